Context: an optimization exercise on an open-source flow, tuned for small area and a short achievable clock period. The choices shown serve that exercise and are no tape-out recipe. At most, simulation tests tie the RTL to the original design; equivalence was not proved. The runs stand in the order in which they began. Some may have run side by side, so a run need not build on the results above it, and the first need not be the original design. The series may have gaps, and a smaller design here may also do less where the tests do not look. Only the layout flow was run in runs 2 to 4 and 8 to 11; the RTL was not checked for function there.

--- config.mk ---
export PLATFORM = sky130hd
export DESIGN_NAME = cycle_uart_in
export DESIGN_NICKNAME = cycle_uart_in
export VERILOG_FILES = /design/flow/design.v
export SDC_FILE = /design/flow/constraint.sdc
export NUM_CORES = 4
export LEC_CHECK = 0
export CAP_MARGIN = 20
export CORE_MARGIN = 2
export CORE_UTILIZATION = 40
export SLEW_MARGIN = 20
--- constraint.sdc ---
create_clock -name core_clock -period 4.0 [get_ports {clock}]
set_input_delay 0.8000 -clock core_clock [delete_from_list [all_inputs] [get_ports {clock}]]
set_output_delay 0.8000 -clock core_clock [all_outputs]
set_load 0.01 [all_outputs]
--- design.v ---
`default_nettype none
module cycle_uart_in #(
    parameter int WORD_SIZE = 32,
    parameter int WORD_PART = 8,
    parameter int MEM_SIZE  = 64,
    parameter int CLQ_FREQ  = 1_843_200,
    parameter int BAUD_RATE = 115200
) (
    input  logic                 clock,
    input  logic                 reset,
    input  logic                 sig,
    output logic [WORD_SIZE-1:0] data_out,
    output logic                 valid_out,
    input  logic                 ready_in,
    output logic                 full,
    output logic                 empty,
    output logic                 frame_err,
    output logic                 overflow
);
    localparam int CLKS_PER_BIT = CLQ_FREQ / BAUD_RATE;
    localparam int HALF_BIT     = CLKS_PER_BIT / 2;
    localparam int NUM_PARTS    = WORD_SIZE / WORD_PART;
    localparam int CNT_W        = (CLKS_PER_BIT > 1) ? $clog2(CLKS_PER_BIT) : 1;
    localparam int BIT_W        = (WORD_PART > 1) ? $clog2(WORD_PART) : 1;
    localparam int PART_W       = (NUM_PARTS > 1) ? $clog2(NUM_PARTS) : 1;
    localparam int ADDR_W       = (MEM_SIZE > 1) ? $clog2(MEM_SIZE) : 1;
    localparam logic [CNT_W-1:0]  CNT_LAST   = CNT_W'(CLKS_PER_BIT - 1);
    localparam logic [CNT_W-1:0]  CNT_HALF   = CNT_W'(HALF_BIT - 1);
    localparam logic [BIT_W-1:0]  BIT_LAST   = BIT_W'(WORD_PART - 1);
    localparam logic [PART_W-1:0] PART_LAST  = PART_W'(NUM_PARTS - 1);
    localparam logic [ADDR_W:0]   COUNT_FULL = (ADDR_W + 1)'(MEM_SIZE);
    typedef enum logic [2:0] {
        ST_ARM,
        ST_IDLE,
        ST_START,
        ST_DATA,
        ST_STOP
    } state_t;
    logic                 sig_meta_q, sig_meta_d;
    logic                 sig_s_q, sig_s_d;
    logic                 sig_prev_q, sig_prev_d;
    state_t               state_q, state_d;
    logic [CNT_W-1:0]     cnt_q, cnt_d;
    logic [BIT_W-1:0]     bit_idx_q, bit_idx_d;
    logic [WORD_PART-1:0] shift_q, shift_d;
    logic                 byte_stb_q, byte_stb_d;
    logic                 ferr_q, ferr_d;
    logic [PART_W-1:0]    part_q, part_d;
    logic [WORD_SIZE-1:0] word_q, word_d;
    logic                 push_q, push_d;
    logic [WORD_SIZE-1:0] mem_q [MEM_SIZE];
    logic [ADDR_W-1:0]    wr_ptr_q, wr_ptr_d;
    logic [ADDR_W-1:0]    rd_ptr_q, rd_ptr_d;
    logic [ADDR_W:0]      count_q, count_d;
    logic                 full_q, full_d;
    logic                 empty_q, empty_d;
    logic                 ovf_q, ovf_d;
    logic [WORD_SIZE-1:0] data_q, data_d;
    logic                 do_pop;
    logic                 do_push;
    logic [ADDR_W:0]      remain;
    always_comb begin
        sig_meta_d = sig;
        sig_s_d    = sig_meta_q;
        sig_prev_d = sig_s_q;
    end
    always_comb begin
        state_d    = state_q;
        cnt_d      = cnt_q;
        bit_idx_d  = bit_idx_q;
        shift_d    = shift_q;
        byte_stb_d = 1'b0;
        ferr_d     = 1'b0;
        case (state_q)
            ST_ARM: begin
                if (!sig_s_q) begin
                    cnt_d = '0;
                end else if (cnt_q == CNT_LAST) begin
                    cnt_d   = '0;
                    state_d = ST_IDLE;
                end else begin
                    cnt_d = cnt_q + 1'b1;
                end
            end
            ST_IDLE: begin
                if (sig_prev_q && !sig_s_q) begin
                    cnt_d   = '0;
                    state_d = ST_START;
                end
            end
            ST_START: begin
                if (cnt_q == CNT_HALF) begin
                    cnt_d     = '0;
                    bit_idx_d = '0;
                    state_d   = sig_s_q ? ST_IDLE : ST_DATA;
                end else begin
                    cnt_d = cnt_q + 1'b1;
                end
            end
            ST_DATA: begin
                if (cnt_q == CNT_LAST) begin
                    cnt_d   = '0;
                    shift_d = WORD_PART'({sig_s_q, shift_q} >> 1);
                    if (bit_idx_q == BIT_LAST) begin
                        state_d = ST_STOP;
                    end else begin
                        bit_idx_d = bit_idx_q + 1'b1;
                    end
                end else begin
                    cnt_d = cnt_q + 1'b1;
                end
            end
            ST_STOP: begin
                if (cnt_q == CNT_LAST) begin
                    cnt_d = '0;
                    if (sig_s_q) begin
                        byte_stb_d = 1'b1;
                        state_d    = ST_IDLE;
                    end else begin
                        ferr_d  = 1'b1;
                        state_d = ST_ARM;
                    end
                end else begin
                    cnt_d = cnt_q + 1'b1;
                end
            end
            default: begin
                cnt_d   = '0;
                state_d = ST_ARM;
            end
        endcase
    end
    always_comb begin
        word_d = word_q;
        part_d = part_q;
        push_d = 1'b0;
        if (ferr_q) begin
            word_d = '0;
            part_d = '0;
        end else if (byte_stb_q) begin
            word_d = (word_q << WORD_PART) | WORD_SIZE'(shift_q);
            if (part_q == PART_LAST) begin
                part_d = '0;
                push_d = 1'b1;
            end else begin
                part_d = part_q + 1'b1;
            end
        end
    end
    always_comb begin
        do_pop   = !empty_q && ready_in;
        do_push  = push_q && (!full_q || do_pop);
        wr_ptr_d = wr_ptr_q;
        rd_ptr_d = rd_ptr_q;
        count_d  = count_q;
        ovf_d    = ovf_q | (push_q && !do_push);
        data_d   = data_q;
        if (do_push) begin
            wr_ptr_d = wr_ptr_q + 1'b1;
        end
        if (do_pop) begin
            rd_ptr_d = rd_ptr_q + 1'b1;
        end
        case ({do_push, do_pop})
            2'b10:   count_d = count_q + 1'b1;
            2'b01:   count_d = count_q - 1'b1;
            default: count_d = count_q;
        endcase
        full_d  = (count_d == COUNT_FULL);
        empty_d = (count_d == '0);
        remain = count_q - {{ADDR_W{1'b0}}, do_pop};
        if (count_d != '0) begin
            if (remain == '0) begin
                data_d = word_q;
            end else begin
                data_d = mem_q[rd_ptr_d];
            end
        end
    end
    always_ff @(posedge clock) begin
        if (do_push) begin
            mem_q[wr_ptr_q] <= word_q;
        end
    end
    always_ff @(posedge clock) begin
        if (reset) begin
            sig_meta_q <= 1'b1;
            sig_s_q    <= 1'b1;
            sig_prev_q <= 1'b1;
            state_q    <= ST_ARM;
            cnt_q      <= '0;
            bit_idx_q  <= '0;
            shift_q    <= '0;
            byte_stb_q <= 1'b0;
            ferr_q     <= 1'b0;
            part_q     <= '0;
            word_q     <= '0;
            push_q     <= 1'b0;
            wr_ptr_q   <= '0;
            rd_ptr_q   <= '0;
            count_q    <= '0;
            full_q     <= 1'b0;
            empty_q    <= 1'b1;
            ovf_q      <= 1'b0;
            data_q     <= '0;
        end else begin
            sig_meta_q <= sig_meta_d;
            sig_s_q    <= sig_s_d;
            sig_prev_q <= sig_prev_d;
            state_q    <= state_d;
            cnt_q      <= cnt_d;
            bit_idx_q  <= bit_idx_d;
            shift_q    <= shift_d;
            byte_stb_q <= byte_stb_d;
            ferr_q     <= ferr_d;
            part_q     <= part_d;
            word_q     <= word_d;
            push_q     <= push_d;
            wr_ptr_q   <= wr_ptr_d;
            rd_ptr_q   <= rd_ptr_d;
            count_q    <= count_d;
            full_q     <= full_d;
            empty_q    <= empty_d;
            ovf_q      <= ovf_d;
            data_q     <= data_d;
        end
    end
    assign data_out  = data_q;
    assign valid_out = !empty_q;
    assign full      = full_q;
    assign empty     = empty_q;
    assign frame_err = ferr_q;
    assign overflow  = ovf_q;
endmodule
`default_nettype wire
--- run.sh ---
#!/bin/bash
# synth_recipe.tcl (not shown) runs the flow's synth.tcl, then flattens the netlist and writes it again
# the make line also repeats each setting of config.mk as NAME=value (left out here)
make -C /OpenROAD-flow-scripts/flow DESIGN_CONFIG=/design/flow/config.mk WORK_HOME=/design/flow/orfs CLKGATE_MAP_FILE= SYNTH_SCRIPT=/design/flow/synth_recipe.tcl finish
==> results of run 1 <==
worst max path at each step:
stage | start | endpoint | slack, ns | cells past startpoint
finish | ready_in | data_q[0]$_SDFFE_PP0P_ | 0.23 | 15
global route | ready_in | data_q[0]$_SDFFE_PP0P_ | 0.13 | 15
CTS | ready_in | data_q[0]$_SDFFE_PP0P_ | 0.12 | 13
detailed placement | ready_in | data_q[0]$_SDFFE_PP0P_ | -0.79 | 13
global placement | ready_in | data_q[0]$_SDFFE_PP0P_ | -0.83 | 13
floorplan | ready_in | data_q[13]$_SDFFE_PP0P_ | 0.002 | 20
placed cells by master, fill, tap and decap left out, types with 71 or more instances in the layout:
cell and instances:
a211oi_1 105, a21oi_1 191, a32oi_1 76, buf_12 128
buf_4 412, clkbuf_1 71, clkbuf_16 219, dfxtp_1 77
edfxtp_1 2048, mux2i_1 270, mux4_2 299, nand2_1 665
nand3_1 340, nand4_1 88, nor2_1 187, nor2b_1 89
o21ai_0 82
sequential cells by signal, summed over array words and instances, names as in the netlist:
register / flops
bit_idx_q: 3
byte_stb_q: 1
cnt_q: 4
count_q: 7
data_q: 32
empty_q: 1
ferr_q: 1
full_q: 1
mem_q: 2048
ovf_q: 1
part_q: 2
push_q: 1
rd_ptr_q: 6
shift_q: 8
sig_meta_q: 1
sig_prev_q: 1
sig_s_q: 1
state_q: 3
word_q: 32
wr_ptr_q: 6
area by class of cell:
| cell class | count | area, sq um |
|---|---|---|
| multi-input cells | 2876 | 22310 |
| inverters | 8 | 35.03 |
| clock buffers | 305 | 5953 |
| well taps | 2854 | 3571 |
| clock inverters | 104 | 1105 |
| repair buffers | 580 | 6057 |
| flip-flops and latches | 2160 | 63790 |
| fillers | 18350 | 114100 |
logic make-up (layout without fill, tap and decap cells):
| group | after synthesis | after routing | synth area share |
|---|---|---|---|
| AOI/OAI and AO/OA | 679 | 679 | 0.05181 |
| xor gates and xnor gates | 24 | 24 | 0.002711 |
| adders and majority gates | 10 | 10 | 0.001434 |
| buffers and inverters | 382 | 997 | 0.02091 |
| DFF | 2160 | 2160 | 0.7307 |
| muxes | 585 | 585 | 0.1102 |
| and+or+nand+nor | 1578 | 1578 | 0.08221 |
worst reg2reg max path: stages, from the launching register on:
cell and delay, ns:
dfxtp_2 0.51, buf_4 0.36, nand2_1 0.22, or4_1 0.58, o31ai_4 0.14, buf_4 0.37, o21ai_0 0.17, buf_4 0.18
o311a_1 0.18, a31oi_1 0.62, a211oi_1 0.17
metrics by stage:
stage	TNS, ns	cells	hold WS (ns)	area [sq um]
finish	0	8887	0.1864	102800
floorplan	0	5418	0.3895	87240
CTS	0	8887	0.1265	102800
global placement	-14.17	8477	0.3922	95740
detailed placement	-13.93	8478	0.3946	95750
global route	0	8887	0.1599	102800
routing by layer:
metal	global-route usage	vias to the layer above
met1	0.3141	27540
met3	0.03997	445
met5	0	-
met4	0.08120	0
li1	-	22290
met2	0.3634	2476
==> flow_metrics.env, run 1 <==
export IMPL_critical_path_top_delay_family="buffers and inverters"
export IMPL_cts_resized=0
export IMPL_clock_sinks=2160
export IMPL_arrival_ns=4.52
export IMPL_cts_buffers=218
export IMPL_crit_required_ns=4.76
export IMPL_slowest_delay_ns=0.45
export IMPL_dp_slack_ns=-0.7936
export IMPL_endpoint_kind="flip-flop"
export IMPL_pin_count=41
export IMPL_hold_viol_final=0
export IMPL_h_tree_depth=4
export IMPL_ctsHoldBuffers=0
export IMPL_grt_remaining_overflow=0
export IMPL_synthFlopType="edfxtp_1"
export IMPL_cts_tree="built"
export IMPL_maxCapViolCount=0
export IMPL_die_w_um=471.0
export IMPL_status="no timing/DRC/antenna violations"
export IMPL_ys_async_sr_fraction=0
export IMPL_final_layout_size_suffix_gt1_frac=0.2140
export IMPL_cp_common_cell="buf_4"
export IMPL_syn_to_final_growth_pct=17.88
export IMPL_ys_seq_area_frac=0.7307
export IMPL_clockBufferDepth=3
export IMPL_core_sq_um=217000
export IMPL_io_buffer_count=40
export IMPL_final_period_utilization=0.9413
export IMPL_clock_latency_ns=0.87
export IMPL_worst_path_max_delay_cell="clkdlybuf4s50_1"
export IMPL_setup_viol=0
export IMPL_r2r_cells=10
export IMPL_synth_most_common_cell="edfxtp_1"
export IMPL_hold_path_class="primary input to flip-flop"
export IMPL_routed_wl_um=256400
export IMPL_startpoint_type="primary input"
export IMPL_yosys_warnings=1
export IMPL_synth_area_sq_um=87230
export IMPL_highest_layer="met4"
export IMPL_crit_fanout=31
export IMPL_clk_pin_slew_ns=0.06
export IMPL_die_h_um=471.0
export IMPL_ys_ff_latch=2160
export IMPL_grt_use_total=0.2277
export IMPL_synth_edff_count=2048
export IMPL_antenna_found_initial=8
export IMPL_period_needed_ns=3.765
export IMPL_syn_nets=5432
export IMPL_slew_headroom=0.2660
export IMPL_min_to="bit_idx_q[2]$_SDFFE_PP0P_"
export IMPL_syn_avg_cell_area_sq_um=16.10
export IMPL_hp_start="reset"
export IMPL_dp_hpwl_um=153300
export IMPL_num_vias=52750
export IMPL_dr_pass1_iters=7
export IMPL_cts_root_buf="clkbuf_16"
export IMPL_cp_buffers_inverters=7
export IMPL_grt_pass1_vias=51500
export IMPL_ant_nets=0
export IMPL_cts_setup_buffers=0
export IMPL_synthCells=5418
export IMPL_r2r_start="rd_ptr_q[0]$_SDFF_PP0_"
export IMPL_synth_area_leader_cell="edfxtp_1"
export IMPL_nets=5858
export IMPL_grt_pass1_wl_um=367800
export IMPL_final_core_util=0.4739
export IMPL_achievable_frequency_mhz=265.6
export IMPL_criticalPathCategory="primary input to flip-flop"
export IMPL_postLayoutSetupSlackWorst_ns=0.2347
export IMPL_drt_iter0_drc=6432
export IMPL_path_cells="clkdlybuf4s50_1, buf_12, nand2b_4, buf_4, inv_6, xnor2_4, buf_12, buf_4, buf_4, nand2_1, nand3_1, nand3_1, a32oi_1, nand4_1, a311oi_1"
export IMPL_reg2reg_to="data_q[17]$_SDFFE_PP0P_"
export IMPL_min_path_cells=2
export IMPL_diodes=0
export IMPL_worstMarginPinSlew_ns=1.101
export IMPL_drcViolationCount=0
export IMPL_rsz0062_at_grt="no"
export IMPL_wl_met2_um=120900
export IMPL_met3_wirelength_um=22670
export IMPL_synth_area_leaders="edfxtp_1, mux4_2, mux2i_1"
export IMPL_gp_congestion=0.8243
export IMPL_final_max_slew_viol_count=0
export IMPL_r2r_setup_slack_ns=0.34
export IMPL_start_util=0.4021
export IMPL_die_area_sq_um=221800
export IMPL_wl_met1_um=103600
export IMPL_post_drt_wl_per_cell_um=28.85
export IMPL_num_rows=171
export IMPL_grt_max_degree=138
export IMPL_avgViaCountPerCell=5.936
export IMPL_synth_top_area_share=0.7050
export IMPL_finClkSkew_ns=0.04901
export IMPL_ys_types=73
export IMPL_synth_common_cells="edfxtp_1, nand2_1, nand3_1"
Power of run 1 is not shown: the default activity estimate is doubtful for this run.
==> inputs of run 2 (changes only) <==
--- a/design.v
+++ b/design.v
@@ -49,7 +49,8 @@
     logic [WORD_SIZE-1:0] word_q, word_d;
     logic                 push_q, push_d;
-    logic [WORD_SIZE-1:0] mem_q [MEM_SIZE];
-    logic [ADDR_W-1:0]    wr_ptr_q, wr_ptr_d;
-    logic [ADDR_W-1:0]    rd_ptr_q, rd_ptr_d;
+    logic [WORD_SIZE-1:0] ring_q [MEM_SIZE];
+    logic [ADDR_W-1:0]    rsel_q, rsel_d;    
+    logic [ADDR_W-1:0]    ppos_q, ppos_d;    
+    logic                 pend_q, pend_d;    
     logic [ADDR_W:0]      count_q, count_d;
     logic                 full_q, full_d;
@@ -59,5 +60,7 @@
     logic                 do_pop;
     logic                 do_push;
-    logic [ADDR_W:0]      remain;
+    logic                 ring_wr;
+    logic                 next_is_word;
+    logic [WORD_SIZE-1:0] ring_next;
     always_comb begin
         sig_meta_d = sig;
@@ -136,5 +139,4 @@
         push_d = 1'b0;
         if (ferr_q) begin
-            word_d = '0;
             part_d = '0;
         end else if (byte_stb_q) begin
@@ -149,17 +151,7 @@
     end
     always_comb begin
-        do_pop   = !empty_q && ready_in;
-        do_push  = push_q && (!full_q || do_pop);
-        wr_ptr_d = wr_ptr_q;
-        rd_ptr_d = rd_ptr_q;
-        count_d  = count_q;
-        ovf_d    = ovf_q | (push_q && !do_push);
-        data_d   = data_q;
-        if (do_push) begin
-            wr_ptr_d = wr_ptr_q + 1'b1;
-        end
-        if (do_pop) begin
-            rd_ptr_d = rd_ptr_q + 1'b1;
-        end
+        do_pop  = !empty_q && ready_in;
+        do_push = push_q && (!full_q || do_pop);
+        ovf_d   = ovf_q | (push_q && !do_push);
         case ({do_push, do_pop})
             2'b10:   count_d = count_q + 1'b1;
@@ -169,17 +161,33 @@
         full_d  = (count_d == COUNT_FULL);
         empty_d = (count_d == '0);
-        remain = count_q - {{ADDR_W{1'b0}}, do_pop};
-        if (count_d != '0) begin
-            if (remain == '0) begin
-                data_d = word_q;
-            end else begin
-                data_d = mem_q[rd_ptr_d];
-            end
+        rsel_d = do_pop ? rsel_q : rsel_q - 1'b1;
+        ring_wr = pend_q && (ppos_q == '0);
+        pend_d  = pend_q && !ring_wr;
+        ppos_d  = ppos_q - 1'b1;
+        if (do_push) begin
+            pend_d = 1'b1;
+            ppos_d = rsel_q + ADDR_W'(count_q) - ADDR_W'(2);
+        end
+        next_is_word = (count_q == (ADDR_W + 1)'(1)) || (pend_q && count_q == (ADDR_W + 1)'(2));
+        ring_next    = ring_q[rsel_q];
+        if (do_pop) begin
+            data_d = next_is_word ? word_q : ring_next;
+        end else begin
+            data_d = empty_q ? word_q : data_q;
         end
     end
     always_ff @(posedge clock) begin
-        if (do_push) begin
-            mem_q[wr_ptr_q] <= word_q;
-        end
+        for (int j = 0; j < MEM_SIZE - 1; j++) begin
+            ring_q[j] <= ring_q[j+1];
+        end
+        ring_q[MEM_SIZE-1] <= ring_wr ? word_q : ring_q[0];
+    end
+    always_ff @(posedge clock) begin
+        shift_q   <= shift_d;
+        bit_idx_q <= bit_idx_d;
+        word_q    <= word_d;
+        rsel_q    <= rsel_d;
+        ppos_q    <= ppos_d;
+        data_q    <= data_d;
     end
     always_ff @(posedge clock) begin
@@ -190,18 +198,13 @@
             state_q    <= ST_ARM;
             cnt_q      <= '0;
-            bit_idx_q  <= '0;
-            shift_q    <= '0;
             byte_stb_q <= 1'b0;
             ferr_q     <= 1'b0;
             part_q     <= '0;
-            word_q     <= '0;
             push_q     <= 1'b0;
-            wr_ptr_q   <= '0;
-            rd_ptr_q   <= '0;
+            pend_q     <= 1'b0;
             count_q    <= '0;
             full_q     <= 1'b0;
             empty_q    <= 1'b1;
             ovf_q      <= 1'b0;
-            data_q     <= '0;
         end else begin
             sig_meta_q <= sig_meta_d;
@@ -210,18 +213,13 @@
             state_q    <= state_d;
             cnt_q      <= cnt_d;
-            bit_idx_q  <= bit_idx_d;
-            shift_q    <= shift_d;
             byte_stb_q <= byte_stb_d;
             ferr_q     <= ferr_d;
             part_q     <= part_d;
-            word_q     <= word_d;
             push_q     <= push_d;
-            wr_ptr_q   <= wr_ptr_d;
-            rd_ptr_q   <= rd_ptr_d;
+            pend_q     <= pend_d;
             count_q    <= count_d;
             full_q     <= full_d;
             empty_q    <= empty_d;
             ovf_q      <= ovf_d;
-            data_q     <= data_d;
         end
     end
==> flow_metrics.env, run 2 <==
export IMPL_achievable_frequency_mhz=258.0
export IMPL_synth_area_leader_cell="dfxtp_1"
export IMPL_busiest_layer="met2"
export IMPL_grt_max_degree=46
export IMPL_syn_to_final_growth_pct=18.20
export IMPL_met3_usage=0.07167
export IMPL_ys_types=65
export IMPL_maxCapViolCount=0
export IMPL_drcViolationCount=0
export IMPL_die_h_um=387.0
export IMPL_synth_area_sq_um=58670
export IMPL_synthXorXnorAreaFrac=0.002389
export IMPL_dp_hpwl_um=140800
export IMPL_grt_use_total=0.2909
export IMPL_antenna_found_initial=4
export IMPL_worst_path_max_delay_cell="nor2_4"
export IMPL_use_met2=0.4357
export IMPL_h_tree_depth=4
export IMPL_synth_area_leaders="dfxtp_1, a22oi_1, edfxtp_1"
export IMPL_tns_ns=0
export IMPL_finClkSkew_ns=0.04327
export IMPL_dr_pass1_iters=8
export IMPL_path_cells="inv_1, ha_1, nand2_1, nor2_4, buf_4, a22o_1, a221oi_1, nand4_1, nor4_1, o221ai_1"
export IMPL_avgViaCountPerCell=6.120
export IMPL_startpoint_type="flip-flop"
export IMPL_ys_seq_area_frac=0.7513
export IMPL_synth_comb_area_leader="compound AO/OA/AOI/OAI gates"
export IMPL_yosys_warnings=2
export IMPL_endpoint_kind="flip-flop"
export IMPL_final_period_utilization=0.9689
export IMPL_drt_iter0_drc=6208
export IMPL_hold_viol_final=0
export IMPL_final_max_slew_viol_count=0
export IMPL_ctsHoldBuffers=0
export IMPL_cts_root_buf="clkbuf_16"
export IMPL_final_common_cell="dfxtp_1"
export IMPL_clk_pin_slew_ns=0.06
export IMPL_cts_resized=0
export IMPL_die_area_sq_um=149700
export IMPL_synth_common_cells="dfxtp_1, a22oi_1, nand2_1"
export IMPL_synth_edff_count=81
export IMPL_ys_async_sr_fraction=0
export IMPL_clockBufferDepth=3
export IMPL_synthFlopType="dfxtp_1"
export IMPL_slew_headroom=0.1238
export IMPL_num_vias=40600
export IMPL_crit_required_ns=4.64
export IMPL_crit_fanout=17
export IMPL_core_sq_um=145600
export IMPL_final_layout_size_suffix_gt1_frac=0.1353
export IMPL_cts_buffers=193
export IMPL_synth_mux_area_frac=0.008382
export IMPL_clock_latency_ns=0.83
export IMPL_clock_sinks=2161
export IMPL_yosys_area_share_adder=0.005673
export IMPL_syn_avg_cell_area_sq_um=13.44
export IMPL_slowest_delay_ns=0.98
export IMPL_post_drt_wl_per_cell_um=33.86
export IMPL_period_needed_ns=3.875
export IMPL_synth_compound_area_frac=0.1503
export IMPL_synth_most_common_cell="dfxtp_1"
export IMPL_gp_congestion=0.9345
export IMPL_rsz0062_at_grt="no"
export IMPL_synth_top_area_share=0.7098
export IMPL_ant_nets=0
export IMPL_die_w_um=387.0
export IMPL_grt_pass1_wl_um=307000
export IMPL_hold_path_class="flip-flop to flip-flop"
export IMPL_arrival_ns=4.51
export IMPL_grt_remaining_overflow=0
export IMPL_status="no timing/DRC/antenna violations"
export IMPL_pin_count=41
export IMPL_routed_wl_um=224600
export IMPL_largest_register_ffs=2048
export IMPL_num_rows=140
export IMPL_final_cell_mix="dfxtp_1, a22oi_1, clkbuf_16"
export IMPL_worstMarginPinSlew_ns=1.311
export IMPL_cts_setup_buffers=0
export IMPL_nets=4584
export IMPL_synthCells=4366
export IMPL_grt_pass1_vias=39540
export IMPL_top_register="ring_q"
export IMPL_largestRegisters="ring_q x2048, data_q x32, word_q x32"
export IMPL_start_util=0.4030
export IMPL_synth_simple_area_share=0.06217
export IMPL_syn_nets=4396
export IMPL_ys_ff_latch=2161
export IMPL_met1_usage=0.3884
export IMPL_setup_viol=0
export IMPL_cts_tree="built"
export IMPL_io_buffer_count=40
export IMPL_criticalPathCategory="flip-flop to flip-flop"
run 2: changes by cell type in the layout (fill, tap and decap cells not counted), moves of 267 or more:
cell	change
dfxtp_1	+2003
nand3_1	-306
mux2i_1	-267
nand2_1	-471
edfxtp_1	-1967
mux4_2	-299
a22oi_1	+620
run 2: worst paths after layout:
check	from	to	slack (ns)	cells past startpoint
worst min-delay path	ring_q[32][9]$_DFF_P_	ring_q[31][9]$_DFF_P_	0.32	0
worst min register to register	ring_q[32][9]$_DFF_P_	ring_q[31][9]$_DFF_P_	0.32	0
worst max-delay path	rsel_q[1]$_DFFE_PN_	data_q[25]$_DFFE_PP_	0.12	10
worst max register to register	rsel_q[1]$_DFFE_PN_	data_q[25]$_DFFE_PP_	0.12	10
run 2: cell type report:
type	instances	area, sq um
fillers	12650	76220
flip-flops and latches	2161	44070
multi-input cells	1926	13950
clock buffers	290	5774
well taps	1917	2399
repair buffers	239	2367
clock inverters	66	651.9
inverters	33	123.9
diodes	2	5.005
run 2: cell families after synthesis:
logic type                 Yosys count
muxes                               44
adders and majority gates           26
AOI/OAI and AO/OA                 1125
buffers and inverters              279
and+or+nand+nor                    715
DFF                               2161
xor gates and xnor gates            16
run 2: per-stage QoR:
step	area [sq um]	hold WS [ns]	cells	setup WS, ns	util
3_5_place_dp	62880	0.3341	6275	0.3128	0.4320
3_3_place_gp	62740	0.3269	6268	0.3452	0.4310
5_1_grt	69340	0.3348	6632	0.05188	0.4763
6_report	69340	0.3194	6634	0.1246	0.4764
2_1_floorplan	58670	0.3231	4366	0.9406	-
4_1_cts	69310	0.3241	6631	0.2969	0.4761
run 2: worst max-delay path, delay by kind of cell (launching register included):
family / cells / cell delay, ns
compound gates: 3 / 0.44
flops: 1 / 0.44
buf+inv: 2 / 0.74
simple gates: 4 / 1.57
fa+ha+maj: 1 / 0.49
run 2: metal layers:
| layer | vias up | share of wire |
|---|---|---|
| li1 | 16650 | - |
| met1 | 20090 | 0.40 |
| met2 | 3139 | 0.43 |
| met3 | 717 | 0.12 |
| met4 | 4 | 0.059 |
| met5 | - | 0.00012 |
Power of run 2 is not shown: the default activity estimate is doubtful for this run.
==> inputs of run 3 (changes only) <==
--- a/design.v
+++ b/design.v
@@ -50,6 +50,9 @@
     logic                 push_q, push_d;
     logic [WORD_SIZE-1:0] ring_q [MEM_SIZE];
-    logic [ADDR_W-1:0]    rsel_q, rsel_d;    
-    logic [ADDR_W-1:0]    ppos_q, ppos_d;    
+    localparam int LO_N = 8;
+    localparam int HI_N = MEM_SIZE / LO_N;
+    logic [LO_N-1:0]      lo_q, lo_d;
+    logic [HI_N-1:0]      hi_q, hi_d;
+    logic [ADDR_W-1:0]    wpos_q, wpos_d;    
     logic                 pend_q, pend_d;    
     logic [ADDR_W:0]      count_q, count_d;
@@ -57,5 +60,8 @@
     logic                 empty_q, empty_d;
     logic                 ovf_q, ovf_d;
-    logic [WORD_SIZE-1:0] data_q, data_d;
+    logic [WORD_SIZE-1:0] data_q, data_d;    
+    logic [WORD_SIZE-1:0] out_q;             
+    logic                 data_ld;
+    logic [WORD_SIZE-1:0] data_nx;
     logic                 do_pop;
     logic                 do_push;
@@ -63,4 +69,5 @@
     logic                 next_is_word;
     logic [WORD_SIZE-1:0] ring_next;
+    logic [WORD_SIZE-1:0] grp [HI_N];
     always_comb begin
         sig_meta_d = sig;
@@ -161,19 +168,28 @@
         full_d  = (count_d == COUNT_FULL);
         empty_d = (count_d == '0);
-        rsel_d = do_pop ? rsel_q : rsel_q - 1'b1;
-        ring_wr = pend_q && (ppos_q == '0);
-        pend_d  = pend_q && !ring_wr;
-        ppos_d  = ppos_q - 1'b1;
-        if (do_push) begin
-            pend_d = 1'b1;
-            ppos_d = rsel_q + ADDR_W'(count_q) - ADDR_W'(2);
-        end
+        if (do_pop) begin
+            lo_d = lo_q;
+            hi_d = hi_q;
+        end else begin
+            lo_d = {lo_q[0], lo_q[LO_N-1:1]};
+            hi_d = lo_q[0] ? {hi_q[0], hi_q[HI_N-1:1]} : hi_q;
+        end
+        wpos_d = do_push ? wpos_q : wpos_q - 1'b1;
+        ring_wr = pend_q && (wpos_q == ADDR_W'(1));
+        pend_d  = (pend_q && !ring_wr) || do_push;
         next_is_word = (count_q == (ADDR_W + 1)'(1)) || (pend_q && count_q == (ADDR_W + 1)'(2));
-        ring_next    = ring_q[rsel_q];
-        if (do_pop) begin
-            data_d = next_is_word ? word_q : ring_next;
-        end else begin
-            data_d = empty_q ? word_q : data_q;
-        end
+        for (int i = 0; i < HI_N; i++) begin
+            grp[i] = '0;
+            for (int j = 0; j < LO_N; j++) begin
+                grp[i] = grp[i] | (ring_q[i*LO_N + j] & {WORD_SIZE{lo_q[j]}});
+            end
+        end
+        ring_next = '0;
+        for (int i = 0; i < HI_N; i++) begin
+            ring_next = ring_next | (grp[i] & {WORD_SIZE{hi_q[i]}});
+        end
+        data_nx = next_is_word ? word_q : ring_next;
+        data_ld = do_pop || empty_q;
+        data_d  = do_pop ? data_nx : (empty_q ? word_q : data_q);
     end
     always_ff @(posedge clock) begin
@@ -187,7 +203,8 @@
         bit_idx_q <= bit_idx_d;
         word_q    <= word_d;
-        rsel_q    <= rsel_d;
-        ppos_q    <= ppos_d;
-        data_q    <= data_d;
+        out_q     <= data_d;
+        if (data_ld) begin
+            data_q <= do_pop ? data_nx : word_q;
+        end
     end
     always_ff @(posedge clock) begin
@@ -203,4 +220,7 @@
             push_q     <= 1'b0;
             pend_q     <= 1'b0;
+            lo_q       <= LO_N'(1);
+            hi_q       <= HI_N'(1);
+            wpos_q     <= '1;
             count_q    <= '0;
             full_q     <= 1'b0;
@@ -218,4 +238,7 @@
             push_q     <= push_d;
             pend_q     <= pend_d;
+            lo_q       <= lo_d;
+            hi_q       <= hi_d;
+            wpos_q     <= wpos_d;
             count_q    <= count_d;
             full_q     <= full_d;
@@ -224,5 +247,5 @@
         end
     end
-    assign data_out  = data_q;
+    assign data_out  = out_q;
     assign valid_out = !empty_q;
     assign full      = full_q;
--- a/config.mk
+++ b/config.mk
@@ -8,4 +8,4 @@
 export CAP_MARGIN = 20
 export CORE_MARGIN = 2
-export CORE_UTILIZATION = 40
+export CORE_UTILIZATION = 60
 export SLEW_MARGIN = 20
==> flow_metrics.env, run 3 <==
export IMPL_ant_nets=0
export IMPL_yosys_warnings=3
export IMPL_hold_viol_final=0
export IMPL_slew_headroom=0.3027
export IMPL_synth_edff_count=75
export IMPL_r2r_setup_slack_ns=0.95
export IMPL_post_drt_wl_per_cell_um=24.51
export IMPL_synth_most_common_cell="dfxtp_1"
export IMPL_synth_area_leader_cell="dfxtp_1"
export IMPL_multi_input_area_sq_um=13380
export IMPL_avgViaCountPerCell=6.118
export IMPL_crit_required_ns=4.62
export IMPL_cts_buffers=197
export IMPL_worstMarginPinSlew_ns=1.046
export IMPL_cts_resized=0
export IMPL_num_vias=35580
export IMPL_final_period_utilization=0.7631
export IMPL_top_register="ring_q"
export IMPL_syn_nets=4349
export IMPL_nets=4386
export IMPL_io_buffer_count=40
export IMPL_ys_ff_latch=2203
export IMPL_clock_sinks=2203
export IMPL_gp_congestion=0.8262
export IMPL_drt_iter0_drc=2827
export IMPL_rsz0062_at_grt="no"
export IMPL_die_h_um=319.0
export IMPL_whs_ns=0.3390
export IMPL_tns_ns=0
export IMPL_final_cell_mix="dfxtp_1, a22oi_1, clkbuf_16"
export IMPL_synth_area_leaders="dfxtp_1, a22oi_1, edfxtp_1"
export IMPL_startpoint_type="flip-flop"
export IMPL_synthFlopType="dfxtp_1"
export IMPL_num_rows=115
export IMPL_arrival_ns=3.67
export IMPL_fillCellCount=6980
export IMPL_grt_use_total=0.2766
export IMPL_largest_register_ffs=2048
export IMPL_cts_root_buf="clkbuf_16"
export IMPL_crit_fanout=32
export IMPL_status="no timing/DRC/antenna violations"
export IMPL_syn_avg_cell_area_sq_um=13.74
export IMPL_grt_pass1_vias=36000
export IMPL_period_needed_ns=3.052
export IMPL_setup_viol=0
export IMPL_h_tree_depth=4
export IMPL_drcViolationCount=0
export IMPL_antenna_found_initial=1
export IMPL_clockBufferDepth=3
export IMPL_ctsHoldBuffers=0
export IMPL_synth_top_area_share=0.7157
export IMPL_endpoint_kind="flip-flop"
export IMPL_achievable_frequency_mhz=327.6
export IMPL_start_util=0.6048
export IMPL_ys_async_sr_fraction=0
export IMPL_synth_common_cells="dfxtp_1, a22oi_1, clkbuf_1"
export IMPL_pin_count=41
export IMPL_cts_tree="built"
export IMPL_clk_pin_slew_ns=0.06
export IMPL_dp_slack_ns=0.4446
export IMPL_hold_path_class="flip-flop to flip-flop"
export IMPL_dp_hpwl_um=79490
export IMPL_grt_pass1_wl_um=218700
export IMPL_core_sq_um=98420
export IMPL_maxCapViolCount=0
export IMPL_diodes=0
export IMPL_postLayoutSetupSlackWorst_ns=0.9478
export IMPL_finClkSkew_ns=0.02114
export IMPL_grt_max_degree=86
export IMPL_grt_remaining_overflow=0
export IMPL_synthCells=4333
export IMPL_die_area_sq_um=101700
export IMPL_synth_area_sq_um=59520
export IMPL_ys_seq_area_frac=0.7536
export IMPL_final_common_cell="dfxtp_1"
export IMPL_routed_wl_um=142500
export IMPL_dpl_cell_area_sq_um=61420
export IMPL_criticalPathCategory="flip-flop to flip-flop"
export IMPL_clock_latency_ns=0.78
export IMPL_stdcell_area_sq_um=67880
export IMPL_final_layout_size_suffix_gt1_frac=0.1128
export IMPL_final_max_slew_viol_count=0
export IMPL_ys_types=64
export IMPL_ff_latch_area_sq_um=44890
export IMPL_dr_pass1_iters=6
export IMPL_syn_to_final_growth_pct=14.05
export IMPL_die_w_um=319.0
export IMPL_cts_setup_buffers=0
==> run 3: cell count changes in the layout (fill, tap and decap cells not counted), moves of 49 or more <==
cell	change
buf_4	-90
a221oi_1	-132
nor2_1	-58
a22oi_1	+425
a22o_1	-169
nand4_1	-69
a41oi_1	+160
nand2_1	-158
nor2_4	-49
==> run 3: area by class of cell <==
cell class / count / area share
Inverter: 25 / 0.001401
Clock inverter: 52 / 0.007612
Timing Repair Buffer: 138 / 0.02134
Multi-Input combinational cell: 1805 / 0.1971
Clock buffer: 306 / 0.08762
Sequential cell: 2203 / 0.6612
Tap cell: 1287 / 0.02372
==> run 3: final timing paths <==
kind                                        startpoint                     end  depth (start not counted)
worst max-delay path             count_q[0]$_SDFF_PP0_    data_q[31]$_DFFE_PP_                          8
worst min-delay path            ring_q[50][27]$_DFF_P_  ring_q[49][27]$_DFF_P_                          0
worst max register to register   count_q[0]$_SDFF_PP0_    data_q[31]$_DFFE_PP_                          8
worst min register to register  ring_q[50][27]$_DFF_P_  ring_q[49][27]$_DFF_P_                          0
==> run 3: cells by family (layout without fill, tap and decap cells) <==
logic type	count (synthesis)	in the layout	synth area share
and+or+nand+nor	280	280	0.03059
xor gates and xnor gates	5	5	0.0007359
AOI/OAI and AO/OA	1471	1471	0.1837
DFF	2203	2203	0.7536
muxes	37	37	0.006895
buffers and inverters	325	521	0.02201
adders and majority gates	12	12	0.002522
==> run 3: worst max-delay path: stages, from the launching register on <==
cell     delay, ns
dfxtp_1       0.47
inv_1         0.16
ha_1          0.22
a21oi_1       0.12
or3_4         0.58
buf_4         0.34
and2_4        0.74
nor2_1        0.08
a21oi_1       0.14
==> run 3: through the flow <==
stage | util | instances
final | 0.6897 | 5816
after floorplan | - | 4333
after global placement | 0.6241 | 5458
after CTS | 0.6897 | 5816
after global routing | 0.6897 | 5816
after detailed placement | 0.6241 | 5458
==> run 3: layer usage <==
metal | global-route usage | vias up | part of all wire
met5 | 0 | - | 0
met4 | 0.08302 | 0 | 0.024
met3 | 0.03848 | 215 | 0.046
met2 | 0.4454 | 970 | 0.46
met1 | 0.3904 | 17890 | 0.46
li1 | - | 16500 | -
Power of run 3 is not shown: the default activity estimate is doubtful for this run.
==> inputs of run 4 (changes only) <==
--- a/config.mk
+++ b/config.mk
@@ -9,3 +9,6 @@
 export CORE_MARGIN = 2
 export CORE_UTILIZATION = 60
+export CTS_BUF_LIST = sky130_fd_sc_hd__clkbuf_4 sky130_fd_sc_hd__clkbuf_8
+export CTS_CLUSTER_SIZE = 20
+export SETUP_SLACK_MARGIN = 1.8
 export SLEW_MARGIN = 20
==> flow_metrics.env, run 4 <==
export IMPL_criticalPathCategory="flip-flop to flip-flop"
export IMPL_synth_most_common_cell="dfxtp_1"
export IMPL_synth_common_cells="dfxtp_1, a22oi_1, clkbuf_1"
export IMPL_crit_required_ns=4.67
export IMPL_finClkSkew_ns=0.05655
export IMPL_worst_path_max_delay_cell="or4_4"
export IMPL_dr_pass1_iters=6
export IMPL_dp_hpwl_um=80670
export IMPL_top_register="ring_q"
export IMPL_critical_path_top_delay_family="simple AND/OR/NAND/NOR gates"
export IMPL_cts_buffers=335
export IMPL_dp_cells=5472
export IMPL_ant_nets=0
export IMPL_final_period_utilization=0.5894
export IMPL_startpoint_type="flip-flop"
export IMPL_drcViolationCount=0
export IMPL_syn_avg_cell_area_sq_um=13.74
export IMPL_grt_pass1_vias=39170
export IMPL_final_layout_size_suffix_gt1_frac=0.2709
export IMPL_worstMarginPinSlew_ns=0.8775
export IMPL_final_common_cell="dfxtp_1"
export IMPL_gp_congestion=0.7816
export IMPL_h_tree_depth=5
export IMPL_cts_tree="built"
export IMPL_cts_root_buf="clkbuf_8"
export IMPL_stdcell_area_sq_um=73360
export IMPL_whs_ns=0.3174
export IMPL_die_area_sq_um=101700
export IMPL_grt_pass1_wl_um=242700
export IMPL_achievable_frequency_mhz=424.2
export IMPL_synth_edff_count=75
export IMPL_nets=4686
export IMPL_antenna_found_initial=2
export IMPL_hold_path_class="flip-flop to flip-flop"
export IMPL_synth_area_leaders="dfxtp_1, a22oi_1, edfxtp_1"
export IMPL_die_w_um=319.0
export IMPL_core_sq_um=98420
export IMPL_tns_ns=0
export IMPL_yosys_warnings=3
export IMPL_status="no timing/DRC/antenna violations"
export IMPL_ys_ff_latch=2203
export IMPL_rsz0062_at_grt="yes"
export IMPL_hold_viol_final=0
export IMPL_cp_buffers_inverters=1
export IMPL_clock_sinks=2203
export IMPL_grt_use_total=0.3142
export IMPL_routed_wl_um=166500
export IMPL_die_h_um=319.0
export IMPL_synth_top_area_share=0.7157
export IMPL_clockBufferDepth=4
export IMPL_ys_types=64
export IMPL_ys_seq_area_frac=0.7536
export IMPL_slowest_delay_ns=0.58
export IMPL_stdcell_count=6200
export IMPL_endpoint_kind="flip-flop"
export IMPL_pin_count=41
export IMPL_syn_nets=4349
export IMPL_synth_area_leader_cell="dfxtp_1"
export IMPL_post_drt_wl_per_cell_um=26.86
export IMPL_grt_remaining_overflow=0
export IMPL_io_buffer_count=40
export IMPL_clk_pin_slew_ns=0.07
export IMPL_dpl_cell_area_sq_um=61530
export IMPL_r2r_setup_slack_ns=1.64
export IMPL_final_cell_mix="dfxtp_1, a22oi_1, clkbuf_8"
export IMPL_period_needed_ns=2.357
export IMPL_drt_iter0_drc=3557
export IMPL_num_vias=38320
export IMPL_maxCapViolCount=0
export IMPL_slew_headroom=0.4150
export IMPL_num_rows=115
export IMPL_clock_latency_ns=0.99
export IMPL_crit_fanout=8
export IMPL_synthFlopType="dfxtp_1"
export IMPL_path_cells="or4_4, or3_4, buf_12, and2_4, nor2_2, a21oi_1"
export IMPL_synth_area_sq_um=59520
export IMPL_start_util=0.6048
export IMPL_synthCells=4333
export IMPL_arrival_ns=3.03
export IMPL_avgViaCountPerCell=6.181
export IMPL_setup_viol=0
export IMPL_largest_register_ffs=2048
export IMPL_syn_to_final_growth_pct=23.25
export IMPL_ys_async_sr_fraction=0
export IMPL_grt_max_degree=58
export IMPL_final_max_slew_viol_count=0
-- run 4: cell count changes in the layout (fill, tap and decap cells not counted), sizes merged, moves of 5 or more --
cell	before	now
buf	98	273
bufbuf	0	8
bufinv	9	4
clkbuf	306	548
clkdlybuf4s50	40	3
clkinv	36	27
-- run 4: cells by family (layout without fill, tap and decap cells) --
kind of cell | count (synthesis) | in the layout | share of synthesized area
muxes | 37 | 37 | 0.006895
other | 0 | 3 | 0
buffers and inverters | 325 | 898 | 0.02201
AOI/OAI and AO/OA | 1471 | 1471 | 0.1837
xor gates and xnor gates | 5 | 5 | 0.0007359
DFF | 2203 | 2203 | 0.7536
adders and majority gates | 12 | 12 | 0.002522
and+or+nand+nor | 280 | 284 | 0.03059
-- run 4: per-layer routing --
metal | vias up | global-route usage | part of all wire | wire length, um
met1 | 19160 | 0.4316 | 0.44 | 73110
met4 | 0 | 0.1459 | 0.044 | 7250
met3 | 399 | 0.05201 | 0.063 | 10540
met5 | - | 0 | 0 | 0
met2 | 1571 | 0.4896 | 0.45 | 75590
li1 | 17190 | - | - | -
-- run 4: what timing repair did --
action,4_1_cts,5_1_grt
setup buffers,91,24
resized for setup,523,315
endpoints found under the setup margin,107,135
pin swaps,67,114
hold buffers,0,0
cloned,22,11
-- run 4: metrics by stage --
step	util	worst slack (ns)
CTS	0.7264	1.603
global placement	0.6252	0.7326
finish	0.7453	1.643
detailed placement	0.6252	0.6858
global route	0.7453	1.591
floorplan	-	1.366
-- run 4: worst paths after layout --
| path | start | end | cells past startpoint |
|---|---|---|---|
| max | count_q[5]$_SDFF_PP0_ | data_q[8]$_DFFE_PP_ | 6 |
| min | ring_q[34][20]$_DFF_P_ | ring_q[33][20]$_DFF_P_ | 0 |
| max reg2reg | count_q[5]$_SDFF_PP0_ | data_q[8]$_DFFE_PP_ | 6 |
| min reg2reg | ring_q[34][20]$_DFF_P_ | ring_q[33][20]$_DFF_P_ | 0 |
-- run 4: cell type report --
cell class	instances	area (sq um)
multi-input combinational	1809	15420
tap	1287	1610
timing repair buffer	296	4244
inverter	25	118.9
clock inverter	40	321.6
antenna	3	7.507
sequential	2203	45000
fill	6348	25060
clock buffer	537	6634
Power of run 4 is not shown: the default activity estimate is doubtful for this run.
==> inputs of run 5 (changes only) <==
--- a/design.v
+++ b/design.v
@@ -49,9 +49,7 @@
     logic [WORD_SIZE-1:0] word_q, word_d;
     logic                 push_q, push_d;
-    logic [WORD_SIZE-1:0] ring_q [MEM_SIZE];
-    localparam int LO_N = 8;
-    localparam int HI_N = MEM_SIZE / LO_N;
-    logic [LO_N-1:0]      lo_q, lo_d;
-    logic [HI_N-1:0]      hi_q, hi_d;
+    localparam int RING_N = MEM_SIZE - 1;
+    logic [WORD_SIZE-1:0] ring_q [RING_N];
+    logic [RING_N-1:0]    sel_q, sel_d;
     logic [ADDR_W-1:0]    wpos_q, wpos_d;    
     logic                 pend_q, pend_d;    
@@ -59,9 +57,8 @@
     logic                 full_q, full_d;
     logic                 empty_q, empty_d;
+    logic                 full_o, empty_o, valid_o;
     logic                 ovf_q, ovf_d;
-    logic [WORD_SIZE-1:0] data_q, data_d;    
-    logic [WORD_SIZE-1:0] out_q;             
-    logic                 data_ld;
-    logic [WORD_SIZE-1:0] data_nx;
+    logic [WORD_SIZE-1:0] data_q, out_q;
+    logic                 sel_ring, sel_word, sel_hold;
     logic                 do_pop;
     logic                 do_push;
@@ -69,5 +66,4 @@
     logic                 next_is_word;
     logic [WORD_SIZE-1:0] ring_next;
-    logic [WORD_SIZE-1:0] grp [HI_N];
     always_comb begin
         sig_meta_d = sig;
@@ -166,36 +162,35 @@
             default: count_d = count_q;
         endcase
-        full_d  = (count_d == COUNT_FULL);
-        empty_d = (count_d == '0);
-        if (do_pop) begin
-            lo_d = lo_q;
-            hi_d = hi_q;
+        if (do_push) begin
+            full_d  = do_pop ? full_q : (count_q == COUNT_FULL - 1'b1);
+            empty_d = do_pop ? empty_q : 1'b0;
         end else begin
-            lo_d = {lo_q[0], lo_q[LO_N-1:1]};
-            hi_d = lo_q[0] ? {hi_q[0], hi_q[HI_N-1:1]} : hi_q;
-        end
-        wpos_d = do_push ? wpos_q : wpos_q - 1'b1;
+            full_d  = do_pop ? 1'b0 : full_q;
+            empty_d = do_pop ? (count_q == (ADDR_W + 1)'(1)) : empty_q;
+        end
+        sel_d = do_pop ? sel_q : {sel_q[0], sel_q[RING_N-1:1]};
+        if (do_push) begin
+            wpos_d = wpos_q;
+        end else if (wpos_q == '0) begin
+            wpos_d = ADDR_W'(RING_N - 1);
+        end else begin
+            wpos_d = wpos_q - 1'b1;
+        end
         ring_wr = pend_q && (wpos_q == ADDR_W'(1));
         pend_d  = (pend_q && !ring_wr) || do_push;
         next_is_word = (count_q == (ADDR_W + 1)'(1)) || (pend_q && count_q == (ADDR_W + 1)'(2));
-        for (int i = 0; i < HI_N; i++) begin
-            grp[i] = '0;
-            for (int j = 0; j < LO_N; j++) begin
-                grp[i] = grp[i] | (ring_q[i*LO_N + j] & {WORD_SIZE{lo_q[j]}});
-            end
-        end
         ring_next = '0;
-        for (int i = 0; i < HI_N; i++) begin
-            ring_next = ring_next | (grp[i] & {WORD_SIZE{hi_q[i]}});
-        end
-        data_nx = next_is_word ? word_q : ring_next;
-        data_ld = do_pop || empty_q;
-        data_d  = do_pop ? data_nx : (empty_q ? word_q : data_q);
+        for (int p = 0; p < RING_N; p++) begin
+            ring_next = ring_next | (ring_q[p] & {WORD_SIZE{sel_q[p]}});
+        end
+        sel_ring = do_pop && !next_is_word;
+        sel_word = do_pop ? next_is_word : empty_q;
+        sel_hold = !do_pop && !empty_q;
     end
     always_ff @(posedge clock) begin
-        for (int j = 0; j < MEM_SIZE - 1; j++) begin
+        for (int j = 0; j < RING_N - 1; j++) begin
             ring_q[j] <= ring_q[j+1];
         end
-        ring_q[MEM_SIZE-1] <= ring_wr ? word_q : ring_q[0];
+        ring_q[RING_N-1] <= ring_wr ? word_q : ring_q[0];
     end
     always_ff @(posedge clock) begin
@@ -203,8 +198,8 @@
         bit_idx_q <= bit_idx_d;
         word_q    <= word_d;
-        out_q     <= data_d;
-        if (data_ld) begin
-            data_q <= do_pop ? data_nx : word_q;
-        end
+        out_q     <= ({WORD_SIZE{sel_ring}} & ring_next) | ({WORD_SIZE{sel_word}} & word_q) |
+                     ({WORD_SIZE{sel_hold}} & data_q);
+        data_q    <= ({WORD_SIZE{sel_ring}} & ring_next) | ({WORD_SIZE{sel_word}} & word_q) |
+                     ({WORD_SIZE{sel_hold}} & out_q);
     end
     always_ff @(posedge clock) begin
@@ -220,10 +215,12 @@
             push_q     <= 1'b0;
             pend_q     <= 1'b0;
-            lo_q       <= LO_N'(1);
-            hi_q       <= HI_N'(1);
-            wpos_q     <= '1;
+            sel_q      <= RING_N'(1);
+            wpos_q     <= ADDR_W'(RING_N - 1);
             count_q    <= '0;
             full_q     <= 1'b0;
             empty_q    <= 1'b1;
+            full_o     <= 1'b0;
+            empty_o    <= 1'b1;
+            valid_o    <= 1'b0;
             ovf_q      <= 1'b0;
         end else begin
@@ -238,17 +235,19 @@
             push_q     <= push_d;
             pend_q     <= pend_d;
-            lo_q       <= lo_d;
-            hi_q       <= hi_d;
+            sel_q      <= sel_d;
             wpos_q     <= wpos_d;
             count_q    <= count_d;
             full_q     <= full_d;
             empty_q    <= empty_d;
+            full_o     <= (count_d == COUNT_FULL);
+            empty_o    <= (count_d == '0);
+            valid_o    <= (count_d != '0);
             ovf_q      <= ovf_d;
         end
     end
     assign data_out  = out_q;
-    assign valid_out = !empty_q;
-    assign full      = full_q;
-    assign empty     = empty_q;
+    assign valid_out = valid_o;
+    assign full      = full_o;
+    assign empty     = empty_o;
     assign frame_err = ferr_q;
     assign overflow  = ovf_q;
--- a/config.mk
+++ b/config.mk
@@ -9,6 +9,4 @@
 export CORE_MARGIN = 2
 export CORE_UTILIZATION = 60
-export CTS_BUF_LIST = sky130_fd_sc_hd__clkbuf_4 sky130_fd_sc_hd__clkbuf_8
-export CTS_CLUSTER_SIZE = 20
-export SETUP_SLACK_MARGIN = 1.8
+export SETUP_SLACK_MARGIN = 2.0
 export SLEW_MARGIN = 20
==> flow_metrics.env, run 5 <==
export IMPL_synth_most_common_cell="dfxtp_1"
export IMPL_period_needed_ns=2.138
export IMPL_cts_buffers=200
export IMPL_dp_slack_ns=0.5299
export IMPL_synth_common_cells="dfxtp_1, a221oi_1, a22o_1"
export IMPL_startpoint_type="flip-flop"
export IMPL_cts_root_buf="clkbuf_16"
export IMPL_nets=4629
export IMPL_ff_latch_area_sq_um=45230
export IMPL_syn_nets=4271
export IMPL_drcViolationCount=0
export IMPL_synthCells=4254
export IMPL_clock_latency_ns=0.80
export IMPL_grt_pass1_wl_um=320400
export IMPL_multi_input_area_sq_um=14320
export IMPL_hold_path_class="flip-flop to flip-flop"
export IMPL_synth_area_leader_cell="dfxtp_1"
export IMPL_ys_seq_area_frac=0.7605
export IMPL_die_w_um=317.7
export IMPL_final_cell_mix="dfxtp_1, a22o_1, a221oi_1"
export IMPL_synthFlopType="dfxtp_1"
export IMPL_largest_register_ffs=2016
export IMPL_status="no timing/DRC/antenna violations"
export IMPL_clock_sinks=2221
export IMPL_ys_ff_latch=2221
export IMPL_h_tree_depth=4
export IMPL_r2r_setup_slack_ns=1.86
export IMPL_ys_async_sr_fraction=0
export IMPL_io_buffer_count=40
export IMPL_postLayoutSetupSlackWorst_ns=1.862
export IMPL_routed_wl_um=237000
export IMPL_post_drt_wl_per_cell_um=39.07
export IMPL_gp_congestion=0.9565
export IMPL_arrival_ns=2.79
export IMPL_ys_types=62
export IMPL_syn_to_final_growth_pct=23.91
export IMPL_cts_tree="built"
export IMPL_slowest_delay_ns=0.45
export IMPL_hold_viol_final=0
export IMPL_whs_ns=0.3178
export IMPL_grt_pass1_vias=41650
export IMPL_crit_fanout=6
export IMPL_grt_max_degree=65
export IMPL_num_vias=43030
export IMPL_dp_hpwl_um=128400
export IMPL_reg2reg_to="out_q[21]$_DFF_P_"
export IMPL_maxCapViolCount=0
export IMPL_final_max_slew_viol_count=0
export IMPL_syn_avg_cell_area_sq_um=13.88
export IMPL_rsz0062_at_grt="yes"
export IMPL_slew_headroom=0.4811
export IMPL_path_cells="buf_12, buf_6, a22o_1, a221oi_2, nand4_1, nor4_4, o211ai_1"
export IMPL_die_h_um=317.7
export IMPL_crit_required_ns=4.65
export IMPL_clk_pin_slew_ns=0.06
export IMPL_yosys_warnings=2
export IMPL_stdcell_area_sq_um=73140
export IMPL_setup_viol=0
export IMPL_antenna_found_initial=13
export IMPL_fillCellCount=6018
export IMPL_die_area_sq_um=100900
export IMPL_r2r_start="sel_q[47]$_SDFFE_PP0N_"
export IMPL_achievable_frequency_mhz=467.7
export IMPL_criticalPathCategory="flip-flop to flip-flop"
export IMPL_avgViaCountPerCell=7.095
export IMPL_worstMarginPinSlew_ns=0.7766
export IMPL_core_sq_um=97990
export IMPL_finClkSkew_ns=0.03716
export IMPL_final_common_cell="dfxtp_1"
export IMPL_dpl_cell_area_sq_um=61240
export IMPL_drt_iter0_drc=7120
export IMPL_pin_count=41
export IMPL_crit_start="sel_q[47]$_SDFFE_PP0N_"
export IMPL_worst_path_max_delay_cell="dfxtp_4"
export IMPL_min_path_cells=0
export IMPL_start_util=0.6024
export IMPL_final_period_utilization=0.5346
export IMPL_num_rows=115
export IMPL_largestRegisters="ring_q x2016, sel_q x63"
export IMPL_r2r_cells=7
export IMPL_worstSetupEndpoint="out_q[21]$_DFF_P_"
export IMPL_synth_edff_count=43
export IMPL_endpoint_kind="flip-flop"
export IMPL_ant_nets=0
export IMPL_grt_use_total=0.4519
export IMPL_clockBufferDepth=3
export IMPL_tns_ns=0
export IMPL_synth_area_leaders="dfxtp_1, a221oi_1, a22o_1"
export IMPL_synth_top_area_share=0.7386
export IMPL_top_register="ring_q"
export IMPL_grt_remaining_overflow=0
export IMPL_ctsHoldBuffers=0
export IMPL_synth_area_sq_um=59030
export IMPL_final_layout_size_suffix_gt1_frac=0.2336
export IMPL_dr_pass1_iters=6
==> run 5: worst max-delay path: cells and delay by family, from the launching register on <==
family,cells,cell delay (ns)
AOI/OAI and AO/OA,3,0.61
buffers and inverters,2,0.35
DFF,1,0.45
and+or+nand+nor,2,0.56
==> run 5: metal layers <==
layer,up-vias,part of all wire,GRT usage
met5,-,0.0012,0.01182
met4,18,0.073,0.2870
met3,1019,0.14,0.1381
met2,3770,0.42,0.6618
met1,21400,0.37,0.5843
li1,16820,-,-
==> run 5: what timing repair did <==
item                       in CTS  in global routing
setup endpoints to repair     158                120
pin swaps                      71                121
gates resized for setup       517                153
setup buffers                 230                 43
cloned                          5                  3
==> run 5: cell type report <==
| class | count | area share |
|---|---|---|
| clock buffer | 288 | 0.08125 |
| tap | 1287 | 0.02202 |
| inverter | 13 | 0.0008040 |
| antenna | 5 | 0.0001711 |
| timing repair buffer | 461 | 0.07109 |
| clock inverter | 75 | 0.01057 |
| sequential | 2221 | 0.6184 |
| multi-input combinational | 1715 | 0.1957 |
==> run 5: metrics by stage <==
stage               instances    util
floorplan                4254       -
global placement         5416  0.6249
detailed placement       5416  0.6249
CTS                      6014  0.7333
global route             6061  0.7463
finish                   6065  0.7464
==> run 5: worst min-delay path by stage <==
stage	endpoint	startpoint	slack (ns)
final	ring_q[32][7]$_DFF_P_	ring_q[33][7]$_DFF_P_	0.32
after global routing	ring_q[50][14]$_DFF_P_	ring_q[51][14]$_DFF_P_	0.35
after CTS	ring_q[32][7]$_DFF_P_	ring_q[33][7]$_DFF_P_	0.33
after detailed placement	ring_q[55][31]$_DFF_P_	ring_q[56][31]$_DFF_P_	0.34
after global placement	ring_q[34][21]$_DFF_P_	ring_q[35][21]$_DFF_P_	0.33
after floorplan	ring_q[25][5]$_DFF_P_	ring_q[26][5]$_DFF_P_	0.33
==> run 5: cell families after synthesis <==
group                      Yosys count  share of synthesized area
AOI/OAI and AO/OA                 1186                     0.1693
xor gates and xnor gates             4                  0.0005936
adders and majority gates           13                   0.002756
buffers and inverters              318                    0.02103
DFF                               2221                     0.7605
muxes                               34                   0.006444
and+or+nand+nor                    478                    0.03936
Power of run 5 is not shown: the default activity estimate is doubtful for this run.
==> inputs of run 6 (changes only) <==
--- a/config.mk
+++ b/config.mk
@@ -9,4 +9,7 @@
 export CORE_MARGIN = 2
 export CORE_UTILIZATION = 60
+export CTS_CLUSTER_DIAMETER = 80
+export CTS_CLUSTER_SIZE = 26
 export SETUP_SLACK_MARGIN = 2.0
 export SLEW_MARGIN = 20
+export TNS_END_PERCENT = 0
==> flow_metrics.env, run 6 <==
export IMPL_final_layout_size_suffix_gt1_frac=0.1325
export IMPL_synthCells=4254
export IMPL_hold_viol_final=0
export IMPL_grt_use_total=0.4311
export IMPL_dp_hpwl_um=123100
export IMPL_grt_pass1_wl_um=305000
export IMPL_ys_seq_area_frac=0.7605
export IMPL_reg2reg_to="data_q[14]$_DFF_P_"
export IMPL_synth_area_leader_cell="dfxtp_1"
export IMPL_period_needed_ns=2.209
export IMPL_routed_wl_um=222800
export IMPL_criticalPathCategory="flip-flop to flip-flop"
export IMPL_path_cells="buf_4, a22o_1, a221oi_1, nand4_1, nor4_2, o211ai_1"
export IMPL_cp_depth=6
export IMPL_yosys_warnings=2
export IMPL_ys_ff_latch=2221
export IMPL_ant_nets=0
export IMPL_ys_async_sr_fraction=0
export IMPL_slew_headroom=0.2301
export IMPL_startpoint_type="flip-flop"
export IMPL_core_sq_um=97990
export IMPL_synth_common_cells="dfxtp_1, a221oi_1, a22o_1"
export IMPL_critical_path_top_delay_family="compound AO/OA/AOI/OAI gates"
export IMPL_finClkSkew_ns=0.03804
export IMPL_ctsHoldBuffers=0
export IMPL_clockBufferDepth=3
export IMPL_slowest_delay_ns=0.52
export IMPL_min_path_cells=0
export IMPL_io_buffer_count=40
export IMPL_crit_fanout=16
export IMPL_crit_required_ns=4.60
export IMPL_avgViaCountPerCell=7.132
export IMPL_num_rows=115
export IMPL_drt_iter0_drc=6470
export IMPL_fillCellCount=6975
export IMPL_num_vias=40270
export IMPL_post_drt_wl_per_cell_um=39.46
export IMPL_largestRegisters="ring_q x2016, sel_q x63"
export IMPL_worst_path_max_delay_cell="dfxtp_4"
export IMPL_r2r_start="sel_q[56]$_SDFFE_PP0N_"
export IMPL_synth_area_sq_um=59030
export IMPL_ff_latch_area_sq_um=45200
export IMPL_worstSetupEndpoint="data_q[14]$_DFF_P_"
export IMPL_status="no timing/DRC/antenna violations"
export IMPL_final_cell_mix="dfxtp_1, a22o_1, a221oi_1"
export IMPL_cts_tree="built"
export IMPL_syn_avg_cell_area_sq_um=13.88
export IMPL_setup_viol=0
export IMPL_crit_start="sel_q[56]$_SDFFE_PP0N_"
export IMPL_clock_sinks=2221
export IMPL_syn_to_final_growth_pct=11.42
export IMPL_clk_pin_slew_ns=0.10
export IMPL_antenna_found_initial=7
export IMPL_gp_congestion=0.9221
export IMPL_final_period_utilization=0.5523
export IMPL_cp_buffers_inverters=1
export IMPL_r2r_setup_slack_ns=1.79
export IMPL_die_area_sq_um=100900
export IMPL_synthFlopType="dfxtp_1"
export IMPL_die_w_um=317.7
export IMPL_drcViolationCount=0
export IMPL_maxCapViolCount=0
export IMPL_multi_input_area_sq_um=13410
export IMPL_r2r_cells=6
export IMPL_grt_pass1_vias=39430
export IMPL_dr_pass1_iters=7
export IMPL_h_tree_depth=3
export IMPL_cts_root_buf="clkbuf_16"
export IMPL_final_max_slew_viol_count=0
export IMPL_hold_path_class="flip-flop to flip-flop"
export IMPL_synth_top_area_share=0.7386
export IMPL_cts_buffers=95
export IMPL_tns_ns=0
export IMPL_die_h_um=317.7
export IMPL_nets=4341
export IMPL_syn_nets=4271
export IMPL_synth_area_leaders="dfxtp_1, a221oi_1, a22o_1"
export IMPL_arrival_ns=2.81
export IMPL_clock_latency_ns=0.73
export IMPL_endpoint_kind="flip-flop"
export IMPL_final_common_cell="dfxtp_1"
export IMPL_synth_most_common_cell="dfxtp_1"
export IMPL_grt_max_degree=93
export IMPL_largest_register_ffs=2016
export IMPL_grt_remaining_overflow=0
export IMPL_pin_count=41
export IMPL_worstMarginPinSlew_ns=1.155
export IMPL_synth_edff_count=43
export IMPL_ys_types=62
export IMPL_top_register="ring_q"
export IMPL_start_util=0.6024
export IMPL_rsz0062_at_grt="yes"
export IMPL_achievable_frequency_mhz=452.7
==> run 6: cell families (layout without fill, tap and decap cells) <==
group / after synthesis / in the layout / share of synthesized area
AOI/OAI and AO/OA: 1186 / 1186 / 0.1693
xor gates and xnor gates: 4 / 4 / 0.0005936
adders and majority gates: 13 / 13 / 0.002756
buffers and inverters: 318 / 419 / 0.02103
DFF: 2221 / 2221 / 0.7605
muxes: 34 / 34 / 0.006444
other: 0 / 4 / 0
and+or+nand+nor: 478 / 478 / 0.03936
==> run 6: worst register-to-register path, delay by kind of cell (launching register included) <==
kind                   cells  cell delay (ns)
DFF                        1             0.52
and+or+nand+nor            2             0.56
buffers and inverters      1             0.31
AOI/OAI and AO/OA          3             0.69
==> run 6: worst min path at each step <==
stage | slack [ns] | end | start
after floorplan | 0.33 | ring_q[25][5]$_DFF_P_ | ring_q[26][5]$_DFF_P_
after global placement | 0.33 | ring_q[31][7]$_DFF_P_ | ring_q[32][7]$_DFF_P_
after detailed placement | 0.34 | ring_q[33][11]$_DFF_P_ | ring_q[34][11]$_DFF_P_
after CTS | 0.34 | ring_q[44][1]$_DFF_P_ | ring_q[45][1]$_DFF_P_
after global routing | 0.35 | ring_q[59][22]$_DFF_P_ | ring_q[60][22]$_DFF_P_
final | 0.33 | ring_q[14][6]$_DFF_P_ | ring_q[15][6]$_DFF_P_
==> run 6: layout make-up <==
type / instances / area share
Sequential cell: 2221 / 0.6873
Multi-Input combinational cell: 1715 / 0.2038
Timing Repair Buffer: 278 / 0.04328
Clock buffer: 124 / 0.03957
Tap cell: 1287 / 0.02448
Inverter: 13 / 0.0007800
Clock inverter: 4 / 0.0006278
Antenna cell: 4 / 0.0001522
==> run 6: repair_timing <==
action,4_1_cts,5_1_grt
setup buffers,121,10
gates cloned,0,1
setup endpoints to repair,165,150
gates resized for setup,345,11
pin swaps,7,1
==> run 6: metal layers <==
| layer | global-route usage | vias to the layer above | wire (um) |
|---|---|---|---|
| met5 | 0 | - | 135 |
| met4 | 0.2534 | 22 | 16130 |
| met3 | 0.1209 | 892 | 28870 |
| met2 | 0.6352 | 3188 | 93620 |
| met1 | 0.5705 | 20080 | 84040 |
| li1 | - | 16090 | - |
==> run 6: metrics by stage <==
step             util  cell area, sq um  worst slack, ns  hold WS (ns)  cells
2_1_floorplan       -             59160            1.642        0.3304   4254
3_3_place_gp   0.6225             61000           0.5855        0.3330   5382
3_5_place_dp   0.6225             61000           0.5620        0.3363   5382
4_1_cts        0.6695             65600            1.901        0.3441   5631
5_1_grt        0.6711             65760            1.782        0.3474   5642
6_report       0.6712             65770            1.791        0.3347   5646
Power of run 6 is not shown: the default activity estimate is doubtful for this run.
==> inputs of run 7 (changes only) <==
--- a/config.mk
+++ b/config.mk
@@ -13,3 +13,2 @@
 export SETUP_SLACK_MARGIN = 2.0
 export SLEW_MARGIN = 20
-export TNS_END_PERCENT = 0
==> flow_metrics.env, run 7 <==
export IMPL_status="no timing/DRC/antenna violations"
export IMPL_synthCells=4254
export IMPL_nets=4496
export IMPL_io_buffer_count=40
export IMPL_clock_sinks=2221
export IMPL_achievable_frequency_mhz=472.0
export IMPL_top_register="ring_q"
export IMPL_synth_area_leader_cell="dfxtp_1"
export IMPL_dr_pass1_iters=8
export IMPL_dp_hpwl_um=128400
export IMPL_reg2reg_to="out_q[15]$_DFF_P_"
export IMPL_worstSetupEndpoint="out_q[15]$_DFF_P_"
export IMPL_whs_ns=0.3437
export IMPL_period_needed_ns=2.119
export IMPL_final_period_utilization=0.5297
export IMPL_synthFlopType="dfxtp_1"
export IMPL_largest_register_ffs=2016
export IMPL_r2r_setup_slack_ns=1.88
export IMPL_r2r_start="sel_q[40]$_SDFFE_PP0N_"
export IMPL_synth_edff_count=43
export IMPL_use_met2=0.6351
export IMPL_dp_cells=5416
export IMPL_core_sq_um=97990
export IMPL_met3_usage=0.1126
export IMPL_die_w_um=317.7
export IMPL_cts_tree="built"
export IMPL_busiest_layer="met2"
export IMPL_cts_root_buf="clkbuf_16"
export IMPL_ys_ff_latch=2221
export IMPL_hold_path_class="flip-flop to flip-flop"
export IMPL_clk_pin_slew_ns=0.11
export IMPL_ys_seq_area_frac=0.7605
export IMPL_h_tree_depth=3
export IMPL_grt_max_degree=66
export IMPL_setup_viol=0
export IMPL_cts_buffers=95
export IMPL_drt_iter0_drc=6623
export IMPL_die_area_sq_um=100900
export IMPL_clock_latency_ns=0.73
export IMPL_final_cell_mix="dfxtp_1, a22o_1, a221oi_1"
export IMPL_rsz0062_at_grt="yes"
export IMPL_hold_viol_final=0
export IMPL_start_util=0.6024
export IMPL_syn_nets=4271
export IMPL_yosys_warnings=2
export IMPL_slew_headroom=0.4894
export IMPL_syn_avg_cell_area_sq_um=13.88
export IMPL_crit_required_ns=4.61
export IMPL_clockBufferDepth=3
export IMPL_die_h_um=317.7
export IMPL_met1_usage=0.5753
export IMPL_tns_ns=0
export IMPL_antenna_found_initial=11
export IMPL_final_max_slew_viol_count=0
export IMPL_grt_pass1_vias=39940
export IMPL_startpoint_type="flip-flop"
export IMPL_synth_area_leaders="dfxtp_1, a221oi_1, a22o_1"
export IMPL_finClkSkew_ns=0.02718
export IMPL_maxCapViolCount=0
export IMPL_ant_nets=0
export IMPL_syn_to_final_growth_pct=16.08
export IMPL_post_drt_wl_per_cell_um=39.08
export IMPL_avgViaCountPerCell=7.133
export IMPL_synth_common_cells="dfxtp_1, a221oi_1, a22o_1"
export IMPL_num_rows=115
export IMPL_synth_top_area_share=0.7386
export IMPL_gp_congestion=0.9565
export IMPL_final_layout_size_suffix_gt1_frac=0.1884
export IMPL_ys_async_sr_fraction=0
export IMPL_final_common_cell="dfxtp_1"
export IMPL_grt_pass1_wl_um=307900
export IMPL_ys_types=62
export IMPL_arrival_ns=2.73
export IMPL_pin_count=41
export IMPL_endpoint_kind="flip-flop"
export IMPL_worstMarginPinSlew_ns=0.7659
export IMPL_final_core_util=0.6993
export IMPL_synth_area_sq_um=59030
export IMPL_routed_wl_um=226700
export IMPL_criticalPathCategory="flip-flop to flip-flop"
export IMPL_stdcell_count=5801
export IMPL_grt_use_total=0.4338
export IMPL_crit_start="sel_q[40]$_SDFFE_PP0N_"
export IMPL_crit_fanout=14
export IMPL_grt_remaining_overflow=0
export IMPL_synth_most_common_cell="dfxtp_1"
export IMPL_largestRegisters="ring_q x2016, sel_q x63"
export IMPL_drcViolationCount=0
export IMPL_num_vias=41380
export IMPL_r2r_cells=6
-- run 7: cell counts after synthesis --
No cell type changed its count.
-- run 7: worst min-delay path by stage --
stage | endpoint | depth (start not counted) | start | slack (ns)
after global routing | ring_q[42][27]$_DFF_P_ | 0 | ring_q[43][27]$_DFF_P_ | 0.35
after global placement | ring_q[34][21]$_DFF_P_ | 0 | ring_q[35][21]$_DFF_P_ | 0.33
final | ring_q[22][1]$_DFF_P_ | 0 | ring_q[23][1]$_DFF_P_ | 0.34
after detailed placement | ring_q[55][31]$_DFF_P_ | 0 | ring_q[56][31]$_DFF_P_ | 0.34
after CTS | ring_q[40][26]$_DFF_P_ | 0 | ring_q[41][26]$_DFF_P_ | 0.34
after floorplan | ring_q[25][5]$_DFF_P_ | 0 | ring_q[26][5]$_DFF_P_ | 0.33
-- run 7: area by class of cell --
class,count,area [sq um]
fillers,6611,29470
flip-flops and latches,2221,45230
clock buffers,120,2535
well taps,1287,1610
clock inverters,5,51.30
repair buffers,433,4788
inverters,13,56.30
multi-input cells,1715,14230
diodes,7,17.52
-- run 7: through the flow --
stage | setup WS [ns] | area (sq um)
floorplan | 1.642 | 59160
global placement | 0.5909 | 61240
detailed placement | 0.5299 | 61240
CTS | 1.885 | 67320
global route | 1.755 | 68500
finish | 1.881 | 68520
-- run 7: critical path, stage by stage (launching register included) --
cell and delay (ns):
dfxtp_4 0.43, buf_6 0.22, a22o_1 0.24, a221oi_1 0.37, nand4_1 0.23, nor4_4 0.35, o211ai_1 0.14
-- run 7: logic make-up (layout without fill, tap and decap cells) --
kind of cell,Yosys count,in the layout,synth area share
flip-flops,2221,2221,0.7605
AO/OA/AOI/OAI,1186,1186,0.1693
AND/OR/NAND/NOR,478,478,0.03936
buffers and inverters,318,571,0.02103
multiplexers,34,34,0.006444
adder cells (fa/ha/maj),13,13,0.002756
XOR/XNOR,4,4,0.0005936
other,0,7,0
-- run 7: layer usage --
layer | share of wire | vias up | wire length (um)
met5 | 0.00028 | - | 63
met1 | 0.38 | 20630 | 85530
met2 | 0.42 | 3420 | 95200
met4 | 0.073 | 10 | 16640
met3 | 0.13 | 886 | 29250
li1 | - | 16430 | -
-- run 7: repair_timing --
action / in CTS / in global routing
setup buffers: 215 / 32
hold buffers: 0 / 0
pin swaps: 63 / 119
endpoints found under the setup margin: 159 / 112
resized for setup: 482 / 151
gates cloned: 3 / 3
Power of run 7 is not shown: the default activity estimate is doubtful for this run.
==> inputs of run 8 (changes only) <==
--- a/design.v
+++ b/design.v
@@ -240,7 +240,10 @@
             full_q     <= full_d;
             empty_q    <= empty_d;
-            full_o     <= (count_d == COUNT_FULL);
-            empty_o    <= (count_d == '0);
-            valid_o    <= (count_d != '0);
+            full_o     <= (do_push && !do_pop && count_q == COUNT_FULL - 1'b1) ||
+                          (full_q && !(do_pop && !do_push));
+            empty_o    <= (do_pop && !do_push && count_q == (ADDR_W + 1)'(1)) ||
+                          (empty_q && !do_push);
+            valid_o    <= !((do_pop && !do_push && count_q == (ADDR_W + 1)'(1)) ||
+                            (empty_q && !do_push));
             ovf_q      <= ovf_d;
         end
--- a/config.mk
+++ b/config.mk
@@ -8,5 +8,5 @@
 export CAP_MARGIN = 20
 export CORE_MARGIN = 2
-export CORE_UTILIZATION = 60
+export CORE_UTILIZATION = 70
 export CTS_CLUSTER_DIAMETER = 80
 export CTS_CLUSTER_SIZE = 26
==> flow_metrics.env, run 8 <==
export IMPL_status="no timing/DRC/antenna violations"
export IMPL_grt_pass1_wl_um=290800
export IMPL_ys_ff_latch=2221
export IMPL_criticalPathCategory="flip-flop to flip-flop"
export IMPL_wl_met1_um=75750
export IMPL_clock_latency_ns=0.72
export IMPL_finClkSkew_ns=0.02966
export IMPL_setup_viol=0
export IMPL_period_needed_ns=2.125
export IMPL_antenna_found_initial=15
export IMPL_yosys_warnings=2
export IMPL_ys_seq_area_frac=0.7627
export IMPL_clockBufferDepth=3
export IMPL_critical_path_top_delay_family="compound AO/OA/AOI/OAI gates"
export IMPL_ctsHoldBuffers=0
export IMPL_worstMarginPinSlew_ns=0.8075
export IMPL_cts_tree="built"
export IMPL_cts_buffers=95
export IMPL_wl_met2_um=89360
export IMPL_pin_count=41
export IMPL_die_area_sq_um=86420
export IMPL_yosys_area_share_adder=0.002763
export IMPL_synth_compound_area_frac=0.1690
export IMPL_path_cells="buf_12, buf_4, a22o_1, a221oi_1, nand4_1, nor4_4, o21ai_1"
export IMPL_dp_hpwl_um=120700
export IMPL_start_util=0.7056
export IMPL_final_common_cell="dfxtp_1"
export IMPL_arrival_ns=2.72
export IMPL_dr_pass1_iters=8
export IMPL_slowest_delay_ns=0.42
export IMPL_synth_area_sq_um=58860
export IMPL_post_drt_wl_per_cell_um=39.67
export IMPL_synthCells=4224
export IMPL_worst_path_max_delay_cell="dfxtp_4"
export IMPL_die_h_um=294.0
export IMPL_syn_nets=4241
export IMPL_h_tree_depth=3
export IMPL_clock_sinks=2221
export IMPL_largestRegisters="ring_q x2016, sel_q x63"
export IMPL_crit_required_ns=4.59
export IMPL_drcViolationCount=0
export IMPL_cp_buffers_inverters=2
export IMPL_largest_register_ffs=2016
export IMPL_rsz0062_at_grt="yes"
export IMPL_final_period_utilization=0.5312
export IMPL_drt_iter0_drc=7059
export IMPL_crit_fanout=5
export IMPL_grt_remaining_overflow=0
export IMPL_synthXorXnorAreaFrac=0.001637
export IMPL_synth_top_area_share=0.7408
export IMPL_synth_mux_area_frac=0.006632
export IMPL_startpoint_type="flip-flop"
export IMPL_top_register="ring_q"
export IMPL_gp_congestion=0.9651
export IMPL_synth_area_leaders="dfxtp_1, a221oi_1, a22o_1"
export IMPL_maxCapViolCount=0
export IMPL_num_vias=41070
export IMPL_final_max_slew_viol_count=0
export IMPL_clk_pin_slew_ns=0.11
export IMPL_cts_root_buf="clkbuf_16"
export IMPL_ys_types=48
export IMPL_hold_path_class="flip-flop to flip-flop"
export IMPL_synth_simple_area_share=0.03648
export IMPL_num_rows=106
export IMPL_synth_comb_area_leader="compound AO/OA/AOI/OAI gates"
export IMPL_synth_edff_count=43
export IMPL_ys_async_sr_fraction=0
export IMPL_synth_common_cells="dfxtp_1, a221oi_1, a22o_1"
export IMPL_fillCellCount=4542
export IMPL_grt_use_total=0.4815
export IMPL_ant_nets=0
export IMPL_achievable_frequency_mhz=470.6
export IMPL_endpoint_kind="flip-flop"
export IMPL_routed_wl_um=216200
export IMPL_io_buffer_count=40
export IMPL_avgViaCountPerCell=7.536
export IMPL_grt_max_degree=78
export IMPL_synth_most_common_cell="dfxtp_1"
export IMPL_slew_headroom=0.4617
export IMPL_core_sq_um=83420
export IMPL_syn_to_final_growth_pct=13.68
export IMPL_highest_layer="met5"
export IMPL_met3_wirelength_um=32110
export IMPL_grt_pass1_vias=39740
export IMPL_nets=4350
export IMPL_syn_avg_cell_area_sq_um=13.93
export IMPL_synth_area_leader_cell="dfxtp_1"
export IMPL_die_w_um=294.0
export IMPL_tns_ns=0
export IMPL_hold_viol_final=0
export IMPL_synthFlopType="dfxtp_1"
export IMPL_final_layout_size_suffix_gt1_frac=0.1707
export IMPL_final_cell_mix="dfxtp_1, a22o_1, a221oi_1"
[run 8: worst paths after layout]
check | endpoint | cells past startpoint | slack [ns] | start
setup / recovery | data_q[26]$_DFF_P_ | 7 | 1.88 | sel_q[52]$_SDFFE_PP0N_
hold / removal | ring_q[20][15]$_DFF_P_ | 0 | 0.34 | ring_q[21][15]$_DFF_P_
setup reg to reg | data_q[26]$_DFF_P_ | 7 | 1.88 | sel_q[52]$_SDFFE_PP0N_
hold reg to reg | ring_q[20][15]$_DFF_P_ | 0 | 0.34 | ring_q[21][15]$_DFF_P_
[run 8: logic make-up after synthesis]
kind of cell | count (synthesis)
AO/OA/AOI/OAI | 1222
XOR/XNOR | 11
adder cells (fa/ha/maj) | 13
buffers and inverters | 313
flip-flops | 2221
multiplexers | 35
AND/OR/NAND/NOR | 409
[run 8: what timing repair did]
item | in CTS | in global routing
pin swaps | 39 | 66
setup endpoints to repair | 150 | 101
resized for setup | 452 | 212
cloned | 10 | 1
setup buffers | 105 | 41
[run 8: routing by layer]
metal / global-route usage / vias up
li1: - / 16070
met1: 0.6145 / 19980
met2: 0.6877 / 3826
met3: 0.1557 / 1165
met4: 0.3537 / 25
met5: 0.004538 / -
[run 8: metrics by stage]
stage / utilization / instance area, sq um / setup slack, ns / cells / hold WS [ns]
floorplan: - / 58920 / 1.668 / 4224 / 0.3304
global placement: 0.7260 / 60560 / 0.7882 / 5159 / 0.3332
detailed placement: 0.7260 / 60560 / 0.7176 / 5159 / 0.3354
CTS: 0.7861 / 65580 / 1.978 / 5397 / 0.3320
global route: 0.8018 / 66890 / 1.846 / 5439 / 0.3408
finish: 0.8021 / 66910 / 1.875 / 5449 / 0.3352
[run 8: worst register-to-register path, stage by stage (launching register included)]
cell      delay [ns]
dfxtp_4         0.42
buf_12          0.15
buf_4           0.15
a22o_1          0.19
a221oi_1        0.33
nand4_1         0.22
nor4_4          0.40
o21ai_1         0.15
[run 8: final cells by class]
type,count,area (sq um),share of cell area
sequential,2221,45240,0.6761
multi-input combinational,1690,14060,0.2101
timing repair buffer,315,3605,0.05387
clock buffer,119,2541,0.03798
tap,1080,1351,0.02020
clock inverter,4,50.05,0.0007480
inverter,10,45.04,0.0006732
antenna,10,25.02,0.0003740
Power of run 8 is not shown: the default activity estimate is doubtful for this run.
==> inputs of run 9 (changes only) <==
--- a/config.mk
+++ b/config.mk
@@ -8,5 +8,6 @@
 export CAP_MARGIN = 20
 export CORE_MARGIN = 2
-export CORE_UTILIZATION = 70
+export CORE_UTILIZATION = 60
+export CTS_BUF_LIST = sky130_fd_sc_hd__clkbuf_8 sky130_fd_sc_hd__clkbuf_16
 export CTS_CLUSTER_DIAMETER = 80
 export CTS_CLUSTER_SIZE = 26
==> flow_metrics.env, run 9 <==
export IMPL_synth_common_cells="dfxtp_1, a221oi_1, a22o_1"
export IMPL_synthFlopType="dfxtp_1"
export IMPL_die_h_um=317.2
export IMPL_final_cell_mix="dfxtp_1, a22o_1, a221oi_1"
export IMPL_achievable_frequency_mhz=477.2
export IMPL_pin_count=41
export IMPL_drcViolationCount=0
export IMPL_largestRegisters="ring_q x2016, sel_q x63"
export IMPL_path_cells="buf_6"
export IMPL_hold_path_class="flip-flop to flip-flop"
export IMPL_cp_buffers_inverters=1
export IMPL_syn_nets=4241
export IMPL_synth_area_leader_cell="dfxtp_1"
export IMPL_dr_pass1_iters=6
export IMPL_startpoint_type="flip-flop"
export IMPL_slowest_delay_ns=0.45
export IMPL_synth_edff_count=43
export IMPL_nets=4364
export IMPL_crit_required_ns=3.20
export IMPL_dp_hpwl_um=122800
export IMPL_drt_iter0_drc=7176
export IMPL_clock_sinks=2221
export IMPL_io_buffer_count=40
export IMPL_grt_pass1_vias=38850
export IMPL_criticalPathCategory="flip-flop to primary output"
export IMPL_antenna_found_initial=10
export IMPL_worst_path_max_delay_cell="dfxtp_4"
export IMPL_status="no timing/DRC/antenna violations"
export IMPL_tns_ns=0
export IMPL_arrival_ns=1.30
export IMPL_rsz0062_at_grt="yes"
export IMPL_hold_viol_final=0
export IMPL_synth_most_common_cell="dfxtp_1"
export IMPL_endpoint_kind="primary output"
export IMPL_clock_latency_ns=0.74
export IMPL_postLayoutSetupSlackWorst_ns=1.904
export IMPL_syn_to_final_growth_pct=14.84
export IMPL_finClkSkew_ns=0.02794
export IMPL_grt_remaining_overflow=0
export IMPL_clk_pin_slew_ns=0.11
export IMPL_final_common_cell="dfxtp_1"
export IMPL_grt_max_degree=66
export IMPL_synth_top_area_share=0.7408
export IMPL_post_drt_wl_per_cell_um=39.34
export IMPL_cts_root_buf="clkbuf_16"
export IMPL_grt_use_total=0.4256
export IMPL_fillCellCount=6664
export IMPL_top_register="ring_q"
export IMPL_start_util=0.6068
export IMPL_ys_seq_area_frac=0.7627
export IMPL_synth_area_leaders="dfxtp_1, a221oi_1, a22o_1"
export IMPL_worstMarginPinSlew_ns=1.391
export IMPL_period_needed_ns=2.096
export IMPL_critical_path_top_delay_family="flip-flops"
export IMPL_ys_types=48
export IMPL_cts_tree="built"
export IMPL_ys_async_sr_fraction=0
export IMPL_synth_area_sq_um=58860
export IMPL_clockBufferDepth=3
export IMPL_grt_pass1_wl_um=295800
export IMPL_num_vias=40270
export IMPL_h_tree_depth=3
export IMPL_gp_congestion=0.9645
export IMPL_ys_ff_latch=2221
export IMPL_syn_avg_cell_area_sq_um=13.93
export IMPL_routed_wl_um=222500
export IMPL_maxCapViolCount=0
export IMPL_dp_slack_ns=0.7733
export IMPL_die_area_sq_um=100600
export IMPL_cts_buffers=95
export IMPL_core_sq_um=96990
export IMPL_final_max_slew_viol_count=0
export IMPL_synthCells=4224
export IMPL_avgViaCountPerCell=7.120
export IMPL_slew_headroom=0.07151
export IMPL_crit_fanout=2
export IMPL_ant_nets=0
export IMPL_setup_viol=0
export IMPL_yosys_warnings=2
export IMPL_ctsHoldBuffers=0
export IMPL_final_layout_size_suffix_gt1_frac=0.1771
export IMPL_num_rows=114
export IMPL_largest_register_ffs=2016
export IMPL_die_w_um=317.2
export IMPL_final_period_utilization=0.5239
-- run 9: cell type report --
class,instances,area (sq um),share of cell area
Tap cell,1276,1597,0.02362
Sequential cell,2221,45260,0.6695
Timing Repair Buffer,328,3956,0.05853
Antenna cell,9,22.52,0.0003332
Clock buffer,100,2502,0.03702
Multi-Input combinational cell,1691,14110,0.2087
Inverter,10,42.54,0.0006294
Clock inverter,21,106.4,0.001573
-- run 9: worst register-to-register path: stages (launching register included) --
cell,delay (ns)
dfxtp_4,0.47
buf_4,0.25
a22o_1,0.24
a221oi_1,0.37
nand4_1,0.25
nor4_4,0.28
o21ai_0,0.11
-- run 9: what timing repair did --
| item | 4_1_cts | 5_1_grt |
|---|---|---|
| pin swaps | 19 | 58 |
| hold endpoints to repair | 0 | 0 |
| resized for setup | 443 | 235 |
| cloned | 3 | 10 |
| setup buffers | 111 | 44 |
| endpoints found under the setup margin | 150 | 104 |
-- run 9: path summary, 6_finish.rpt --
path              cells after the start                endpoint                    from  slack [ns]
setup / recovery                      1             data_out[7]        out_q[7]$_DFF_P_        1.90
hold / removal                        0  ring_q[19][29]$_DFF_P_  ring_q[20][29]$_DFF_P_        0.35
setup reg to reg                      6       out_q[15]$_DFF_P_  sel_q[35]$_SDFFE_PP0N_        1.94
hold reg to reg                       0  ring_q[19][29]$_DFF_P_  ring_q[20][29]$_DFF_P_        0.35
-- run 9: cell families after synthesis --
group                      Yosys count  synth area share
xor gates and xnor gates            11          0.001637
adders and majority gates           13          0.002763
muxes                               35          0.006632
DFF                               2221            0.7627
buffers and inverters              313           0.02077
AOI/OAI and AO/OA                 1222            0.1690
and+or+nand+nor                    409           0.03648
-- run 9: stage by stage --
step                area (sq um)  hold slack (ns)  utilization  cells
floorplan                  58920           0.3304            -   4224
global placement           60940           0.3330       0.6283   5358
detailed placement         60940           0.3366       0.6283   5358
CTS                        65980           0.3408       0.6802   5593
global route               67580           0.3469       0.6968   5652
finish                     67590           0.3454       0.6969   5656
-- run 9: per-layer routing --
metal  wire [um]  share of wire  track usage
met1       83760           0.38       0.5675
met2       93530           0.42       0.6194
met3       29670           0.13       0.1238
met4       15420          0.069       0.2480
met5         143        0.00064            0
Power of run 9 is not shown: the default activity estimate is doubtful for this run.
==> inputs of run 10 (changes only) <==
--- a/design.v
+++ b/design.v
@@ -51,5 +51,7 @@
     localparam int RING_N = MEM_SIZE - 1;
     logic [WORD_SIZE-1:0] ring_q [RING_N];
+    localparam int HALF_W = WORD_SIZE / 2;
     logic [RING_N-1:0]    sel_q, sel_d;
+    logic [RING_N-1:0]    selb_q;
     logic [ADDR_W-1:0]    wpos_q, wpos_d;    
     logic                 pend_q, pend_d;    
@@ -182,5 +184,5 @@
         ring_next = '0;
         for (int p = 0; p < RING_N; p++) begin
-            ring_next = ring_next | (ring_q[p] & {WORD_SIZE{sel_q[p]}});
+            ring_next = ring_next | (ring_q[p] & {{HALF_W{selb_q[p]}}, {HALF_W{sel_q[p]}}});
         end
         sel_ring = do_pop && !next_is_word;
@@ -200,6 +202,7 @@
         out_q     <= ({WORD_SIZE{sel_ring}} & ring_next) | ({WORD_SIZE{sel_word}} & word_q) |
                      ({WORD_SIZE{sel_hold}} & data_q);
-        data_q    <= ({WORD_SIZE{sel_ring}} & ring_next) | ({WORD_SIZE{sel_word}} & word_q) |
-                     ({WORD_SIZE{sel_hold}} & out_q);
+        if (!sel_hold) begin
+            data_q <= ({WORD_SIZE{sel_ring}} & ring_next) | ({WORD_SIZE{sel_word}} & word_q);
+        end
     end
     always_ff @(posedge clock) begin
@@ -216,4 +219,5 @@
             pend_q     <= 1'b0;
             sel_q      <= RING_N'(1);
+            selb_q     <= RING_N'(1);
             wpos_q     <= ADDR_W'(RING_N - 1);
             count_q    <= '0;
@@ -236,4 +240,5 @@
             pend_q     <= pend_d;
             sel_q      <= sel_d;
+            selb_q     <= do_pop ? selb_q : {selb_q[0], selb_q[RING_N-1:1]};
             wpos_q     <= wpos_d;
             count_q    <= count_d;
--- a/config.mk
+++ b/config.mk
@@ -9,5 +9,4 @@
 export CORE_MARGIN = 2
 export CORE_UTILIZATION = 60
-export CTS_BUF_LIST = sky130_fd_sc_hd__clkbuf_8 sky130_fd_sc_hd__clkbuf_16
 export CTS_CLUSTER_DIAMETER = 80
 export CTS_CLUSTER_SIZE = 26
==> flow_metrics.env, run 10 <==
export IMPL_syn_nets=4489
export IMPL_tns_ns=0
export IMPL_clockBufferDepth=3
export IMPL_final_layout_size_suffix_gt1_frac=0.2066
export IMPL_crit_fanout=11
export IMPL_synth_edff_count=75
export IMPL_grt_pass1_wl_um=287000
export IMPL_synth_most_common_cell="dfxtp_1"
export IMPL_setup_viol=0
export IMPL_die_area_sq_um=104500
export IMPL_dp_cells=5728
export IMPL_stdcell_area_sq_um=70760
export IMPL_yosys_warnings=2
export IMPL_pin_count=41
export IMPL_largest_register_ffs=2016
export IMPL_cts_root_buf="clkbuf_16"
export IMPL_final_period_utilization=0.5358
export IMPL_criticalPathCategory="flip-flop to flip-flop"
export IMPL_start_util=0.6031
export IMPL_nets=4637
export IMPL_synth_area_sq_um=61190
export IMPL_synth_common_cells="dfxtp_1, a221oi_1, a22o_1"
export IMPL_achievable_frequency_mhz=466.6
export IMPL_dp_hpwl_um=137500
export IMPL_synth_area_leaders="dfxtp_1, a221oi_1, a22o_1"
export IMPL_startpoint_type="flip-flop"
export IMPL_clk_pin_slew_ns=0.10
export IMPL_num_rows=117
export IMPL_stdcell_count=6016
export IMPL_drcViolationCount=0
export IMPL_routed_wl_um=209800
export IMPL_slew_headroom=0.3238
export IMPL_clock_latency_ns=0.73
export IMPL_grt_remaining_overflow=0
export IMPL_endpoint_kind="flip-flop"
export IMPL_rsz0062_at_grt="yes"
export IMPL_grt_pass1_vias=38720
export IMPL_top_register="ring_q"
export IMPL_ys_types=50
export IMPL_final_max_slew_viol_count=0
export IMPL_maxCapViolCount=0
export IMPL_ys_async_sr_fraction=0
export IMPL_final_cell_mix="dfxtp_1, a22o_1, nand2_1"
export IMPL_synthFlopType="dfxtp_1"
export IMPL_r2r_cells=6
export IMPL_avgViaCountPerCell=6.579
export IMPL_cts_tree="built"
export IMPL_antenna_found_initial=2
export IMPL_gp_congestion=0.9284
export IMPL_io_buffer_count=40
export IMPL_ant_nets=0
export IMPL_hold_viol_final=0
export IMPL_min_path_cells=0
export IMPL_clock_sinks=2284
export IMPL_synthCells=4472
export IMPL_core_sq_um=101400
export IMPL_post_drt_wl_per_cell_um=34.88
export IMPL_num_vias=39580
export IMPL_status="no timing/DRC/antenna violations"
export IMPL_period_needed_ns=2.143
export IMPL_arrival_ns=2.62
export IMPL_dpl_cell_area_sq_um=63560
export IMPL_die_h_um=323.3
export IMPL_ys_seq_area_frac=0.7596
export IMPL_hold_path_class="flip-flop to flip-flop"
export IMPL_dr_pass1_iters=6
export IMPL_fillCellCount=7036
export IMPL_worstMarginPinSlew_ns=1.014
export IMPL_die_w_um=323.3
export IMPL_synth_top_area_share=0.7228
export IMPL_drt_iter0_drc=4853
export IMPL_ys_ff_latch=2284
export IMPL_crit_required_ns=4.48
export IMPL_largestRegisters="ring_q x2016, sel_q x63, selb_q x63"
export IMPL_syn_to_final_growth_pct=15.65
export IMPL_finClkSkew_ns=0.03494
export IMPL_synth_area_leader_cell="dfxtp_1"
export IMPL_cts_buffers=97
export IMPL_syn_avg_cell_area_sq_um=13.68
export IMPL_grt_use_total=0.3927
export IMPL_grt_max_degree=79
export IMPL_h_tree_depth=3
export IMPL_final_common_cell="dfxtp_1"
export IMPL_ctsHoldBuffers=0
==> run 10: final timing paths <==
path	slack, ns	startpoint	end
worst min-delay path	0.34	ring_q[26][8]$_DFF_P_	ring_q[25][8]$_DFF_P_
worst max register to register	1.86	sel_q[30]$_SDFFE_PP0N_	data_q[7]$_DFFE_PN_
worst max-delay path	1.86	sel_q[30]$_SDFFE_PP0N_	data_q[7]$_DFFE_PN_
worst min register to register	0.34	ring_q[26][8]$_DFF_P_	ring_q[25][8]$_DFF_P_
==> run 10: what timing repair did <==
item | in CTS | in global routing
resized for setup | 694 | 173
endpoints found under the setup margin | 210 | 96
gates cloned | 2 | 4
setup buffers | 118 | 36
pin swaps | 64 | 86
==> run 10: logic make-up after synthesis <==
group	synth area share
xor gates and xnor gates	0.001145
muxes	0.006380
AOI/OAI and AO/OA	0.1646
DFF	0.7596
buffers and inverters	0.02125
adders and majority gates	0.002658
and+or+nand+nor	0.04444
==> run 10: worst max-delay path, cell delays in order (launching register included) <==
cell      delay [ns]
dfxtp_2         0.45
buf_6           0.25
a221oi_2        0.27
nand4_1         0.21
nor4_4          0.43
buf_4           0.21
o21ai_1         0.05
==> run 10: per-layer routing <==
layer / wire (um) / track usage / vias to the layer above
met2: 97980 / 0.6432 / 2290
met3: 17710 / 0.07231 / 743
met1: 78450 / 0.4805 / 19580
met5: 13 / 0 / -
li1: - / - / 16960
met4: 15660 / 0.2471 / 2
==> run 10: through the flow <==
step                setup slack (ns)    util  hold slack [ns]
finish                         1.857  0.6975           0.3402
global route                   1.838  0.6975           0.3397
CTS                            1.900  0.6838           0.3421
detailed placement            0.7533  0.6266           0.3354
global placement              0.7932  0.6266           0.3323
floorplan                      1.599       -           0.3304
==> run 10: area by class of cell <==
class / instances / area (sq um) / area share
Clock inverter: 2 / 13.76 / 0.0001945
Tap cell: 1368 / 1712 / 0.02419
Antenna cell: 1 / 2.502 / 0.00003537
Timing Repair Buffer: 371 / 3988 / 0.05635
Multi-Input combinational cell: 1854 / 15380 / 0.2174
Sequential cell: 2284 / 46950 / 0.6635
Inverter: 12 / 53.80 / 0.0007603
Clock buffer: 124 / 2656 / 0.03754
Power of run 10 is not shown: the default activity estimate is doubtful for this run.
==> inputs of run 11 (changes only) <==
--- a/design.v
+++ b/design.v
@@ -51,7 +51,5 @@
     localparam int RING_N = MEM_SIZE - 1;
     logic [WORD_SIZE-1:0] ring_q [RING_N];
-    localparam int HALF_W = WORD_SIZE / 2;
     logic [RING_N-1:0]    sel_q, sel_d;
-    logic [RING_N-1:0]    selb_q;
     logic [ADDR_W-1:0]    wpos_q, wpos_d;    
     logic                 pend_q, pend_d;    
@@ -184,5 +182,5 @@
         ring_next = '0;
         for (int p = 0; p < RING_N; p++) begin
-            ring_next = ring_next | (ring_q[p] & {{HALF_W{selb_q[p]}}, {HALF_W{sel_q[p]}}});
+            ring_next = ring_next | (ring_q[p] & {WORD_SIZE{sel_q[p]}});
         end
         sel_ring = do_pop && !next_is_word;
@@ -202,7 +200,6 @@
         out_q     <= ({WORD_SIZE{sel_ring}} & ring_next) | ({WORD_SIZE{sel_word}} & word_q) |
                      ({WORD_SIZE{sel_hold}} & data_q);
-        if (!sel_hold) begin
-            data_q <= ({WORD_SIZE{sel_ring}} & ring_next) | ({WORD_SIZE{sel_word}} & word_q);
-        end
+        data_q    <= ({WORD_SIZE{sel_ring}} & ring_next) | ({WORD_SIZE{sel_word}} & word_q) |
+                     ({WORD_SIZE{sel_hold}} & out_q);
     end
     always_ff @(posedge clock) begin
@@ -219,5 +216,4 @@
             pend_q     <= 1'b0;
             sel_q      <= RING_N'(1);
-            selb_q     <= RING_N'(1);
             wpos_q     <= ADDR_W'(RING_N - 1);
             count_q    <= '0;
@@ -240,5 +236,4 @@
             pend_q     <= pend_d;
             sel_q      <= sel_d;
-            selb_q     <= do_pop ? selb_q : {selb_q[0], selb_q[RING_N-1:1]};
             wpos_q     <= wpos_d;
             count_q    <= count_d;
--- a/config.mk
+++ b/config.mk
@@ -11,4 +11,4 @@
 export CTS_CLUSTER_DIAMETER = 80
 export CTS_CLUSTER_SIZE = 26
-export SETUP_SLACK_MARGIN = 2.0
+export SETUP_SLACK_MARGIN = 2.2
 export SLEW_MARGIN = 20
==> flow_metrics.env, run 11 <==
export IMPL_final_period_utilization=0.5298
export IMPL_synth_area_leader_cell="dfxtp_1"
export IMPL_hold_viol_final=0
export IMPL_hold_path_class="flip-flop to flip-flop"
export IMPL_h_tree_depth=3
export IMPL_criticalPathCategory="flip-flop to primary output"
export IMPL_syn_to_final_growth_pct=15.27
export IMPL_reg2reg_to="out_q[4]$_DFF_P_"
export IMPL_tns_ns=0
export IMPL_synth_area_leaders="dfxtp_1, a221oi_1, a22o_1"
export IMPL_setup_viol=0
export IMPL_synthCells=4224
export IMPL_slowest_delay_ns=0.46
export IMPL_ys_types=48
export IMPL_slew_headroom=0.1496
export IMPL_grt_use_total=0.4298
export IMPL_critical_path_top_delay_family="flip-flops"
export IMPL_final_cell_mix="dfxtp_1, a22o_1, a221oi_1"
export IMPL_final_common_cell="dfxtp_1"
export IMPL_grt_max_degree=78
export IMPL_crit_required_ns=3.20
export IMPL_synth_edff_count=43
export IMPL_die_h_um=317.2
export IMPL_io_buffer_count=40
export IMPL_num_rows=114
export IMPL_r2r_setup_slack_ns=1.92
export IMPL_worstMarginPinSlew_ns=1.276
export IMPL_worst_path_max_delay_cell="dfxtp_4"
export IMPL_core_sq_um=96990
export IMPL_clockBufferDepth=3
export IMPL_maxCapViolCount=0
export IMPL_crit_fanout=2
export IMPL_clk_pin_slew_ns=0.10
export IMPL_arrival_ns=1.32
export IMPL_synth_top_area_share=0.7408
export IMPL_grt_remaining_overflow=0
export IMPL_syn_nets=4241
export IMPL_start_util=0.6068
export IMPL_cts_buffers=95
export IMPL_gp_congestion=0.9493
export IMPL_ys_ff_latch=2221
export IMPL_r2r_start="count_q[5]$_SDFFE_PP0P_"
export IMPL_top_register="ring_q"
export IMPL_path_cells="buf_6"
export IMPL_fillCellCount=6548
export IMPL_drt_iter0_drc=6543
export IMPL_cp_buffers_inverters=1
export IMPL_cts_root_buf="clkbuf_16"
export IMPL_period_needed_ns=2.119
export IMPL_synth_area_sq_um=58860
export IMPL_worstSetupEndpoint="data_out[15]"
export IMPL_die_w_um=317.2
export IMPL_pin_count=41
export IMPL_ys_seq_area_frac=0.7627
export IMPL_grt_pass1_vias=39130
export IMPL_largest_register_ffs=2016
export IMPL_final_max_slew_viol_count=0
export IMPL_finClkSkew_ns=0.03386
export IMPL_clock_latency_ns=0.75
export IMPL_drcViolationCount=0
export IMPL_endpoint_kind="primary output"
export IMPL_status="no timing/DRC/antenna violations"
export IMPL_synth_common_cells="dfxtp_1, a221oi_1, a22o_1"
export IMPL_die_area_sq_um=100600
export IMPL_dr_pass1_iters=7
export IMPL_yosys_warnings=2
export IMPL_syn_avg_cell_area_sq_um=13.93
export IMPL_grt_pass1_wl_um=298300
export IMPL_cts_tree="built"
export IMPL_achievable_frequency_mhz=471.9
export IMPL_antenna_found_initial=8
export IMPL_startpoint_type="flip-flop"
export IMPL_multi_input_area_sq_um=14180
export IMPL_synthFlopType="dfxtp_1"
export IMPL_ctsHoldBuffers=0
export IMPL_nets=4396
export IMPL_cp_depth=1
export IMPL_routed_wl_um=221200
export IMPL_ant_nets=0
export IMPL_ff_latch_area_sq_um=45240
export IMPL_post_drt_wl_per_cell_um=38.85
export IMPL_r2r_cells=8
export IMPL_rsz0062_at_grt="yes"
export IMPL_synth_most_common_cell="dfxtp_1"
export IMPL_crit_start="out_q[15]$_DFF_P_"
export IMPL_avgViaCountPerCell=7.108
export IMPL_num_vias=40470
export IMPL_largestRegisters="ring_q x2016, sel_q x63"
export IMPL_clock_sinks=2221
export IMPL_final_core_util=0.6995
export IMPL_dp_hpwl_um=123900
export IMPL_ys_async_sr_fraction=0
export IMPL_final_layout_size_suffix_gt1_frac=0.1869
run 11: what timing repair did:
action                                  CTS  global route
cloned                                   13             1
setup buffers                           158            31
pin swaps                                28            45
endpoints found under the setup margin  164           107
resized for setup                       534           161
run 11: layout make-up:
type,count,area share
Sequential cell,2221,0.6668
Multi-Input combinational cell,1692,0.2090
Timing Repair Buffer,359,0.06082
Clock buffer,123,0.03815
Tap cell,1276,0.02353
Inverter,10,0.0007376
Clock inverter,3,0.0006085
Antenna cell,9,0.0003319
run 11: metrics by stage:
stage          cell area, sq um  hold WS [ns]  setup slack (ns)  std cells
5_1_grt                   67830        0.3524             1.863       5685
6_report                  67850        0.3362             1.881       5693
4_1_cts                   66810        0.3473             1.921       5652
3_5_place_dp              60850        0.3366            0.7248       5355
3_3_place_gp              60850        0.3337            0.7983       5355
2_1_floorplan             58940        0.3304             1.668       4224
run 11: routing by layer:
layer	GRT usage	up-vias	wire [um]
li1	-	16190	-
met1	0.5535	20200	82260
met2	0.6365	3182	93550
met3	0.1246	883	27920
met4	0.2758	14	17330
met5	0	-	107
run 11: logic make-up (layout without fill, tap and decap cells):
family | count (synthesis) | after routing | share of synthesized area
flops | 2221 | 2221 | 0.7627
compound gates | 1222 | 1222 | 0.1690
simple gates | 409 | 411 | 0.03648
buf+inv | 313 | 495 | 0.02077
mux | 35 | 35 | 0.006632
fa+ha+maj | 13 | 13 | 0.002763
xor+xnor | 11 | 11 | 0.001637
other cells | 0 | 9 | 0
run 11: worst min path at each step:
stage / start / to / depth (start not counted)
floorplan: ring_q[40][0]$_DFF_P_ / ring_q[39][0]$_DFF_P_ / 0
global placement: ring_q[55][24]$_DFF_P_ / ring_q[54][24]$_DFF_P_ / 0
detailed placement: ring_q[47][6]$_DFF_P_ / ring_q[46][6]$_DFF_P_ / 0
CTS: ring_q[15][2]$_DFF_P_ / ring_q[14][2]$_DFF_P_ / 0
global route: ring_q[4][6]$_DFF_P_ / ring_q[3][6]$_DFF_P_ / 0
finish: ring_q[22][21]$_DFF_P_ / ring_q[21][21]$_DFF_P_ / 0
Power of run 11 is not shown: the default activity estimate is doubtful for this run.
==> inputs of run 12 (changes only) <==
--- a/design.v
+++ b/design.v
@@ -59,5 +59,5 @@
     logic                 full_o, empty_o, valid_o;
     logic                 ovf_q, ovf_d;
-    logic [WORD_SIZE-1:0] data_q, out_q;
+    logic [WORD_SIZE-1:0] out_q;
     logic                 sel_ring, sel_word, sel_hold;
     logic                 do_pop;
@@ -199,6 +199,4 @@
         word_q    <= word_d;
         out_q     <= ({WORD_SIZE{sel_ring}} & ring_next) | ({WORD_SIZE{sel_word}} & word_q) |
-                     ({WORD_SIZE{sel_hold}} & data_q);
-        data_q    <= ({WORD_SIZE{sel_ring}} & ring_next) | ({WORD_SIZE{sel_word}} & word_q) |
                      ({WORD_SIZE{sel_hold}} & out_q);
     end
--- a/config.mk
+++ b/config.mk
@@ -11,4 +11,4 @@
 export CTS_CLUSTER_DIAMETER = 80
 export CTS_CLUSTER_SIZE = 26
-export SETUP_SLACK_MARGIN = 2.2
+export SETUP_SLACK_MARGIN = 2.0
 export SLEW_MARGIN = 20
==> flow_metrics.env, run 12 <==
export IMPL_ys_async_sr_fraction=0
export IMPL_final_cell_mix="dfxtp_1, a22o_1, a221oi_1"
export IMPL_ff_latch_area_sq_um=44580
export IMPL_drt_iter0_drc=7223
export IMPL_ctsHoldBuffers=0
export IMPL_post_drt_wl_per_cell_um=39.56
export IMPL_status="no timing/DRC/antenna violations"
export IMPL_slew_headroom=0.3581
export IMPL_rsz0062_at_grt="yes"
export IMPL_dpl_cell_area_sq_um=59800
export IMPL_final_max_slew_viol_count=0
export IMPL_synthFlopType="dfxtp_1"
export IMPL_worstMarginPinSlew_ns=0.9606
export IMPL_top_register="ring_q"
export IMPL_crit_required_ns=4.63
export IMPL_largest_register_ffs=2016
export IMPL_drcViolationCount=0
export IMPL_antenna_found_initial=13
export IMPL_r2r_setup_slack_ns=1.94
export IMPL_die_area_sq_um=98740
export IMPL_grt_remaining_overflow=0
export IMPL_clk_pin_slew_ns=0.10
export IMPL_nets=4240
export IMPL_synth_area_sq_um=57750
export IMPL_pin_count=41
export IMPL_hold_viol_final=0
export IMPL_fillCellCount=6605
export IMPL_ys_seq_area_frac=0.7663
export IMPL_startpoint_type="flip-flop"
export IMPL_avgViaCountPerCell=7.190
export IMPL_num_vias=39760
export IMPL_grt_pass1_vias=37990
export IMPL_cts_buffers=94
export IMPL_io_buffer_count=40
export IMPL_syn_nets=4110
export IMPL_synth_area_leader_cell="dfxtp_1"
export IMPL_h_tree_depth=3
export IMPL_die_w_um=314.2
export IMPL_die_h_um=314.2
export IMPL_ys_types=49
export IMPL_num_rows=113
export IMPL_routed_wl_um=218800
export IMPL_dp_cells=5220
export IMPL_clock_sinks=2189
export IMPL_ant_nets=0
export IMPL_core_sq_um=95150
export IMPL_grt_max_degree=66
export IMPL_final_period_utilization=0.5138
export IMPL_postLayoutSetupSlackWorst_ns=1.945
export IMPL_arrival_ns=2.68
export IMPL_gp_congestion=0.9380
export IMPL_hold_path_class="flip-flop to flip-flop"
export IMPL_maxCapViolCount=0
export IMPL_largestRegisters="ring_q x2016, sel_q x63"
export IMPL_dp_hpwl_um=123000
export IMPL_setup_viol=0
export IMPL_dp_slack_ns=0.6641
export IMPL_achievable_frequency_mhz=486.6
export IMPL_stdcell_area_sq_um=65440
export IMPL_period_needed_ns=2.055
export IMPL_stdcell_count=5530
export IMPL_tns_ns=0
export IMPL_cts_tree="built"
export IMPL_synth_most_common_cell="dfxtp_1"
export IMPL_final_layout_size_suffix_gt1_frac=0.1522
export IMPL_syn_avg_cell_area_sq_um=14.11
export IMPL_final_common_cell="dfxtp_1"
export IMPL_cts_root_buf="clkbuf_16"
export IMPL_grt_pass1_wl_um=296100
export IMPL_synth_common_cells="dfxtp_1, a221oi_1, a22o_1"
export IMPL_criticalPathCategory="flip-flop to flip-flop"
export IMPL_clockBufferDepth=3
export IMPL_yosys_warnings=2
export IMPL_finClkSkew_ns=0.03119
export IMPL_crit_fanout=11
export IMPL_syn_to_final_growth_pct=13.33
export IMPL_clock_latency_ns=0.73
export IMPL_synth_edff_count=43
export IMPL_multi_input_area_sq_um=12920
export IMPL_synth_top_area_share=0.7440
export IMPL_synthCells=4093
export IMPL_dr_pass1_iters=6
export IMPL_synth_area_leaders="dfxtp_1, a221oi_1, a22o_1"
export IMPL_grt_use_total=0.4319
export IMPL_start_util=0.6069
export IMPL_ys_ff_latch=2189
export IMPL_endpoint_kind="flip-flop"
[run 12: cell types whose count changed after synthesis, sizes merged, moves of 13 or more]
cell   change
o21ai     -32
dfxtp     -32
and3      -29
buf       -13
a21oi     -64
a22oi     +33
[run 12: logic make-up (layout without fill, tap and decap cells)]
kind of cell,Yosys count,in the layout,synth area share
other,0,15,0
AO/OA/AOI/OAI,1160,1161,0.1683
XOR/XNOR,10,10,0.001517
multiplexers,34,34,0.006587
AND/OR/NAND/NOR,384,384,0.03408
adder cells (fa/ha/maj),13,13,0.002817
buffers and inverters,303,459,0.02035
flip-flops,2189,2189,0.7663
[run 12: timing repair]
item	CTS	global route
setup endpoints to repair	118	76
pin swaps	11	32
cloned	1	0
resized for setup	359	83
setup buffers	117	54
[run 12: path summary, 6_finish.rpt]
| path | from | cells after the start | endpoint |
|---|---|---|---|
| max | count_q[2]$_SDFFE_PP0P_ | 7 | out_q[10]$_DFF_P_ |
| min | ring_q[7][11]$_DFF_P_ | 0 | ring_q[6][11]$_DFF_P_ |
| max reg2reg | count_q[2]$_SDFFE_PP0P_ | 7 | out_q[10]$_DFF_P_ |
| min reg2reg | ring_q[7][11]$_DFF_P_ | 0 | ring_q[6][11]$_DFF_P_ |
[run 12: cell type report]
cell class | count | share of cell area
clock inverters | 2 | 0.0007647
flip-flops and latches | 2189 | 0.6812
inverters | 10 | 0.0006500
repair buffers | 326 | 0.05669
diodes | 15 | 0.0005736
clock buffers | 121 | 0.03847
well taps | 1265 | 0.02419
multi-input cells | 1602 | 0.1975
[run 12: worst max-delay path, stage by stage, from the launching register on]
cell and delay [ns]:
dfxtp_2 0.36, or4_4 0.58, o31ai_4 0.23, buf_12 0.18
o21a_4 0.18, buf_12 0.18, a22oi_1 0.09, o21ai_1 0.15
[run 12: layer usage]
metal,GRT usage,up-vias,routed length [um]
met5,0,-,73
met4,0.2448,10,14520
met3,0.1122,768,29280
met2,0.6229,3394,91830
met1,0.5926,19920,83070
li1,-,15670,-
[run 12: through the flow]
| stage | utilization | hold WS, ns |
|---|---|---|
| after detailed placement | 0.6285 | 0.3358 |
| after floorplan | - | 0.3304 |
| after CTS | 0.6768 | 0.3436 |
| after global routing | 0.6874 | 0.3536 |
| final | 0.6878 | 0.3419 |
| after global placement | 0.6284 | 0.3322 |
Power of run 12 is not shown: the default activity estimate is doubtful for this run.
==> inputs of run 13 (changes only) <==
--- a/config.mk
+++ b/config.mk
@@ -6,5 +6,5 @@
 export NUM_CORES = 4
 export LEC_CHECK = 0
-export CAP_MARGIN = 20
+export CAP_MARGIN = 0
 export CORE_MARGIN = 2
 export CORE_UTILIZATION = 60
@@ -12,3 +12,3 @@
 export CTS_CLUSTER_SIZE = 26
 export SETUP_SLACK_MARGIN = 2.0
-export SLEW_MARGIN = 20
+export SLEW_MARGIN = 0
==> flow_metrics.env, run 13 <==
export IMPL_status="no timing/DRC/antenna violations"
export IMPL_finClkSkew_ns=0.03073
export IMPL_arrival_ns=2.73
export IMPL_grt_remaining_overflow=0
export IMPL_final_common_cell="dfxtp_1"
export IMPL_grt_pass1_wl_um=296600
export IMPL_final_cell_mix="dfxtp_1, a22o_1, a221oi_1"
export IMPL_synthFlopType="dfxtp_1"
export IMPL_synth_top_area_share=0.7440
export IMPL_dp_slack_ns=0.6463
export IMPL_crit_required_ns=4.61
export IMPL_grt_max_degree=66
export IMPL_core_sq_um=95150
export IMPL_num_rows=113
export IMPL_setup_viol=0
export IMPL_postLayoutSetupSlackWorst_ns=1.878
export IMPL_final_max_slew_viol_count=0
export IMPL_final_core_util=0.6881
export IMPL_maxCapViolCount=0
export IMPL_io_buffer_count=40
export IMPL_endpoint_kind="flip-flop"
export IMPL_final_period_utilization=0.5306
export IMPL_syn_avg_cell_area_sq_um=14.11
export IMPL_post_drt_wl_per_cell_um=39.64
export IMPL_ys_seq_area_frac=0.7663
export IMPL_pin_count=41
export IMPL_final_layout_size_suffix_gt1_frac=0.1522
export IMPL_criticalPathCategory="flip-flop to flip-flop"
export IMPL_nets=4255
export IMPL_clock_latency_ns=0.73
export IMPL_synth_area_sq_um=57750
export IMPL_avgViaCountPerCell=7.170
export IMPL_hold_viol_final=0
export IMPL_synth_most_common_cell="dfxtp_1"
export IMPL_ys_ff_latch=2189
export IMPL_ys_types=49
export IMPL_ys_async_sr_fraction=0
export IMPL_die_w_um=314.2
export IMPL_clockBufferDepth=3
export IMPL_cts_root_buf="clkbuf_16"
export IMPL_routed_wl_um=219500
export IMPL_synth_area_leaders="dfxtp_1, a221oi_1, a22o_1"
export IMPL_die_area_sq_um=98740
export IMPL_syn_nets=4110
export IMPL_num_vias=39700
export IMPL_cts_buffers=94
export IMPL_syn_to_final_growth_pct=13.39
export IMPL_crit_fanout=6
export IMPL_synth_edff_count=43
export IMPL_rsz0062_at_grt="yes"
export IMPL_yosys_warnings=2
export IMPL_ant_nets=0
export IMPL_h_tree_depth=3
export IMPL_gp_congestion=0.9380
export IMPL_grt_use_total=0.4323
export IMPL_dr_pass1_iters=7
export IMPL_cts_tree="built"
export IMPL_start_util=0.6069
export IMPL_period_needed_ns=2.122
export IMPL_largest_register_ffs=2016
export IMPL_die_h_um=314.2
export IMPL_top_register="ring_q"
export IMPL_slew_headroom=0.3630
export IMPL_hold_path_class="flip-flop to flip-flop"
export IMPL_ctsHoldBuffers=0
export IMPL_achievable_frequency_mhz=471.2
export IMPL_tns_ns=0
export IMPL_drcViolationCount=0
export IMPL_largestRegisters="ring_q x2016, sel_q x63"
export IMPL_antenna_found_initial=10
export IMPL_startpoint_type="flip-flop"
export IMPL_grt_pass1_vias=38120
export IMPL_synth_area_leader_cell="dfxtp_1"
export IMPL_drt_iter0_drc=6796
export IMPL_worstMarginPinSlew_ns=0.9533
export IMPL_clock_sinks=2189
export IMPL_synthCells=4093
export IMPL_dp_hpwl_um=123000
export IMPL_whs_ns=0.3377
export IMPL_synth_common_cells="dfxtp_1, a221oi_1, a22o_1"
export IMPL_clk_pin_slew_ns=0.10
[run 13: cell counts after synthesis]
Identical to the previous run, type by type.
[run 13: layout make-up]
cell class	instances	area (sq um)
fillers	6568	29670
multi-input cells	1602	12820
diodes	8	20.02
clock inverters	2	50.05
clock buffers	120	2514
well taps	1265	1583
flip-flops and latches	2189	44580
repair buffers	341	3857
inverters	10	50.05
[run 13: kinds of logic after synthesis]
logic type / after synthesis / synth area share
AO/OA/AOI/OAI: 1160 / 0.1683
XOR/XNOR: 10 / 0.001517
adder cells (fa/ha/maj): 13 / 0.002817
buffers and inverters: 303 / 0.02035
flip-flops: 2189 / 0.7663
multiplexers: 34 / 0.006587
AND/OR/NAND/NOR: 384 / 0.03408
[run 13: critical path, stage by stage (launching register included)]
cell and delay [ns]:
dfxtp_4 0.43, buf_12 0.18, buf_4 0.14, a22o_1 0.19
a221oi_1 0.34, nand4_1 0.24, nor4_2 0.37, o21ai_0 0.11
[run 13: repair_timing]
item                                    4_1_cts  5_1_grt
pin swaps                                    11       22
setup buffers                               126       57
gates resized for setup                     364       65
endpoints found under the setup margin      118       75
gates cloned                                  2        2
[run 13: worst paths after layout]
check	start	endpoint	slack, ns	cells past startpoint
setup / recovery	sel_q[51]$_SDFFE_PP0N_	out_q[14]$_DFF_P_	1.88	7
setup reg to reg	sel_q[51]$_SDFFE_PP0N_	out_q[14]$_DFF_P_	1.88	7
hold / removal	ring_q[57][3]$_DFF_P_	ring_q[56][3]$_DFF_P_	0.34	0
hold reg to reg	ring_q[57][3]$_DFF_P_	ring_q[56][3]$_DFF_P_	0.34	0
[run 13: stage by stage]
step / cell area [sq um] / instances
2_1_floorplan: 57860 / 4093
3_3_place_gp: 59790 / 5220
3_5_place_dp: 59790 / 5220
4_1_cts: 64490 / 5470
5_1_grt: 65460 / 5531
6_report: 65480 / 5537
[run 13: routing by layer]
metal | wire, um | share of wire | up-vias | global-route usage
li1 | - | - | 15700 | -
met1 | 82050 | 0.37 | 19910 | 0.5788
met2 | 91990 | 0.42 | 3298 | 0.6279
met3 | 30270 | 0.14 | 789 | 0.1241
met4 | 15150 | 0.069 | 8 | 0.2511
met5 | 58 | 0.00026 | - | 0
Power of run 13 is not shown: the default activity estimate is doubtful for this run.
==> inputs of run 14 (changes only) <==
--- a/config.mk
+++ b/config.mk
@@ -6,9 +6,9 @@
 export NUM_CORES = 4
 export LEC_CHECK = 0
-export CAP_MARGIN = 0
+export CAP_MARGIN = 20
 export CORE_MARGIN = 2
 export CORE_UTILIZATION = 60
 export CTS_CLUSTER_DIAMETER = 80
 export CTS_CLUSTER_SIZE = 26
-export SETUP_SLACK_MARGIN = 2.0
-export SLEW_MARGIN = 0
+export SETUP_SLACK_MARGIN = 1.85
+export SLEW_MARGIN = 20
==> flow_metrics.env, run 14 <==
export IMPL_status="no timing/DRC/antenna violations"
export IMPL_criticalPathCategory="flip-flop to flip-flop"
export IMPL_syn_avg_cell_area_sq_um=14.11
export IMPL_synth_edff_count=43
export IMPL_grt_pass1_wl_um=290900
export IMPL_synth_area_leader_cell="dfxtp_1"
export IMPL_endpoint_kind="flip-flop"
export IMPL_avgViaCountPerCell=7.155
export IMPL_final_layout_size_suffix_gt1_frac=0.1236
export IMPL_setup_viol=0
export IMPL_grt_max_degree=66
export IMPL_period_needed_ns=2.180
export IMPL_dp_hpwl_um=126700
export IMPL_worstMarginPinSlew_ns=0.9994
export IMPL_ys_seq_area_frac=0.7663
export IMPL_pin_count=41
export IMPL_num_vias=38910
export IMPL_clockBufferDepth=3
export IMPL_achievable_frequency_mhz=458.7
export IMPL_maxCapViolCount=0
export IMPL_synthFlopType="dfxtp_1"
export IMPL_clock_latency_ns=0.72
export IMPL_h_tree_depth=3
export IMPL_cts_tree="built"
export IMPL_ys_ff_latch=2189
export IMPL_arrival_ns=2.54
export IMPL_syn_nets=4110
export IMPL_cts_buffers=94
export IMPL_largestRegisters="ring_q x2016, sel_q x63"
export IMPL_die_area_sq_um=98740
export IMPL_finClkSkew_ns=0.02204
export IMPL_top_register="ring_q"
export IMPL_io_buffer_count=40
export IMPL_hold_path_class="flip-flop to flip-flop"
export IMPL_final_period_utilization=0.5451
export IMPL_synth_area_sq_um=57750
export IMPL_largest_register_ffs=2016
export IMPL_die_h_um=314.2
export IMPL_hold_viol_final=0
export IMPL_dp_cells=5240
export IMPL_startpoint_type="flip-flop"
export IMPL_synth_most_common_cell="dfxtp_1"
export IMPL_ys_types=49
export IMPL_synthCells=4093
export IMPL_clock_sinks=2189
export IMPL_worst_path_max_delay_cell="nor2b_4"
export IMPL_fillCellCount=6804
export IMPL_synth_common_cells="dfxtp_1, a221oi_1, a22o_1"
export IMPL_core_sq_um=95150
export IMPL_path_cells="nor2b_4, buf_4"
export IMPL_post_drt_wl_per_cell_um=39.35
export IMPL_clk_pin_slew_ns=0.10
export IMPL_grt_use_total=0.4224
export IMPL_crit_required_ns=4.36
export IMPL_ctsHoldBuffers=0
export IMPL_final_max_slew_viol_count=0
export IMPL_cts_root_buf="clkbuf_16"
export IMPL_final_common_cell="dfxtp_1"
export IMPL_stdcell_count=5438
export IMPL_routed_wl_um=214000
export IMPL_antenna_found_initial=10
export IMPL_final_cell_mix="dfxtp_1, a22o_1, a221oi_1"
export IMPL_slowest_delay_ns=0.82
export IMPL_ys_async_sr_fraction=0
export IMPL_rsz0062_at_grt="no"
export IMPL_crit_fanout=19
export IMPL_drt_iter0_drc=6564
export IMPL_drcViolationCount=0
export IMPL_dr_pass1_iters=7
export IMPL_slew_headroom=0.3337
export IMPL_ant_nets=0
export IMPL_num_rows=113
export IMPL_grt_remaining_overflow=0
export IMPL_synth_top_area_share=0.7440
export IMPL_die_w_um=314.2
export IMPL_grt_pass1_vias=37730
export IMPL_syn_to_final_growth_pct=10.21
export IMPL_tns_ns=0
export IMPL_nets=4160
export IMPL_yosys_warnings=2
export IMPL_synth_area_leaders="dfxtp_1, a221oi_1, a22o_1"
export IMPL_start_util=0.6069
export IMPL_gp_congestion=0.9607
## run 14: cell counts after synthesis
No cell type changed its count.
## run 14: what timing repair did
action                     in CTS  in global routing
setup buffers                  17                 53
cloned                          1                  1
resized for setup             207                 70
pin swaps                       4                  4
setup endpoints to repair     117                 43
## run 14: per-stage QoR
step | cell area, sq um | utilization | worst slack [ns] | hold slack (ns)
after CTS | 62880 | 0.6608 | 1.500 | 0.3455
after detailed placement | 59840 | 0.6289 | 0.7228 | 0.3354
after global routing | 63630 | 0.6687 | 1.790 | 0.3502
final | 63640 | 0.6689 | 1.820 | 0.3428
after floorplan | 57830 | - | 1.534 | 0.3304
after global placement | 59840 | 0.6289 | 0.7018 | 0.3328
## run 14: routing by layer
| metal | wire [um] | track usage |
|---|---|---|
| met4 | 13300 | 0.2427 |
| met1 | 81200 | 0.5702 |
| met5 | 64 | 0 |
| met3 | 28380 | 0.1083 |
| met2 | 91050 | 0.6195 |
## run 14: area by class of cell
cell class,instances,area (sq um),share of cell area
well taps,1265,1583,0.02487
multi-input cells,1602,12580,0.1977
flip-flops and latches,2189,44550,0.6999
diodes,5,12.51,0.0001966
inverters,10,40.04,0.0006291
clock buffers,120,2514,0.03950
repair buffers,246,2338,0.03674
clock inverters,1,30.03,0.0004718
## run 14: kinds of logic (layout without fill, tap and decap cells)
kind of cell / count (synthesis) / count (layout) / share of synthesized area
and+or+nand+nor: 384 / 384 / 0.03408
xor gates and xnor gates: 10 / 10 / 0.001517
AOI/OAI and AO/OA: 1160 / 1161 / 0.1683
muxes: 34 / 34 / 0.006587
buffers and inverters: 303 / 377 / 0.02035
adders and majority gates: 13 / 13 / 0.002817
other: 0 / 5 / 0
DFF: 2189 / 2189 / 0.7663
## run 14: path summary, 6_finish.rpt
check	startpoint	endpoint	slack, ns	cells after the start
hold reg to reg	ring_q[52][11]$_DFF_P_	ring_q[51][11]$_DFF_P_	0.34	0
hold / removal	ring_q[52][11]$_DFF_P_	ring_q[51][11]$_DFF_P_	0.34	0
setup reg to reg	byte_stb_q$_SDFF_PP0_	word_q[2]$_DFFE_PP_	1.82	2
setup / recovery	byte_stb_q$_SDFF_PP0_	word_q[2]$_DFFE_PP_	1.82	2
## run 14: critical path, delay by kind of cell, from the launching register on
kind	cells	cell delay, ns
buffers and inverters	1	0.56
and+or+nand+nor	1	0.82
DFF	1	0.43
Power of run 14 is not shown: the default activity estimate is doubtful for this run.
==> inputs of run 15 (changes only) <==
--- a/config.mk
+++ b/config.mk
@@ -11,4 +11,5 @@
 export CTS_CLUSTER_DIAMETER = 80
 export CTS_CLUSTER_SIZE = 26
-export SETUP_SLACK_MARGIN = 1.85
+export SETUP_SLACK_MARGIN = 2.0
 export SLEW_MARGIN = 20
+export TNS_END_PERCENT = 30
==> flow_metrics.env, run 15 <==
export IMPL_status="no timing/DRC/antenna violations"
export IMPL_clock_latency_ns=0.72
export IMPL_post_drt_wl_per_cell_um=39.63
export IMPL_critical_path_top_delay_family="compound AO/OA/AOI/OAI gates"
export IMPL_endpoint_kind="flip-flop"
export IMPL_drcViolationCount=0
export IMPL_final_layout_size_suffix_gt1_frac=0.1346
export IMPL_crit_required_ns=4.59
export IMPL_maxCapViolCount=0
export IMPL_syn_avg_cell_area_sq_um=14.11
export IMPL_synth_common_cells="dfxtp_1, a221oi_1, a22o_1"
export IMPL_rsz0062_at_grt="yes"
export IMPL_cts_tree="built"
export IMPL_num_rows=113
export IMPL_ys_async_sr_fraction=0
export IMPL_pin_count=41
export IMPL_avgViaCountPerCell=7.168
export IMPL_worstMarginPinSlew_ns=0.9732
export IMPL_cts_buffers=94
export IMPL_ff_latch_area_sq_um=44560
export IMPL_arrival_ns=2.74
export IMPL_ctsHoldBuffers=0
export IMPL_synth_top_area_share=0.7440
export IMPL_multi_input_area_sq_um=12690
export IMPL_synthFlopType="dfxtp_1"
export IMPL_core_sq_um=95150
export IMPL_grt_use_total=0.4301
export IMPL_final_cell_mix="dfxtp_1, a22o_1, a221oi_1"
export IMPL_ant_nets=0
export IMPL_hold_path_class="flip-flop to flip-flop"
export IMPL_nets=4196
export IMPL_largestRegisters="ring_q x2016, sel_q x63"
export IMPL_dr_pass1_iters=9
export IMPL_crit_fanout=11
export IMPL_path_cells="buf_4, a22o_1, a221oi_1, nand4_1, nor4_2, o21ai_0"
export IMPL_num_vias=39260
export IMPL_largest_register_ffs=2016
export IMPL_synth_comb_area_leader="compound AO/OA/AOI/OAI gates"
export IMPL_slew_headroom=0.3497
export IMPL_setup_viol=0
export IMPL_worst_path_max_delay_cell="dfxtp_4"
export IMPL_clockBufferDepth=3
export IMPL_synth_compound_area_frac=0.1683
export IMPL_hold_viol_final=0
export IMPL_h_tree_depth=3
export IMPL_yosys_area_share_adder=0.002817
export IMPL_start_util=0.6069
export IMPL_final_common_cell="dfxtp_1"
export IMPL_synth_area_sq_um=57750
export IMPL_cts_root_buf="clkbuf_16"
export IMPL_final_core_util=0.6781
export IMPL_syn_nets=4110
export IMPL_clock_sinks=2189
export IMPL_grt_pass1_vias=37720
export IMPL_synth_area_leader_cell="dfxtp_1"
export IMPL_synth_mux_area_frac=0.006587
export IMPL_ys_ff_latch=2189
export IMPL_die_area_sq_um=98740
export IMPL_synth_area_leaders="dfxtp_1, a221oi_1, a22o_1"
export IMPL_die_h_um=314.2
export IMPL_ys_types=49
export IMPL_synth_simple_area_share=0.03408
export IMPL_die_w_um=314.2
export IMPL_finClkSkew_ns=0.02717
export IMPL_gp_congestion=0.9380
export IMPL_antenna_found_initial=14
export IMPL_io_buffer_count=40
export IMPL_clk_pin_slew_ns=0.11
export IMPL_period_needed_ns=2.144
export IMPL_synthCells=4093
export IMPL_grt_remaining_overflow=0
export IMPL_fillCellCount=6720
export IMPL_dp_hpwl_um=123000
export IMPL_achievable_frequency_mhz=466.5
export IMPL_syn_to_final_growth_pct=11.74
export IMPL_final_period_utilization=0.5359
export IMPL_yosys_warnings=2
export IMPL_grt_pass1_wl_um=295200
export IMPL_synth_most_common_cell="dfxtp_1"
export IMPL_grt_max_degree=66
export IMPL_final_max_slew_viol_count=0
export IMPL_criticalPathCategory="flip-flop to flip-flop"
export IMPL_drt_iter0_drc=7119
export IMPL_slowest_delay_ns=0.48
export IMPL_synth_edff_count=43
export IMPL_startpoint_type="flip-flop"
export IMPL_synthXorXnorAreaFrac=0.001517
export IMPL_tns_ns=0
export IMPL_cp_buffers_inverters=1
export IMPL_routed_wl_um=217100
export IMPL_top_register="ring_q"
export IMPL_ys_seq_area_frac=0.7663
==> run 15: changes by cell type in the layout (fill, tap and decap cells not counted), sizes merged, moves of 2 or more <==
| cell | previous run | this run |
|---|---|---|
| buf | 215 | 271 |
| clkdlybuf4s15 | 22 | 2 |
| dlygate4sd2 | 2 | 0 |
| clkbuf | 125 | 129 |
==> run 15: final timing paths <==
kind	start	endpoint	slack, ns	cells after the start
hold / removal	ring_q[61][28]$_DFF_P_	ring_q[60][28]$_DFF_P_	0.34	0
setup reg to reg	sel_q[40]$_SDFFE_PP0N_	out_q[8]$_DFF_P_	1.86	6
setup / recovery	sel_q[40]$_SDFFE_PP0N_	out_q[8]$_DFF_P_	1.86	6
hold reg to reg	ring_q[61][28]$_DFF_P_	ring_q[60][28]$_DFF_P_	0.34	0
==> run 15: area by class of cell <==
| class | instances | area share |
|---|---|---|
| diodes | 6 | 0.0002327 |
| well taps | 1265 | 0.02453 |
| repair buffers | 282 | 0.04761 |
| clock buffers | 121 | 0.03901 |
| flip-flops and latches | 2189 | 0.6906 |
| multi-input cells | 1602 | 0.1966 |
| clock inverters | 2 | 0.0007756 |
| inverters | 10 | 0.0006205 |
==> run 15: worst register-to-register path: stages (launching register included) <==
cell and delay (ns):
dfxtp_4 0.48, buf_4 0.28, a22o_1 0.23, a221oi_1 0.28, nand4_1 0.19, nor4_2 0.43, o21ai_0 0.12
==> run 15: kinds of logic (layout without fill, tap and decap cells) <==
group	Yosys count	in the layout
xor+xnor	10	10
mux	34	34
flops	2189	2189
other cells	0	6
compound gates	1160	1161
buf+inv	303	415
simple gates	384	384
fa+ha+maj	13	13
==> run 15: metrics by stage <==
stage | hold WS, ns | area [sq um] | instances | worst slack [ns]
final | 0.3427 | 64520 | 5477 | 1.856
after global routing | 0.3517 | 64510 | 5471 | 1.840
after CTS | 0.3436 | 64030 | 5446 | 1.807
after detailed placement | 0.3358 | 59800 | 5220 | 0.6641
after global placement | 0.3322 | 59790 | 5220 | 0.6468
after floorplan | 0.3304 | 57860 | 4093 | 1.534
==> run 15: layer usage <==
layer | vias up | GRT usage | wire length [um]
li1 | 15550 | - | -
met1 | 19590 | 0.5907 | 82880
met2 | 3350 | 0.6224 | 90590
met3 | 756 | 0.1131 | 29450
met4 | 16 | 0.2353 | 14040
met5 | - | 0 | 108
==> run 15: what timing repair did <==
| item | 4_1_cts | 5_1_grt |
|---|---|---|
| cloned | 1 | 0 |
| pin swaps | 8 | 6 |
| gates resized for setup | 203 | 148 |
| setup buffers | 102 | 25 |
| setup endpoints to repair | 118 | 79 |
Power of run 15 is not shown: the default activity estimate is doubtful for this run.
==> inputs of run 16 (changes only) <==
--- a/config.mk
+++ b/config.mk
@@ -13,3 +13,3 @@
 export SETUP_SLACK_MARGIN = 2.0
 export SLEW_MARGIN = 20
-export TNS_END_PERCENT = 30
+export TNS_END_PERCENT = 0
==> flow_metrics.env, run 16 <==
export IMPL_antenna_found_initial=8
export IMPL_crit_fanout=18
export IMPL_maxCapViolCount=0
export IMPL_r2r_setup_slack_ns=1.84
export IMPL_io_buffer_count=40
export IMPL_tns_ns=0
export IMPL_ctsHoldBuffers=0
export IMPL_num_rows=113
export IMPL_final_layout_size_suffix_gt1_frac=0.1325
export IMPL_clockBufferDepth=3
export IMPL_dp_hpwl_um=123400
export IMPL_synth_area_sq_um=57750
export IMPL_clock_latency_ns=0.73
export IMPL_drcViolationCount=0
export IMPL_synth_area_leader_cell="dfxtp_1"
export IMPL_post_drt_wl_per_cell_um=38.98
export IMPL_dp_cells=5224
export IMPL_num_vias=38590
export IMPL_drt_iter0_drc=6256
export IMPL_cts_root_buf="clkbuf_16"
export IMPL_achievable_frequency_mhz=463.7
export IMPL_ys_ff_latch=2189
export IMPL_final_max_slew_viol_count=0
export IMPL_startpoint_type="flip-flop"
export IMPL_clock_sinks=2189
export IMPL_syn_to_final_growth_pct=10.90
export IMPL_grt_max_degree=66
export IMPL_synth_most_common_cell="dfxtp_1"
export IMPL_die_area_sq_um=98740
export IMPL_criticalPathCategory="flip-flop to flip-flop"
export IMPL_largestRegisters="ring_q x2016, sel_q x63"
export IMPL_grt_remaining_overflow=0
export IMPL_synth_top_area_share=0.7440
export IMPL_path_cells="buf_4, a22o_1, a221oi_1, nand4_1, nor4_1, o21ai_0"
export IMPL_routed_wl_um=212800
export IMPL_r2r_start="sel_q[37]$_SDFFE_PP0N_"
export IMPL_grt_use_total=0.4188
export IMPL_top_register="ring_q"
export IMPL_hp_start="ring_q[1][2]$_DFF_P_"
export IMPL_crit_start="sel_q[37]$_SDFFE_PP0N_"
export IMPL_cts_buffers=94
export IMPL_min_to="ring_q[0][2]$_DFF_P_"
export IMPL_avgViaCountPerCell=7.071
export IMPL_ant_nets=0
export IMPL_hold_path_class="flip-flop to flip-flop"
export IMPL_cts_tree="built"
export IMPL_fillCellCount=6710
export IMPL_crit_required_ns=4.59
export IMPL_arrival_ns=2.74
export IMPL_ys_types=49
export IMPL_stdcell_area_sq_um=64040
export IMPL_syn_nets=4110
export IMPL_worstMarginPinSlew_ns=0.9825
export IMPL_synthFlopType="dfxtp_1"
export IMPL_dp_slack_ns=0.6754
export IMPL_largest_register_ffs=2016
export IMPL_status="no timing/DRC/antenna violations"
export IMPL_postLayoutSetupSlackWorst_ns=1.843
export IMPL_syn_avg_cell_area_sq_um=14.11
export IMPL_r2r_cells=6
export IMPL_slowest_delay_ns=0.57
export IMPL_nets=4180
export IMPL_dr_pass1_iters=9
export IMPL_rsz0062_at_grt="yes"
export IMPL_final_cell_mix="dfxtp_1, a22o_1, a221oi_1"
export IMPL_ys_async_sr_fraction=0
export IMPL_dpl_cell_area_sq_um=59800
export IMPL_slew_headroom=0.3436
export IMPL_grt_pass1_wl_um=289400
export IMPL_hold_viol_final=0
export IMPL_die_h_um=314.2
export IMPL_core_sq_um=95150
export IMPL_h_tree_depth=3
export IMPL_pin_count=41
export IMPL_stdcell_count=5458
export IMPL_die_w_um=314.2
export IMPL_start_util=0.6069
export IMPL_setup_viol=0
export IMPL_finClkSkew_ns=0.03078
export IMPL_synth_edff_count=43
export IMPL_gp_congestion=0.9408
export IMPL_grt_pass1_vias=37830
export IMPL_reg2reg_to="out_q[12]$_DFF_P_"
export IMPL_period_needed_ns=2.157
export IMPL_synthCells=4093
export IMPL_final_common_cell="dfxtp_1"
export IMPL_synth_common_cells="dfxtp_1, a221oi_1, a22o_1"
export IMPL_clk_pin_slew_ns=0.10
export IMPL_min_path_cells=0
export IMPL_yosys_warnings=2
export IMPL_ys_seq_area_frac=0.7663
export IMPL_worst_path_max_delay_cell="dfxtp_4"
export IMPL_final_period_utilization=0.5392
export IMPL_endpoint_kind="flip-flop"
export IMPL_synth_area_leaders="dfxtp_1, a221oi_1, a22o_1"
run 16: cell types whose count changed in the layout (fill, tap and decap cells not counted), moves of 5 or more:
cell,previous run,this run
a22oi_2,0,5
clkdlybuf4s15_2,0,6
inv_6,0,5
buf_6,51,28
a22oi_1,34,29
a21oi_2,5,0
dfxtp_2,24,31
buf_2,1,23
buf_12,54,35
o21ai_0,33,28
run 16: worst max-delay path by stage:
stage	depth (start not counted)	end
after floorplan	11	count_q[5]$_SDFFE_PP0P_
after global placement	8	count_q[5]$_SDFFE_PP0P_
after detailed placement	8	out_q[19]$_DFF_P_
after CTS	1	data_out[8]
after global routing	9	count_q[5]$_SDFFE_PP0P_
final	6	out_q[12]$_DFF_P_
run 16: timing repair:
action                                  4_1_cts  5_1_grt
endpoints found under the setup margin      131      129
gates resized for setup                     238       80
setup buffers                                26       80
pin swaps                                     3        6
cloned                                        1        1
run 16: stage by stage:
step	hold slack [ns]	utilization
floorplan	0.3304	-
global placement	0.3327	0.6285
detailed placement	0.3366	0.6285
CTS	0.3381	0.6629
global route	0.3496	0.6729
finish	0.3383	0.6730
run 16: critical path, delay by kind of cell, from the launching register on:
family / cells / cell delay [ns]
AO/OA/AOI/OAI: 3 / 0.60
flip-flops: 1 / 0.57
AND/OR/NAND/NOR: 2 / 0.53
buffers and inverters: 1 / 0.32
run 16: layer usage:
layer / GRT usage / up-vias / routed length (um)
met3: 0.1107 / 748 / 26690
met1: 0.5601 / 19360 / 81250
li1: - / 15510 / -
met5: 0 / - / 65
met2: 0.6238 / 2962 / 92100
met4: 0.2273 / 10 / 12660
run 16: cell families after synthesis:
family | after synthesis | share of synthesized area
AND/OR/NAND/NOR | 384 | 0.03408
adder cells (fa/ha/maj) | 13 | 0.002817
buffers and inverters | 303 | 0.02035
AO/OA/AOI/OAI | 1160 | 0.1683
flip-flops | 2189 | 0.7663
multiplexers | 34 | 0.006587
XOR/XNOR | 10 | 0.001517
run 16: cell type report:
cell class              instances  area, sq um  share of cell area
flip-flops and latches       2189        44560              0.6958
multi-input cells            1602        12670              0.1978
repair buffers                266         2613             0.04079
clock buffers                 118         2506             0.03913
well taps                    1265         1583             0.02472
clock inverters                 5        65.06            0.001016
inverters                      10        42.54           0.0006643
diodes                          3        7.507           0.0001172
Power of run 16 is not shown: the default activity estimate is doubtful for this run.
==> inputs of run 17 (changes only) <==
--- a/config.mk
+++ b/config.mk
@@ -8,8 +8,7 @@
 export CAP_MARGIN = 20
 export CORE_MARGIN = 2
-export CORE_UTILIZATION = 60
+export CORE_UTILIZATION = 65
 export CTS_CLUSTER_DIAMETER = 80
 export CTS_CLUSTER_SIZE = 26
 export SETUP_SLACK_MARGIN = 2.0
 export SLEW_MARGIN = 20
-export TNS_END_PERCENT = 0
==> flow_metrics.env, run 17 <==
export IMPL_stdcell_area_sq_um=64800
export IMPL_cts_root_buf="clkbuf_16"
export IMPL_ys_ff_latch=2189
export IMPL_achievable_frequency_mhz=485.6
export IMPL_syn_to_final_growth_pct=12.22
export IMPL_ys_async_sr_fraction=0
export IMPL_post_drt_wl_per_cell_um=39.03
export IMPL_hold_viol_final=0
export IMPL_die_area_sq_um=91240
export IMPL_h_tree_depth=3
export IMPL_slew_headroom=0.4718
export IMPL_clock_latency_ns=0.73
export IMPL_grt_use_total=0.4521
export IMPL_criticalPathCategory="flip-flop to flip-flop"
export IMPL_setup_viol=0
export IMPL_synth_area_leaders="dfxtp_1, a221oi_1, a22o_1"
export IMPL_dr_pass1_iters=8
export IMPL_drt_iter0_drc=6598
export IMPL_crit_fanout=10
export IMPL_synth_simple_area_share=0.03408
export IMPL_pin_count=41
export IMPL_io_buffer_count=40
export IMPL_grt_remaining_overflow=0
export IMPL_r2r_start="sel_q[34]$_SDFFE_PP0N_"
export IMPL_status="no timing/DRC/antenna violations"
export IMPL_synth_compound_area_frac=0.1683
export IMPL_start_util=0.6544
export IMPL_largest_register_ffs=2016
export IMPL_gp_congestion=0.9609
export IMPL_synthCells=4093
export IMPL_synth_area_leader_cell="dfxtp_1"
export IMPL_drcViolationCount=0
export IMPL_final_layout_size_suffix_gt1_frac=0.1495
export IMPL_synth_mux_area_frac=0.006587
export IMPL_hp_start="ring_q[55][17]$_DFF_P_"
export IMPL_antenna_found_initial=9
export IMPL_dp_hpwl_um=122500
export IMPL_final_common_cell="dfxtp_1"
export IMPL_synthXorXnorAreaFrac=0.001517
export IMPL_ant_nets=0
export IMPL_syn_avg_cell_area_sq_um=14.11
export IMPL_clockBufferDepth=3
export IMPL_synthFlopType="dfxtp_1"
export IMPL_synth_common_cells="dfxtp_1, a221oi_1, a22o_1"
export IMPL_critical_path_top_delay_family="compound AO/OA/AOI/OAI gates"
export IMPL_grt_max_degree=66
export IMPL_slowest_delay_ns=0.46
export IMPL_startpoint_type="flip-flop"
export IMPL_num_rows=109
export IMPL_final_max_slew_viol_count=0
export IMPL_syn_nets=4110
export IMPL_synth_most_common_cell="dfxtp_1"
export IMPL_clk_pin_slew_ns=0.10
export IMPL_cts_buffers=94
export IMPL_clock_sinks=2189
export IMPL_worstMarginPinSlew_ns=0.7924
export IMPL_hold_path_class="flip-flop to flip-flop"
export IMPL_grt_pass1_vias=38280
export IMPL_ctsHoldBuffers=0
export IMPL_maxCapViolCount=0
export IMPL_tns_ns=0
export IMPL_yosys_warnings=2
export IMPL_synth_edff_count=43
export IMPL_path_cells="buf_4, a22o_1, a221oi_1, nand4_1, nor4_4, o21ai_0"
export IMPL_ys_seq_area_frac=0.7663
export IMPL_crit_start="sel_q[34]$_SDFFE_PP0N_"
export IMPL_yosys_area_share_adder=0.002817
export IMPL_crit_required_ns=4.59
export IMPL_nets=4228
export IMPL_arrival_ns=2.65
export IMPL_finClkSkew_ns=0.05303
export IMPL_routed_wl_um=211100
export IMPL_rsz0062_at_grt="yes"
export IMPL_dpl_cell_area_sq_um=59750
export IMPL_synth_top_area_share=0.7440
export IMPL_largestRegisters="ring_q x2016, sel_q x63"
export IMPL_synth_area_sq_um=57750
export IMPL_die_h_um=302.1
export IMPL_grt_pass1_wl_um=287600
export IMPL_final_cell_mix="dfxtp_1, a22o_1, a221oi_1"
export IMPL_synth_comb_area_leader="compound AO/OA/AOI/OAI gates"
export IMPL_final_period_utilization=0.5149
export IMPL_period_needed_ns=2.059
export IMPL_cp_buffers_inverters=1
export IMPL_die_w_um=302.1
export IMPL_core_sq_um=88240
export IMPL_avgViaCountPerCell=7.301
export IMPL_ys_types=49
export IMPL_cts_tree="built"
export IMPL_worst_path_max_delay_cell="dfxtp_4"
export IMPL_top_register="ring_q"
export IMPL_num_vias=39500
export IMPL_endpoint_kind="flip-flop"
[run 17: cell type report]
type	count	area, sq um
diodes	11	27.53
multi-input cells	1603	12890
flip-flops and latches	2189	44590
repair buffers	313	3301
clock inverters	2	28.78
well taps	1165	1458
clock buffers	117	2470
inverters	10	42.54
fillers	5682	23430
[run 17: worst paths after layout]
path	to	slack, ns	depth (start not counted)
max	out_q[5]$_DFF_P_	1.94	6
min	ring_q[54][17]$_DFF_P_	0.33	0
max reg2reg	out_q[5]$_DFF_P_	1.94	6
min reg2reg	ring_q[54][17]$_DFF_P_	0.33	0
[run 17: repair_timing]
action,4_1_cts,5_1_grt
resized for setup,377,74
endpoints found under the setup margin,119,55
setup buffers,117,27
cloned,3,2
pin swaps,9,22
[run 17: logic make-up (layout without fill, tap and decap cells)]
group / after synthesis / in the layout
buf+inv: 303 / 442
simple gates: 384 / 385
compound gates: 1160 / 1161
fa+ha+maj: 13 / 13
mux: 34 / 34
xor+xnor: 10 / 10
flops: 2189 / 2189
other cells: 0 / 11
[run 17: metal layers]
metal | part of all wire | GRT usage
met1 | 0.37 | 0.5985
met2 | 0.42 | 0.6555
met3 | 0.14 | 0.1252
met4 | 0.070 | 0.2935
met5 | 0.00037 | 0.002588
[run 17: through the flow]
| stage | hold WS, ns | std cells | utilization | setup slack (ns) |
|---|---|---|---|---|
| 2_1_floorplan | 0.3304 | 4093 | - | 1.534 |
| 3_3_place_gp | 0.3331 | 5131 | 0.6772 | 0.7208 |
| 3_5_place_dp | 0.3362 | 5131 | 0.6772 | 0.6913 |
| 4_1_cts | 0.3348 | 5370 | 0.7270 | 1.889 |
| 5_1_grt | 0.3429 | 5402 | 0.7342 | 1.936 |
| 6_report | 0.3298 | 5410 | 0.7344 | 1.941 |
Power of run 17 is not shown: the default activity estimate is doubtful for this run.
==> inputs of run 18 (changes only) <==
--- a/config.mk
+++ b/config.mk
@@ -8,7 +8,7 @@
 export CAP_MARGIN = 20
 export CORE_MARGIN = 2
-export CORE_UTILIZATION = 65
+export CORE_UTILIZATION = 60
 export CTS_CLUSTER_DIAMETER = 80
-export CTS_CLUSTER_SIZE = 26
+export CTS_CLUSTER_SIZE = 30
 export SETUP_SLACK_MARGIN = 2.0
 export SLEW_MARGIN = 20
==> flow_metrics.env, run 18 <==
export IMPL_syn_to_final_growth_pct=13.03
export IMPL_final_layout_size_suffix_gt1_frac=0.1540
export IMPL_yosys_warnings=2
export IMPL_path_cells="buf_6, a22o_1, a221oi_1, nand4_1, nor4_4, o21ai_0"
export IMPL_worstMarginPinSlew_ns=0.9732
export IMPL_synth_edff_count=43
export IMPL_dp_slack_ns=0.6641
export IMPL_num_rows=113
export IMPL_synthXorXnorAreaFrac=0.001517
export IMPL_grt_pass1_vias=37940
export IMPL_grt_remaining_overflow=0
export IMPL_core_sq_um=95150
export IMPL_startpoint_type="flip-flop"
export IMPL_worst_path_max_delay_cell="dfxtp_4"
export IMPL_endpoint_kind="flip-flop"
export IMPL_cts_tree="built"
export IMPL_avgViaCountPerCell=7.163
export IMPL_clockBufferDepth=3
export IMPL_die_h_um=314.2
export IMPL_num_vias=39540
export IMPL_synth_area_leader_cell="dfxtp_1"
export IMPL_setup_viol=0
export IMPL_drt_iter0_drc=7195
export IMPL_top_register="ring_q"
export IMPL_ant_nets=0
export IMPL_synth_area_sq_um=57750
export IMPL_stdcell_area_sq_um=65270
export IMPL_synthFlopType="dfxtp_1"
export IMPL_min_path_cells=0
export IMPL_tns_ns=0
export IMPL_slew_headroom=0.3496
export IMPL_ys_async_sr_fraction=0
export IMPL_hold_viol_final=0
export IMPL_synth_common_cells="dfxtp_1, a221oi_1, a22o_1"
export IMPL_h_tree_depth=3
export IMPL_grt_use_total=0.4298
export IMPL_synth_compound_area_frac=0.1683
export IMPL_nets=4242
export IMPL_cts_root_buf="clkbuf_16"
export IMPL_crit_required_ns=4.59
export IMPL_ys_seq_area_frac=0.7663
export IMPL_final_core_util=0.6860
export IMPL_slowest_delay_ns=0.41
export IMPL_clock_latency_ns=0.72
export IMPL_synth_comb_area_leader="compound AO/OA/AOI/OAI gates"
export IMPL_start_util=0.6069
export IMPL_clock_sinks=2189
export IMPL_multi_input_area_sq_um=12950
export IMPL_dp_hpwl_um=123000
export IMPL_synth_top_area_share=0.7440
export IMPL_rsz0062_at_grt="yes"
export IMPL_final_max_slew_viol_count=0
export IMPL_final_common_cell="dfxtp_1"
export IMPL_yosys_area_share_adder=0.002817
export IMPL_status="no timing/DRC/antenna violations"
export IMPL_crit_fanout=16
export IMPL_io_buffer_count=40
export IMPL_criticalPathCategory="flip-flop to flip-flop"
export IMPL_die_w_um=314.2
export IMPL_ys_ff_latch=2189
export IMPL_period_needed_ns=2.063
export IMPL_die_area_sq_um=98740
export IMPL_r2r_cells=6
export IMPL_syn_nets=4110
export IMPL_grt_pass1_wl_um=295000
export IMPL_hold_path_class="flip-flop to flip-flop"
export IMPL_ff_latch_area_sq_um=44580
export IMPL_finClkSkew_ns=0.03035
export IMPL_clk_pin_slew_ns=0.11
export IMPL_largest_register_ffs=2016
export IMPL_final_cell_mix="dfxtp_1, a22o_1, a221oi_1"
export IMPL_syn_avg_cell_area_sq_um=14.11
export IMPL_drcViolationCount=0
export IMPL_maxCapViolCount=0
export IMPL_post_drt_wl_per_cell_um=39.54
export IMPL_pin_count=41
export IMPL_synth_simple_area_share=0.03408
export IMPL_dpl_cell_area_sq_um=59800
export IMPL_achievable_frequency_mhz=484.8
export IMPL_arrival_ns=2.65
export IMPL_synth_area_leaders="dfxtp_1, a221oi_1, a22o_1"
export IMPL_synth_mux_area_frac=0.006587
export IMPL_final_period_utilization=0.5156
export IMPL_cts_buffers=83
export IMPL_largestRegisters="ring_q x2016, sel_q x63"
export IMPL_routed_wl_um=218200
export IMPL_grt_max_degree=66
export IMPL_postLayoutSetupSlackWorst_ns=1.938
export IMPL_gp_congestion=0.9380
export IMPL_antenna_found_initial=9
export IMPL_dr_pass1_iters=6
export IMPL_ys_types=49
export IMPL_synthCells=4093
export IMPL_synth_most_common_cell="dfxtp_1"
export IMPL_fillCellCount=6574
==> run 18: cell counts after synthesis <==
No cell type changed its count.
==> run 18: kinds of logic after synthesis <==
family                     Yosys count
buffers and inverters              303
AOI/OAI and AO/OA                 1160
xor gates and xnor gates            10
muxes                               34
and+or+nand+nor                    384
DFF                               2189
adders and majority gates           13
==> run 18: worst paths after layout <==
path	from	end	slack (ns)
worst max-delay path	sel_q[21]$_SDFFE_PP0N_	out_q[8]$_DFF_P_	1.94
worst min register to register	ring_q[22][6]$_DFF_P_	ring_q[21][6]$_DFF_P_	0.35
worst min-delay path	ring_q[22][6]$_DFF_P_	ring_q[21][6]$_DFF_P_	0.35
worst max register to register	sel_q[21]$_SDFFE_PP0N_	out_q[8]$_DFF_P_	1.94
==> run 18: layer usage <==
metal / wire (um) / GRT usage / vias to the layer above
met5: 104 / 0 / -
met4: 13980 / 0.2364 / 14
met3: 28750 / 0.1101 / 774
met2: 91900 / 0.6275 / 3272
met1: 83520 / 0.5870 / 19830
li1: - / - / 15650
==> run 18: metrics by stage <==
stage,instances,hold slack (ns)
floorplan,4093,0.3304
global placement,5220,0.3322
detailed placement,5220,0.3358
CTS,5462,0.3460
global route,5518,0.3529
finish,5520,0.3472
==> run 18: repair_timing <==
| item | 4_1_cts | 5_1_grt |
|---|---|---|
| pin swaps | 10 | 40 |
| setup endpoints to repair | 118 | 75 |
| setup buffers | 128 | 55 |
| cloned | 1 | 1 |
| resized for setup | 357 | 90 |
| hold buffers | 0 | 0 |
==> run 18: final cells by class <==
type	instances	area share
well taps	1265	0.02425
diodes	2	0.00007668
clock inverters	2	0.0006326
repair buffers	339	0.05753
inverters	10	0.0006518
clock buffers	111	0.03539
multi-input cells	1602	0.1984
flip-flops and latches	2189	0.6831
==> run 18: critical path: cells and delay by family, from the launching register on <==
family          cells  cell delay, ns
simple gates        2            0.63
compound gates      3            0.63
flops               1            0.41
buf+inv             1            0.23
Power of run 18 is not shown: the default activity estimate is doubtful for this run.
==> inputs of run 19 (changes only) <==
--- a/config.mk
+++ b/config.mk
@@ -11,4 +11,5 @@
 export CTS_CLUSTER_DIAMETER = 80
 export CTS_CLUSTER_SIZE = 30
+export GPL_TIMING_DRIVEN = 0
 export SETUP_SLACK_MARGIN = 2.0
 export SLEW_MARGIN = 20
==> flow_metrics.env, run 19 <==
export IMPL_fillCellCount=5920
export IMPL_die_w_um=314.2
export IMPL_final_cell_mix="dfxtp_1, a22o_1, a221oi_1"
export IMPL_largest_register_ffs=2016
export IMPL_final_layout_size_suffix_gt1_frac=0.2225
export IMPL_arrival_ns=2.96
export IMPL_criticalPathCategory="flip-flop to flip-flop"
export IMPL_clockBufferDepth=3
export IMPL_cts_tree="built"
export IMPL_final_period_utilization=0.5864
export IMPL_dp_cells=5484
export IMPL_synth_edff_count=43
export IMPL_hold_viol_final=0
export IMPL_clk_pin_slew_ns=0.12
export IMPL_ant_nets=0
export IMPL_antenna_found_initial=29
export IMPL_setup_viol=0
export IMPL_h_tree_depth=3
export IMPL_num_vias=43320
export IMPL_postLayoutSetupSlackWorst_ns=1.655
export IMPL_stdcell_count=5790
export IMPL_syn_avg_cell_area_sq_um=14.11
export IMPL_dp_hpwl_um=182700
export IMPL_endpoint_kind="flip-flop"
export IMPL_synth_common_cells="dfxtp_1, a221oi_1, a22o_1"
export IMPL_synth_area_leader_cell="dfxtp_1"
export IMPL_avgViaCountPerCell=7.481
export IMPL_grt_pass1_wl_um=358700
export IMPL_cts_root_buf="clkbuf_16"
export IMPL_path_cells="buf_8, buf_12, clkbuf_16, buf_16, a22o_1, a221oi_2, nand4_1, nor4_4, o21ai_1"
export IMPL_synthCells=4093
export IMPL_startpoint_type="flip-flop"
export IMPL_grt_pass1_vias=39980
export IMPL_worstMarginPinSlew_ns=1.046
export IMPL_final_max_slew_viol_count=0
export IMPL_period_needed_ns=2.346
export IMPL_io_buffer_count=39
export IMPL_synth_most_common_cell="dfxtp_1"
export IMPL_grt_max_degree=32
export IMPL_slew_headroom=0.3025
export IMPL_synth_area_leaders="dfxtp_1, a221oi_1, a22o_1"
export IMPL_synth_area_sq_um=57750
export IMPL_ys_types=49
export IMPL_syn_nets=4110
export IMPL_top_register="ring_q"
export IMPL_post_drt_wl_per_cell_um=47.91
export IMPL_crit_fanout=6
export IMPL_ys_seq_area_frac=0.7663
export IMPL_grt_use_total=0.5543
export IMPL_pin_count=41
export IMPL_routed_wl_um=277400
export IMPL_synth_top_area_share=0.7440
export IMPL_synthFlopType="dfxtp_1"
export IMPL_crit_required_ns=4.61
export IMPL_rsz0062_at_grt="yes"
export IMPL_worst_path_max_delay_cell="nor4_4"
export IMPL_num_rows=113
export IMPL_final_core_util=0.7510
export IMPL_maxCapViolCount=0
export IMPL_gp_congestion=1.030
export IMPL_final_common_cell="dfxtp_1"
export IMPL_drcViolationCount=0
export IMPL_die_h_um=314.2
export IMPL_core_sq_um=95150
export IMPL_die_area_sq_um=98740
export IMPL_dp_slack_ns=0.4576
export IMPL_cts_buffers=83
export IMPL_syn_to_final_growth_pct=23.76
export IMPL_slowest_delay_ns=0.51
export IMPL_dr_pass1_iters=9
export IMPL_grt_remaining_overflow=0
export IMPL_clock_sinks=2189
export IMPL_achievable_frequency_mhz=426.3
export IMPL_clock_latency_ns=0.73
export IMPL_largestRegisters="ring_q x2016, sel_q x63"
export IMPL_drt_iter0_drc=8723
export IMPL_ys_ff_latch=2189
export IMPL_finClkSkew_ns=0.03842
export IMPL_nets=4494
export IMPL_status="no timing/DRC/antenna violations"
export IMPL_hold_path_class="flip-flop to flip-flop"
export IMPL_ctsHoldBuffers=0
export IMPL_start_util=0.6069
export IMPL_ys_async_sr_fraction=0
export IMPL_yosys_warnings=2
[run 19: changes by cell type in the layout (fill, tap and decap cells not counted), sizes merged]
cell           delta
clkbuf          +254
o21a              -1
diode            +20
buf               -5
clkdlybuf4s15     +1
inv               -1
bufinv            +1
dlygate4sd2       +1
[run 19: final cells by class]
type / instances / area (sq um) / share of cell area
Multi-Input combinational cell: 1601 / 14170 / 0.1983
Buffer: 293 / 4413 / 0.06175
Tap cell: 1265 / 1583 / 0.02215
Antenna cell: 22 / 55.05 / 0.0007704
Clock inverter: 2 / 60.06 / 0.0008404
Timing Repair Buffer: 299 / 4487 / 0.06278
Sequential cell: 2189 / 44350 / 0.6205
Inverter: 10 / 45.04 / 0.0006303
Clock buffer: 109 / 2302 / 0.03222
[run 19: what timing repair did]
item                       in CTS  in global routing
setup endpoints to repair     177                 82
pin swaps                     121                105
gates cloned                    8                  0
setup buffers                 138                 27
gates resized for setup      1072                137
[run 19: final timing paths]
path                          startpoint                endpoint  slack, ns  depth (start not counted)
setup / recovery  sel_q[41]$_SDFFE_PP0N_        out_q[7]$_DFF_P_       1.65                          9
hold / removal    ring_q[51][17]$_DFF_P_  ring_q[50][17]$_DFF_P_       0.34                          0
setup reg to reg  sel_q[41]$_SDFFE_PP0N_        out_q[7]$_DFF_P_       1.65                          9
hold reg to reg   ring_q[51][17]$_DFF_P_  ring_q[50][17]$_DFF_P_       0.34                          0
[run 19: cell families after synthesis]
group / Yosys count / synth area share
flops: 2189 / 0.7663
compound gates: 1160 / 0.1683
simple gates: 384 / 0.03408
buf+inv: 303 / 0.02035
mux: 34 / 0.006587
fa+ha+maj: 13 / 0.002817
xor+xnor: 10 / 0.001517
[run 19: per-stage QoR]
stage	instance area, sq um	hold slack, ns	setup TNS (ns)
floorplan	57860	0.3304	0
global route	71410	0.3464	0
finish	71460	0.3435	0
global placement	59830	0.3323	-23.79
detailed placement	62220	0.3355	0
CTS	70480	0.3486	0
[run 19: routing by layer]
layer  global-route usage  share of wire  routed length [um]  vias to the layer above
met3               0.2843           0.17               48520                     1419
met5             0.004352         0.0012                 333                        -
met4               0.4724           0.11               30600                       24
met2               0.7269           0.38              104900                     4501
met1               0.6660           0.34               93020                    21150
li1                     -              -                   -                    16220
[run 19: worst max-delay path, delay by kind of cell (launching register included)]
family | cells | cell delay [ns]
simple gates | 2 | 0.69
buf+inv | 4 | 0.59
compound gates | 3 | 0.56
flops | 1 | 0.34
Power of run 19 is not shown: the default activity estimate is doubtful for this run.
==> inputs of run 20 (changes only) <==
--- a/config.mk
+++ b/config.mk
@@ -8,8 +8,7 @@
 export CAP_MARGIN = 20
 export CORE_MARGIN = 2
-export CORE_UTILIZATION = 60
+export CORE_UTILIZATION = 65
 export CTS_CLUSTER_DIAMETER = 80
 export CTS_CLUSTER_SIZE = 30
-export GPL_TIMING_DRIVEN = 0
 export SETUP_SLACK_MARGIN = 2.0
 export SLEW_MARGIN = 20
==> flow_metrics.env, run 20 <==
export IMPL_endpoint_kind="flip-flop"
export IMPL_nets=4219
export IMPL_dp_slack_ns=0.6913
export IMPL_ant_nets=0
export IMPL_syn_to_final_growth_pct=11.84
export IMPL_hold_path_class="flip-flop to flip-flop"
export IMPL_ys_async_sr_fraction=0
export IMPL_grt_pass1_vias=37850
export IMPL_grt_use_total=0.4494
export IMPL_avgViaCountPerCell=7.320
export IMPL_postLayoutSetupSlackWorst_ns=1.945
export IMPL_critical_path_top_delay_family="compound AO/OA/AOI/OAI gates"
export IMPL_top_register="ring_q"
export IMPL_largestRegisters="ring_q x2016, sel_q x63"
export IMPL_rsz0062_at_grt="yes"
export IMPL_clockBufferDepth=3
export IMPL_gp_congestion=0.9609
export IMPL_slowest_delay_ns=0.45
export IMPL_grt_remaining_overflow=0
export IMPL_crit_required_ns=4.58
export IMPL_dp_hpwl_um=122500
export IMPL_synthCells=4093
export IMPL_syn_nets=4110
export IMPL_synth_edff_count=43
export IMPL_synth_common_cells="dfxtp_1, a221oi_1, a22o_1"
export IMPL_ctsHoldBuffers=0
export IMPL_dpl_cell_area_sq_um=59750
export IMPL_core_sq_um=88240
export IMPL_die_h_um=302.1
export IMPL_maxCapViolCount=0
export IMPL_arrival_ns=2.64
export IMPL_finClkSkew_ns=0.04406
export IMPL_final_cell_mix="dfxtp_1, a22o_1, a221oi_1"
export IMPL_synth_area_sq_um=57750
export IMPL_synth_area_leader_cell="dfxtp_1"
export IMPL_highest_layer="met5"
export IMPL_hold_viol_final=0
export IMPL_yosys_warnings=2
export IMPL_ys_ff_latch=2189
export IMPL_final_core_util=0.7319
export IMPL_syn_avg_cell_area_sq_um=14.11
export IMPL_wl_met1_um=76910
export IMPL_wl_met2_um=89720
export IMPL_slew_headroom=0.4758
export IMPL_final_period_utilization=0.5137
export IMPL_grt_pass1_wl_um=285900
export IMPL_h_tree_depth=3
export IMPL_drt_iter0_drc=6775
export IMPL_synth_top_area_share=0.7440
export IMPL_cts_tree="built"
export IMPL_die_area_sq_um=91240
export IMPL_stdcell_area_sq_um=64580
export IMPL_criticalPathCategory="flip-flop to flip-flop"
export IMPL_synth_most_common_cell="dfxtp_1"
export IMPL_setup_viol=0
export IMPL_achievable_frequency_mhz=486.6
export IMPL_met3_wirelength_um=29480
export IMPL_worst_path_max_delay_cell="dfxtp_4"
export IMPL_num_rows=109
export IMPL_ys_types=49
export IMPL_pin_count=41
export IMPL_final_layout_size_suffix_gt1_frac=0.1483
export IMPL_drcViolationCount=0
export IMPL_final_common_cell="dfxtp_1"
export IMPL_die_w_um=302.1
export IMPL_synth_area_leaders="dfxtp_1, a221oi_1, a22o_1"
export IMPL_path_cells="buf_12, a22o_1, a221oi_1, nand4_1, nor4_4, o21ai_1"
export IMPL_final_max_slew_viol_count=0
export IMPL_status="no timing/DRC/antenna violations"
export IMPL_dr_pass1_iters=8
export IMPL_ys_seq_area_frac=0.7663
export IMPL_tns_ns=0
export IMPL_grt_max_degree=66
export IMPL_cp_buffers_inverters=1
export IMPL_period_needed_ns=2.055
export IMPL_io_buffer_count=40
export IMPL_clk_pin_slew_ns=0.11
export IMPL_routed_wl_um=210300
export IMPL_clock_sinks=2189
export IMPL_clock_latency_ns=0.71
export IMPL_antenna_found_initial=8
export IMPL_largest_register_ffs=2016
export IMPL_worstMarginPinSlew_ns=0.7863
export IMPL_start_util=0.6544
export IMPL_synthFlopType="dfxtp_1"
export IMPL_crit_fanout=27
export IMPL_cts_root_buf="clkbuf_16"
export IMPL_startpoint_type="flip-flop"
export IMPL_post_drt_wl_per_cell_um=38.95
export IMPL_num_vias=39530
export IMPL_cts_buffers=83
==> run 20: final timing paths <==
kind | from | endpoint | slack [ns] | cells past startpoint
worst min-delay path | ring_q[8][3]$_DFF_P_ | ring_q[7][3]$_DFF_P_ | 0.34 | 0
worst max-delay path | sel_q[4]$_SDFFE_PP0N_ | out_q[1]$_DFF_P_ | 1.95 | 6
worst max register to register | sel_q[4]$_SDFFE_PP0N_ | out_q[1]$_DFF_P_ | 1.95 | 6
worst min register to register | ring_q[8][3]$_DFF_P_ | ring_q[7][3]$_DFF_P_ | 0.34 | 0
==> run 20: cells by family after synthesis <==
logic type / after synthesis / synth area share
simple gates: 384 / 0.03408
mux: 34 / 0.006587
flops: 2189 / 0.7663
fa+ha+maj: 13 / 0.002817
buf+inv: 303 / 0.02035
xor+xnor: 10 / 0.001517
compound gates: 1160 / 0.1683
==> run 20: cell type report <==
cell class,count,area (sq um)
clock buffers,109,2260
clock inverters,3,50.05
fillers,5712,23650
inverters,10,42.54
diodes,6,15.01
well taps,1165,1458
flip-flops and latches,2189,44590
multi-input cells,1603,12900
repair buffers,315,3269
==> run 20: layer usage <==
layer / vias to the layer above / track usage
li1: 15610 / -
met1: 19540 / 0.5985
met2: 3490 / 0.6578
met3: 877 / 0.1225
met4: 8 / 0.2733
met5: - / 0
==> run 20: per-stage QoR <==
| stage | std cells | hold WS, ns |
|---|---|---|
| 6_report | 5400 | 0.3424 |
| 2_1_floorplan | 4093 | 0.3304 |
| 4_1_cts | 5326 | 0.3491 |
| 3_5_place_dp | 5131 | 0.3362 |
| 3_3_place_gp | 5131 | 0.3331 |
| 5_1_grt | 5394 | 0.3504 |
==> run 20: repair_timing <==
action	4_1_cts	5_1_grt
pin swaps	7	26
gates resized for setup	356	104
setup endpoints to repair	120	69
gates cloned	2	1
setup buffers	81	67
==> run 20: worst register-to-register path, cell delays in order, from the launching register on <==
cell and delay, ns:
dfxtp_4 0.45, buf_12 0.26, a22o_1 0.28, a221oi_1 0.34, nand4_1 0.22, nor4_4 0.30, o21ai_1 0.09
Power of run 20 is not shown: the default activity estimate is doubtful for this run.

==> static timing again, ports no longer ideal <==
Ports are ideal in the flow. The routed layouts listed here were re-timed in OpenROAD. Step 1 (the two cells are an assumption about what drives the block):
set clk [get_ports {clock}]
set_driving_cell -lib_cell sky130_fd_sc_hd__clkbuf_16 $clk
set_driving_cell -lib_cell sky130_fd_sc_hd__buf_2 [delete_from_list [all_inputs] $clk]
Step 2 moves the port delays by t, midway between the first and last clock arrival at a register: inputs arrive t later, outputs are due t later. That takes back most of the time a late clock gives input paths. a / b / c = no drivers / after step 1 / after step 2; a / b = the first two.
| run | shift t [ns] | setup slack, ns | clock arrival spread, ns |
|---|---|---|---|
| run 1 | 0.936 | 0.235 / 0.289 / -0.647 | 0.058 / 0.058 |
| run 2 | 0.887 | 0.125 / 0.125 / 0.125 | 0.044 / 0.044 |
| run 3 | 0.837 | 0.948 / 0.884 / 0.413 | 0.025 / 0.025 |
| run 4 | 1.030 | 1.643 / 1.580 / 0.844 | 0.057 / 0.057 |
| run 5 | 0.857 | 1.862 / 1.808 / 1.320 | 0.039 / 0.038 |
| run 6 | 0.789 | 1.791 / 1.791 / 1.280 | 0.042 / 0.042 |
| run 7 | 0.796 | 1.881 / 1.861 / 1.257 | 0.031 / 0.032 |
| run 8 | 0.766 | 1.875 / 1.875 / 1.321 | 0.031 / 0.032 |
| run 9 | 0.800 | 1.904 / 1.827 / 1.230 | 0.033 / 0.033 |
| run 10 | 0.794 | 1.857 / 1.840 / 1.195 | 0.038 / 0.038 |
| run 11 | 0.807 | 1.881 / 1.808 / 1.201 | 0.040 / 0.040 |
| run 12 | 0.782 | 1.945 / 1.878 / 1.332 | 0.039 / 0.039 |
| run 13 | 0.790 | 1.878 / 1.878 / 1.310 | 0.039 / 0.039 |
| run 14 | 0.786 | 1.820 / 1.793 / 1.238 | 0.026 / 0.026 |
| run 15 | 0.782 | 1.856 / 1.856 / 1.338 | 0.034 / 0.035 |
| run 16 | 0.791 | 1.843 / 1.797 / 1.260 | 0.032 / 0.032 |
| run 17 | 0.772 | 1.941 / 1.879 / 1.345 | 0.059 / 0.060 |
| run 18 | 0.784 | 1.938 / 1.871 / 1.330 | 0.033 / 0.033 |
| run 19 | 0.793 | 1.654 / 1.654 / 1.157 | 0.058 / 0.058 |
| run 20 | 0.752 | 1.945 / 1.899 / 1.338 | 0.047 / 0.047 |
With both steps, setup timing fails in run 1, where it was met with ideal ports. For run 1, which loses most, drivers alone change the setup slack by +0.054 ns; drivers and shift together by -0.882 ns.
